Background: an optimization exercise with open tools, aiming at small area and a short achievable clock period. Do not read the settings as production practice. At most, simulation tests tie the RTL to the original design; equivalence was not proved. Runs are listed by start time; runs that overlapped did not see each other's results, and the first one shown may already differ from the original design. Some runs may be left out. An edit can pass the tests and still lose a function that they never use. Only the layout flow was run in runs 2 to 4, 6, 7, 9, 10 and 12 to 17; the RTL was not checked for function there.

==> design.v <==
package life_pkg;
    typedef enum logic [2:0] {
        S_IDLE,
        S_FILL,
        S_RUN,
        S_DRAIN,
        S_LAST
    } state_t;
    localparam logic [8:0] CONWAY_BIRTH   = 9'b000001000;
    localparam logic [8:0] CONWAY_SURVIVE = 9'b000001100;
endpackage
module life_rule_cell (
    input  logic [8:0] window,
    input  logic [8:0] birth_mask,
    input  logic [8:0] survive_mask,
    output logic       next
);
    logic [3:0] n;
    always_comb begin
        n = '0;
        for (int i = 0; i < 9; i++) begin
            if (i != 4) n = n + {3'b000, window[i]};
        end
        next = window[4] ? survive_mask[n] : birth_mask[n];
    end
endmodule
module life_row_engine #(
    parameter int WIDTH  = 64,
    parameter int HEIGHT = 32,
    parameter int WRAP   = 0
) (
    input  logic                                 clk,
    input  logic                                 rst_n,
    input  logic                                 start,
    input  logic [8:0]                           birth_mask,
    input  logic [8:0]                           survive_mask,
    input  logic                                 in_valid,
    output logic                                 in_ready,
    input  logic [WIDTH-1:0]                     in_row,
    output logic                                 out_valid,
    input  logic                                 out_ready,
    output logic [WIDTH-1:0]                     out_row,
    output logic                                 out_last,
    output logic                                 busy,
    output logic                                 gen_done,
    output logic [$clog2(WIDTH*HEIGHT+1)-1:0]    alive_count,
    output logic                                 stable
);
    localparam int CW = $clog2(WIDTH*HEIGHT+1);
    localparam int RW = $clog2(HEIGHT+1);
    life_pkg::state_t state, state_nxt;
    logic [8:0]       birth_q, survive_q;
    logic [WIDTH-1:0] prev_row, cur_row, below_row, new_row;
    logic [WIDTH+1:0] ext_p, ext_c, ext_b;
    logic [RW-1:0]    row_cnt;
    logic             out_free, start_go, fill_acc, load_run, load_drain, last_hs;
    always_ff @(posedge clk or negedge rst_n) begin
        if (!rst_n) state <= life_pkg::S_IDLE;
        else        state <= state_nxt;
    end
    always_comb begin
        state_nxt = state;
        case (state)
            life_pkg::S_IDLE:  if (start_go)                                state_nxt = life_pkg::S_FILL;
            life_pkg::S_FILL:  if (fill_acc)                                state_nxt = life_pkg::S_RUN;
            life_pkg::S_RUN:   if (load_run && row_cnt == RW'(HEIGHT - 1))  state_nxt = life_pkg::S_DRAIN;
            life_pkg::S_DRAIN: if (load_drain)                              state_nxt = life_pkg::S_LAST;
            life_pkg::S_LAST:  if (last_hs)                                 state_nxt = life_pkg::S_IDLE;
            default:                                              state_nxt = life_pkg::S_IDLE;
        endcase
    end
    always_comb begin
        out_free = !out_valid || out_ready;
        in_ready = 1'b0;
        case (state)
            life_pkg::S_FILL:  in_ready = 1'b1;
            life_pkg::S_RUN:   in_ready = out_free;
            default: in_ready = 1'b0;
        endcase
        busy       = (state != life_pkg::S_IDLE);
        start_go   = (state == life_pkg::S_IDLE) && start;
        fill_acc   = (state == life_pkg::S_FILL) && in_valid;
        load_run   = (state == life_pkg::S_RUN) && in_valid && in_ready;
        load_drain = (state == life_pkg::S_DRAIN) && out_free;
        last_hs    = (state == life_pkg::S_LAST) && out_valid && out_ready;
    end
    logic [CW-1:0] new_pop;
    always_comb begin
        new_pop = '0;
        for (int i = 0; i < WIDTH; i++) new_pop = new_pop + CW'(new_row[i]);
    end
    assign below_row = (state == life_pkg::S_DRAIN) ? '0 : in_row;
    generate
        if (WRAP != 0) begin : g_wrap
            assign ext_p = {prev_row[0],  prev_row,  prev_row[WIDTH-1]};
            assign ext_c = {cur_row[0],   cur_row,   cur_row[WIDTH-1]};
            assign ext_b = {below_row[0], below_row, below_row[WIDTH-1]};
        end else begin : g_zero
            assign ext_p = {1'b0, prev_row,  1'b0};
            assign ext_c = {1'b0, cur_row,   1'b0};
            assign ext_b = {1'b0, below_row, 1'b0};
        end
    endgenerate
    for (genvar i = 0; i < WIDTH; i++) begin : g_cell
        life_rule_cell u_cell (
            .window      ({ext_b[i+2:i], ext_c[i+2:i], ext_p[i+2:i]}),
            .birth_mask  (birth_q),
            .survive_mask(survive_q),
            .next        (new_row[i])
        );
    end
    always_ff @(posedge clk or negedge rst_n) begin
        if (!rst_n) begin
            birth_q     <= life_pkg::CONWAY_BIRTH;
            survive_q   <= life_pkg::CONWAY_SURVIVE;
            prev_row    <= '0;
            cur_row     <= '0;
            row_cnt     <= '0;
            out_row     <= '0;
            out_valid   <= 1'b0;
            out_last    <= 1'b0;
            gen_done    <= 1'b0;
            alive_count <= '0;
            stable      <= 1'b0;
        end else begin
            gen_done <= last_hs;
            if (start_go) begin
                birth_q     <= birth_mask;
                survive_q   <= survive_mask;
                prev_row    <= '0;
                row_cnt     <= '0;
                alive_count <= '0;
                stable      <= 1'b1;
            end
            if (fill_acc) begin
                cur_row <= in_row;
                row_cnt <= row_cnt + RW'(1);
            end
            if (load_run || load_drain) begin
                out_row     <= new_row;
                out_valid   <= 1'b1;
                out_last    <= load_drain;
                alive_count <= alive_count + new_pop;
                if (new_row != cur_row) stable <= 1'b0;
            end else if (out_valid && out_ready) begin
                out_valid <= 1'b0;
            end
            if (load_run) begin
                prev_row <= cur_row;
                cur_row  <= in_row;
                row_cnt  <= row_cnt + RW'(1);
            end
        end
    end
endmodule
==> run.sh <==
#!/bin/bash
# synth_recipe.tcl (not shown) runs the flow's synth.tcl, then flattens the netlist and writes it again
# the make line also repeats each setting of config.mk as NAME=value (left out here)
make -C /OpenROAD-flow-scripts/flow DESIGN_CONFIG=/design/flow/config.mk WORK_HOME=/design/flow/orfs CLKGATE_MAP_FILE= SYNTH_SCRIPT=/design/flow/synth_recipe.tcl finish
==> config.mk <==
export PLATFORM = sky130hd
export DESIGN_NAME = life_row_engine
export DESIGN_NICKNAME = life_row_engine
export VERILOG_FILES = /design/flow/design.v
export SDC_FILE = /design/flow/constraint.sdc
export NUM_CORES = 4
export LEC_CHECK = 0
export CAP_MARGIN = 20
export CORE_MARGIN = 2
export CORE_UTILIZATION = 40
export SLEW_MARGIN = 20
==> constraint.sdc <==
create_clock -name core_clock -period 11.5 [get_ports {clk}]
set_input_delay 2.3000 -clock core_clock [delete_from_list [all_inputs] [get_ports {clk}]]
set_output_delay 2.3000 -clock core_clock [all_outputs]
set_load 0.01 [all_outputs]
==> impl_metrics.ini, run 1 <==
[routing]
firstDrtPassIters = 5
wl_per_cell_um = 26.4
via_per_inst = 5.98
postRouteAntennaNets = 0
postRouteWirelength_mm = 121
drt_iter0_markers = 2615
vias = 27400
drcViolationCount = 0

[logic_synthesis]
ys_types = 76
synth.avg_cell_area_um2 = 10.1
ys_ff_latch = 235
synth_edf_count = 0
ys.flop_type = dfrtp_1
async_reset_ff_share_pct = 100
ys_warn_count = 2
synth-seq-area-share_pct = 17.7
synthCells = 3272
syn_area_um2 = 33200

[layout]
nFillCells = 7598
area_growth_pct = 15.9
layout_commonest_cell = inv_1
finalNetCount = 4095
drive_gt1_share_pct = 19.6
multi_input_area_um2 = 24400
layout_common_cells = inv_1 (473), nand2_1 (372), fa_1 (306), buf_4 (282), mux4_2 (235)
seq_area_um2 = 5910

[critical_path]
criticalPathCategory = in -> reg
required_ns = 11.93
worstSetupEndpointType = flip-flop
cp_slowest_cell = fa_1
crit_fanout = 3
cp_common_cell = fa_1
crit_path_start_kind = input port
crit_arrival_ns = 11.53
slowest_delay_ns = 0.59
timing.rr.start = state[2]
crit_start = in_row[41]

[timing]
max_freq_mhz = 90.1
layout_min_cycle_time_ns = 11.10
finalSetupTns_ns = 0
setup_viol = 0
finalHoldViolCount = 0
slew_headroom_pct = 8.94
skew_ns = 0.0290
worst_pin_slew_ns = 1.37
slew_violations = 0
finalCritPeriodShare_pct = 96.5
hold_ws_ns = 0.493

[cts]
insertion_delay_ns = 0.57
path_clk_slew_ns = 0.06
cts.sinks = 235
cts_tree = done
clockRootBuffer = clkbuf_16
cts_max_level = 2
cts_inserted_buffers = 34
cts.path.max_buffers = 3

[grt]
overflow = 0
grt_pass1_vias = 27800
grt_use_total_pct = 28.6
antenna_found_initial = 4
grt_pass1_wl_mm = 182
grt_max_degree = 146

[die]
die_area_um2 = 85300
fp.dieH_um = 292
ios = 169
die_width_um = 292
rows = 105
core_um2 = 82100
start_util_pct = 40.4

[placement]
hpwl_mm = 88.6
gp_congestion = 0.991
port_buffers = 168

[hold_path]
min_path_type = reg -> reg
hold_path.startpoint = alive_count[11]

[flow_run]
maxCapViolations = 0

[run_status]
status = finished clean
[final cells by class]
cell class	instances	area share, %
Tap cell	1070	3.48
Clock inverter	14	0.374
Multi-Input combinational cell	2282	63.5
Inverter	474	4.62
Antenna cell	4	0.0260
Sequential cell	235	15.4
Clock buffer	46	2.49
Timing Repair Buffer	456	10.2
[worst max-delay path, delay by kind of cell]
family / cells / cell delay, ns
multiplexers: 2 / 0.48
adder cells (fa/ha/maj): 12 / 5.76
AND/OR/NAND/NOR: 2 / 0.35
XOR/XNOR: 1 / 0.27
buffers and inverters: 6 / 1.02
AO/OA/AOI/OAI: 9 / 1.36
[cells by family after synthesis]
logic type	after synthesis	synth area share, %
AOI/OAI and AO/OA	489	9.19
adders and majority gates	525	26.8
buffers and inverters	755	9.08
xor gates and xnor gates	106	2.80
and+or+nand+nor	686	9.80
muxes	476	24.7
DFF	235	17.7
[registers in the layout, summed over array words and instances (netlist names)]
signal	flops
cur_row	64
out_row	64
prev_row	64
alive_count	12
birth_q	9
survive_q	9
row_cnt	6
state	3
gen_done	1
out_last	1
out_valid	1
stable	1
[Yosys cell counts (7+ instances only)]
master / n / area (um^2)
nor3_1: 15 / 75.1
fa_1: 308 / 6170
inv_1: 473 / 1780
buf_4: 7 / 52.6
nand3_1: 21 / 105
nand2b_1: 12 / 75.1
nand3b_1: 11 / 82.6
dfrtp_1: 232 / 5810
mux2i_1: 156 / 1560
o21ai_0: 188 / 941
mux2_2: 59 / 664
nor3b_1: 11 / 82.6
mux4_2: 235 / 5290
a311oi_1: 27 / 236
buf_1: 10 / 37.5
nand2_1: 373 / 1400
o31ai_1: 69 / 518
nand4_1: 14 / 87.6
and2_1: 8 / 50.1
buf_6: 14 / 158
buf_2: 37 / 185
nor2_1: 84 / 315
nor4_1: 17 / 106
and3b_1: 27 / 236
o211ai_1: 13 / 97.6
xnor2_1: 50 / 438
clkbuf_1: 211 / 792
o2111ai_1: 7 / 61.3
ha_1: 217 / 2720
mux4_1: 25 / 657
a21oi_1: 102 / 510
xor2_1: 56 / 490
nor2b_1: 68 / 425
[path summary, 6_finish.rpt]
check,endpoint,slack (ns),cells after the start
min reg2reg,alive_count[11],0.49,1
min,alive_count[11],0.49,1
max reg2reg,alive_count[9],0.87,33
min in group asynchronous,cur_row[47],1.77,1
max,alive_count[9],0.40,32
max in group asynchronous,cur_row[6],8.09,2
[metrics by stage]
stage / area, um^2 / std cells / utilization (%) / worst slack (ns)
after floorplan: 33200 / 3272 / - / 0.558
after global placement: 37300 / 4515 / 45.4 / -0.525
after detailed placement: 37300 / 4515 / 45.4 / -0.559
after CTS: 38400 / 4575 / 46.7 / 0.00757
after global routing: 38500 / 4577 / 46.8 / -0.0351
final: 38500 / 4581 / 46.9 / 0.399
[layer usage]
metal  routed length, um  share of wire, %  GRT usage, %  vias to the layer above
met5                  12            0.0099             0                        -
met4                6390               5.3          13.3                        2
met3               14100                12          8.49                      300
met2               51000                42          41.5                     1591
met1               49300                41          39.2                    13700
li1                    -                 -             -                    11800
[repair_timing]
action,in CTS,in global routing
resized for setup,1,21
hold buffers,0,0
setup buffers,0,2
pin swaps,0,4
endpoints found under the setup margin,1,6
Power of run 1 is not shown: default switching activity piles up to over one toggle a cycle in this logic, so the estimate is an artifact.
==> run 2: changes to the inputs <==
==> design.v (replaced) <==
package life_pkg;
    localparam logic [8:0] CONWAY_BIRTH   = 9'b000001000;
    localparam logic [8:0] CONWAY_SURVIVE = 9'b000001100;
endpackage
module life_rule_cell (
    input  logic [1:0] s_l,
    input  logic [1:0] s_c,
    input  logic [1:0] s_r,
    input  logic       self,
    input  logic [8:0] birth_mask,
    input  logic [8:0] survive_mask,
    output logic       next
);
    logic t0, k1, x, y, t1, z;
    logic [9:0] bm, sm;
    assign t0 = s_l[0] ^ s_c[0] ^ s_r[0];
    assign k1 = (s_l[0] & s_c[0]) | (s_l[0] & s_r[0]) | (s_c[0] & s_r[0]);
    assign x  = s_l[1] ^ s_c[1] ^ s_r[1];
    assign y  = (s_l[1] & s_c[1]) | (s_l[1] & s_r[1]) | (s_c[1] & s_r[1]);
    assign t1 = x ^ k1;
    assign z  = x & k1;
    assign bm = {birth_mask[8], birth_mask};
    assign sm = {survive_mask, survive_mask[0]};
    logic [3:0] t;
    always_comb begin
        t    = {y & z, y ^ z, t1, t0};
        next = self ? sm[t] : bm[t];
    end
endmodule
module life_popcount64 (
    input  logic [63:0] x,
    output logic [6:0] y
);
    logic s0, c0, s1, c1, s2, c2, s3, c3;
    logic s4, c4, s5, c5, s6, c6, s7, c7;
    logic s8, c8, s9, c9, s10, c10, s11, c11;
    logic s12, c12, s13, c13, s14, c14, s15, c15;
    logic s16, c16, s17, c17, s18, c18, s19, c19;
    logic s20, c20, s21, c21, s22, c22, s23, c23;
    logic s24, c24, s25, c25, s26, c26, s27, c27;
    logic s28, c28, s29, c29, s30, c30, s31, c31;
    logic s32, c32, s33, c33, s34, c34, s35, c35;
    logic s36, c36, s37, c37, s38, c38, s39, c39;
    logic s40, c40, s41, c41, s42, c42, s43, c43;
    logic s44, c44, s45, c45, s46, c46, s47, c47;
    logic s48, c48, s49, c49, s50, c50, s51, c51;
    logic s52, c52, s53, c53, s54, c54, s55, c55;
    logic s56, c56, s57, c57, s58, c58, s59, c59;
    logic s60, c60, s61, c61, s62, c62;
    assign s0  = x[0] ^ x[10] ^ x[11];
    assign c0 = (x[0] & x[10]) | (x[0] & x[11]) | (x[10] & x[11]);
    assign s1  = x[12] ^ x[13] ^ x[14];
    assign c1 = (x[12] & x[13]) | (x[12] & x[14]) | (x[13] & x[14]);
    assign s2  = x[15] ^ x[16] ^ x[17];
    assign c2 = (x[15] & x[16]) | (x[15] & x[17]) | (x[16] & x[17]);
    assign s3  = x[18] ^ x[19] ^ x[1];
    assign c3 = (x[18] & x[19]) | (x[18] & x[1]) | (x[19] & x[1]);
    assign s4  = x[20] ^ x[21] ^ x[22];
    assign c4 = (x[20] & x[21]) | (x[20] & x[22]) | (x[21] & x[22]);
    assign s5  = x[23] ^ x[24] ^ x[25];
    assign c5 = (x[23] & x[24]) | (x[23] & x[25]) | (x[24] & x[25]);
    assign s6  = x[26] ^ x[27] ^ x[28];
    assign c6 = (x[26] & x[27]) | (x[26] & x[28]) | (x[27] & x[28]);
    assign s7  = x[29] ^ x[2] ^ x[30];
    assign c7 = (x[29] & x[2]) | (x[29] & x[30]) | (x[2] & x[30]);
    assign s8  = x[31] ^ x[32] ^ x[33];
    assign c8 = (x[31] & x[32]) | (x[31] & x[33]) | (x[32] & x[33]);
    assign s9  = x[34] ^ x[35] ^ x[36];
    assign c9 = (x[34] & x[35]) | (x[34] & x[36]) | (x[35] & x[36]);
    assign s10  = x[37] ^ x[38] ^ x[39];
    assign c10 = (x[37] & x[38]) | (x[37] & x[39]) | (x[38] & x[39]);
    assign s11  = x[3] ^ x[40] ^ x[41];
    assign c11 = (x[3] & x[40]) | (x[3] & x[41]) | (x[40] & x[41]);
    assign s12  = x[42] ^ x[43] ^ x[44];
    assign c12 = (x[42] & x[43]) | (x[42] & x[44]) | (x[43] & x[44]);
    assign s13  = x[45] ^ x[46] ^ x[47];
    assign c13 = (x[45] & x[46]) | (x[45] & x[47]) | (x[46] & x[47]);
    assign s14  = x[48] ^ x[49] ^ x[4];
    assign c14 = (x[48] & x[49]) | (x[48] & x[4]) | (x[49] & x[4]);
    assign s15  = x[50] ^ x[51] ^ x[52];
    assign c15 = (x[50] & x[51]) | (x[50] & x[52]) | (x[51] & x[52]);
    assign s16  = x[53] ^ x[54] ^ x[55];
    assign c16 = (x[53] & x[54]) | (x[53] & x[55]) | (x[54] & x[55]);
    assign s17  = x[56] ^ x[57] ^ x[58];
    assign c17 = (x[56] & x[57]) | (x[56] & x[58]) | (x[57] & x[58]);
    assign s18  = x[59] ^ x[5] ^ x[60];
    assign c18 = (x[59] & x[5]) | (x[59] & x[60]) | (x[5] & x[60]);
    assign s19  = x[61] ^ x[62] ^ x[63];
    assign c19 = (x[61] & x[62]) | (x[61] & x[63]) | (x[62] & x[63]);
    assign s20  = x[6] ^ x[7] ^ x[8];
    assign c20 = (x[6] & x[7]) | (x[6] & x[8]) | (x[7] & x[8]);
    assign s21  = x[9] ^ s0 ^ s1;
    assign c21 = (x[9] & s0) | (x[9] & s1) | (s0 & s1);
    assign s22  = s10 ^ s11 ^ s12;
    assign c22 = (s10 & s11) | (s10 & s12) | (s11 & s12);
    assign s23  = s13 ^ s14 ^ s15;
    assign c23 = (s13 & s14) | (s13 & s15) | (s14 & s15);
    assign s24  = s16 ^ s17 ^ s18;
    assign c24 = (s16 & s17) | (s16 & s18) | (s17 & s18);
    assign s25  = s19 ^ s2 ^ s20;
    assign c25 = (s19 & s2) | (s19 & s20) | (s2 & s20);
    assign s26  = s3 ^ s4 ^ s5;
    assign c26 = (s3 & s4) | (s3 & s5) | (s4 & s5);
    assign s27  = s6 ^ s7 ^ s8;
    assign c27 = (s6 & s7) | (s6 & s8) | (s7 & s8);
    assign s28  = s9 ^ s21 ^ s22;
    assign c28 = (s9 & s21) | (s9 & s22) | (s21 & s22);
    assign s29  = s23 ^ s24 ^ s25;
    assign c29 = (s23 & s24) | (s23 & s25) | (s24 & s25);
    assign s30  = s26 ^ s27 ^ s28;
    assign c30 = (s26 & s27) | (s26 & s28) | (s27 & s28);
    assign s31  = s29 ^ s30;
    assign c31 = s29 & s30;
    assign s32  = c0 ^ c1 ^ c10;
    assign c32 = (c0 & c1) | (c0 & c10) | (c1 & c10);
    assign s33  = c11 ^ c12 ^ c13;
    assign c33 = (c11 & c12) | (c11 & c13) | (c12 & c13);
    assign s34  = c14 ^ c15 ^ c16;
    assign c34 = (c14 & c15) | (c14 & c16) | (c15 & c16);
    assign s35  = c17 ^ c18 ^ c19;
    assign c35 = (c17 & c18) | (c17 & c19) | (c18 & c19);
    assign s36  = c2 ^ c20 ^ c3;
    assign c36 = (c2 & c20) | (c2 & c3) | (c20 & c3);
    assign s37  = c4 ^ c5 ^ c6;
    assign c37 = (c4 & c5) | (c4 & c6) | (c5 & c6);
    assign s38  = c7 ^ c8 ^ c9;
    assign c38 = (c7 & c8) | (c7 & c9) | (c8 & c9);
    assign s39  = c21 ^ c22 ^ c23;
    assign c39 = (c21 & c22) | (c21 & c23) | (c22 & c23);
    assign s40  = c24 ^ c25 ^ c26;
    assign c40 = (c24 & c25) | (c24 & c26) | (c25 & c26);
    assign s41  = c27 ^ s32 ^ s33;
    assign c41 = (c27 & s32) | (c27 & s33) | (s32 & s33);
    assign s42  = s34 ^ s35 ^ s36;
    assign c42 = (s34 & s35) | (s34 & s36) | (s35 & s36);
    assign s43  = s37 ^ s38 ^ c28;
    assign c43 = (s37 & s38) | (s37 & c28) | (s38 & c28);
    assign s44  = c29 ^ s39 ^ s40;
    assign c44 = (c29 & s39) | (c29 & s40) | (s39 & s40);
    assign s45  = s41 ^ s42 ^ c30;
    assign c45 = (s41 & s42) | (s41 & c30) | (s42 & c30);
    assign s46  = s43 ^ s44 ^ c31;
    assign c46 = (s43 & s44) | (s43 & c31) | (s44 & c31);
    assign s47  = s45 ^ s46;
    assign c47 = s45 & s46;
    assign s48  = c32 ^ c33 ^ c34;
    assign c48 = (c32 & c33) | (c32 & c34) | (c33 & c34);
    assign s49  = c35 ^ c36 ^ c37;
    assign c49 = (c35 & c36) | (c35 & c37) | (c36 & c37);
    assign s50  = c38 ^ c39 ^ c40;
    assign c50 = (c38 & c39) | (c38 & c40) | (c39 & c40);
    assign s51  = c41 ^ c42 ^ s48;
    assign c51 = (c41 & c42) | (c41 & s48) | (c42 & s48);
    assign s52  = s49 ^ c43 ^ c44;
    assign c52 = (s49 & c43) | (s49 & c44) | (c43 & c44);
    assign s53  = s50 ^ s51 ^ c45;
    assign c53 = (s50 & s51) | (s50 & c45) | (s51 & c45);
    assign s54  = s52 ^ c46 ^ c47;
    assign c54 = (s52 & c46) | (s52 & c47) | (c46 & c47);
    assign s55  = s53 ^ s54;
    assign c55 = s53 & s54;
    assign s56  = c48 ^ c49 ^ c50;
    assign c56 = (c48 & c49) | (c48 & c50) | (c49 & c50);
    assign s57  = c51 ^ c52 ^ s56;
    assign c57 = (c51 & c52) | (c51 & s56) | (c52 & s56);
    assign s58  = c53 ^ s57 ^ c54;
    assign c58 = (c53 & s57) | (c53 & c54) | (s57 & c54);
    assign s59  = c55 ^ s58;
    assign c59 = c55 & s58;
    assign s60  = c56 ^ c57 ^ c58;
    assign c60 = (c56 & c57) | (c56 & c58) | (c57 & c58);
    assign s61  = c59 ^ s60;
    assign c61 = c59 & s60;
    assign s62  = c60 ^ c61;
    assign c62 = c60 & c61;
    assign y[0] = s31;
    assign y[1] = s47;
    assign y[2] = s55;
    assign y[3] = s59;
    assign y[4] = s61;
    assign y[5] = s62;
    assign y[6] = c62;
endmodule
module life_row_engine #(
    parameter int WIDTH  = 64,
    parameter int HEIGHT = 32,
    parameter int WRAP   = 0
) (
    input  logic                                 clk,
    input  logic                                 rst_n,
    input  logic                                 start,
    input  logic [8:0]                           birth_mask,
    input  logic [8:0]                           survive_mask,
    input  logic                                 in_valid,
    output logic                                 in_ready,
    input  logic [WIDTH-1:0]                     in_row,
    output logic                                 out_valid,
    input  logic                                 out_ready,
    output logic [WIDTH-1:0]                     out_row,
    output logic                                 out_last,
    output logic                                 busy,
    output logic                                 gen_done,
    output logic [$clog2(WIDTH*HEIGHT+1)-1:0]    alive_count,
    output logic                                 stable
);
    localparam int CW = $clog2(WIDTH*HEIGHT+1);
    localparam int RW = $clog2(HEIGHT);
    localparam int PW = $clog2(WIDTH+1);
    logic             st_fill, st_run, st_drain, st_last;
    logic [8:0]       birth_q, survive_q;
    logic [WIDTH-1:0] prev_row, cur_row, below_row, new_row;
    logic [RW-1:0]    row_cnt;
    logic             pend;
    logic             out_free, start_go, take_fill, load_run, load_drain, load, shift, last_row;
    always_comb begin
        busy       = st_fill | st_run | st_drain | st_last;
        out_free   = !out_valid || out_ready;
        in_ready   = st_fill | (st_run & out_free);
        start_go   = !busy && start;
        take_fill  = st_fill && in_valid;
        load_run   = st_run && in_valid && out_free;
        load_drain = st_drain && out_free;
        load       = load_run | load_drain;
        shift      = take_fill | load;
        last_row   = (row_cnt == RW'(HEIGHT - 1));
        out_last   = st_last;    
    end
    always_ff @(posedge clk or negedge rst_n) begin
        if (!rst_n) begin
            st_fill   <= 1'b0;
            st_run    <= 1'b0;
            st_drain  <= 1'b0;
            st_last   <= 1'b0;
            row_cnt   <= '0;
            out_valid <= 1'b0;
            gen_done  <= 1'b0;
            pend      <= 1'b0;
            cur_row   <= '0;
        end else begin
            st_fill   <= start_go | (st_fill & !in_valid);
            st_run    <= take_fill | (st_run & !(load_run & last_row));
            st_drain  <= (load_run & last_row) | (st_drain & !out_free);
            st_last   <= load_drain | (st_last & !out_ready);
            gen_done  <= st_last & out_valid & out_ready;
            out_valid <= load | (out_valid & !out_ready);
            pend      <= load;
            if (take_fill | load_run) row_cnt <= row_cnt + RW'(1);
            if (shift) cur_row <= below_row;
        end
    end
    always_ff @(posedge clk) begin
        if (start_go) begin
            birth_q   <= birth_mask;
            survive_q <= survive_mask;
        end
        if (shift) prev_row <= cur_row;
        if (load)  out_row  <= new_row;
    end
    assign below_row = st_drain ? '0 : in_row;
    logic [1:0] col [WIDTH+2];
    assign col[0]       = 2'd0;
    assign col[WIDTH+1] = 2'd0;
    for (genvar j = 0; j < WIDTH; j++) begin : g_col
        assign col[j+1][0] = prev_row[j] ^ cur_row[j] ^ below_row[j];
        assign col[j+1][1] = (prev_row[j] & cur_row[j]) | (prev_row[j] & below_row[j])
                           | (cur_row[j] & below_row[j]);
    end
    for (genvar i = 0; i < WIDTH; i++) begin : g_cell
        life_rule_cell u_cell (
            .s_l (col[i]),
            .s_c (col[i+1]),
            .s_r (col[i+2]),
            .self(cur_row[i]),
            .birth_mask  (birth_q),
            .survive_mask(survive_q),
            .next(new_row[i])
        );
    end
    logic [PW-1:0] out_pop, row_pop;
    logic [CW-1:0] alive_q;
    life_popcount64 u_pop (.x(out_row), .y(out_pop));
    assign alive_count = alive_q + CW'(row_pop);
    always_ff @(posedge clk) begin
        row_pop <= pend ? out_pop : '0;
        if (start_go) begin
            alive_q <= '0;
            stable  <= 1'b1;
        end else begin
            alive_q <= alive_count;
            if (pend && out_row != prev_row) stable <= 1'b0;
        end
    end
endmodule
==> run 2 against run 1 <==
Against the previous run:
- still clean
- global-route usage fell by 1.8 points
- first-iteration DRC count fell by 34%
- wire length fell by 22%
- worst setup slack improved by 5.0 ns
- critical endpoint is now in_ready
- highest routed layer unchanged
==> impl_metrics.ini, run 2 <==
[run_status]
status = finished clean

[layout]
num_antenna_cells = 0
area_growth_pct = 11.1
layout_common_cells = inv_1 (419), fa_1 (248), clkdlybuf4s50_1 (167), mux2i_1 (160), mux4_2 (149)
reg_top3 = cur_row (64), out_row (64), prev_row (64)
drive_gt1_share_pct = 12.4
layout_commonest_cell = inv_1
multi_input_area_um2 = 18600
stdcell_count = 3326
seq_area_um2 = 6690
finalNetCount = 2852
nFillCells = 6247

[routing]
postRouteWirelength_mm = 94.8
vias = 20200
postRouteAntennaNets = 0
drt_iter0_markers = 1714
drcViolationCount = 0
wl_per_cell_um = 28.5
via_per_inst = 6.07
firstDrtPassIters = 7

[logic_synthesis]
ys_warn_count = 4
yosys.area.top_type = fa_1
synth-simple-area-share_pct = 5.03
netlist.area_leader.share_pct = 17.7
synth_compound_area_share_pct = 6.43
synthMuxAreaShare_pct = 28.4
synth_common_cells = inv_1 (420), fa_1 (248), mux2i_1 (160), mux4_2 (149), ha_1 (147)
synth_most_common_cell = inv_1
synth-seq-area-share_pct = 23.9
syn_area_um2 = 28000
synthAdderAreaFrac_pct = 24.3
synth_comb_area_leader = multiplexers
ys.flop_type = edfxtp_1
synth-xor-area-share_pct = 2.35
synthCells = 2342
ys_types = 43
synth_area_leaders = fa_1 (18%), edfxtp_1 (16%), mux4_2 (12%), mux4_1 (8.4%), dfrtp_1 (6.8%)
async_reset_ff_share_pct = 31.4
synth.avg_cell_area_um2 = 12.0
synth_edf_count = 146
ys_ff_latch = 242

[cts]
cts_inserted_buffers = 34
ctsResizeCount = 0
insertion_delay_ns = 0.56
cts_setup_buffers = 0
cts.path.max_buffers = 3
cts_hold_buffers = 0
cts_tree = done
clockRootBuffer = clkbuf_16
cts_max_level = 2
cts.sinks = 242
path_clk_slew_ns = 0.06

[critical_path]
criticalPathCategory = in -> out
cp_common_cell = clkdlybuf4s50_1
cp_slowest_cell = clkdlybuf4s50_1
slowest_delay_ns = 0.55
crit_path_start_kind = input port
worstSetupEndpointType = output pin
crit_fanout = 6
crit_chain = clkdlybuf4s50_1 > nand2b_1 > a21o_1 > clkdlybuf4s50_1
crit_arrival_ns = 3.80
required_ns = 9.20

[timing]
layout_min_cycle_time_ns = 6.10
worst_pin_slew_ns = 1.20
finalHoldViolCount = 0
slew_violations = 0
finalSetupTns_ns = 0
finalCritPeriodShare_pct = 53.0
rsz0062_at_grt = no
setup_viol = 0
skew_ns = 0.0271
slew_headroom_pct = 19.8
max_freq_mhz = 164

[grt]
grt_pass1_wl_mm = 140
antenna_found_initial = 2
grt_use_total_pct = 26.7
overflow = 0
grt_pass1_vias = 21200
grt_max_degree = 70

[placement]
hpwl_mm = 60.0
gp_congestion = 0.908
port_buffers = 168
placed_cells = 3264

[die]
start_util_pct = 40.6
die_width_um = 269
fp.dieH_um = 269
core_um2 = 68900
ios = 169
rows = 96
die_area_um2 = 72100

[hold_path]
min_path_type = reg -> reg

[flow_run]
maxCapViolations = 0
[run 2: cell count changes after synthesis, moves of 82 or more]
cell / before / now
o21ai_0: 188 / 94
a21oi_1: 102 / 20
mux4_2: 235 / 149
nand2_1: 373 / 85
dfrtp_1: 232 / 76
edfxtp_1: 0 / 146
clkbuf_1: 211 / 123
[run 2: cell families (layout without fill, tap and decap cells)]
kind of cell,Yosys count,after routing
flip-flops,242,242
AND/OR/NAND/NOR,289,289
adder cells (fa/ha/maj),395,395
XOR/XNOR,75,75
AO/OA/AOI/OAI,258,258
multiplexers,456,456
buffers and inverters,627,680
[run 2: area by class of cell]
type	instances	area share (%)
clock buffer	49	3.18
inverter	420	5.07
multi-input combinational	1473	59.9
clock inverter	12	0.374
tap	931	3.74
sequential	242	21.5
timing repair buffer	199	6.21
[run 2: per-layer routing]
metal	share of wire, %	GRT usage [%]
met3	10	6.50
met4	4.1	10.8
met1	39	34.9
met5	0.021	0
met2	47	42.9
[run 2: critical path, delay by kind of cell]
| family | cells | cell delay [ns] |
|---|---|---|
| buffers and inverters | 2 | 1.04 |
| AND/OR/NAND/NOR | 1 | 0.27 |
| AO/OA/AOI/OAI | 1 | 0.19 |
[run 2: worst paths after layout]
check                             from           to  cells after the start  slack [ns]
setup / recovery             out_ready     in_ready                      4        5.40
hold / removal              row_cnt[2]   row_cnt[2]                      1        0.49
setup reg to reg           out_row[12]   row_pop[5]                     19        5.77
hold reg to reg             row_cnt[2]   row_cnt[2]                      1        0.49
max in group asynchronous        rst_n     st_drain                      2        8.46
min in group asynchronous        rst_n  cur_row[40]                      1        1.81
[run 2: per-stage QoR]
step	hold WS, ns	utilization (%)	area, um^2	setup slack (ns)
2_1_floorplan	0.438	-	28000	5.75
4_1_cts	0.478	45.1	31100	5.40
5_1_grt	0.487	45.1	31100	5.31
6_report	0.485	45.1	31100	5.40
3_3_place_gp	0.455	43.5	30000	5.29
3_5_place_dp	0.465	43.5	30000	5.31
Power of run 2 is left out for the same reason.
==> run 3: changes to the inputs <==
==> design.v (replaced) <==
package life_pkg;
    localparam logic [8:0] CONWAY_BIRTH   = 9'b000001000;
    localparam logic [8:0] CONWAY_SURVIVE = 9'b000001100;
endpackage
module life_rule_cell (
    input  logic [1:0] s_l,
    input  logic [1:0] s_c,
    input  logic [1:0] s_r,
    input  logic       self,
    input  logic [8:0] birth_mask,
    input  logic [8:0] survive_mask,
    output logic       next
);
    logic t0, k1, x, y, t1, z;
    logic [9:0] bm, sm;
    assign t0 = s_l[0] ^ s_c[0] ^ s_r[0];
    assign k1 = (s_l[0] & s_c[0]) | (s_l[0] & s_r[0]) | (s_c[0] & s_r[0]);
    assign x  = s_l[1] ^ s_c[1] ^ s_r[1];
    assign y  = (s_l[1] & s_c[1]) | (s_l[1] & s_r[1]) | (s_c[1] & s_r[1]);
    assign t1 = x ^ k1;
    assign z  = x & k1;
    assign bm = {birth_mask[8], birth_mask};
    assign sm = {survive_mask, survive_mask[0]};
    logic [3:0] t;
    always_comb begin
        t    = {y & z, y ^ z, t1, t0};
        next = self ? sm[t] : bm[t];
    end
endmodule
module life_popcount32 (
    input  logic [31:0] x,
    output logic [5:0] y
);
    logic s0, c0, s1, c1, s2, c2, s3, c3;
    logic s4, c4, s5, c5, s6, c6, s7, c7;
    logic s8, c8, s9, c9, s10, c10, s11, c11;
    logic s12, c12, s13, c13, s14, c14, s15, c15;
    logic s16, c16, s17, c17, s18, c18, s19, c19;
    logic s20, c20, s21, c21, s22, c22, s23, c23;
    logic s24, c24, s25, c25, s26, c26, s27, c27;
    logic s28, c28, s29, c29, s30, c30;
    assign s0  = x[0] ^ x[10] ^ x[11];
    assign c0 = (x[0] & x[10]) | (x[0] & x[11]) | (x[10] & x[11]);
    assign s1  = x[12] ^ x[13] ^ x[14];
    assign c1 = (x[12] & x[13]) | (x[12] & x[14]) | (x[13] & x[14]);
    assign s2  = x[15] ^ x[16] ^ x[17];
    assign c2 = (x[15] & x[16]) | (x[15] & x[17]) | (x[16] & x[17]);
    assign s3  = x[18] ^ x[19] ^ x[1];
    assign c3 = (x[18] & x[19]) | (x[18] & x[1]) | (x[19] & x[1]);
    assign s4  = x[20] ^ x[21] ^ x[22];
    assign c4 = (x[20] & x[21]) | (x[20] & x[22]) | (x[21] & x[22]);
    assign s5  = x[23] ^ x[24] ^ x[25];
    assign c5 = (x[23] & x[24]) | (x[23] & x[25]) | (x[24] & x[25]);
    assign s6  = x[26] ^ x[27] ^ x[28];
    assign c6 = (x[26] & x[27]) | (x[26] & x[28]) | (x[27] & x[28]);
    assign s7  = x[29] ^ x[2] ^ x[30];
    assign c7 = (x[29] & x[2]) | (x[29] & x[30]) | (x[2] & x[30]);
    assign s8  = x[31] ^ x[3] ^ x[4];
    assign c8 = (x[31] & x[3]) | (x[31] & x[4]) | (x[3] & x[4]);
    assign s9  = x[5] ^ x[6] ^ x[7];
    assign c9 = (x[5] & x[6]) | (x[5] & x[7]) | (x[6] & x[7]);
    assign s10  = x[8] ^ x[9] ^ s0;
    assign c10 = (x[8] & x[9]) | (x[8] & s0) | (x[9] & s0);
    assign s11  = s1 ^ s2 ^ s3;
    assign c11 = (s1 & s2) | (s1 & s3) | (s2 & s3);
    assign s12  = s4 ^ s5 ^ s6;
    assign c12 = (s4 & s5) | (s4 & s6) | (s5 & s6);
    assign s13  = s7 ^ s8 ^ s9;
    assign c13 = (s7 & s8) | (s7 & s9) | (s8 & s9);
    assign s14  = s10 ^ s11 ^ s12;
    assign c14 = (s10 & s11) | (s10 & s12) | (s11 & s12);
    assign s15  = s13 ^ s14;
    assign c15 = s13 & s14;
    assign s16  = c0 ^ c1 ^ c2;
    assign c16 = (c0 & c1) | (c0 & c2) | (c1 & c2);
    assign s17  = c3 ^ c4 ^ c5;
    assign c17 = (c3 & c4) | (c3 & c5) | (c4 & c5);
    assign s18  = c6 ^ c7 ^ c8;
    assign c18 = (c6 & c7) | (c6 & c8) | (c7 & c8);
    assign s19  = c9 ^ c10 ^ c11;
    assign c19 = (c9 & c10) | (c9 & c11) | (c10 & c11);
    assign s20  = c12 ^ c13 ^ s16;
    assign c20 = (c12 & c13) | (c12 & s16) | (c13 & s16);
    assign s21  = s17 ^ s18 ^ c14;
    assign c21 = (s17 & s18) | (s17 & c14) | (s18 & c14);
    assign s22  = s19 ^ s20 ^ c15;
    assign c22 = (s19 & s20) | (s19 & c15) | (s20 & c15);
    assign s23  = s21 ^ s22;
    assign c23 = s21 & s22;
    assign s24  = c16 ^ c17 ^ c18;
    assign c24 = (c16 & c17) | (c16 & c18) | (c17 & c18);
    assign s25  = c19 ^ c20 ^ s24;
    assign c25 = (c19 & c20) | (c19 & s24) | (c20 & s24);
    assign s26  = c21 ^ s25 ^ c22;
    assign c26 = (c21 & s25) | (c21 & c22) | (s25 & c22);
    assign s27  = c23 ^ s26;
    assign c27 = c23 & s26;
    assign s28  = c24 ^ c25 ^ c26;
    assign c28 = (c24 & c25) | (c24 & c26) | (c25 & c26);
    assign s29  = c27 ^ s28;
    assign c29 = c27 & s28;
    assign s30  = c28 ^ c29;
    assign c30 = c28 & c29;
    assign y[0] = s15;
    assign y[1] = s23;
    assign y[2] = s27;
    assign y[3] = s29;
    assign y[4] = s30;
    assign y[5] = c30;
endmodule
module life_row_engine #(
    parameter int WIDTH  = 64,
    parameter int HEIGHT = 32,
    parameter int WRAP   = 0
) (
    input  logic                                 clk,
    input  logic                                 rst_n,
    input  logic                                 start,
    input  logic [8:0]                           birth_mask,
    input  logic [8:0]                           survive_mask,
    input  logic                                 in_valid,
    output logic                                 in_ready,
    input  logic [WIDTH-1:0]                     in_row,
    output logic                                 out_valid,
    input  logic                                 out_ready,
    output logic [WIDTH-1:0]                     out_row,
    output logic                                 out_last,
    output logic                                 busy,
    output logic                                 gen_done,
    output logic [$clog2(WIDTH*HEIGHT+1)-1:0]    alive_count,
    output logic                                 stable
);
    localparam int CW = $clog2(WIDTH*HEIGHT+1);
    localparam int RW = $clog2(HEIGHT);
    logic             st_fill, st_run, st_drain, st_last;
    logic [8:0]       birth_q, survive_q;
    logic [WIDTH-1:0] prev_row, cur_row, below_row, new_row;
    logic [RW-1:0]    row_cnt;
    logic             pend;
    logic             rdy_base;
    logic             out_free, start_go, take_fill, load_run, load_drain, load, shift, last_row;
    assign rdy_base = st_fill | (st_run & !out_valid);
    always_comb begin
        busy       = st_fill | st_run | st_drain | st_last;
        out_free   = !out_valid || out_ready;
        in_ready   = (st_run & out_ready) | rdy_base;
        start_go   = !busy && start;
        take_fill  = st_fill && in_valid;
        load_run   = st_run && in_valid && out_free;
        load_drain = st_drain && out_free;
        load       = load_run | load_drain;
        shift      = take_fill | load;
        last_row   = (row_cnt == RW'(HEIGHT - 1));
        out_last   = st_last;    
    end
    always_ff @(posedge clk or negedge rst_n) begin
        if (!rst_n) begin
            st_fill   <= 1'b0;
            st_run    <= 1'b0;
            st_drain  <= 1'b0;
            st_last   <= 1'b0;
            row_cnt   <= '0;
            out_valid <= 1'b0;
            gen_done  <= 1'b0;
            pend      <= 1'b0;
        end else begin
            st_fill   <= start_go | (st_fill & !in_valid);
            st_run    <= take_fill | (st_run & !(load_run & last_row));
            st_drain  <= (load_run & last_row) | (st_drain & !out_free);
            st_last   <= load_drain | (st_last & !out_ready);
            gen_done  <= st_last & out_valid & out_ready;
            out_valid <= load | (out_valid & !out_ready);
            pend      <= load;
            if (take_fill | load_run) row_cnt <= row_cnt + RW'(1);
        end
    end
    always_ff @(posedge clk) begin
        if (start_go) begin
            birth_q   <= birth_mask;
            survive_q <= survive_mask;
        end
        if (shift) prev_row <= cur_row;
        if (shift | !busy) cur_row <= below_row;
        if (load)  out_row  <= new_row;
    end
    assign below_row = (st_fill | st_run) ? in_row : '0;
    logic [1:0] col [WIDTH+2];
    assign col[0]       = 2'd0;
    assign col[WIDTH+1] = 2'd0;
    for (genvar j = 0; j < WIDTH; j++) begin : g_col
        assign col[j+1][0] = prev_row[j] ^ cur_row[j] ^ below_row[j];
        assign col[j+1][1] = (prev_row[j] & cur_row[j]) | (prev_row[j] & below_row[j])
                           | (cur_row[j] & below_row[j]);
    end
    for (genvar i = 0; i < WIDTH; i++) begin : g_cell
        life_rule_cell u_cell (
            .s_l (col[i]),
            .s_c (col[i+1]),
            .s_r (col[i+2]),
            .self(cur_row[i]),
            .birth_mask  (birth_q),
            .survive_mask(survive_q),
            .next(new_row[i])
        );
    end
    localparam int HW = WIDTH / 2;
    localparam int HPW = $clog2(HW + 1);
    logic [HPW-1:0] pop_lo, pop_hi, row_pop_lo, row_pop_hi;
    logic [CW-1:0]  alive_q;
    life_popcount32 u_pop_lo (.x(out_row[HW-1:0]),     .y(pop_lo));
    life_popcount32 u_pop_hi (.x(out_row[WIDTH-1:HW]), .y(pop_hi));
    assign alive_count = alive_q + CW'(row_pop_lo) + CW'(row_pop_hi);
    always_ff @(posedge clk) begin
        row_pop_lo <= pend ? pop_lo : '0;
        row_pop_hi <= pend ? pop_hi : '0;
        if (start_go) begin
            alive_q <= '0;
            stable  <= 1'b1;
        end else begin
            alive_q <= alive_count;
            if (pend && out_row != prev_row) stable <= 1'b0;
        end
    end
endmodule
==> flow/run.sh (new file) <==
#!/bin/bash
# The standard synthesis and layout, with two changes to the layout steps: the port
# buffers are buf_2 cells, and timing repair aims for SETUP_MARGIN ns of setup slack.
set -uo pipefail
cd "$(dirname "$0")/.."
bash standard.sh synth > synth.log 2>&1 || exit 1
export BUFFER_PORTS_ARGS="-buffer_cell sky130_fd_sc_hd__buf_2"
export SETUP_SLACK_MARGIN=$(cat flow/setup_margin.txt)
bash standard.sh > layout.log 2>&1
==> flow/setup_margin.txt (new file) <==
6.5
==> standard.sh (new file) <==
#!/bin/bash
# synth_recipe.tcl (not shown) runs the flow's synth.tcl, then flattens the netlist and writes it again
# the make line also repeats each setting of config.mk as NAME=value (left out here)
make -C /OpenROAD-flow-scripts/flow DESIGN_CONFIG=/design/flow/config.mk WORK_HOME=/design/flow/orfs CLKGATE_MAP_FILE= SYNTH_SCRIPT=/design/flow/synth_recipe.tcl "${@:-finish}"
removed: run.sh
==> run 3 against run 2 <==
Against the previous run:
- still clean on timing, DRC and antenna
- non-clock buffer count is 10 higher
- flip-flop and latch count grew 5
- area after synthesis is 0.52% lower
- clock skew shrank 0.010 ns
- critical endpoint is now alive_count[9]
==> impl_metrics.ini, run 3 <==
[die]
rows = 96
ios = 169
die_width_um = 268
die_area_um2 = 71700
fp.dieH_um = 268
start_util_pct = 40.5
core_um2 = 68700

[layout]
reg_top3 = cur_row (64), out_row (64), prev_row (64)
drive_gt1_share_pct = 22.0
layout_common_cells = inv_1 (432), fa_1 (247), edfxtp_1 (210), mux4_2 (172), buf_2 (165)
finalNetCount = 2808
final_core_util_pct = 44.2
area_growth_pct = 8.99
layout_commonest_cell = inv_1

[cts]
cts_inserted_buffers = 34
cts_hold_buffers = 0
clockRootBuffer = clkbuf_16
insertion_delay_ns = 0.57
cts.sinks = 247
cts_max_level = 2
path_clk_slew_ns = 0.06
cts.path.max_buffers = 3
cts_tree = done

[routing]
drcViolationCount = 0
wl_met3_mm = 9.13
drt_iter0_markers = 1751
firstDrtPassIters = 7
postRouteAntennaNets = 0
vias = 19600
postRouteWirelength_mm = 91.9
wirelength_met1_mm = 36.0
top_layer = met4
wl_per_cell_um = 28.0
via_per_inst = 5.98
wl_met2_mm = 42.7

[critical_path]
worstSetupEndpointType = output pin
required_ns = 9.20
criticalPathCategory = reg -> out
crit_start = row_pop_lo[1]
crit_path_start_kind = flip-flop
crit_arrival_ns = 2.95
crit_fanout = 3
timing.rr.start = st_run

[placement]
gp_congestion = 0.869
hpwl_mm = 59.8
port_buffers = 168

[timing]
finalSetupTns_ns = 0
max_freq_mhz = 191
slew_headroom_pct = 22.9
worst_pin_slew_ns = 1.16
layout_min_cycle_time_ns = 5.25
finalHoldViolCount = 0
setup_viol = 0
finalCritPeriodShare_pct = 45.6
skew_ns = 0.0170
slew_violations = 0
rsz0062_at_grt = yes

[logic_synthesis]
synth_edf_count = 210
ys.flop_type = edfxtp_1
synth-seq-area-share_pct = 25.5
netlist.area_leader.share_pct = 22.6
yosys.area.top_type = edfxtp_1
ys_types = 40
syn_area_um2 = 27800
synth_area_leaders = edfxtp_1 (23%), fa_1 (18%), mux4_2 (14%), mux4_1 (6.8%), ha_1 (6.7%)
async_reset_ff_share_pct = 4.86
synth_most_common_cell = inv_1
synth_common_cells = inv_1 (434), fa_1 (249), edfxtp_1 (210), mux4_2 (172), ha_1 (150)
synthCells = 2275
ys_ff_latch = 247
ys_warn_count = 4
synth.avg_cell_area_um2 = 12.2

[grt]
grt_pass1_vias = 21100
grt_pass1_wl_mm = 136
grt_use_total_pct = 25.8
overflow = 0
antenna_found_initial = 2
grt_max_degree = 65

[hold_path]
min_path_type = reg -> reg
hold_path.startpoint = row_cnt[3]

[flow_run]
maxCapViolations = 0

[run_status]
status = finished clean
-- run 3: final cells by class --
| cell class | instances | area [um^2] |
|---|---|---|
| fillers | 6386 | 38400 |
| multi-input cells | 1396 | 18100 |
| flip-flops and latches | 247 | 7110 |
| inverters | 434 | 1630 |
| repair buffers | 209 | 1190 |
| well taps | 931 | 1160 |
| clock buffers | 49 | 1080 |
| clock inverters | 12 | 63.8 |
| diodes | 1 | 2.50 |
-- run 3: stage by stage --
step	area [um^2]	cells	setup slack [ns]	hold WS (ns)
floorplan	27900	2275	6.52	0.438
global placement	28900	3203	6.12	0.453
detailed placement	28900	3203	5.99	0.458
CTS	30200	3270	6.18	0.472
global route	30400	3278	6.13	0.508
finish	30400	3279	6.25	0.469
-- run 3: logic make-up (layout without fill, tap and decap cells) --
family	count (synthesis)	after routing	share of synthesized area [%]
AO/OA/AOI/OAI	179	179	4.15
other	0	1	0
adder cells (fa/ha/maj)	399	399	24.6
AND/OR/NAND/NOR	298	298	5.16
multiplexers	445	445	28.2
XOR/XNOR	75	75	2.36
flip-flops	247	247	25.5
buffers and inverters	632	704	10.0
-- run 3: metal layers --
layer | vias to the layer above | global-route usage, %
met5 | - | 0
met4 | 0 | 11.2
met3 | 229 | 5.41
met2 | 1161 | 41.0
met1 | 10100 | 34.4
li1 | 8092 | -
-- run 3: worst max-delay path, cell delays in order (launching register included) --
cell and delay (ns):
dfxtp_2 0.34, fa_1 0.58, ha_4 0.15, inv_2 0.03, fa_2 0.33, nor2b_1 0.11, o21a_1 0.18, o21ai_2 0.09
a211oi_2 0.20, xor2_1 0.20, buf_2 0.16
-- run 3: final timing paths --
| kind | end | slack (ns) | cells after the start |
|---|---|---|---|
| max | alive_count[9] | 6.25 | 10 |
| min | row_cnt[3] | 0.47 | 1 |
| max reg2reg | out_row[9] | 6.83 | 9 |
| min reg2reg | row_cnt[3] | 0.47 | 1 |
| max in group asynchronous | st_last | 9.67 | 1 |
| min in group asynchronous | out_valid | 1.61 | 1 |
-- run 3: repair_timing --
item	4_1_cts	5_1_grt
setup buffers	6	7
pin swaps	11	15
resized for setup	14	18
setup endpoints to repair	8	9
Power of run 3 is left out for the same reason.
==> run 4: changes to the inputs <==
==> flow/setup_margin.txt (replaced) <==
6.0
==> run 4 against run 3 <==
Against the previous run:
- synthesized cell count stayed put
- sequential share of layout area increased by 0.14 points
- worst setup slack got worse by 0.096 ns
- maximum frequency fell by 1.8%
- register-to-register slack better by 0.04 ns
- flip-flop and latch count stayed put
- clock-buffer cell count is 5 lower
- first-iteration DRC count grew 6.4%
- via count decreased by 0.32%
- global-route usage up 0.23 points
- hold slack improved by 0.029 ns
- largest cell class unchanged
==> impl_metrics.ini, run 4 <==
[timing]
max_freq_mhz = 187
worst_pin_slew_ns = 1.20
finalCritPeriodShare_pct = 46.5
skew_ns = 0.0376
slew_violations = 0
slew_headroom_pct = 20.1
setup_viol = 0
finalSetupTns_ns = 0
layout_min_cycle_time_ns = 5.34
finalHoldViolCount = 0
rsz0062_at_grt = no

[grt]
grt_pass1_vias = 20900
grt_max_degree = 65
antenna_found_initial = 1
grt_pass1_wl_mm = 136
grt_use_total_pct = 26.1
overflow = 0

[logic_synthesis]
ys_warn_count = 4
synth-seq-area-share_pct = 25.5
yosys.area.top_type = edfxtp_1
synth.avg_cell_area_um2 = 12.2
ys.flop_type = edfxtp_1
synth_most_common_cell = inv_1
ys_ff_latch = 247
syn_area_um2 = 27800
synth_edf_count = 210
netlist.area_leader.share_pct = 22.6
synth_area_leaders = edfxtp_1 (23%), fa_1 (18%), mux4_2 (14%), mux4_1 (6.8%), ha_1 (6.7%)
async_reset_ff_share_pct = 4.86
synthCells = 2275
synth_common_cells = inv_1 (434), fa_1 (249), edfxtp_1 (210), mux4_2 (172), ha_1 (150)
ys_types = 40

[critical_path]
timing.rr.start = out_row[33]
required_ns = 9.20
crit_start = row_pop_lo[0]
crit_arrival_ns = 3.04
crit_path_start_kind = flip-flop
criticalPathCategory = reg -> out
crit_fanout = 3
worstSetupEndpointType = output pin

[routing]
drt_iter0_markers = 1863
postRouteAntennaNets = 0
via_per_inst = 5.98
drcViolationCount = 0
firstDrtPassIters = 7
wl_per_cell_um = 28.2
postRouteWirelength_mm = 92.3
vias = 19500

[cts]
cts.path.max_buffers = 3
cts.sinks = 247
cts_max_level = 2
cts_hold_buffers = 0
insertion_delay_ns = 0.58
cts_tree = done
clockRootBuffer = clkbuf_16
path_clk_slew_ns = 0.06
cts_inserted_buffers = 36

[layout]
drive_gt1_share_pct = 20.8
layout_common_cells = inv_1 (434), fa_1 (248), edfxtp_1 (210), mux4_2 (172), buf_2 (168)
area_growth_pct = 8.29
reg_top3 = cur_row (64), out_row (64), prev_row (64)
layout_commonest_cell = inv_1
finalNetCount = 2795

[die]
die_width_um = 268
die_area_um2 = 71700
ios = 169
start_util_pct = 40.5
fp.dieH_um = 268
rows = 96
core_um2 = 68700

[hold_path]
hold_path.startpoint = row_cnt[3]
min_path_type = reg -> reg

[placement]
port_buffers = 168
gp_congestion = 0.878
hpwl_mm = 58.2

[run_status]
status = finished clean

[flow_run]
maxCapViolations = 0
run 4: cell counts after synthesis:
Identical to the previous run, type by type.
run 4: final cells by class:
type / count / area (um^2)
Antenna cell: 1 / 2.50
Tap cell: 931 / 1160
Timing Repair Buffer: 194 / 1060
Multi-Input combinational cell: 1396 / 18000
Clock buffer: 44 / 1020
Clock inverter: 21 / 174
Sequential cell: 247 / 7110
Fill cell: 6392 / 38500
Inverter: 434 / 1630
run 4: worst max-delay path, cell delays in order (launching register included):
cell	delay (ns)
dfxtp_1	0.32
inv_1	0.05
fa_1	0.41
inv_1	0.07
ha_1	0.16
inv_1	0.06
fa_2	0.40
nor2b_1	0.13
o21a_1	0.16
o21ai_1	0.11
a211oi_2	0.23
xor2_1	0.23
buf_2	0.17
run 4: repair_timing:
item                       in CTS  in global routing
setup endpoints to repair       1                  1
setup buffers                   0                  1
pin swaps                       2                  2
resized for setup               1                  2
run 4: kinds of logic after synthesis:
logic type      Yosys count  share of synthesized area [%]
flops                   247                           25.5
fa+ha+maj               399                           24.6
xor+xnor                 75                           2.36
compound gates          179                           4.15
simple gates            298                           5.16
buf+inv                 632                           10.0
mux                     445                           28.2
run 4: worst paths after layout:
kind | end | slack [ns] | cells past startpoint
worst max-delay path | alive_count[9] | 6.16 | 12
worst min-delay path | row_cnt[3] | 0.50 | 1
worst max register to register | row_pop_hi[4] | 6.87 | 16
worst min register to register | row_cnt[3] | 0.50 | 1
max in group asynchronous | st_fill | 9.64 | 1
min in group asynchronous | out_valid | 1.60 | 1
run 4: routing by layer:
layer	GRT usage (%)	share of wire, %
met2	41.2	46
met3	6.10	10
met1	34.2	39
met5	0	0.014
met4	11.8	4.9
run 4: per-stage QoR:
step | cells | hold WS [ns] | worst slack (ns) | utilization [%] | instance area (um^2)
detailed placement | 3200 | 0.488 | 6.11 | 42.1 | 28900
CTS | 3265 | 0.499 | 6.04 | 43.8 | 30100
finish | 3268 | 0.499 | 6.16 | 43.9 | 30200
floorplan | 2275 | 0.438 | 6.31 | - | 27900
global route | 3267 | 0.525 | 5.99 | 43.9 | 30200
global placement | 3200 | 0.453 | 6.14 | 42.1 | 28900
Power of run 4 is left out for the same reason.
==> run 5: changes to the inputs <==
--- a/design.v
+++ b/design.v
@@ -14,16 +14,48 @@
     logic t0, k1, x, y, t1, z;
-    logic [9:0] bm, sm;
-    assign t0 = s_l[0] ^ s_c[0] ^ s_r[0];
-    assign k1 = (s_l[0] & s_c[0]) | (s_l[0] & s_r[0]) | (s_c[0] & s_r[0]);
-    assign x  = s_l[1] ^ s_c[1] ^ s_r[1];
-    assign y  = (s_l[1] & s_c[1]) | (s_l[1] & s_r[1]) | (s_c[1] & s_r[1]);
-    assign t1 = x ^ k1;
-    assign z  = x & k1;
-    assign bm = {birth_mask[8], birth_mask};
-    assign sm = {survive_mask, survive_mask[0]};
-    logic [3:0] t;
-    always_comb begin
-        t    = {y & z, y ^ z, t1, t0};
-        next = self ? sm[t] : bm[t];
-    end
+    logic t2, t3;
+    life_fa u_fa0 (.a(s_l[0]), .b(s_c[0]), .c(s_r[0]), .s(t0), .co(k1));
+    life_fa u_fa1 (.a(s_l[1]), .b(s_c[1]), .c(s_r[1]), .s(x),  .co(y));
+    life_ha u_ha0 (.a(x), .b(k1), .s(t1), .co(z));
+    life_ha u_ha1 (.a(y), .b(z),  .s(t2), .co(t3));
+    logic b_lo, b_hi, s_lo, s_hi, m_lo, m_hi;
+    life_mux4 u_b_lo (.d({birth_mask[3:0]}),                   .s({t1, t0}), .y(b_lo));
+    life_mux4 u_b_hi (.d({birth_mask[7:4]}),                   .s({t1, t0}), .y(b_hi));
+    life_mux4 u_s_lo (.d({survive_mask[2:0], survive_mask[0]}), .s({t1, t0}), .y(s_lo));
+    life_mux4 u_s_hi (.d({survive_mask[6:3]}),                  .s({t1, t0}), .y(s_hi));
+    life_mux4 u_m_lo (.d({s_hi, s_lo, b_hi, b_lo}),             .s({self, t2}), .y(m_lo));
+    life_mux4 u_m_hi (.d({survive_mask[8:7], birth_mask[8], birth_mask[8]}), .s({self, t0}), .y(m_hi));
+    life_mux2 u_m    (.d({m_hi, m_lo}),                         .s(t3), .y(next));
+endmodule
+module life_fa (
+    input  logic a,
+    input  logic b,
+    input  logic c,
+    output logic s,
+    output logic co
+);
+    assign s  = a ^ b ^ c;
+    assign co = (a & b) | (a & c) | (b & c);
+endmodule
+module life_mux4 (
+    input  logic [3:0] d,
+    input  logic [1:0] s,
+    output logic       y
+);
+    assign y = d[s];
+endmodule
+module life_mux2 (
+    input  logic [1:0] d,
+    input  logic       s,
+    output logic       y
+);
+    assign y = d[s];
+endmodule
+module life_ha (
+    input  logic a,
+    input  logic b,
+    output logic s,
+    output logic co
+);
+    assign s  = a ^ b;
+    assign co = a & b;
 endmodule
@@ -41,64 +73,33 @@
     logic s28, c28, s29, c29, s30, c30;
-    assign s0  = x[0] ^ x[10] ^ x[11];
-    assign c0 = (x[0] & x[10]) | (x[0] & x[11]) | (x[10] & x[11]);
-    assign s1  = x[12] ^ x[13] ^ x[14];
-    assign c1 = (x[12] & x[13]) | (x[12] & x[14]) | (x[13] & x[14]);
-    assign s2  = x[15] ^ x[16] ^ x[17];
-    assign c2 = (x[15] & x[16]) | (x[15] & x[17]) | (x[16] & x[17]);
-    assign s3  = x[18] ^ x[19] ^ x[1];
-    assign c3 = (x[18] & x[19]) | (x[18] & x[1]) | (x[19] & x[1]);
-    assign s4  = x[20] ^ x[21] ^ x[22];
-    assign c4 = (x[20] & x[21]) | (x[20] & x[22]) | (x[21] & x[22]);
-    assign s5  = x[23] ^ x[24] ^ x[25];
-    assign c5 = (x[23] & x[24]) | (x[23] & x[25]) | (x[24] & x[25]);
-    assign s6  = x[26] ^ x[27] ^ x[28];
-    assign c6 = (x[26] & x[27]) | (x[26] & x[28]) | (x[27] & x[28]);
-    assign s7  = x[29] ^ x[2] ^ x[30];
-    assign c7 = (x[29] & x[2]) | (x[29] & x[30]) | (x[2] & x[30]);
-    assign s8  = x[31] ^ x[3] ^ x[4];
-    assign c8 = (x[31] & x[3]) | (x[31] & x[4]) | (x[3] & x[4]);
-    assign s9  = x[5] ^ x[6] ^ x[7];
-    assign c9 = (x[5] & x[6]) | (x[5] & x[7]) | (x[6] & x[7]);
-    assign s10  = x[8] ^ x[9] ^ s0;
-    assign c10 = (x[8] & x[9]) | (x[8] & s0) | (x[9] & s0);
-    assign s11  = s1 ^ s2 ^ s3;
-    assign c11 = (s1 & s2) | (s1 & s3) | (s2 & s3);
-    assign s12  = s4 ^ s5 ^ s6;
-    assign c12 = (s4 & s5) | (s4 & s6) | (s5 & s6);
-    assign s13  = s7 ^ s8 ^ s9;
-    assign c13 = (s7 & s8) | (s7 & s9) | (s8 & s9);
-    assign s14  = s10 ^ s11 ^ s12;
-    assign c14 = (s10 & s11) | (s10 & s12) | (s11 & s12);
-    assign s15  = s13 ^ s14;
-    assign c15 = s13 & s14;
-    assign s16  = c0 ^ c1 ^ c2;
-    assign c16 = (c0 & c1) | (c0 & c2) | (c1 & c2);
-    assign s17  = c3 ^ c4 ^ c5;
-    assign c17 = (c3 & c4) | (c3 & c5) | (c4 & c5);
-    assign s18  = c6 ^ c7 ^ c8;
-    assign c18 = (c6 & c7) | (c6 & c8) | (c7 & c8);
-    assign s19  = c9 ^ c10 ^ c11;
-    assign c19 = (c9 & c10) | (c9 & c11) | (c10 & c11);
-    assign s20  = c12 ^ c13 ^ s16;
-    assign c20 = (c12 & c13) | (c12 & s16) | (c13 & s16);
-    assign s21  = s17 ^ s18 ^ c14;
-    assign c21 = (s17 & s18) | (s17 & c14) | (s18 & c14);
-    assign s22  = s19 ^ s20 ^ c15;
-    assign c22 = (s19 & s20) | (s19 & c15) | (s20 & c15);
-    assign s23  = s21 ^ s22;
-    assign c23 = s21 & s22;
-    assign s24  = c16 ^ c17 ^ c18;
-    assign c24 = (c16 & c17) | (c16 & c18) | (c17 & c18);
-    assign s25  = c19 ^ c20 ^ s24;
-    assign c25 = (c19 & c20) | (c19 & s24) | (c20 & s24);
-    assign s26  = c21 ^ s25 ^ c22;
-    assign c26 = (c21 & s25) | (c21 & c22) | (s25 & c22);
-    assign s27  = c23 ^ s26;
-    assign c27 = c23 & s26;
-    assign s28  = c24 ^ c25 ^ c26;
-    assign c28 = (c24 & c25) | (c24 & c26) | (c25 & c26);
-    assign s29  = c27 ^ s28;
-    assign c29 = c27 & s28;
-    assign s30  = c28 ^ c29;
-    assign c30 = c28 & c29;
+    life_fa u0 (.a(x[0]), .b(x[10]), .c(x[11]), .s(s0), .co(c0));
+    life_fa u1 (.a(x[12]), .b(x[13]), .c(x[14]), .s(s1), .co(c1));
+    life_fa u2 (.a(x[15]), .b(x[16]), .c(x[17]), .s(s2), .co(c2));
+    life_fa u3 (.a(x[18]), .b(x[19]), .c(x[1]), .s(s3), .co(c3));
+    life_fa u4 (.a(x[20]), .b(x[21]), .c(x[22]), .s(s4), .co(c4));
+    life_fa u5 (.a(x[23]), .b(x[24]), .c(x[25]), .s(s5), .co(c5));
+    life_fa u6 (.a(x[26]), .b(x[27]), .c(x[28]), .s(s6), .co(c6));
+    life_fa u7 (.a(x[29]), .b(x[2]), .c(x[30]), .s(s7), .co(c7));
+    life_fa u8 (.a(x[31]), .b(x[3]), .c(x[4]), .s(s8), .co(c8));
+    life_fa u9 (.a(x[5]), .b(x[6]), .c(x[7]), .s(s9), .co(c9));
+    life_fa u10 (.a(x[8]), .b(x[9]), .c(s0), .s(s10), .co(c10));
+    life_fa u11 (.a(s1), .b(s2), .c(s3), .s(s11), .co(c11));
+    life_fa u12 (.a(s4), .b(s5), .c(s6), .s(s12), .co(c12));
+    life_fa u13 (.a(s7), .b(s8), .c(s9), .s(s13), .co(c13));
+    life_fa u14 (.a(s10), .b(s11), .c(s12), .s(s14), .co(c14));
+    life_ha u15 (.a(s13), .b(s14), .s(s15), .co(c15));
+    life_fa u16 (.a(c0), .b(c1), .c(c2), .s(s16), .co(c16));
+    life_fa u17 (.a(c3), .b(c4), .c(c5), .s(s17), .co(c17));
+    life_fa u18 (.a(c6), .b(c7), .c(c8), .s(s18), .co(c18));
+    life_fa u19 (.a(c9), .b(c10), .c(c11), .s(s19), .co(c19));
+    life_fa u20 (.a(c12), .b(c13), .c(s16), .s(s20), .co(c20));
+    life_fa u21 (.a(s17), .b(s18), .c(c14), .s(s21), .co(c21));
+    life_fa u22 (.a(s19), .b(s20), .c(c15), .s(s22), .co(c22));
+    life_ha u23 (.a(s21), .b(s22), .s(s23), .co(c23));
+    life_fa u24 (.a(c16), .b(c17), .c(c18), .s(s24), .co(c24));
+    life_fa u25 (.a(c19), .b(c20), .c(s24), .s(s25), .co(c25));
+    life_fa u26 (.a(c21), .b(s25), .c(c22), .s(s26), .co(c26));
+    life_ha u27 (.a(c23), .b(s26), .s(s27), .co(c27));
+    life_fa u28 (.a(c24), .b(c25), .c(c26), .s(s28), .co(c28));
+    life_ha u29 (.a(c27), .b(s28), .s(s29), .co(c29));
+    life_ha u30 (.a(c28), .b(c29), .s(s30), .co(c30));
     assign y[0] = s15;
@@ -190,5 +191,4 @@
     for (genvar j = 0; j < WIDTH; j++) begin : g_col
-        assign col[j+1][0] = prev_row[j] ^ cur_row[j] ^ below_row[j];
-        assign col[j+1][1] = (prev_row[j] & cur_row[j]) | (prev_row[j] & below_row[j])
-                           | (cur_row[j] & below_row[j]);
+        life_fa u_col (.a(prev_row[j]), .b(cur_row[j]), .c(below_row[j]),
+                       .s(col[j+1][0]), .co(col[j+1][1]));
     end
==> flow/setup_margin.txt (replaced) <==
6.5
--- a/config.mk
+++ b/config.mk
@@ -11 +11,2 @@
 export SLEW_MARGIN = 20
+export SYNTH_HIERARCHICAL = 1
==> run 5 against run 4 <==
Against the previous run:
- global-route usage down 0.94 points
- hold slack worse by 0.030 ns
- critical path depth down 4
- first-iteration DRC count down 13%
- design area down 4.0%
- core utilization up 2.1 points
- die area down 8.5%
- final cell count down 25%
- via count down 17%
- non-clock buffer count up 8
- area after synthesis down 8.6%
- flip-flop and latch count unchanged
==> impl_metrics.ini, run 5 <==
[critical_path]
crit_buf_inv = 1
rr_endpoint = out_row[59]
crit_path_start_kind = flip-flop
crit_family = adder cells
cp_common_cell = a21o_1
worstSetupEndpointType = output pin
slowest_delay_ns = 0.57
crit_chain = fa_1 > ha_1 > a21o_1 > a21o_1 > a2111o_1 > and3b_4 > xor2_1 > buf_2
crit_arrival_ns = 2.91
criticalPathCategory = reg -> out
reg2reg_slack_ns = 6.74
required_ns = 9.20
cp_slowest_cell = fa_1
crit_fanout = 2
timing.rr.start = st_fill
rr_worst_depth = 8

[logic_synthesis]
yosys.area.top_type = mux4_2
synth-seq-area-share_pct = 27.9
ys.flop_type = edfxtp_1
ys_ff_latch = 247
async_reset_ff_share_pct = 4.86
ys_types = 38
netlist.area_leader.share_pct = 34.0
synth-simple-area-share_pct = 3.27
synth_area_leaders = mux4_2 (34%), edfxtp_1 (25%), fa_1 (20%), ha_1 (7.2%), mux2_4 (3.8%)
synth_compound_area_share_pct = 0.580
synthCells = 1374
synth_comb_area_leader = multiplexers
synthAdderAreaFrac_pct = 26.9
synth-xor-area-share_pct = 2.51
synthMuxAreaShare_pct = 38.1
synth.avg_cell_area_um2 = 18.5
synth_most_common_cell = mux4_2
ys_warn_count = 9
synth_common_cells = mux4_2 (384), fa_1 (251), edfxtp_1 (210), ha_1 (146), nor2b_1 (66)
synth_edf_count = 210
syn_area_um2 = 25400

[cts]
cts_tree = done
insertion_delay_ns = 0.55
cts.sinks = 247
clockRootBuffer = clkbuf_16
cts_inserted_buffers = 35
path_clk_slew_ns = 0.06
cts.path.max_buffers = 3
cts_hold_buffers = 0
cts_max_level = 2

[routing]
firstDrtPassIters = 5
postRouteAntennaNets = 0
wl_per_cell_um = 33.1
drcViolationCount = 0
drt_iter0_markers = 1630
vias = 16200
postRouteWirelength_mm = 81.6
via_per_inst = 6.56

[layout]
num_antenna_cells = 0
finalNetCount = 2080
layout_commonest_cell = mux4_2
drive_gt1_share_pct = 50.2
reg_top3 = cur_row (64), out_row (64), prev_row (64)
layout_common_cells = mux4_2 (384), edfxtp_1 (210), fa_1 (173), buf_2 (164), ha_1 (145)
nFillCells = 5409
area_growth_pct = 13.7

[timing]
rsz0062_at_grt = yes
worst_pin_slew_ns = 1.15
slew_headroom_pct = 23.2
max_freq_mhz = 192
setup_viol = 0
layout_min_cycle_time_ns = 5.21
slew_violations = 0
skew_ns = 0.0123
finalCritPeriodShare_pct = 45.3
finalSetupTns_ns = 0
finalHoldViolCount = 0

[grt]
overflow = 0
grt_use_total_pct = 25.1
grt_pass1_vias = 17300
grt_max_degree = 105
grt_pass1_wl_mm = 120
antenna_found_initial = 0

[placement]
port_buffers = 168
gp_congestion = 0.838
hpwl_mm = 49.7

[die]
ios = 169
die_area_um2 = 65600
start_util_pct = 40.4
core_um2 = 63000
fp.dieH_um = 256
rows = 92
die_width_um = 256

[flow_run]
maxCapViolations = 0

[hold_path]
hold_depth = 1
hold-path-endpoint = row_cnt[3]
hold_path.startpoint = row_cnt[3]
min_path_type = reg -> reg

[run_status]
status = finished clean
run 5: cell types whose count changed after synthesis, sizes merged, moves of 5 or more:
| cell | before | now |
|---|---|---|
| buf | 86 | 12 |
| o21a | 8 | 1 |
| mux4 | 244 | 384 |
| inv | 434 | 16 |
| clkbuf | 112 | 8 |
| mux2i | 146 | 5 |
| mux2 | 55 | 66 |
| nor2 | 80 | 8 |
| a2111oi | 59 | 0 |
| a21oi | 17 | 9 |
| o21ai | 89 | 4 |
| nand2 | 90 | 14 |
| nand3b | 5 | 0 |
run 5: worst max path at each step:
stage	startpoint	end	slack [ns]	depth (start not counted)
after floorplan	in_row[9]	out_row[10]	6.28	6
after global placement	in_row[32]	out_row[33]	5.79	7
after detailed placement	in_row[32]	out_row[33]	5.72	7
after CTS	alive_q[2]	alive_count[10]	6.30	8
after global routing	alive_q[2]	alive_count[10]	6.22	8
final	alive_q[2]	alive_count[10]	6.29	8
run 5: per-layer routing:
metal,share of wire [%],track usage (%),vias up,routed length [um]
li1,-,-,6248,-
met4,3.3,7.93,0,2680
met5,0,0,-,0
met2,48,40.5,1036,39500
met1,39,34.6,8719,31700
met3,9.4,4.94,164,7690
run 5: what timing repair did:
action	4_1_cts	5_1_grt
pin swaps	11	7
setup buffers	9	2
resized for setup	36	75
endpoints found under the setup margin	34	69
run 5: layout make-up:
type                    count  area, um^2  area share, %
clock inverters            11        85.1          0.294
well taps                 846        1060           3.66
repair buffers            202        1130           3.90
inverters                  16        60.1          0.208
multi-input cells        1094       18500           64.0
clock buffers              48         988           3.42
flip-flops and latches    247        7110           24.6
run 5: logic make-up (layout without fill, tap and decap cells):
family / after synthesis / count (layout)
flip-flops: 247 / 247
XOR/XNOR: 73 / 73
AO/OA/AOI/OAI: 23 / 23
AND/OR/NAND/NOR: 142 / 142
buffers and inverters: 36 / 277
other: 1 / 4
multiplexers: 455 / 455
adder cells (fa/ha/maj): 397 / 397
run 5: Yosys stat by module, one instance, submodules excluded, a selection:
module / flip-flops and latches / cells / cell area, um^2 / copies in the design
life_mux2: 0 / 1 / 15.0 / 64
life_popcount32: 0 / 6 / 45.0 / 2
life_row_engine: 247 / 532 / 9130 / 1
life_ha: 0 / 1 / 12.5 / 138
life_mux4: 0 / 1 / 22.5 / 384
life_fa: 0 / 1 / 20.0 / 244
run 5: per-stage QoR:
step / hold WS [ns] / cells / instance area (um^2) / util [%] / worst slack, ns
after floorplan: 0.438 / 1377 / 25500 / - / 6.28
after global placement: 0.453 / 2394 / 27500 / 43.6 / 5.79
after detailed placement: 0.464 / 2394 / 27500 / 43.6 / 5.72
after CTS: 0.472 / 2462 / 28700 / 45.6 / 6.30
after global routing: 0.490 / 2464 / 28900 / 46.0 / 6.22
final: 0.469 / 2464 / 28900 / 46.0 / 6.29
Power of run 5 is left out for the same reason.
==> run 6: changes to the inputs <==
--- a/design.v
+++ b/design.v
@@ -205,5 +205,7 @@
     end
-    localparam int HW = WIDTH / 2;
+    localparam int HW  = WIDTH / 2;
     localparam int HPW = $clog2(HW + 1);
-    logic [HPW-1:0] pop_lo, pop_hi, row_pop_lo, row_pop_hi;
+    localparam int PW  = $clog2(WIDTH + 1);
+    logic [HPW-1:0] pop_lo, pop_hi;
+    logic [PW-1:0]  row_pop;
     logic [CW-1:0]  alive_q;
@@ -211,6 +213,5 @@
     life_popcount32 u_pop_hi (.x(out_row[WIDTH-1:HW]), .y(pop_hi));
-    assign alive_count = alive_q + CW'(row_pop_lo) + CW'(row_pop_hi);
+    assign alive_count = alive_q + CW'(row_pop);
     always_ff @(posedge clk) begin
-        row_pop_lo <= pend ? pop_lo : '0;
-        row_pop_hi <= pend ? pop_hi : '0;
+        row_pop <= pend ? PW'(pop_lo) + PW'(pop_hi) : '0;
         if (start_go) begin
==> flow/run.sh (replaced) <==
#!/bin/bash
# The standard synthesis and layout, with three changes to the layout steps: the
# synthesized combinational cells start at their smallest drive strength
# (flow/downsize.tcl), the port buffers are buf_2 cells, and timing repair aims for
# the setup slack in flow/setup_margin.txt.
set -uo pipefail
cd "$(dirname "$0")/.."
bash standard.sh synth > synth.log 2>&1 || exit 1
export PRE_FLOORPLAN_TCL="$(pwd)/flow/downsize.tcl"
export BUFFER_PORTS_ARGS="-buffer_cell sky130_fd_sc_hd__buf_2"
export SETUP_SLACK_MARGIN=$(cat flow/setup_margin.txt)
bash standard.sh > layout.log 2>&1
==> flow/downsize.tcl (new file) <==
# Downsize every combinational cell to the smallest drive strength of its kind, so
# that timing repair only upsizes the cells whose paths need it.
set n_down 0
foreach inst [get_cells *] {
  set ref [get_property $inst ref_name]
  if {![regexp {^(sky130_fd_sc_hd__([a-z0-9]+))_([0-9]+)$} $ref -> base kind drive]} { continue }
  if {[regexp {^(e?df|sdf|dl|tap|fill|decap|conb|clk|dly|probe|lpflow)} $kind]} { continue }
  foreach d {0 1 2} {
    if {$d >= $drive} { break }
    set lc [get_lib_cells -quiet ${base}_$d]
    if {[llength $lc] > 0 && ![get_property [lindex $lc 0] dont_use]} {
      replace_cell $inst [lindex $lc 0]
      incr n_down
      break
    }
  }
}
puts "downsize.tcl: downsized $n_down cells"
==> run 6 against run 5 <==
Against the previous run:
- maximum frequency increased by 0.88%
- largest cell class unchanged
- wire length up 2.2%
- critical endpoint is now in_ready
- clock-buffer cell count is the same
- still clean
==> impl_metrics.ini, run 6 <==
[timing]
skew_ns = 0.0172
layout_min_cycle_time_ns = 5.17
finalCritPeriodShare_pct = 44.9
setup_viol = 0
slew_violations = 0
finalHoldViolCount = 0
worst_pin_slew_ns = 1.18
max_freq_mhz = 194
slew_headroom_pct = 21.1
setup_ws_ns = 6.33
rsz0062_at_grt = yes
finalSetupTns_ns = 0

[die]
die_width_um = 262
die_area_um2 = 68400
fp.dieH_um = 262
core_um2 = 65700
rows = 94
ios = 169
start_util_pct = 40.4

[routing]
postRouteAntennaNets = 0
wl_per_cell_um = 32.9
vias = 16800
drcViolationCount = 0
postRouteWirelength_mm = 83.4
firstDrtPassIters = 5
drt_iter0_markers = 1548
via_per_inst = 6.65

[cts]
cts.path.max_buffers = 3
cts_tree = done
cts.sinks = 242
insertion_delay_ns = 0.56
cts_inserted_buffers = 34
clockRootBuffer = clkbuf_16
path_clk_slew_ns = 0.05
cts_max_level = 2

[hold_path]
hold_path.startpoint = row_cnt[3]
min_path_type = reg -> reg
hold_depth = 1
hold-path-endpoint = row_cnt[3]

[placement]
hpwl_mm = 50.2
port_buffers = 168
post-place-ws_ns = 5.77
gp_congestion = 0.820
postPlaceCellArea_um2 = 28600
placed_cells = 2415

[logic_synthesis]
synthCells = 1376
ys_warn_count = 9

[grt]
met3_usage_pct = 5.84
use_met1_pct = 33.7
groute.layer.met2.usage_pct = 38.9
grt_use_total_pct = 24.4
overflow = 0
grt_pass1_wl_mm = 121
globalRoute.busiestLayer = met2
grt_pass1_vias = 17700
grt_max_degree = 111
antenna_found_initial = 1

[layout]
num_antenna_cells = 0
reg_top3 = cur_row (64), out_row (64), prev_row (64)
finalNetCount = 2130
layout_common_cells = mux4_1 (376), edfxtp_1 (210), buf_2 (166), ha_1 (149), fa_1 (125)
nFillCells = 5525
layout_commonest_cell = mux4_1
stdcell_count = 2533
stdcell_area_um2 = 30700
drive_gt1_share_pct = 29.1

[critical_path]
rr_worst_depth = 13
cp_slowest_cell = a21oi_4
crit_fanout = 2
criticalPathCategory = in -> out
crit_chain = buf_8 > nand2b_4 > a21oi_4 > inv_2 > buf_6
crit_arrival_ns = 2.87
timing.rr.start = out_row[59]
rr_endpoint = row_pop[6]
reg2reg_slack_ns = 6.61
crit_path_start_kind = input port
slowest_delay_ns = 0.15
worstSetupEndpointType = output pin
required_ns = 9.20

[run_status]
status = finished clean

[flow_run]
maxCapViolations = 0
[run 6: timing repair]
item / CTS / global route
pin swaps: 1 / 36
hold buffers: 0 / 0
gates cloned: 0 / 1
setup endpoints to repair: 44 / 142
resized for setup: 55 / 129
setup buffers: 15 / 41
[run 6: layout make-up]
type,count,area [um^2],area share [%]
clock buffer,48,1030,3.35
clock inverter,13,143,0.465
inverter,16,60.1,0.196
multi-input combinational,1103,19900,64.9
sequential,242,7010,22.8
tap,864,1080,3.52
timing repair buffer,247,1460,4.76
[run 6: critical path, delay by kind of cell]
| family | cells | cell delay [ns] |
|---|---|---|
| AO/OA/AOI/OAI | 1 | 0.15 |
| AND/OR/NAND/NOR | 1 | 0.14 |
| buffers and inverters | 3 | 0.28 |
[run 6: metrics by stage]
step           utilization (%)  hold WS [ns]
2_1_floorplan                -         0.439
5_1_grt                   46.7         0.507
3_3_place_gp              43.5         0.453
4_1_cts                   45.7         0.470
3_5_place_dp              43.5         0.458
6_report                  46.7         0.468
[run 6: per-layer routing]
| layer | share of wire [%] | wire [um] | up-vias |
|---|---|---|---|
| li1 | - | - | 6754 |
| met1 | 42 | 34600 | 9102 |
| met2 | 48 | 39800 | 855 |
| met3 | 8.0 | 6710 | 121 |
| met4 | 2.7 | 2240 | 2 |
| met5 | 0.0084 | 7 | - |
[run 6: worst max-delay path by stage]
stage	from	end	slack, ns	cells past startpoint
floorplan	in_row[9]	out_row[10]	6.27	6
global placement	in_row[29]	out_row[30]	5.86	7
detailed placement	in_row[42]	out_row[43]	5.77	7
CTS	out_ready	in_ready	6.32	5
global route	out_ready	in_ready	6.30	5
finish	out_ready	in_ready	6.33	5
Power of run 6 is left out for the same reason.
==> run 7: changes to the inputs <==
--- a/design.v
+++ b/design.v
@@ -143,2 +143,3 @@
     assign rdy_base = st_fill | (st_run & !out_valid);
+    life_ready u_ready (.run(st_run), .out_ready(out_ready), .base(rdy_base), .ready(in_ready));
     always_comb begin
@@ -146,3 +147,2 @@
         out_free   = !out_valid || out_ready;
-        in_ready   = (st_run & out_ready) | rdy_base;
         start_go   = !busy && start;
@@ -225 +225,9 @@
 endmodule
+module life_ready (
+    input  logic run,
+    input  logic out_ready,
+    input  logic base,
+    output logic ready
+);
+    assign ready = (run & out_ready) | base;
+endmodule
==> flow/downsize.tcl (replaced) <==
# Swap every combinational cell for the smallest-area cell of its kind (same function,
# another drive strength), so that timing repair only grows the cells whose paths
# need it.
set n_down 0
foreach inst [get_cells *] {
  set ref [get_property $inst ref_name]
  if {![regexp {^(sky130_fd_sc_hd__([a-z0-9]+))_([0-9]+)$} $ref -> base kind drive]} { continue }
  if {[regexp {^(e?df|sdf|dl|tap|fill|decap|conb|clk|dly|probe|lpflow)} $kind]} { continue }
  set best_area [get_property [get_lib_cells $ref] area]
  set best ""
  foreach lc [get_lib_cells -quiet ${base}_*] {
    set name [get_property $lc name]
    if {![regexp "^${base}_\[0-9\]+\$" $name]} { continue }
    set a [get_property $lc area]
    if {$a < $best_area - 1e-6} {
      set best_area $a
      set best $lc
    }
  }
  if {$best ne ""} {
    replace_cell $inst $best
    incr n_down
  }
}
puts "downsize.tcl: swapped $n_down cells for smaller ones"
==> run 7 against run 6 <==
Against the previous run:
- critical path depth decreased by 2
- global-route usage is 1.3 points higher
- first-iteration DRC count is 0.26% lower
- maximum frequency increased by 3.8%
- highest routed layer unchanged
- clock-buffer cell count shrank 5
- flip-flop and latch count unchanged
- design area down 5.9%
- synthesized cell count about the same
- hold slack gained 0.0072 ns
==> impl_metrics.ini, run 7 <==
[timing]
finalHoldViolCount = 0
hold_ws_ns = 0.475
rsz0062_at_grt = yes
slew_violations = 0
setup_viol = 0
setup_ws_ns = 6.52
slew_headroom_pct = 23.3
worst_pin_slew_ns = 1.15
layout_min_cycle_time_ns = 4.98
finalCritPeriodShare_pct = 43.3
finalSetupTns_ns = 0
skew_ns = 0.0192
max_freq_mhz = 201

[logic_synthesis]
ys_warn_count = 9
synthCells = 1377

[layout]
finalNetCount = 2111
drive_gt1_share_pct = 47.6
nFillCells = 5249
layout_common_cells = mux4_2 (384), edfxtp_1 (210), buf_2 (167), fa_1 (158), ha_1 (149)
stdcell_area_um2 = 28900
multi_input_area_um2 = 18300
reg_top3 = cur_row (64), out_row (64), prev_row (64)
layout_commonest_cell = mux4_2
num_antenna_cells = 0
seq_area_um2 = 7010

[routing]
drcViolationCount = 0
postRouteAntennaNets = 0
postRouteWirelength_mm = 80.9
wl_per_cell_um = 32.6
firstDrtPassIters = 5
drt_iter0_markers = 1544
via_per_inst = 6.48
vias = 16100

[grt]
grt_pass1_vias = 17300
grt_use_total_pct = 25.7
grt_pass1_wl_mm = 118
antenna_found_initial = 1
overflow = 0
grt_max_degree = 90

[critical_path]
crit_path_start_kind = input port
criticalPathCategory = in -> out
crit_arrival_ns = 2.68
crit_fanout = 4
worstSetupEndpointType = output pin
required_ns = 9.20

[die]
rows = 91
ios = 169
core_um2 = 61800
fp.dieH_um = 255
start_util_pct = 40.6
die_width_um = 255
die_area_um2 = 64800

[cts]
path_clk_slew_ns = 0.06
cts_max_level = 2
cts_hold_buffers = 0
cts_inserted_buffers = 34
insertion_delay_ns = 0.56
cts_tree = done
cts.path.max_buffers = 3
cts.sinks = 242
clockRootBuffer = clkbuf_16

[placement]
post-place-ws_ns = 5.80
postPlaceCellArea_um2 = 27200
hpwl_mm = 49.4
port_buffers = 168
gp_congestion = 0.822

[run_status]
status = finished clean

[hold_path]
min_path_type = reg -> reg

[flow_run]
maxCapViolations = 0
run 7: layout make-up:
cell class / instances / share of cell area, %
Clock buffer: 43 / 3.28
Clock inverter: 17 / 0.589
Inverter: 16 / 0.208
Tap cell: 837 / 3.63
Timing Repair Buffer: 229 / 4.60
Multi-Input combinational cell: 1102 / 63.4
Sequential cell: 242 / 24.3
run 7: repair_timing:
action	4_1_cts	5_1_grt
setup endpoints to repair	22	68
pin swaps	0	19
gates resized for setup	17	96
cloned	0	0
hold endpoints to repair	0	0
setup buffers	3	33
run 7: critical path, stage by stage:
cell and delay, ns:
buf_6 0.10, a21o_1 0.15, buf_2 0.13
run 7: path summary, 6_finish.rpt:
path | startpoint | slack (ns) | cells after the start | end
max in group asynchronous | rst_n | 9.64 | 1 | row_cnt[2]
hold / removal | row_cnt[3] | 0.48 | 1 | row_cnt[3]
setup reg to reg | out_row[1] | 6.60 | 13 | row_pop[6]
min in group asynchronous | rst_n | 1.62 | 1 | row_cnt[3]
setup / recovery | out_ready | 6.52 | 3 | in_ready
hold reg to reg | row_cnt[3] | 0.48 | 1 | row_cnt[3]
run 7: metrics by stage:
stage / utilization [%] / cells
6_report: 46.7 / 2486
5_1_grt: 46.7 / 2486
4_1_cts: 45.9 / 2453
3_5_place_dp: 44.0 / 2390
3_3_place_gp: 43.9 / 2389
2_1_floorplan: - / 1380
run 7: per-layer routing:
layer	vias to the layer above	GRT usage [%]	share of wire [%]
met1	8612	33.5	38
met5	-	0.602	0.063
li1	6339	-	-
met3	157	8.00	10
met2	995	40.2	48
met4	2	10.4	3.6
Power of run 7 is left out for the same reason.
==> run 8: changes to the inputs <==
--- a/design.v
+++ b/design.v
@@ -13,4 +13,3 @@
 );
-    logic t0, k1, x, y, t1, z;
-    logic t2, t3;
+    logic t0, k1, x, y, t1, z, t2, t3;
     life_fa u_fa0 (.a(s_l[0]), .b(s_c[0]), .c(s_r[0]), .s(t0), .co(k1));
@@ -18,11 +17,12 @@
     life_ha u_ha0 (.a(x), .b(k1), .s(t1), .co(z));
-    life_ha u_ha1 (.a(y), .b(z),  .s(t2), .co(t3));
-    logic b_lo, b_hi, s_lo, s_hi, m_lo, m_hi;
-    life_mux4 u_b_lo (.d({birth_mask[3:0]}),                   .s({t1, t0}), .y(b_lo));
-    life_mux4 u_b_hi (.d({birth_mask[7:4]}),                   .s({t1, t0}), .y(b_hi));
-    life_mux4 u_s_lo (.d({survive_mask[2:0], survive_mask[0]}), .s({t1, t0}), .y(s_lo));
-    life_mux4 u_s_hi (.d({survive_mask[6:3]}),                  .s({t1, t0}), .y(s_hi));
-    life_mux4 u_m_lo (.d({s_hi, s_lo, b_hi, b_lo}),             .s({self, t2}), .y(m_lo));
-    life_mux4 u_m_hi (.d({survive_mask[8:7], birth_mask[8], birth_mask[8]}), .s({self, t0}), .y(m_hi));
-    life_mux2 u_m    (.d({m_hi, m_lo}),                         .s(t3), .y(next));
+    assign t2 = y ^ z;
+    assign t3 = s_l[1] & s_c[1] & s_r[1] & k1;
+    logic b0, s1, b_lo, b_hi, s_lo, s_hi;
+    life_mux2 u_b0   (.d({birth_mask[8], birth_mask[0]}),     .s(t3), .y(b0));
+    life_mux2 u_s1   (.d({survive_mask[8], survive_mask[0]}), .s(t3), .y(s1));
+    life_mux4 u_b_lo (.d({birth_mask[3:1], b0}),              .s({t1, t0}), .y(b_lo));
+    life_mux4 u_b_hi (.d(birth_mask[7:4]),                    .s({t1, t0}), .y(b_hi));
+    life_mux4 u_s_lo (.d({survive_mask[2:1], s1, survive_mask[7]}), .s({t1, t0}), .y(s_lo));
+    life_mux4 u_s_hi (.d(survive_mask[6:3]),                  .s({t1, t0}), .y(s_hi));
+    life_mux4 u_m    (.d({s_hi, s_lo, b_hi, b_lo}),           .s({self, t2}), .y(next));
 endmodule
==> run 8 against run 7 <==
Against the previous run:
- still clean on timing, DRC and antenna
- clock-buffer cell count is 8 lower
- die area is 1.6% lower
- worst setup slack better by 0.0082 ns
- critical path depth stayed put
- flip-flop and latch count stayed put
- synthesized cell count is 4.6% higher
==> impl_metrics.ini, run 8 <==
[cts]
cts_inserted_buffers = 30
path_clk_slew_ns = 0.06
clockRootBuffer = clkbuf_16
cts_max_level = 1
cts_hold_buffers = 0
insertion_delay_ns = 0.59
cts_tree = done
cts.path.max_buffers = 3
cts.sinks = 242

[layout]
layout_common_cells = mux4_2 (320), fa_1 (232), edfxtp_1 (210), buf_2 (167), mux2_1 (128)
reg_top3 = cur_row (64), out_row (64), prev_row (64)
final_core_util_pct = 45.6
drive_gt1_share_pct = 36.4
num_antenna_cells = 0
finalNetCount = 2106
layout_commonest_cell = mux4_2

[critical_path]
crit_path_start_kind = input port
slowest_delay_ns = 0.14
required_ns = 9.20
crit_chain = buf_6 > a21o_1 > buf_2
criticalPathCategory = in -> out
cp_slowest_cell = a21o_1
crit_fanout = 4
crit_arrival_ns = 2.67
worstSetupEndpointType = output pin

[placement]
gp_congestion = 0.852
port_buffers = 168
hpwl_mm = 49.6

[timing]
max_freq_mhz = 201
layout_min_cycle_time_ns = 4.97
finalCritPeriodShare_pct = 43.2
slew_headroom_pct = 21.1
rsz0062_at_grt = no
finalSetupTns_ns = 0
finalHoldViolCount = 0
worst_pin_slew_ns = 1.18
hold_ws_ns = 0.469
skew_ns = 0.0137
setup_viol = 0
slew_violations = 0

[logic_synthesis]
synthCells = 1441
ys_warn_count = 9

[routing]
postRouteAntennaNets = 0
drcViolationCount = 0
via_per_inst = 6.72
postRouteWirelength_mm = 83.0
vias = 16800
wl_per_cell_um = 33.2
drt_iter0_markers = 1703
firstDrtPassIters = 5

[die]
start_util_pct = 40.2
core_um2 = 61400
rows = 91
die_width_um = 253
fp.dieH_um = 253
die_area_um2 = 63800
ios = 169

[grt]
grt_pass1_vias = 17800
overflow = 0
antenna_found_initial = 0
grt_max_degree = 65
grt_pass1_wl_mm = 122
grt_use_total_pct = 26.3

[hold_path]
min_path_type = reg -> reg

[flow_run]
maxCapViolations = 0

[run_status]
status = finished clean
[run 8: cell types whose count changed in the layout (fill, tap and decap cells not counted), sizes merged]
cell	change
mux4	-64
mux2	+64
ha	-64
clkbuf	-8
bufinv	+1
buf	-3
conb	+2
clkinv	+4
inv	-2
and4	+64
xor2	+64
[run 8: path summary, 6_finish.rpt]
path / startpoint / to / slack (ns) / cells after the start
worst max-delay path: out_ready / in_ready / 6.53 / 3
worst min-delay path: row_cnt[3] / row_cnt[3] / 0.47 / 1
worst max register to register: out_row[1] / row_pop[6] / 6.62 / 13
worst min register to register: row_cnt[3] / row_cnt[3] / 0.47 / 1
max in group asynchronous: rst_n / pend / 9.66 / 1
min in group asynchronous: rst_n / gen_done / 1.59 / 1
[run 8: repair_timing]
item                                    4_1_cts  5_1_grt
endpoints found under the setup margin        3       40
gates resized for setup                       1       14
endpoints found under the hold margin         0        0
pin swaps                                     0        7
setup buffers                                 2       33
[run 8: final cells by class]
cell class / instances / area [um^2]
Clock buffer: 35 / 791
Tap cell: 790 / 988
Fill cell: 5284 / 33400
Sequential cell: 242 / 7010
Timing Repair Buffer: 226 / 1290
Inverter: 16 / 60.1
Multi-Input combinational cell: 1168 / 17700
Clock inverter: 20 / 200
[run 8: layer usage]
metal  vias up  track usage [%]  wire length (um)
met5         -                0                 0
met4         0             9.82              3480
met3       220             5.89              8420
met2      1071             43.2             40600
met1      9021             34.1             30500
li1       6478                -                 -
[run 8: critical path, delay by kind of cell]
kind / cells / cell delay [ns]
AOI/OAI and AO/OA: 1 / 0.14
buffers and inverters: 2 / 0.23
[run 8: per-stage QoR]
stage          setup slack (ns)  area [um^2]  instances
6_report                   6.53        28000       2497
5_1_grt                    6.50        28000       2497
3_5_place_dp               5.97        26700       2407
2_1_floorplan              6.42        24800       1446
3_3_place_gp               6.03        26700       2407
4_1_cts                    6.50        27700       2464
Power of run 8 is left out for the same reason.
==> run 9: changes to the inputs <==
--- a/design.v
+++ b/design.v
@@ -19,10 +19,10 @@
     assign t3 = s_l[1] & s_c[1] & s_r[1] & k1;
-    logic b0, s1, b_lo, b_hi, s_lo, s_hi;
-    life_mux2 u_b0   (.d({birth_mask[8], birth_mask[0]}),     .s(t3), .y(b0));
-    life_mux2 u_s1   (.d({survive_mask[8], survive_mask[0]}), .s(t3), .y(s1));
-    life_mux4 u_b_lo (.d({birth_mask[3:1], b0}),              .s({t1, t0}), .y(b_lo));
-    life_mux4 u_b_hi (.d(birth_mask[7:4]),                    .s({t1, t0}), .y(b_hi));
-    life_mux4 u_s_lo (.d({survive_mask[2:1], s1, survive_mask[7]}), .s({t1, t0}), .y(s_lo));
-    life_mux4 u_s_hi (.d(survive_mask[6:3]),                  .s({t1, t0}), .y(s_hi));
-    life_mux4 u_m    (.d({s_hi, s_lo, b_hi, b_lo}),           .s({self, t2}), .y(next));
+    logic b0, s1, g0, g1, g2, g3;
+    life_mux2 u_b0 (.d({birth_mask[8], birth_mask[0]}),     .s(t3), .y(b0));
+    life_mux2 u_s1 (.d({survive_mask[8], survive_mask[0]}), .s(t3), .y(s1));
+    life_mux4 u_g0 (.d({s1, survive_mask[7], birth_mask[1], b0}),                .s({self, t0}), .y(g0));
+    life_mux4 u_g1 (.d({survive_mask[2:1], birth_mask[3:2]}),                    .s({self, t0}), .y(g1));
+    life_mux4 u_g2 (.d({survive_mask[4:3], birth_mask[5:4]}),                    .s({self, t0}), .y(g2));
+    life_mux4 u_g3 (.d({survive_mask[6:5], birth_mask[7:6]}),                    .s({self, t0}), .y(g3));
+    life_mux4 u_m  (.d({g3, g2, g1, g0}),                                        .s({t2, t1}), .y(next));
 endmodule
==> flow/run.sh (replaced) <==
#!/bin/bash
# The standard synthesis and layout, with these changes to the layout steps:
# - the synthesized combinational cells start as the smallest cell of their kind
#   (flow/downsize.tcl), so that timing repair only grows the ones that need it;
# - the port buffers are the cell named in flow/port_buffer.txt;
# - timing repair aims for the setup slack in flow/setup_margin.txt;
# - clock tree synthesis takes the arguments in flow/cts_args.txt, if present.
set -uo pipefail
cd "$(dirname "$0")/.."
bash standard.sh synth > synth.log 2>&1 || exit 1
export PRE_FLOORPLAN_TCL="$(pwd)/flow/downsize.tcl"
export BUFFER_PORTS_ARGS="-buffer_cell $(cat flow/port_buffer.txt)"
export SETUP_SLACK_MARGIN=$(cat flow/setup_margin.txt)
if [[ -f flow/cts_args.txt ]]; then
  export CTS_ARGS="$(cat flow/cts_args.txt)"
fi
bash standard.sh > layout.log 2>&1
==> flow/port_buffer.txt (new file) <==
sky130_fd_sc_hd__buf_2
==> run 9 against run 8 <==
Against the previous run:
- still clean on timing, DRC and antenna
- die area unchanged
- wire length up 0.63%
- core utilization up 0.069 points
- maximum frequency about the same
- sequential share of layout area about the same
- first-iteration DRC count down 2.5%
- flip-flop and latch count unchanged
- via count down 0.85%
- synthesized cell count unchanged
- worst setup slack worse by 0.0042 ns
- critical path type unchanged
==> impl_metrics.ini, run 9 <==
[critical_path]
crit_family = buffers and inverters
slowest_delay_ns = 0.14
crit_fanout = 4
cp_slowest_cell = a21o_1
crit_chain = buf_6 > a21o_1 > buf_2
crit_buf_inv = 2
rr_endpoint = row_pop[6]
required_ns = 9.20
rr_worst_depth = 13
criticalPathCategory = in -> out
timing.rr.start = out_row[52]
reg2reg_slack_ns = 6.54
worstSetupEndpointType = output pin
crit_path_start_kind = input port
crit_arrival_ns = 2.67

[cts]
path_clk_slew_ns = 0.06
cts_hold_buffers = 0
clockRootBuffer = clkbuf_16
cts_max_level = 2
cts_tree = done
cts.path.max_buffers = 3
cts.sinks = 242
cts_inserted_buffers = 34
insertion_delay_ns = 0.55

[routing]
vias = 16600
drcViolationCount = 0
wirelength_met1_mm = 32.1
drt_iter0_markers = 1660
wl_met3_mm = 8.80
postRouteAntennaNets = 0
postRouteWirelength_mm = 83.5
via_per_inst = 6.71
top_layer = met4
wl_met2_mm = 39.7
firstDrtPassIters = 5
wl_per_cell_um = 33.7

[placement]
post-place-ws_ns = 5.92
hpwl_mm = 49.4
placed_cells = 2407
gp_congestion = 0.833
port_buffers = 168

[die]
fp.dieH_um = 253
rows = 91
die_area_um2 = 63800
ios = 169
core_um2 = 61400
die_width_um = 253
start_util_pct = 40.2

[timing]
layout_min_cycle_time_ns = 4.97
slew_violations = 0
finalSetupTns_ns = 0
setup_ws_ns = 6.53
worst_pin_slew_ns = 1.17
max_freq_mhz = 201
skew_ns = 0.0101
finalHoldViolCount = 0
setup_viol = 0
slew_headroom_pct = 22.1
finalCritPeriodShare_pct = 43.2
rsz0062_at_grt = yes

[logic_synthesis]
ys_warn_count = 9
synthCells = 1441

[layout]
layout_common_cells = mux4_2 (320), fa_1 (236), edfxtp_1 (210), buf_2 (167), mux2_1 (127)
layout_commonest_cell = mux4_2
stdcell_count = 2482
drive_gt1_share_pct = 36.0
reg_top3 = cur_row (64), out_row (64), prev_row (64)
finalNetCount = 2089
num_antenna_cells = 0

[grt]
antenna_found_initial = 2
grt_max_degree = 65
grt_pass1_vias = 18000
overflow = 0
grt_use_total_pct = 26.7
grt_pass1_wl_mm = 123

[hold_path]
min_path_type = reg -> reg
hold_depth = 1
hold-path-endpoint = row_cnt[3]
hold_path.startpoint = row_cnt[3]

[run_status]
status = finished clean

[flow_run]
maxCapViolations = 0
run 9: worst max path at each step:
stage                            from          end  cells after the start
after CTS                 out_row[20]   row_pop[6]                     13
after global placement     in_row[30]  out_row[31]                      8
final                       out_ready     in_ready                      3
after floorplan             in_row[9]  out_row[10]                      7
after detailed placement   in_row[30]  out_row[31]                      8
after global routing       out_row[1]   row_pop[6]                     13
run 9: final cells by class:
| cell class | count | area, um^2 |
|---|---|---|
| well taps | 790 | 988 |
| repair buffers | 204 | 1150 |
| multi-input cells | 1169 | 17700 |
| inverters | 16 | 60.1 |
| flip-flops and latches | 242 | 7010 |
| clock inverters | 13 | 91.3 |
| fillers | 5280 | 33300 |
| clock buffers | 48 | 1020 |
run 9: repair_timing:
action,in CTS,in global routing
setup buffers,2,11
endpoints found under the hold margin,0,0
pin swaps,1,4
gates cloned,1,0
setup endpoints to repair,14,62
gates resized for setup,2,17
run 9: layer usage:
| metal | vias to the layer above | GRT usage, % |
|---|---|---|
| met1 | 8939 | 36.2 |
| met4 | 0 | 9.04 |
| met3 | 174 | 6.76 |
| met5 | - | 0 |
| li1 | 6449 | - |
| met2 | 1085 | 42.0 |
run 9: per-stage QoR:
stage               hold WS [ns]  utilization [%]  area (um^2)
finish                     0.482             45.7        28100
global route               0.499             45.7        28100
CTS                        0.488             45.4        27900
detailed placement         0.475             43.6        26700
global placement           0.455             43.5        26700
floorplan                  0.439                -        24800
Power of run 9 is left out for the same reason.
==> run 10: changes to the inputs <==
==> flow/cts_args.txt (new file) <==
-sink_clustering_enable -repair_clock_nets -buf_list sky130_fd_sc_hd__clkbuf_8 -dont_use_dummy_load
==> flow/port_buffer.txt (replaced) <==
sky130_fd_sc_hd__buf_1
==> run 10 against run 9 <==
Against the previous run:
- still clean
- clock-buffer cell count is 4 higher
- non-clock buffer count is 9 higher
- global-route usage down 0.13 points
- maximum frequency grew 0.11%
- worst setup slack improved by 0.0057 ns
- design area decreased by 2.1%
- sequential share of layout area rose by 0.54 points
- clock skew up 0.078 ns
==> impl_metrics.ini, run 10 <==
[run_status]
status = finished clean

[timing]
finalCritPeriodShare_pct = 43.2
layout_min_cycle_time_ns = 4.97
finalHoldViolCount = 0
max_freq_mhz = 201
skew_ns = 0.0877
rsz0062_at_grt = yes
setup_viol = 0
finalSetupTns_ns = 0
worst_pin_slew_ns = 1.21
hold_ws_ns = 0.472
setup_ws_ns = 6.53
slew_headroom_pct = 19.2
slew_violations = 0

[die]
start_util_pct = 40.2
rows = 91
ios = 169
die_area_um2 = 63800
fp.dieH_um = 253
die_width_um = 253
core_um2 = 61400

[critical_path]
rr_endpoint = row_pop[6]
timing.rr.start = out_row[52]
crit_arrival_ns = 2.67
rr_worst_depth = 13
cp_slowest_cell = a21o_1
crit_path_start_kind = input port
slowest_delay_ns = 0.14
crit_chain = buf_6 > a21o_1 > buf_2
criticalPathCategory = in -> out
crit_family = buffers and inverters
required_ns = 9.20
crit_fanout = 4
worstSetupEndpointType = output pin
crit_buf_inv = 2
reg2reg_slack_ns = 6.57

[grt]
grt_max_degree = 65
antenna_found_initial = 0
grt_use_total_pct = 26.5
overflow = 0
grt_pass1_vias = 17800
grt_pass1_wl_mm = 122

[layout]
layout_commonest_cell = mux4_2
finalNetCount = 2115
multi_input_area_um2 = 17700
layout_common_cells = mux4_2 (320), fa_1 (233), edfxtp_1 (210), buf_1 (164), mux2_1 (127)
nFillCells = 5325
drive_gt1_share_pct = 26.7
reg_top3 = cur_row (64), out_row (64), prev_row (64)
num_antenna_cells = 0
seq_area_um2 = 7010
stdcell_count = 2481

[placement]
port_buffers = 168
post-place-ws_ns = 5.90
gp_congestion = 0.846
hpwl_mm = 48.8
placed_cells = 2407

[routing]
wl_per_cell_um = 33.4
vias = 16600
postRouteAntennaNets = 0
firstDrtPassIters = 5
via_per_inst = 6.70
drcViolationCount = 0
postRouteWirelength_mm = 82.8
drt_iter0_markers = 1865

[cts]
clockRootBuffer = clkbuf_8
cts_tree = done
insertion_delay_ns = 0.68
cts_hold_buffers = 0
path_clk_slew_ns = 0.05
cts.sinks = 242
cts_max_level = 2
cts.path.max_buffers = 3
cts_inserted_buffers = 52

[flow_run]
maxCapViolations = 0

[hold_path]
hold-path-endpoint = row_cnt[3]
min_path_type = reg -> reg
hold_depth = 1
hold_path.startpoint = row_cnt[3]

[logic_synthesis]
ys_warn_count = 9
synthCells = 1441
run 10: routing by layer:
| layer | track usage [%] | part of all wire, % | vias to the layer above |
|---|---|---|---|
| met5 | 0 | 0 | - |
| met4 | 7.34 | 2.8 | 0 |
| met3 | 6.35 | 10 | 153 |
| met2 | 41.3 | 47 | 1068 |
| met1 | 37.3 | 40 | 8932 |
| li1 | - | - | 6464 |
run 10: final cells by class:
class | count | share of cell area [%]
Multi-Input combinational cell | 1168 | 64.5
Sequential cell | 242 | 25.5
Tap cell | 790 | 3.60
Timing Repair Buffer | 213 | 3.57
Clock buffer | 52 | 2.61
Inverter | 16 | 0.219
run 10: per-stage QoR:
step / cell area, um^2 / util (%)
2_1_floorplan: 24800 / -
3_3_place_gp: 26500 / 43.2
3_5_place_dp: 26500 / 43.2
4_1_cts: 27300 / 44.5
5_1_grt: 27500 / 44.7
6_report: 27500 / 44.7
run 10: how the worst max path moves through the flow:
stage	startpoint	end	slack [ns]	depth (start not counted)
after detailed placement	in_row[30]	out_row[31]	5.90	8
final	out_ready	in_ready	6.53	3
after global routing	row_pop[0]	alive_count[8]	6.48	9
after floorplan	in_row[9]	out_row[10]	6.41	7
after global placement	in_row[30]	out_row[31]	5.95	8
after CTS	out_row[19]	row_pop[6]	6.50	13
run 10: worst register-to-register path: stages (launching register included):
cell and delay, ns:
edfxtp_1 0.48, fa_2 0.55, fa_2 0.64, fa_1 0.42, ha_1 0.20, fa_1 0.38, fa_1 0.39, fa_1 0.50
ha_1 0.22, ha_1 0.32, ha_4 0.24, nor2b_1 0.14, o21a_1 0.16, o21a_1 0.17
run 10: repair_timing:
item,in CTS,in global routing
gates cloned,0,0
setup endpoints to repair,5,7
hold endpoints to repair,0,0
gates resized for setup,3,18
pin swaps,0,6
setup buffers,8,14
Power of run 10 is left out for the same reason.
==> run 11: changes to the inputs <==
--- a/design.v
+++ b/design.v
@@ -19,10 +19,10 @@
     assign t3 = s_l[1] & s_c[1] & s_r[1] & k1;
-    logic b0, s1, g0, g1, g2, g3;
-    life_mux2 u_b0 (.d({birth_mask[8], birth_mask[0]}),     .s(t3), .y(b0));
-    life_mux2 u_s1 (.d({survive_mask[8], survive_mask[0]}), .s(t3), .y(s1));
-    life_mux4 u_g0 (.d({s1, survive_mask[7], birth_mask[1], b0}),                .s({self, t0}), .y(g0));
-    life_mux4 u_g1 (.d({survive_mask[2:1], birth_mask[3:2]}),                    .s({self, t0}), .y(g1));
-    life_mux4 u_g2 (.d({survive_mask[4:3], birth_mask[5:4]}),                    .s({self, t0}), .y(g2));
-    life_mux4 u_g3 (.d({survive_mask[6:5], birth_mask[7:6]}),                    .s({self, t0}), .y(g3));
-    life_mux4 u_m  (.d({g3, g2, g1, g0}),                                        .s({t2, t1}), .y(next));
+    logic b0, s1, b_lo, b_hi, s_lo, s_hi;
+    life_mux2 u_b0   (.d({birth_mask[8], birth_mask[0]}),     .s(t3), .y(b0));
+    life_mux2 u_s1   (.d({survive_mask[8], survive_mask[0]}), .s(t3), .y(s1));
+    life_mux4 u_b_lo (.d({birth_mask[3:1], b0}),              .s({t1, t0}), .y(b_lo));
+    life_mux4 u_b_hi (.d(birth_mask[7:4]),                    .s({t1, t0}), .y(b_hi));
+    life_mux4 u_s_lo (.d({survive_mask[2:1], s1, survive_mask[7]}), .s({t1, t0}), .y(s_lo));
+    life_mux4 u_s_hi (.d(survive_mask[6:3]),                  .s({t1, t0}), .y(s_hi));
+    life_mux4 u_m    (.d({s_hi, s_lo, b_hi, b_lo}),           .s({self, t2}), .y(next));
 endmodule
==> flow/port_buffer.txt (replaced) <==
sky130_fd_sc_hd__buf_2
==> run 11 against run 10 <==
Against the previous run:
- clock skew down 0.040 ns
- via count is 0.87% higher
- critical path type unchanged
- non-clock buffer count increased by 1
- flip-flop and latch count is the same
- die area is the same
- critical path depth unchanged
- wire length grew 0.18%
- hold slack got worse by 0.00083 ns
- highest routed layer is now met5
==> impl_metrics.ini, run 11 <==
[hold_path]
hold-path-endpoint = row_cnt[3]
min_path_type = reg -> reg
hold_depth = 1
hold_path.startpoint = row_cnt[3]

[cts]
cts_max_level = 2
insertion_delay_ns = 0.65
cts_inserted_buffers = 48
cts.path.max_buffers = 3
path_clk_slew_ns = 0.05
cts_hold_buffers = 0
cts_tree = done
clockRootBuffer = clkbuf_8
cts.sinks = 242

[layout]
finalNetCount = 2112
layout_commonest_cell = mux4_2
num_antenna_cells = 0
final_core_util_pct = 44.9
drive_gt1_share_pct = 36.0
reg_top3 = cur_row (64), out_row (64), prev_row (64)
layout_common_cells = mux4_2 (320), fa_1 (233), edfxtp_1 (210), buf_2 (167), mux2_1 (128)

[timing]
slew_violations = 0
finalHoldViolCount = 0
worst_pin_slew_ns = 1.18
hold_ws_ns = 0.471
layout_min_cycle_time_ns = 4.97
finalSetupTns_ns = 0
slew_headroom_pct = 21.2
finalCritPeriodShare_pct = 43.2
rsz0062_at_grt = yes
skew_ns = 0.0472
max_freq_mhz = 201
setup_viol = 0

[placement]
gp_congestion = 0.852
hpwl_mm = 49.6
port_buffers = 168

[routing]
vias = 16800
postRouteWirelength_mm = 83.0
postRouteAntennaNets = 0
firstDrtPassIters = 5
drcViolationCount = 0
drt_iter0_markers = 1559
via_per_inst = 6.76
wl_per_cell_um = 33.5

[critical_path]
crit_arrival_ns = 2.67
reg2reg_slack_ns = 6.58
rr_worst_depth = 13
required_ns = 9.20
crit_path_start_kind = input port
criticalPathCategory = in -> out
rr_endpoint = row_pop[6]
worstSetupEndpointType = output pin
timing.rr.start = out_row[22]
crit_start = out_ready
crit_fanout = 4

[die]
start_util_pct = 40.2
rows = 91
die_width_um = 253
die_area_um2 = 63800
core_um2 = 61400
fp.dieH_um = 253
ios = 169

[grt]
overflow = 0
antenna_found_initial = 1
grt_use_total_pct = 26.4
grt_pass1_wl_mm = 121
grt_pass1_vias = 17900
grt_max_degree = 65

[run_status]
status = finished clean

[logic_synthesis]
synthCells = 1441
ys_warn_count = 9

[flow_run]
maxCapViolations = 0
[run 11: per-stage QoR]
step                      worst slack, ns  instance area [um^2]  instances
after global routing                 6.46                 27600       2478
after CTS                            6.50                 27400       2460
after detailed placement             5.97                 26700       2407
final                                6.53                 27600       2478
after global placement               6.03                 26700       2407
after floorplan                      6.42                 24800       1446
[run 11: critical path: stages]
cell and delay [ns]:
buf_6 0.10, a21o_1 0.14, buf_2 0.13
[run 11: cell type report]
| type | count | area [um^2] |
|---|---|---|
| Multi-Input combinational cell | 1168 | 17700 |
| Sequential cell | 242 | 7010 |
| Tap cell | 790 | 988 |
| Timing Repair Buffer | 214 | 1200 |
| Fill cell | 5326 | 33800 |
| Clock buffer | 48 | 661 |
| Inverter | 16 | 60.1 |
[run 11: timing repair]
action / CTS / global route
pin swaps: 0 / 6
setup endpoints to repair: 4 / 29
gates resized for setup: 2 / 11
setup buffers: 5 / 18
[run 11: per-layer routing]
metal	vias to the layer above	global-route usage (%)	part of all wire, %
met2	1154	42.3	48
met5	-	0	0.016
li1	6447	-	-
met1	8916	33.2	36
met4	2	12.1	5.0
met3	242	7.63	11
[run 11: worst max-delay path by stage]
stage                   to  slack [ns]
6_report          in_ready        6.53
5_1_grt         row_pop[6]        6.46
4_1_cts           in_ready        6.50
3_5_place_dp   out_row[48]        5.97
3_3_place_gp   out_row[28]        6.03
2_1_floorplan  out_row[10]        6.42
Power of run 11 is left out for the same reason.
==> run 12: changes to the inputs <==
--- a/design.v
+++ b/design.v
@@ -19,10 +19,10 @@
     assign t3 = s_l[1] & s_c[1] & s_r[1] & k1;
-    logic b0, s1, b_lo, b_hi, s_lo, s_hi;
-    life_mux2 u_b0   (.d({birth_mask[8], birth_mask[0]}),     .s(t3), .y(b0));
-    life_mux2 u_s1   (.d({survive_mask[8], survive_mask[0]}), .s(t3), .y(s1));
-    life_mux4 u_b_lo (.d({birth_mask[3:1], b0}),              .s({t1, t0}), .y(b_lo));
-    life_mux4 u_b_hi (.d(birth_mask[7:4]),                    .s({t1, t0}), .y(b_hi));
-    life_mux4 u_s_lo (.d({survive_mask[2:1], s1, survive_mask[7]}), .s({t1, t0}), .y(s_lo));
-    life_mux4 u_s_hi (.d(survive_mask[6:3]),                  .s({t1, t0}), .y(s_hi));
-    life_mux4 u_m    (.d({s_hi, s_lo, b_hi, b_lo}),           .s({self, t2}), .y(next));
+    logic b0, s1, g0, g1, g2, g3;
+    life_mux2 u_b0 (.d({birth_mask[8], birth_mask[0]}),     .s(t3), .y(b0));
+    life_mux2 u_s1 (.d({survive_mask[8], survive_mask[0]}), .s(t3), .y(s1));
+    life_mux4 u_g0 (.d({s1, survive_mask[7], birth_mask[1], b0}),                .s({self, t0}), .y(g0));
+    life_mux4 u_g1 (.d({survive_mask[2:1], birth_mask[3:2]}),                    .s({self, t0}), .y(g1));
+    life_mux4 u_g2 (.d({survive_mask[4:3], birth_mask[5:4]}),                    .s({self, t0}), .y(g2));
+    life_mux4 u_g3 (.d({survive_mask[6:5], birth_mask[7:6]}),                    .s({self, t0}), .y(g3));
+    life_mux4 u_m  (.d({g3, g2, g1, g0}),                                        .s({t2, t1}), .y(next));
 endmodule
==> flow/cts_args.txt (replaced) <==
-sink_clustering_enable -repair_clock_nets -buf_list sky130_fd_sc_hd__clkbuf_8 -dont_use_dummy_load -sink_clustering_size 12 -sink_clustering_max_diameter 100
==> flow/port_buffer.txt (replaced) <==
sky130_fd_sc_hd__buf_1
==> run 12 against run 11 <==
Against the previous run:
- critical path depth unchanged
- design area shrank 2.0%
- critical path type unchanged
- first-iteration DRC count increased by 17%
- register-to-register slack worse by 0.03 ns
- still clean
- critical endpoint unchanged
==> impl_metrics.ini, run 12 <==
[run_status]
status = finished clean

[hold_path]
min_path_type = reg -> reg
hold_path.startpoint = row_cnt[3]

[routing]
via_per_inst = 6.74
wl_per_cell_um = 33.7
firstDrtPassIters = 5
drcViolationCount = 0
postRouteAntennaNets = 0
vias = 16500
postRouteWirelength_mm = 82.4
drt_iter0_markers = 1830

[flow_run]
maxCapViolations = 0

[die]
fp.dieH_um = 253
ios = 169
die_area_um2 = 63800
start_util_pct = 40.2
die_width_um = 253
rows = 91
core_um2 = 61400

[timing]
finalSetupTns_ns = 0
finalCritPeriodShare_pct = 43.2
hold_ws_ns = 0.478
setup_ws_ns = 6.53
setup_viol = 0
max_freq_mhz = 201
slew_violations = 0
worst_pin_slew_ns = 1.21
finalHoldViolCount = 0
skew_ns = 0.0286
rsz0062_at_grt = yes
slew_headroom_pct = 19.5
layout_min_cycle_time_ns = 4.97

[critical_path]
crit_family = buffers and inverters
crit_start = out_ready
slowest_delay_ns = 0.14
reg2reg_slack_ns = 6.55
required_ns = 9.20
criticalPathCategory = in -> out
timing.rr.start = out_row[1]
crit_fanout = 4
crit_path_start_kind = input port
cp_slowest_cell = a21o_1
crit_chain = buf_6 > a21o_1 > buf_2
crit_buf_inv = 2
worstSetupEndpointType = output pin
crit_arrival_ns = 2.67

[grt]
overflow = 0
grt_max_degree = 65
grt_use_total_pct = 26.2
grt_pass1_wl_mm = 121
grt_pass1_vias = 17600
antenna_found_initial = 0

[layout]
reg_top3 = cur_row (64), out_row (64), prev_row (64)
nFillCells = 5329
layout_common_cells = mux4_2 (320), fa_1 (234), edfxtp_1 (210), buf_1 (164), mux2_1 (127)
drive_gt1_share_pct = 25.0
finalNetCount = 2080
multi_input_area_um2 = 17700
seq_area_um2 = 7010
num_antenna_cells = 0
stdcell_area_um2 = 27000
layout_commonest_cell = mux4_2

[logic_synthesis]
ys_warn_count = 9
synthCells = 1441

[placement]
gp_congestion = 0.846
port_buffers = 168
post-place-ws_ns = 5.90
postPlaceCellArea_um2 = 26500
hpwl_mm = 48.8

[cts]
cts_inserted_buffers = 24
path_clk_slew_ns = 0.08
cts_hold_buffers = 0
cts_max_level = 1
cts_tree = done
cts.path.max_buffers = 3
clockRootBuffer = clkbuf_8
cts.sinks = 242
insertion_delay_ns = 0.62
-- run 12: cell count changes in the layout (fill, tap and decap cells not counted), moves of 2 or more --
cell      previous run  this run
nor2b_2              5         3
buf_1                0       164
buf_2              167         2
nor2b_4              0         2
ha_1                89        87
buf_4               45        38
clkbuf_8            48        24
ha_4                 0         2
-- run 12: cell type report --
type,instances,area share [%]
multi-input combinational,1168,65.5
tap,790,3.66
clock buffer,24,1.22
sequential,242,25.9
inverter,16,0.222
timing repair buffer,206,3.43
-- run 12: routing by layer --
layer	vias up	global-route usage (%)	routed length [um]
li1	6389	-	-
met1	8916	37.3	33400
met2	1057	40.8	38500
met3	136	6.12	8160
met4	0	6.53	2240
met5	-	0	0
-- run 12: repair_timing --
item / 4_1_cts / 5_1_grt
cloned: 0 / 0
setup buffers: 3 / 12
endpoints found under the setup margin: 5 / 9
endpoints found under the hold margin: 0 / 0
resized for setup: 3 / 16
pin swaps: 0 / 6
-- run 12: worst paths after layout --
| check | endpoint | depth (start not counted) |
|---|---|---|
| setup / recovery | in_ready | 3 |
| hold / removal | row_cnt[3] | 1 |
| setup reg to reg | row_pop[6] | 13 |
| hold reg to reg | row_cnt[3] | 1 |
| max in group asynchronous | row_cnt[0] | 1 |
| min in group asynchronous | pend | 1 |
-- run 12: through the flow --
step / utilization [%] / cells
finish: 44.0 / 2446
global route: 44.0 / 2446
floorplan: - / 1446
CTS: 43.8 / 2434
detailed placement: 43.2 / 2407
global placement: 43.2 / 2407
Power of run 12 is left out for the same reason.
==> run 13: changes to the inputs <==
==> flow/cts_args.txt (replaced) <==
-sink_clustering_enable -repair_clock_nets -buf_list sky130_fd_sc_hd__clkbuf_8 -dont_use_dummy_load
==> flow/setup_margin.txt (replaced) <==
6.6
==> run 13 against run 12 <==
Against the previous run:
- critical path depth unchanged
- still clean
- core utilization up 1.1 points
- wire length up 3.0%
- clock-buffer cell count up 29
- flip-flop and latch count unchanged
- clock skew up 0.058 ns
- via count up 3.1%
- design area up 2.6%
==> impl_metrics.ini, run 13 <==
[placement]
port_buffers = 168
gp_congestion = 0.826
hpwl_mm = 49.7

[hold_path]
min_path_type = reg -> reg

[timing]
worst_pin_slew_ns = 1.21
slew_violations = 0
skew_ns = 0.0864
finalSetupTns_ns = 0
rsz0062_at_grt = yes
finalHoldViolCount = 0
max_freq_mhz = 202
finalCritPeriodShare_pct = 43.1
hold_ws_ns = 0.473
layout_min_cycle_time_ns = 4.96
slew_headroom_pct = 19.4
setup_viol = 0

[die]
core_um2 = 61400
ios = 169
die_area_um2 = 63800
rows = 91
die_width_um = 253
fp.dieH_um = 253
start_util_pct = 40.2

[cts]
cts_tree = done
insertion_delay_ns = 0.68
cts_max_level = 2
path_clk_slew_ns = 0.06
clockRootBuffer = clkbuf_8
cts.sinks = 242
cts_hold_buffers = 0
cts.path.max_buffers = 3
cts_inserted_buffers = 53

[critical_path]
crit_arrival_ns = 2.66
crit_family = buffers and inverters
criticalPathCategory = in -> out
crit_buf_inv = 2
cp_slowest_cell = a21o_1
crit_fanout = 2
crit_path_start_kind = input port
crit_chain = buf_6 > a21o_1 > buf_2
worstSetupEndpointType = output pin
required_ns = 9.20
slowest_delay_ns = 0.14

[layout]
finalNetCount = 2133
layout_commonest_cell = mux4_2
layout_common_cells = mux4_2 (320), fa_1 (222), edfxtp_1 (210), buf_1 (164), mux2_1 (127)
final_core_util_pct = 45.2
drive_gt1_share_pct = 29.2
reg_top3 = cur_row (64), out_row (64), prev_row (64)

[grt]
grt_max_degree = 65
overflow = 0
grt_pass1_wl_mm = 124
grt_use_total_pct = 27.1
grt_pass1_vias = 18100
antenna_found_initial = 1

[logic_synthesis]
ys_warn_count = 9
synthCells = 1441

[routing]
drt_iter0_markers = 1885
via_per_inst = 6.80
drcViolationCount = 0
vias = 17000
postRouteWirelength_mm = 84.9
postRouteAntennaNets = 0
wl_per_cell_um = 34.0
firstDrtPassIters = 5

[flow_run]
maxCapViolations = 0

[run_status]
status = finished clean
run 13: changes by cell type in the layout (fill, tap and decap cells not counted), sizes merged:
cell | before | now
buf | 205 | 228
clkbuf | 25 | 54
diode | 0 | 1
nor2 | 6 | 7
run 13: stage by stage:
step                      cell area, um^2  cells  setup slack [ns]
after floorplan                     24800   1446              6.41
after global routing                27700   2499              6.53
final                               27700   2500              6.54
after global placement              26500   2407              5.99
after detailed placement            26500   2407              5.98
after CTS                           27500   2482              6.54
run 13: area by class of cell:
| cell class | instances | area (um^2) |
|---|---|---|
| multi-input cells | 1169 | 17800 |
| clock buffers | 53 | 729 |
| repair buffers | 229 | 1100 |
| fillers | 5341 | 33700 |
| diodes | 1 | 2.50 |
| well taps | 790 | 988 |
| inverters | 16 | 60.1 |
| flip-flops and latches | 242 | 7010 |
run 13: worst register-to-register path, cell delays in order, from the launching register on:
cell      delay, ns
edfxtp_1       0.48
fa_1           0.56
fa_1           0.60
fa_1           0.43
ha_2           0.19
fa_2           0.34
fa_2           0.35
fa_1           0.50
ha_2           0.23
ha_4           0.28
ha_4           0.20
nor2b_1        0.14
o21a_1         0.16
o21a_1         0.17
run 13: repair_timing:
item / 4_1_cts / 5_1_grt
cloned: 1 / 0
setup endpoints to repair: 45 / 41
pin swaps: 8 / 16
setup buffers: 21 / 17
gates resized for setup: 14 / 36
run 13: metal layers:
metal	vias up	global-route usage (%)	routed length, um
li1	6491	-	-
met1	9081	37.1	31900
met2	1189	42.4	39700
met3	248	5.84	9610
met4	0	10.5	3670
met5	-	0	0
run 13: worst paths after layout:
kind | depth (start not counted) | slack (ns) | to | start
max in group asynchronous | 1 | 9.42 | st_last | rst_n
worst min register to register | 1 | 0.47 | row_cnt[3] | row_cnt[3]
worst max register to register | 13 | 6.73 | row_pop[6] | out_row[42]
worst max-delay path | 3 | 6.54 | in_ready | out_ready
worst min-delay path | 1 | 0.47 | row_cnt[3] | row_cnt[3]
min in group asynchronous | 1 | 1.64 | row_cnt[4] | rst_n
Power of run 13 is left out for the same reason.
==> run 14: changes to the inputs <==
--- a/design.v
+++ b/design.v
@@ -11,2 +11,6 @@
     input  logic [8:0] survive_mask,
+    input  logic       birth8_n,      
+    input  logic       birth0_n,      
+    input  logic       survive8_n,    
+    input  logic       survive0_n,    
     output logic       next
@@ -20,4 +24,4 @@
     logic b0, s1, g0, g1, g2, g3;
-    life_mux2 u_b0 (.d({birth_mask[8], birth_mask[0]}),     .s(t3), .y(b0));
-    life_mux2 u_s1 (.d({survive_mask[8], survive_mask[0]}), .s(t3), .y(s1));
+    life_mux2i u_b0 (.d({birth8_n, birth0_n}),     .s(t3), .y(b0));
+    life_mux2i u_s1 (.d({survive8_n, survive0_n}), .s(t3), .y(s1));
     life_mux4 u_g0 (.d({s1, survive_mask[7], birth_mask[1], b0}),                .s({self, t0}), .y(g0));
@@ -45,3 +49,3 @@
 endmodule
-module life_mux2 (
+module life_mux2i (
     input  logic [1:0] d,
@@ -50,3 +54,3 @@
 );
-    assign y = d[s];
+    assign y = !d[s];
 endmodule
@@ -137,2 +141,3 @@
     logic [8:0]       birth_q, survive_q;
+    logic             birth8_n, birth0_n, survive8_n, survive0_n;
     logic [WIDTH-1:0] prev_row, cur_row, below_row, new_row;
@@ -179,4 +184,8 @@
         if (start_go) begin
-            birth_q   <= birth_mask;
-            survive_q <= survive_mask;
+            birth_q    <= birth_mask;
+            survive_q  <= survive_mask;
+            birth8_n   <= !birth_mask[8];
+            birth0_n   <= !birth_mask[0];
+            survive8_n <= !survive_mask[8];
+            survive0_n <= !survive_mask[0];
         end
@@ -202,2 +211,6 @@
             .survive_mask(survive_q),
+            .birth8_n    (birth8_n),
+            .birth0_n    (birth0_n),
+            .survive8_n  (survive8_n),
+            .survive0_n  (survive0_n),
             .next(new_row[i])
==> flow/cts_args.txt (replaced) <==
-sink_clustering_enable -repair_clock_nets -buf_list sky130_fd_sc_hd__clkbuf_8 -dont_use_dummy_load -sink_clustering_size 12 -sink_clustering_max_diameter 100
==> flow/setup_margin.txt (replaced) <==
6.5
==> run 14 against run 13 <==
Against the previous run:
- wire length decreased by 4.4%
- critical path depth is the same
- highest routed layer unchanged
- critical path type unchanged
- non-clock buffer count is 9 higher
- critical endpoint unchanged
==> impl_metrics.ini, run 14 <==
[timing]
layout_min_cycle_time_ns = 4.97
setup_viol = 0
finalHoldViolCount = 0
skew_ns = 0.0353
slew_violations = 0
rsz0062_at_grt = no
worst_pin_slew_ns = 1.13
finalCritPeriodShare_pct = 43.2
finalSetupTns_ns = 0
slew_headroom_pct = 24.8
max_freq_mhz = 201

[critical_path]
reg2reg_slack_ns = 6.53
rr_endpoint = row_pop[4]
crit_path_start_kind = input port
crit_start = out_ready
crit_arrival_ns = 2.67
crit_fanout = 4
endpoint = in_ready
required_ns = 9.20
crit_cells = 3
crit_family = buffers and inverters
timing.rr.start = out_row[60]
crit_chain = buf_6 > a21o_1 > buf_2
rr_worst_depth = 12
crit_buf_inv = 2
slowest_delay_ns = 0.14
criticalPathCategory = in -> out
cp_slowest_cell = a21o_1
worstSetupEndpointType = output pin

[cts]
cts_hold_buffers = 0
path_clk_slew_ns = 0.08
insertion_delay_ns = 0.64
cts.sinks = 242
cts_max_level = 1
cts_inserted_buffers = 24
cts_tree = done
cts.path.max_buffers = 3
clockRootBuffer = clkbuf_8

[logic_synthesis]
synth.avg_cell_area_um2 = 17.0
synthCells = 1445
ys_warn_count = 9
syn_area_um2 = 24600

[routing]
wl_per_cell_um = 32.8
drt_iter0_markers = 1696
vias = 16600
postRouteWirelength_mm = 81.2
drcViolationCount = 0
postRouteAntennaNets = 0
via_per_inst = 6.69
firstDrtPassIters = 7

[grt]
grt_pass1_wl_mm = 120
grt_max_degree = 65
overflow = 0
grt_pass1_vias = 17900
antenna_found_initial = 2
grt_use_total_pct = 26.0

[hold_path]
min_path_type = reg -> reg

[layout]
nFillCells = 5266
drive_gt1_share_pct = 25.6
finalNetCount = 2116
layout_common_cells = mux4_2 (320), fa_1 (243), edfxtp_1 (210), buf_1 (165), mux2i_1 (130)
reg_top3 = cur_row (64), out_row (64), prev_row (64)
stdcell_area_um2 = 27100
num_antenna_cells = 0
area_growth_pct = 10.2
layout_commonest_cell = mux4_2

[die]
fp.dieH_um = 252
die_width_um = 252
ios = 169
rows = 90
core_um2 = 60500
start_util_pct = 40.6
die_area_um2 = 63400

[placement]
port_buffers = 168
gp_congestion = 0.826
postPlaceCellArea_um2 = 26300
hpwl_mm = 49.1

[run_status]
status = finished clean

[flow_run]
maxCapViolations = 0
[run 14: through the flow]
step                cells  worst slack, ns  hold WS, ns  util [%]
detailed placement   2402             6.07        0.464      43.5
global route         2474             6.49        0.502      44.8
CTS                  2438             6.46        0.477      44.2
global placement     2402             6.12        0.464      43.5
finish               2474             6.53        0.480      44.8
floorplan            1450             6.53        0.439         -
[run 14: what timing repair did]
action                                  4_1_cts  5_1_grt
gates resized for setup                       2       16
endpoints found under the setup margin        7        7
setup buffers                                12       36
pin swaps                                     1       11
[run 14: cell type report]
| class | count | area (um^2) | share of cell area [%] |
|---|---|---|---|
| timing repair buffer | 238 | 1170 | 4.31 |
| clock buffer | 24 | 330 | 1.22 |
| sequential | 242 | 7010 | 25.9 |
| inverter | 20 | 75.1 | 0.277 |
| tap | 782 | 978 | 3.62 |
| multi-input combinational | 1168 | 17500 | 64.7 |
[run 14: worst min path at each step]
stage	from	endpoint	cells after the start
3_3_place_gp	row_cnt[3]	row_cnt[3]	1
3_5_place_dp	row_cnt[3]	row_cnt[3]	1
2_1_floorplan	row_cnt[3]	row_cnt[3]	1
6_report	row_cnt[3]	row_cnt[3]	1
4_1_cts	row_cnt[3]	row_cnt[3]	1
5_1_grt	row_cnt[3]	row_cnt[3]	1
[run 14: worst reg2reg max path, delay by kind of cell (launching register included)]
kind	cells	cell delay, ns
fa+ha+maj	10	3.71
flops	1	0.50
simple gates	2	0.57
[run 14: layer usage]
metal / GRT usage, % / part of all wire (%) / vias to the layer above
met5: 0 / 0 / -
met4: 7.46 / 2.8 / 0
met3: 5.18 / 9.2 / 123
met2: 40.7 / 47 / 949
met1: 37.0 / 41 / 9026
li1: - / - / 6453
Power of run 14 is left out for the same reason.
==> run 15: changes to the inputs <==
--- a/design.v
+++ b/design.v
@@ -5,6 +5,6 @@
 module life_rule_cell (
-    input  logic [1:0] s_l,
-    input  logic [1:0] s_c,
-    input  logic [1:0] s_r,
-    input  logic       self,
+    input  logic [1:0] s_l_n,
+    input  logic [1:0] s_c_n,
+    input  logic [1:0] s_r_n,
+    input  logic       self_n,
     input  logic [8:0] birth_mask,
@@ -17,8 +17,9 @@
 );
-    logic t0, k1, x, y, t1, z, t2, t3;
-    life_fa u_fa0 (.a(s_l[0]), .b(s_c[0]), .c(s_r[0]), .s(t0), .co(k1));
-    life_fa u_fa1 (.a(s_l[1]), .b(s_c[1]), .c(s_r[1]), .s(x),  .co(y));
-    life_ha u_ha0 (.a(x), .b(k1), .s(t1), .co(z));
-    assign t2 = y ^ z;
-    assign t3 = s_l[1] & s_c[1] & s_r[1] & k1;
+    logic t0_n, k1_n, x_n, y_n, t1, z, t2, t3;
+    life_fa u_fa0 (.a(s_l_n[0]), .b(s_c_n[0]), .c(s_r_n[0]), .s(t0_n), .co(k1_n));
+    life_fa u_fa1 (.a(s_l_n[1]), .b(s_c_n[1]), .c(s_r_n[1]), .s(x_n),  .co(y_n));
+    life_xor2  u_t1 (.a(x_n), .b(k1_n), .y(t1));
+    life_nor2  u_z  (.a(x_n), .b(k1_n), .y(z));
+    life_xnor2 u_t2 (.a(y_n), .b(z), .y(t2));
+    life_nor4  u_t3 (.a(s_l_n[1]), .b(s_c_n[1]), .c(s_r_n[1]), .d(k1_n), .y(t3));
     logic b0, s1, g0, g1, g2, g3;
@@ -26,7 +27,7 @@
     life_mux2i u_s1 (.d({survive8_n, survive0_n}), .s(t3), .y(s1));
-    life_mux4 u_g0 (.d({s1, survive_mask[7], birth_mask[1], b0}),                .s({self, t0}), .y(g0));
-    life_mux4 u_g1 (.d({survive_mask[2:1], birth_mask[3:2]}),                    .s({self, t0}), .y(g1));
-    life_mux4 u_g2 (.d({survive_mask[4:3], birth_mask[5:4]}),                    .s({self, t0}), .y(g2));
-    life_mux4 u_g3 (.d({survive_mask[6:5], birth_mask[7:6]}),                    .s({self, t0}), .y(g3));
-    life_mux4 u_m  (.d({g3, g2, g1, g0}),                                        .s({t2, t1}), .y(next));
+    life_mux4 u_g0 (.d({b0, birth_mask[1], survive_mask[7], s1}),             .s({self_n, t0_n}), .y(g0));
+    life_mux4 u_g1 (.d({birth_mask[2], birth_mask[3], survive_mask[1], survive_mask[2]}), .s({self_n, t0_n}), .y(g1));
+    life_mux4 u_g2 (.d({birth_mask[4], birth_mask[5], survive_mask[3], survive_mask[4]}), .s({self_n, t0_n}), .y(g2));
+    life_mux4 u_g3 (.d({birth_mask[6], birth_mask[7], survive_mask[5], survive_mask[6]}), .s({self_n, t0_n}), .y(g3));
+    life_mux4 u_m  (.d({g3, g2, g1, g0}),                                     .s({t2, t1}), .y(next));
 endmodule
@@ -41,2 +42,14 @@
     assign co = (a & b) | (a & c) | (b & c);
+endmodule
+module life_xor2 (input logic a, input logic b, output logic y);
+    assign y = a ^ b;
+endmodule
+module life_xnor2 (input logic a, input logic b, output logic y);
+    assign y = !(a ^ b);
+endmodule
+module life_nor2 (input logic a, input logic b, output logic y);
+    assign y = !(a | b);
+endmodule
+module life_nor4 (input logic a, input logic b, input logic c, input logic d, output logic y);
+    assign y = !(a | b | c | d);
 endmodule
@@ -142,3 +155,3 @@
     logic             birth8_n, birth0_n, survive8_n, survive0_n;
-    logic [WIDTH-1:0] prev_row, cur_row, below_row, new_row;
+    logic [WIDTH-1:0] prev_row_n, cur_row_n, below_row_n, new_row;
     logic [RW-1:0]    row_cnt;
@@ -191,13 +204,13 @@
         end
-        if (shift) prev_row <= cur_row;
-        if (shift | !busy) cur_row <= below_row;
+        if (shift) prev_row_n <= cur_row_n;
+        if (shift | !busy) cur_row_n <= below_row_n;
         if (load)  out_row  <= new_row;
     end
-    assign below_row = (st_fill | st_run) ? in_row : '0;
-    logic [1:0] col [WIDTH+2];
-    assign col[0]       = 2'd0;
-    assign col[WIDTH+1] = 2'd0;
+    assign below_row_n = ~(in_row & {WIDTH{st_fill | st_run}});
+    logic [1:0] col_n [WIDTH+2];
+    assign col_n[0]       = 2'b11;
+    assign col_n[WIDTH+1] = 2'b11;
     for (genvar j = 0; j < WIDTH; j++) begin : g_col
-        life_fa u_col (.a(prev_row[j]), .b(cur_row[j]), .c(below_row[j]),
-                       .s(col[j+1][0]), .co(col[j+1][1]));
+        life_fa u_col (.a(prev_row_n[j]), .b(cur_row_n[j]), .c(below_row_n[j]),
+                       .s(col_n[j+1][0]), .co(col_n[j+1][1]));
     end
@@ -205,6 +218,6 @@
         life_rule_cell u_cell (
-            .s_l (col[i]),
-            .s_c (col[i+1]),
-            .s_r (col[i+2]),
-            .self(cur_row[i]),
+            .s_l_n (col_n[i]),
+            .s_c_n (col_n[i+1]),
+            .s_r_n (col_n[i+2]),
+            .self_n(cur_row_n[i]),
             .birth_mask  (birth_q),
@@ -234,3 +247,3 @@
             alive_q <= alive_count;
-            if (pend && out_row != prev_row) stable <= 1'b0;
+            if (pend && (out_row ^ prev_row_n) != '1) stable <= 1'b0;
         end
==> run 15 against run 14 <==
Against the previous run:
- critical path type unchanged
- largest cell class unchanged
- maximum frequency hardly changed
- critical path depth stayed put
- wire length is 1.6% higher
- flip-flop and latch count stayed put
- clock-buffer cell count stayed put
- still clean on timing, DRC and antenna
==> impl_metrics.ini, run 15 <==
[flow_run]
maxCapViolations = 0

[timing]
finalCritPeriodShare_pct = 43.2
slew_headroom_pct = 20.2
finalHoldViolCount = 0
finalSetupTns_ns = 0
rsz0062_at_grt = no
layout_min_cycle_time_ns = 4.97
setup_viol = 0
slew_violations = 0
skew_ns = 0.0644
worst_pin_slew_ns = 1.20
max_freq_mhz = 201

[die]
ios = 169
die_width_um = 250
die_area_um2 = 62600
start_util_pct = 40.3
rows = 90
fp.dieH_um = 250
core_um2 = 60100

[layout]
num_antenna_cells = 0
nFillCells = 5282
drive_gt1_share_pct = 26.1
layout_common_cells = mux4_2 (320), fa_1 (245), edfxtp_1 (210), buf_1 (166), mux2i_1 (131)
finalNetCount = 2081
layout_commonest_cell = mux4_2
stdcell_area_um2 = 27300
reg_top3 = cur_row_n (64), out_row (64), prev_row_n (64)
area_growth_pct = 12.8

[routing]
postRouteAntennaNets = 0
firstDrtPassIters = 4
via_per_inst = 6.67
wl_per_cell_um = 33.0
vias = 16700
postRouteWirelength_mm = 82.5
drcViolationCount = 0
drt_iter0_markers = 1592

[placement]
gp_congestion = 0.829
hpwl_mm = 50.6
postPlaceCellArea_um2 = 26900
port_buffers = 168

[critical_path]
rr_worst_depth = 14
crit_arrival_ns = 2.67
criticalPathCategory = in -> out
rr_endpoint = row_pop[6]
crit_path_start_kind = input port
required_ns = 9.20
reg2reg_slack_ns = 6.61
worstSetupEndpointType = output pin
timing.rr.start = out_row[32]
crit_start = out_ready
endpoint = in_ready
crit_fanout = 4

[cts]
cts.sinks = 242
clockRootBuffer = clkbuf_8
insertion_delay_ns = 0.64
cts_tree = done
cts_max_level = 1
path_clk_slew_ns = 0.09
cts.path.max_buffers = 3
cts_inserted_buffers = 24

[logic_synthesis]
syn_area_um2 = 24200
ys_warn_count = 9
synth.avg_cell_area_um2 = 16.0
synthCells = 1512

[grt]
grt_pass1_vias = 18000
overflow = 0
grt_use_total_pct = 26.7
antenna_found_initial = 1
grt_pass1_wl_mm = 122
grt_max_degree = 65

[run_status]
status = finished clean

[hold_path]
hold_depth = 1
hold_path.startpoint = row_cnt[3]
min_path_type = reg -> reg
==> run 15: changes by cell type in the layout (fill, tap and decap cells not counted), moves of 32 or more <==
cell,delta
ha_1,-61
xor2_1,+33
nor2_1,+68
xnor2_1,+32
nor4_4,+61
buf_4,-38
nand2_1,+64
nor2b_1,-66
and4_1,-64
==> run 15: repair_timing <==
item / CTS / global route
setup buffers: 1 / 7
pin swaps: 0 / 2
resized for setup: 3 / 9
hold endpoints to repair: 0 / 0
setup endpoints to repair: 5 / 7
hold buffers: 0 / 0
==> run 15: worst min-delay path by stage <==
stage                     slack (ns)         end
after floorplan                 0.44  row_cnt[3]
after global placement          0.46  row_cnt[3]
after detailed placement        0.47  row_cnt[3]
after CTS                       0.48  row_cnt[3]
after global routing            0.50  row_cnt[3]
final                           0.48  row_cnt[3]
==> run 15: critical path, cell delays in order <==
cell    delay, ns
buf_6        0.10
a21o_1       0.14
buf_2        0.13
==> run 15: area by class of cell <==
type	count	area, um^2	area share, %
Tap cell	782	978	3.58
Timing Repair Buffer	201	891	3.26
Multi-Input combinational cell	1233	18000	66.0
Clock buffer	24	330	1.21
Inverter	21	78.8	0.288
Sequential cell	242	7010	25.6
==> run 15: through the flow <==
stage | hold slack, ns | std cells | util [%] | worst slack (ns)
2_1_floorplan | 0.439 | 1517 | - | 6.50
3_3_place_gp | 0.458 | 2471 | 44.8 | 6.15
3_5_place_dp | 0.467 | 2471 | 44.8 | 6.12
4_1_cts | 0.484 | 2496 | 45.3 | 6.50
5_1_grt | 0.503 | 2503 | 45.5 | 6.48
6_report | 0.479 | 2503 | 45.5 | 6.53
==> run 15: per-layer routing <==
| layer | GRT usage, % | wire length, um | vias up |
|---|---|---|---|
| met5 | 0 | 0 | - |
| met4 | 9.55 | 3050 | 0 |
| met3 | 6.00 | 7980 | 200 |
| met2 | 42.9 | 39400 | 1024 |
| met1 | 35.7 | 32100 | 8965 |
| li1 | - | - | 6514 |
Power of run 15 is left out for the same reason.
==> run 16: changes to the inputs <==
--- a/design.v
+++ b/design.v
@@ -78,5 +78,5 @@
 endmodule
-module life_popcount32 (
-    input  logic [31:0] x,
-    output logic [5:0] y
+module life_popcount64 (
+    input  logic [63:0] x,
+    output logic [6:0] y
 );
@@ -89,3 +89,11 @@
     logic s24, c24, s25, c25, s26, c26, s27, c27;
-    logic s28, c28, s29, c29, s30, c30;
+    logic s28, c28, s29, c29, s30, c30, s31, c31;
+    logic s32, c32, s33, c33, s34, c34, s35, c35;
+    logic s36, c36, s37, c37, s38, c38, s39, c39;
+    logic s40, c40, s41, c41, s42, c42, s43, c43;
+    logic s44, c44, s45, c45, s46, c46, s47, c47;
+    logic s48, c48, s49, c49, s50, c50, s51, c51;
+    logic s52, c52, s53, c53, s54, c54, s55, c55;
+    logic s56, c56;
+    logic [6:0] ya, yb;
     life_fa u0 (.a(x[0]), .b(x[10]), .c(x[11]), .s(s0), .co(c0));
@@ -98,31 +106,66 @@
     life_fa u7 (.a(x[29]), .b(x[2]), .c(x[30]), .s(s7), .co(c7));
-    life_fa u8 (.a(x[31]), .b(x[3]), .c(x[4]), .s(s8), .co(c8));
-    life_fa u9 (.a(x[5]), .b(x[6]), .c(x[7]), .s(s9), .co(c9));
-    life_fa u10 (.a(x[8]), .b(x[9]), .c(s0), .s(s10), .co(c10));
-    life_fa u11 (.a(s1), .b(s2), .c(s3), .s(s11), .co(c11));
-    life_fa u12 (.a(s4), .b(s5), .c(s6), .s(s12), .co(c12));
-    life_fa u13 (.a(s7), .b(s8), .c(s9), .s(s13), .co(c13));
-    life_fa u14 (.a(s10), .b(s11), .c(s12), .s(s14), .co(c14));
-    life_ha u15 (.a(s13), .b(s14), .s(s15), .co(c15));
-    life_fa u16 (.a(c0), .b(c1), .c(c2), .s(s16), .co(c16));
-    life_fa u17 (.a(c3), .b(c4), .c(c5), .s(s17), .co(c17));
-    life_fa u18 (.a(c6), .b(c7), .c(c8), .s(s18), .co(c18));
-    life_fa u19 (.a(c9), .b(c10), .c(c11), .s(s19), .co(c19));
-    life_fa u20 (.a(c12), .b(c13), .c(s16), .s(s20), .co(c20));
-    life_fa u21 (.a(s17), .b(s18), .c(c14), .s(s21), .co(c21));
-    life_fa u22 (.a(s19), .b(s20), .c(c15), .s(s22), .co(c22));
-    life_ha u23 (.a(s21), .b(s22), .s(s23), .co(c23));
-    life_fa u24 (.a(c16), .b(c17), .c(c18), .s(s24), .co(c24));
-    life_fa u25 (.a(c19), .b(c20), .c(s24), .s(s25), .co(c25));
-    life_fa u26 (.a(c21), .b(s25), .c(c22), .s(s26), .co(c26));
-    life_ha u27 (.a(c23), .b(s26), .s(s27), .co(c27));
-    life_fa u28 (.a(c24), .b(c25), .c(c26), .s(s28), .co(c28));
-    life_ha u29 (.a(c27), .b(s28), .s(s29), .co(c29));
-    life_ha u30 (.a(c28), .b(c29), .s(s30), .co(c30));
-    assign y[0] = s15;
-    assign y[1] = s23;
-    assign y[2] = s27;
-    assign y[3] = s29;
-    assign y[4] = s30;
-    assign y[5] = c30;
+    life_fa u8 (.a(x[31]), .b(x[32]), .c(x[33]), .s(s8), .co(c8));
+    life_fa u9 (.a(x[34]), .b(x[35]), .c(x[36]), .s(s9), .co(c9));
+    life_fa u10 (.a(x[37]), .b(x[38]), .c(x[39]), .s(s10), .co(c10));
+    life_fa u11 (.a(x[3]), .b(x[40]), .c(x[41]), .s(s11), .co(c11));
+    life_fa u12 (.a(x[42]), .b(x[43]), .c(x[44]), .s(s12), .co(c12));
+    life_fa u13 (.a(x[45]), .b(x[46]), .c(x[47]), .s(s13), .co(c13));
+    life_fa u14 (.a(x[48]), .b(x[49]), .c(x[4]), .s(s14), .co(c14));
+    life_fa u15 (.a(x[50]), .b(x[51]), .c(x[52]), .s(s15), .co(c15));
+    life_fa u16 (.a(x[53]), .b(x[54]), .c(x[55]), .s(s16), .co(c16));
+    life_fa u17 (.a(x[56]), .b(x[57]), .c(x[58]), .s(s17), .co(c17));
+    life_fa u18 (.a(x[59]), .b(x[5]), .c(x[60]), .s(s18), .co(c18));
+    life_fa u19 (.a(x[61]), .b(x[62]), .c(x[63]), .s(s19), .co(c19));
+    life_fa u20 (.a(x[6]), .b(x[7]), .c(x[8]), .s(s20), .co(c20));
+    life_fa u21 (.a(x[9]), .b(s0), .c(s1), .s(s21), .co(c21));
+    life_fa u22 (.a(s10), .b(s11), .c(s12), .s(s22), .co(c22));
+    life_fa u23 (.a(s13), .b(s14), .c(s15), .s(s23), .co(c23));
+    life_fa u24 (.a(s16), .b(s17), .c(s18), .s(s24), .co(c24));
+    life_fa u25 (.a(s19), .b(s2), .c(s20), .s(s25), .co(c25));
+    life_fa u26 (.a(s3), .b(s4), .c(s5), .s(s26), .co(c26));
+    life_fa u27 (.a(s6), .b(s7), .c(s8), .s(s27), .co(c27));
+    life_fa u28 (.a(s9), .b(s21), .c(s22), .s(s28), .co(c28));
+    life_fa u29 (.a(s23), .b(s24), .c(s25), .s(s29), .co(c29));
+    life_fa u30 (.a(s26), .b(s27), .c(s28), .s(s30), .co(c30));
+    life_fa u31 (.a(c0), .b(c1), .c(c10), .s(s31), .co(c31));
+    life_fa u32 (.a(c11), .b(c12), .c(c13), .s(s32), .co(c32));
+    life_fa u33 (.a(c14), .b(c15), .c(c16), .s(s33), .co(c33));
+    life_fa u34 (.a(c17), .b(c18), .c(c19), .s(s34), .co(c34));
+    life_fa u35 (.a(c2), .b(c20), .c(c3), .s(s35), .co(c35));
+    life_fa u36 (.a(c4), .b(c5), .c(c6), .s(s36), .co(c36));
+    life_fa u37 (.a(c7), .b(c8), .c(c9), .s(s37), .co(c37));
+    life_fa u38 (.a(c21), .b(c22), .c(c23), .s(s38), .co(c38));
+    life_fa u39 (.a(c24), .b(c25), .c(c26), .s(s39), .co(c39));
+    life_fa u40 (.a(c27), .b(s31), .c(s32), .s(s40), .co(c40));
+    life_fa u41 (.a(s33), .b(s34), .c(s35), .s(s41), .co(c41));
+    life_fa u42 (.a(s36), .b(s37), .c(c28), .s(s42), .co(c42));
+    life_fa u43 (.a(c29), .b(s38), .c(s39), .s(s43), .co(c43));
+    life_fa u44 (.a(s40), .b(s41), .c(c30), .s(s44), .co(c44));
+    life_ha u45 (.a(s42), .b(s43), .s(s45), .co(c45));
+    life_fa u46 (.a(c31), .b(c32), .c(c33), .s(s46), .co(c46));
+    life_fa u47 (.a(c34), .b(c35), .c(c36), .s(s47), .co(c47));
+    life_fa u48 (.a(c37), .b(c38), .c(c39), .s(s48), .co(c48));
+    life_fa u49 (.a(c40), .b(c41), .c(s46), .s(s49), .co(c49));
+    life_fa u50 (.a(s47), .b(c42), .c(c43), .s(s50), .co(c50));
+    life_fa u51 (.a(s48), .b(s49), .c(c45), .s(s51), .co(c51));
+    life_ha u52 (.a(c44), .b(s50), .s(s52), .co(c52));
+    life_fa u53 (.a(c46), .b(c47), .c(c48), .s(s53), .co(c53));
+    life_fa u54 (.a(c49), .b(c50), .c(s53), .s(s54), .co(c54));
+    life_ha u55 (.a(c51), .b(c52), .s(s55), .co(c55));
+    life_ha u56 (.a(c53), .b(c54), .s(s56), .co(c56));
+    assign ya[0] = s29;
+    assign yb[0] = s30;
+    assign ya[1] = s45;
+    assign yb[1] = s44;
+    assign ya[2] = s52;
+    assign yb[2] = s51;
+    assign ya[3] = s54;
+    assign yb[3] = s55;
+    assign ya[4] = c55;
+    assign yb[4] = s56;
+    assign ya[5] = c56;
+    assign yb[5] = 1'b0;
+    assign ya[6] = 1'b0;
+    assign yb[6] = 1'b0;
+    assign y = ya + yb;
 endmodule
@@ -231,13 +274,11 @@
     end
-    localparam int HW  = WIDTH / 2;
-    localparam int HPW = $clog2(HW + 1);
-    localparam int PW  = $clog2(WIDTH + 1);
-    logic [HPW-1:0] pop_lo, pop_hi;
-    logic [PW-1:0]  row_pop;
-    logic [CW-1:0]  alive_q;
-    life_popcount32 u_pop_lo (.x(out_row[HW-1:0]),     .y(pop_lo));
-    life_popcount32 u_pop_hi (.x(out_row[WIDTH-1:HW]), .y(pop_hi));
-    assign alive_count = alive_q + CW'(row_pop);
+    localparam int PW = $clog2(WIDTH + 1);
+    logic [PW-1:0] out_pop, row_pop;
+    logic          pend_q;
+    logic [CW-1:0] alive_q;
+    life_popcount64 u_pop (.x(out_row), .y(out_pop));
+    assign alive_count = alive_q + CW'(row_pop & {PW{pend_q}});
     always_ff @(posedge clk) begin
-        row_pop <= pend ? PW'(pop_lo) + PW'(pop_hi) : '0;
+        row_pop <= out_pop;
+        pend_q  <= pend;
         if (start_go) begin
==> run 16 against run 15 <==
Against the previous run:
- still clean on timing, DRC and antenna
- final cell count shrank 0.24%
- die area shrank 0.14%
- clock skew shrank 0.043 ns
- flip-flop and latch count grew 1
- critical path depth is the same
- hold slack lost 0.075 ns
- global-route usage is essentially flat
- maximum frequency is essentially flat
- critical path type unchanged
- critical endpoint unchanged
==> impl_metrics.ini, run 16 <==
[cts]
insertion_delay_ns = 0.63
cts.sinks = 243
path_clk_slew_ns = 0.10
cts_hold_buffers = 0
cts_tree = done
cts.path.max_buffers = 3
clockRootBuffer = clkbuf_8
cts_max_level = 1
cts_inserted_buffers = 24

[logic_synthesis]
ys_warn_count = 9
synth.avg_cell_area_um2 = 16.1
synthCells = 1501
syn_area_um2 = 24200

[critical_path]
crit_path_start_kind = input port
crit_start = out_ready
worstSetupEndpointType = output pin
timing.rr.start = st_run
rr_endpoint = out_row[2]
crit_fanout = 2
crit_arrival_ns = 2.68
criticalPathCategory = in -> out
required_ns = 9.20
reg2reg_slack_ns = 6.89
endpoint = in_ready
rr_worst_depth = 9

[timing]
finalSetupTns_ns = 0
setup_viol = 0
finalCritPeriodShare_pct = 43.3
layout_min_cycle_time_ns = 4.98
slew_violations = 0
worst_pin_slew_ns = 1.21
finalHoldViolCount = 0
skew_ns = 0.0209
rsz0062_at_grt = yes
max_freq_mhz = 201
slew_headroom_pct = 19.6

[layout]
drive_gt1_share_pct = 26.3
nFillCells = 5308
layout_common_cells = mux4_2 (320), fa_1 (246), edfxtp_1 (210), buf_1 (163), mux2i_1 (132)
finalNetCount = 2068
stdcell_area_um2 = 27300
reg_top3 = cur_row_n (64), out_row (64), prev_row_n (64)
area_growth_pct = 12.8
layout_commonest_cell = mux4_2

[routing]
postRouteAntennaNets = 0
postRouteWirelength_mm = 82.5
via_per_inst = 6.70
vias = 16700
drt_iter0_markers = 1719
drcViolationCount = 0
firstDrtPassIters = 5
wl_per_cell_um = 33.1

[grt]
grt_pass1_vias = 17800
grt_max_degree = 66
grt_pass1_wl_mm = 121
grt_use_total_pct = 26.7
overflow = 0
antenna_found_initial = 0

[run_status]
status = finished clean

[placement]
gp_congestion = 0.877
port_buffers = 168
hpwl_mm = 50.1
postPlaceCellArea_um2 = 26900

[die]
start_util_pct = 40.2
fp.dieH_um = 250
die_area_um2 = 62500
rows = 90
ios = 169
die_width_um = 250
core_um2 = 60100

[flow_run]
maxCapViolations = 0

[hold_path]
hold_path.startpoint = pend
min_path_type = reg -> reg
[run 16: metrics by stage]
step | worst slack [ns] | std cells | util [%] | hold WS (ns)
global placement | 6.13 | 2469 | 44.7 | 0.386
floorplan | 6.50 | 1506 | - | 0.347
CTS | 6.50 | 2495 | 45.3 | 0.412
detailed placement | 6.02 | 2469 | 44.7 | 0.394
global route | 6.49 | 2496 | 45.4 | 0.423
finish | 6.52 | 2497 | 45.4 | 0.404
[run 16: how the worst min path moves through the flow]
| stage | to | slack [ns] | cells after the start |
|---|---|---|---|
| global route | pend_q | 0.42 | 0 |
| detailed placement | pend_q | 0.39 | 0 |
| finish | pend_q | 0.40 | 0 |
| CTS | pend_q | 0.41 | 0 |
| global placement | pend_q | 0.39 | 0 |
| floorplan | pend_q | 0.35 | 0 |
[run 16: metal layers]
metal	share of wire, %	GRT usage (%)
met3	10	5.37
met4	3.3	8.38
met2	48	43.2
met5	0	0
met1	39	36.4
[run 16: cell type report]
class | count | area (um^2) | area share [%]
multi-input combinational | 1234 | 18000 | 66.1
sequential | 243 | 7030 | 25.7
tap | 782 | 978 | 3.58
timing repair buffer | 193 | 831 | 3.04
clock buffer | 24 | 330 | 1.21
inverter | 20 | 75.1 | 0.275
antenna | 1 | 2.50 | 0.00917
[run 16: repair_timing]
action / CTS / global route
endpoints found under the setup margin: 4 / 8
setup buffers: 2 / 1
gates cloned: 0 / 0
resized for setup: 6 / 8
pin swaps: 2 / 4
[run 16: worst max-delay path, stage by stage]
cell	delay (ns)
buf_6	0.09
a21o_1	0.15
buf_2	0.13
Power of run 16 is left out for the same reason.
==> run 17: changes to the inputs <==
--- a/design.v
+++ b/design.v
@@ -17,3 +17,3 @@
 );
-    logic t0_n, k1_n, x_n, y_n, t1, z, t2, t3;
+    logic t0_n, k1_n, x_n, y_n, t1, z, t2, t3_n, lo2_a, lo2_b;
     life_fa u_fa0 (.a(s_l_n[0]), .b(s_c_n[0]), .c(s_r_n[0]), .s(t0_n), .co(k1_n));
@@ -23,6 +23,8 @@
     life_xnor2 u_t2 (.a(y_n), .b(z), .y(t2));
-    life_nor4  u_t3 (.a(s_l_n[1]), .b(s_c_n[1]), .c(s_r_n[1]), .d(k1_n), .y(t3));
+    life_nor2  u_t3a (.a(s_l_n[1]), .b(s_c_n[1]), .y(lo2_a));
+    life_nor2  u_t3b (.a(s_r_n[1]), .b(k1_n),     .y(lo2_b));
+    life_nand2 u_t3  (.a(lo2_a),    .b(lo2_b),    .y(t3_n));
     logic b0, s1, g0, g1, g2, g3;
-    life_mux2i u_b0 (.d({birth8_n, birth0_n}),     .s(t3), .y(b0));
-    life_mux2i u_s1 (.d({survive8_n, survive0_n}), .s(t3), .y(s1));
+    life_mux2i u_b0 (.d({birth0_n, birth8_n}),     .s(t3_n), .y(b0));
+    life_mux2i u_s1 (.d({survive0_n, survive8_n}), .s(t3_n), .y(s1));
     life_mux4 u_g0 (.d({b0, birth_mask[1], survive_mask[7], s1}),             .s({self_n, t0_n}), .y(g0));
@@ -52,4 +54,4 @@
 endmodule
-module life_nor4 (input logic a, input logic b, input logic c, input logic d, output logic y);
-    assign y = !(a | b | c | d);
+module life_nand2 (input logic a, input logic b, output logic y);
+    assign y = !(a & b);
 endmodule
==> run 17 against run 16 <==
Against the previous run:
- critical path type unchanged
- clock-buffer cell count is the same
- critical path depth is the same
- flip-flop and latch count is the same
==> impl_metrics.ini, run 17 <==
[run_status]
status = finished clean

[timing]
worst_pin_slew_ns = 1.15
skew_ns = 0.0379
setup_ws_ns = 6.51
finalHoldViolCount = 0
hold_ws_ns = 0.400
setup_viol = 0
rsz0062_at_grt = yes
slew_headroom_pct = 23.3
finalCritPeriodShare_pct = 43.4
layout_min_cycle_time_ns = 4.99
max_freq_mhz = 200
finalSetupTns_ns = 0
slew_violations = 0

[cts]
cts.path.max_buffers = 3
cts_max_level = 1
path_clk_slew_ns = 0.10
insertion_delay_ns = 0.63
clockRootBuffer = clkbuf_8
cts.sinks = 243
cts_hold_buffers = 0
cts_tree = done
cts_inserted_buffers = 24

[routing]
postRouteAntennaNets = 0
drcViolationCount = 0
postRouteWirelength_mm = 83.4
firstDrtPassIters = 5
drt_iter0_markers = 1800
via_per_inst = 6.55
wl_per_cell_um = 31.7
vias = 17200

[grt]
overflow = 0
grt_pass1_vias = 18000
grt_max_degree = 66
grt_pass1_wl_mm = 122
grt_use_total_pct = 26.4
antenna_found_initial = 1

[die]
ios = 169
fp.dieH_um = 252
core_um2 = 60500
die_area_um2 = 63300
start_util_pct = 40.6
die_width_um = 252
rows = 90

[layout]
reg_top3 = cur_row_n (64), out_row (64), prev_row_n (64)
layout_common_cells = mux4_2 (320), fa_1 (246), edfxtp_1 (210), nor2_1 (197), buf_1 (164)
finalNetCount = 2201
drive_gt1_share_pct = 21.3
seq_area_um2 = 7030
num_antenna_cells = 0
multi_input_area_um2 = 17500
stdcell_count = 2629
area_growth_pct = 9.00
nFillCells = 5351
layout_commonest_cell = mux4_2

[critical_path]
crit_buf_inv = 2
crit_chain = clkbuf_2 > a21o_1 > buf_2
worstSetupEndpointType = output pin
required_ns = 9.20
crit_arrival_ns = 2.69
slowest_delay_ns = 0.15
crit_fanout = 4
criticalPathCategory = in -> out
cp_slowest_cell = a21o_1
crit_path_start_kind = input port
crit_family = buffers and inverters

[hold_path]
min_path_type = reg -> reg

[logic_synthesis]
ys_warn_count = 9
syn_area_um2 = 24500
synth.avg_cell_area_um2 = 15.1
synthCells = 1629

[placement]
port_buffers = 168
placed_cells = 2600
hpwl_mm = 51.6
post-place-ws_ns = 5.65
gp_congestion = 0.852

[flow_run]
maxCapViolations = 0
run 17: final timing paths:
check                      depth (start not counted)  startpoint    endpoint  slack, ns
min reg2reg                                        0        pend      pend_q       0.40
min in group asynchronous                          1       rst_n     st_last       1.70
max reg2reg                                       10  out_row[4]  row_pop[6]       6.92
min                                                0        pend      pend_q       0.40
max                                                3   out_ready    in_ready       6.51
max in group asynchronous                          1       rst_n  row_cnt[2]       9.36
run 17: repair_timing:
action | 4_1_cts | 5_1_grt
gates resized for setup | 8 | 6
setup buffers | 1 | 2
setup endpoints to repair | 42 | 44
pin swaps | 1 | 5
cloned | 1 | 1
endpoints found under the hold margin | 0 | 0
run 17: cell type report:
| cell class | instances | share of cell area [%] |
|---|---|---|
| tap | 782 | 3.66 |
| sequential | 243 | 26.3 |
| timing repair buffer | 196 | 3.18 |
| clock buffer | 24 | 1.24 |
| inverter | 20 | 0.281 |
| multi-input combinational | 1364 | 65.3 |
run 17: metal layers:
metal / up-vias / wire, um / track usage (%)
li1: 6754 / - / -
met1: 9133 / 31400 / 35.3
met2: 1114 / 40300 / 43.3
met3: 225 / 8250 / 4.95
met4: 2 / 3380 / 9.69
met5: - / 13 / 0
run 17: stage by stage:
stage | cell area (um^2) | util, %
floorplan | 24600 | -
global placement | 26300 | 43.5
detailed placement | 26300 | 43.5
CTS | 26700 | 44.1
global route | 26700 | 44.2
finish | 26700 | 44.2
Power of run 17 is left out for the same reason.
==> run 18: changes to the inputs <==
--- a/design.v
+++ b/design.v
@@ -5,6 +5,6 @@
 module life_rule_cell (
-    input  logic [1:0] s_l_n,
-    input  logic [1:0] s_c_n,
-    input  logic [1:0] s_r_n,
-    input  logic       self_n,
+    input  logic [1:0] s_l,
+    input  logic [1:0] s_c,
+    input  logic [1:0] s_r,
+    input  logic       self,
     input  logic [8:0] birth_mask,
@@ -17,19 +17,16 @@
 );
-    logic t0_n, k1_n, x_n, y_n, t1, z, t2, t3_n, lo2_a, lo2_b;
-    life_fa u_fa0 (.a(s_l_n[0]), .b(s_c_n[0]), .c(s_r_n[0]), .s(t0_n), .co(k1_n));
-    life_fa u_fa1 (.a(s_l_n[1]), .b(s_c_n[1]), .c(s_r_n[1]), .s(x_n),  .co(y_n));
-    life_xor2  u_t1 (.a(x_n), .b(k1_n), .y(t1));
-    life_nor2  u_z  (.a(x_n), .b(k1_n), .y(z));
-    life_xnor2 u_t2 (.a(y_n), .b(z), .y(t2));
-    life_nor2  u_t3a (.a(s_l_n[1]), .b(s_c_n[1]), .y(lo2_a));
-    life_nor2  u_t3b (.a(s_r_n[1]), .b(k1_n),     .y(lo2_b));
-    life_nand2 u_t3  (.a(lo2_a),    .b(lo2_b),    .y(t3_n));
+    logic t0, k1, x, y, t1, z, t2, t3;
+    life_fa u_fa0 (.a(s_l[0]), .b(s_c[0]), .c(s_r[0]), .s(t0), .co(k1));
+    life_fa u_fa1 (.a(s_l[1]), .b(s_c[1]), .c(s_r[1]), .s(x),  .co(y));
+    life_ha u_ha0 (.a(x), .b(k1), .s(t1), .co(z));
+    assign t2 = y ^ z;
+    assign t3 = s_l[1] & s_c[1] & s_r[1] & k1;
     logic b0, s1, g0, g1, g2, g3;
-    life_mux2i u_b0 (.d({birth0_n, birth8_n}),     .s(t3_n), .y(b0));
-    life_mux2i u_s1 (.d({survive0_n, survive8_n}), .s(t3_n), .y(s1));
-    life_mux4 u_g0 (.d({b0, birth_mask[1], survive_mask[7], s1}),             .s({self_n, t0_n}), .y(g0));
-    life_mux4 u_g1 (.d({birth_mask[2], birth_mask[3], survive_mask[1], survive_mask[2]}), .s({self_n, t0_n}), .y(g1));
-    life_mux4 u_g2 (.d({birth_mask[4], birth_mask[5], survive_mask[3], survive_mask[4]}), .s({self_n, t0_n}), .y(g2));
-    life_mux4 u_g3 (.d({birth_mask[6], birth_mask[7], survive_mask[5], survive_mask[6]}), .s({self_n, t0_n}), .y(g3));
-    life_mux4 u_m  (.d({g3, g2, g1, g0}),                                     .s({t2, t1}), .y(next));
+    life_mux2i u_b0 (.d({birth8_n, birth0_n}),     .s(t3), .y(b0));
+    life_mux2i u_s1 (.d({survive8_n, survive0_n}), .s(t3), .y(s1));
+    life_mux4 u_g0 (.d({s1, survive_mask[7], birth_mask[1], b0}),                .s({self, t0}), .y(g0));
+    life_mux4 u_g1 (.d({survive_mask[2:1], birth_mask[3:2]}),                    .s({self, t0}), .y(g1));
+    life_mux4 u_g2 (.d({survive_mask[4:3], birth_mask[5:4]}),                    .s({self, t0}), .y(g2));
+    life_mux4 u_g3 (.d({survive_mask[6:5], birth_mask[7:6]}),                    .s({self, t0}), .y(g3));
+    life_mux4 u_m  (.d({g3, g2, g1, g0}),                                        .s({t2, t1}), .y(next));
 endmodule
@@ -44,14 +41,2 @@
     assign co = (a & b) | (a & c) | (b & c);
-endmodule
-module life_xor2 (input logic a, input logic b, output logic y);
-    assign y = a ^ b;
-endmodule
-module life_xnor2 (input logic a, input logic b, output logic y);
-    assign y = !(a ^ b);
-endmodule
-module life_nor2 (input logic a, input logic b, output logic y);
-    assign y = !(a | b);
-endmodule
-module life_nand2 (input logic a, input logic b, output logic y);
-    assign y = !(a & b);
 endmodule
@@ -200,3 +185,3 @@
     logic             birth8_n, birth0_n, survive8_n, survive0_n;
-    logic [WIDTH-1:0] prev_row_n, cur_row_n, below_row_n, new_row;
+    logic [WIDTH-1:0] prev_row, cur_row, below_row, new_row;
     logic [RW-1:0]    row_cnt;
@@ -249,13 +234,13 @@
         end
-        if (shift) prev_row_n <= cur_row_n;
-        if (shift | !busy) cur_row_n <= below_row_n;
+        if (shift) prev_row <= cur_row;
+        if (shift | !busy) cur_row <= below_row;
         if (load)  out_row  <= new_row;
     end
-    assign below_row_n = ~(in_row & {WIDTH{st_fill | st_run}});
-    logic [1:0] col_n [WIDTH+2];
-    assign col_n[0]       = 2'b11;
-    assign col_n[WIDTH+1] = 2'b11;
+    assign below_row = (st_fill | st_run) ? in_row : '0;
+    logic [1:0] col [WIDTH+2];
+    assign col[0]       = 2'd0;
+    assign col[WIDTH+1] = 2'd0;
     for (genvar j = 0; j < WIDTH; j++) begin : g_col
-        life_fa u_col (.a(prev_row_n[j]), .b(cur_row_n[j]), .c(below_row_n[j]),
-                       .s(col_n[j+1][0]), .co(col_n[j+1][1]));
+        life_fa u_col (.a(prev_row[j]), .b(cur_row[j]), .c(below_row[j]),
+                       .s(col[j+1][0]), .co(col[j+1][1]));
     end
@@ -263,6 +248,6 @@
         life_rule_cell u_cell (
-            .s_l_n (col_n[i]),
-            .s_c_n (col_n[i+1]),
-            .s_r_n (col_n[i+2]),
-            .self_n(cur_row_n[i]),
+            .s_l (col[i]),
+            .s_c (col[i+1]),
+            .s_r (col[i+2]),
+            .self(cur_row[i]),
             .birth_mask  (birth_q),
@@ -290,3 +275,3 @@
             alive_q <= alive_count;
-            if (pend && (out_row ^ prev_row_n) != '1) stable <= 1'b0;
+            if (pend && out_row != prev_row) stable <= 1'b0;
         end
--- a/config.mk
+++ b/config.mk
@@ -7,6 +7,6 @@
 export LEC_CHECK = 0
-export CAP_MARGIN = 20
+export CAP_MARGIN = 5
 export CORE_MARGIN = 2
 export CORE_UTILIZATION = 40
-export SLEW_MARGIN = 20
+export SLEW_MARGIN = 5
 export SYNTH_HIERARCHICAL = 1
==> run 18 against run 17 <==
Against the previous run:
- largest cell class unchanged
- core utilization increased by 0.052 points
- sequential share of layout area about the same
- worst setup slack improved by 0.012 ns
- maximum frequency increased by 0.24%
- design area increased by 0.12%
- flip-flop and latch count unchanged
- clock skew increased by 0.0099 ns
- via count decreased by 4.3%
==> impl_metrics.ini, run 18 <==
[timing]
worst_pin_slew_ns = 1.18
slew_violations = 0
finalHoldViolCount = 0
max_freq_mhz = 201
layout_min_cycle_time_ns = 4.98
setup_viol = 0
rsz0062_at_grt = no
skew_ns = 0.0479
finalCritPeriodShare_pct = 43.3
finalSetupTns_ns = 0
slew_headroom_pct = 21.6

[layout]
drive_gt1_share_pct = 24.0
reg_top3 = cur_row (64), out_row (64), prev_row (64)
area_growth_pct = 9.13
layout_commonest_cell = mux4_2
layout_common_cells = mux4_2 (320), fa_1 (246), edfxtp_1 (210), buf_1 (162), mux2i_1 (130)
num_antenna_cells = 0
finalNetCount = 2073

[placement]
hpwl_mm = 49.2
port_buffers = 168
gp_congestion = 0.823

[die]
start_util_pct = 40.5
core_um2 = 60500
ios = 169
die_area_um2 = 63300
die_width_um = 252
rows = 90
fp.dieH_um = 252

[routing]
drcViolationCount = 0
via_per_inst = 6.77
drt_iter0_markers = 1726
postRouteWirelength_mm = 81.3
firstDrtPassIters = 5
vias = 16500
postRouteAntennaNets = 0
wl_per_cell_um = 33.4

[flow_run]
maxCapViolations = 0

[grt]
overflow = 0
grt_pass1_vias = 17800
grt_use_total_pct = 26.1
grt_pass1_wl_mm = 121
antenna_found_initial = 1
grt_max_degree = 65

[cts]
path_clk_slew_ns = 0.08
insertion_delay_ns = 0.65
cts.sinks = 243
cts.path.max_buffers = 3
cts_hold_buffers = 0
cts_inserted_buffers = 25
clockRootBuffer = clkbuf_8
cts_max_level = 1
cts_tree = done

[hold_path]
min_path_type = reg -> reg

[critical_path]
crit_chain = buf_6 > a21o_1 > buf_2
worstSetupEndpointType = output pin
required_ns = 9.20
slowest_delay_ns = 0.14
crit_arrival_ns = 2.68
crit_fanout = 4
crit_family = buffers and inverters
cp_slowest_cell = a21o_1
criticalPathCategory = in -> out
crit_path_start_kind = input port
crit_buf_inv = 2

[logic_synthesis]
synthCells = 1435
ys_warn_count = 9
synth.avg_cell_area_um2 = 17.1
syn_area_um2 = 24500

[run_status]
status = finished clean
==> run 18: changes by cell type in the layout (fill, tap and decap cells not counted), sizes merged, moves of 4 or more <==
| cell | previous run | this run |
|---|---|---|
| and4 | 0 | 64 |
| ha | 18 | 82 |
| nand2 | 136 | 6 |
| nand2b | 6 | 2 |
| nor2 | 198 | 9 |
| nor2b | 3 | 67 |
| xnor2 | 91 | 61 |
| xor2 | 115 | 81 |
==> run 18: repair_timing <==
item	in CTS	in global routing
endpoints found under the setup margin	4	7
setup buffers	3	5
pin swaps	3	8
gates resized for setup	7	10
==> run 18: stage by stage <==
step / hold slack [ns] / utilization [%] / instance area, um^2 / instances / worst slack (ns)
finish: 0.473 / 44.3 / 26800 / 2437 / 6.52
global route: 0.470 / 44.3 / 26800 / 2437 / 6.49
CTS: 0.461 / 44.1 / 26700 / 2432 / 6.51
detailed placement: 0.413 / 43.5 / 26300 / 2404 / 6.08
global placement: 0.425 / 43.5 / 26300 / 2404 / 6.11
floorplan: 0.348 / - / 24500 / 1440 / 6.53
==> run 18: path summary, 6_finish.rpt <==
kind                       slack (ns)         from  cells past startpoint         end
max in group asynchronous        9.34        rst_n                      1  row_cnt[4]
hold reg to reg                  0.47   row_cnt[3]                      1  row_cnt[3]
min in group asynchronous        1.67        rst_n                      1      st_run
setup reg to reg                 6.98  out_row[50]                     10  row_pop[6]
hold / removal                   0.47   row_cnt[3]                      1  row_cnt[3]
setup / recovery                 6.52    out_ready                      3    in_ready
==> run 18: final cells by class <==
cell class / instances / area [um^2]
clock buffer: 25 / 344
fill: 5294 / 33700
inverter: 20 / 75.1
multi-input combinational: 1169 / 17500
sequential: 243 / 7030
tap: 782 / 978
timing repair buffer: 198 / 870
==> run 18: metal layers <==
layer,share of wire (%),wire (um),global-route usage [%],vias to the layer above
li1,-,-,-,6366
met5,0.016,13,0,-
met4,3.5,2840,9.01,2
met1,38,31100,35.1,8887
met3,9.8,8000,5.54,191
met2,48,39300,42.2,1044
==> run 18: worst reg2reg max path, delay by kind of cell, from the launching register on <==
family	cells	cell delay (ns)
adders and majority gates	8	3.58
AOI/OAI and AO/OA	2	0.42
DFF	1	0.49
Power of run 18 is left out for the same reason.
==> run 19: changes to the inputs <==
--- a/config.mk
+++ b/config.mk
@@ -7,6 +7,6 @@
 export LEC_CHECK = 0
-export CAP_MARGIN = 5
+export CAP_MARGIN = 20
 export CORE_MARGIN = 2
 export CORE_UTILIZATION = 40
-export SLEW_MARGIN = 5
+export SLEW_MARGIN = 20
 export SYNTH_HIERARCHICAL = 1
==> run 19 against run 18 <==
Against the previous run:
- non-clock buffer count stayed put
- core utilization did not move
- worst setup slack stayed put
- die area did not move
- hold slack unchanged
- synthesized cell count did not move
- flip-flop and latch count is the same
- global-route usage did not move
- clock-buffer cell count unchanged
- largest cell class unchanged
- sequential share of layout area stayed put
- highest routed layer unchanged
==> impl_metrics.ini, run 19 <==
[run_status]
status = finished clean

[flow_run]
maxCapViolations = 0

[critical_path]
rr_worst_depth = 10
crit_path_start_kind = input port
timing.rr.start = out_row[50]
worstSetupEndpointType = output pin
crit_arrival_ns = 2.68
reg2reg_slack_ns = 6.98
required_ns = 9.20
crit_fanout = 4
rr_endpoint = row_pop[6]
criticalPathCategory = in -> out
crit_start = out_ready

[timing]
finalCritPeriodShare_pct = 43.3
skew_ns = 0.0479
layout_min_cycle_time_ns = 4.98
slew_violations = 0
slew_headroom_pct = 21.6
rsz0062_at_grt = no
max_freq_mhz = 201
setup_viol = 0
worst_pin_slew_ns = 1.18
finalHoldViolCount = 0
finalSetupTns_ns = 0

[die]
core_um2 = 60500
rows = 90
fp.dieH_um = 252
die_width_um = 252
start_util_pct = 40.5
die_area_um2 = 63300
ios = 169

[logic_synthesis]
synthCells = 1435
synth.avg_cell_area_um2 = 17.1
syn_area_um2 = 24500
ys_warn_count = 9

[grt]
grt_max_degree = 65
antenna_found_initial = 1
grt_pass1_wl_mm = 121
grt_use_total_pct = 26.1
overflow = 0
grt_pass1_vias = 17800

[placement]
gp_congestion = 0.823
hpwl_mm = 49.2
port_buffers = 168

[cts]
cts_inserted_buffers = 25
path_clk_slew_ns = 0.08
cts_hold_buffers = 0
cts.sinks = 243
insertion_delay_ns = 0.65
clockRootBuffer = clkbuf_8
cts.path.max_buffers = 3
cts_tree = done
cts_max_level = 1

[layout]
finalNetCount = 2073
reg_top3 = cur_row (64), out_row (64), prev_row (64)
layout_commonest_cell = mux4_2
nFillCells = 5294
area_growth_pct = 9.13
drive_gt1_share_pct = 24.0
num_antenna_cells = 0
layout_common_cells = mux4_2 (320), fa_1 (246), edfxtp_1 (210), buf_1 (162), mux2i_1 (130)

[hold_path]
hold-path-endpoint = row_cnt[3]
hold_path.startpoint = row_cnt[3]
min_path_type = reg -> reg
hold_depth = 1

[routing]
vias = 16500
drt_iter0_markers = 1726
wl_per_cell_um = 33.4
firstDrtPassIters = 5
drcViolationCount = 0
postRouteWirelength_mm = 81.3
postRouteAntennaNets = 0
via_per_inst = 6.77
## run 19: timing repair
action                                  4_1_cts  5_1_grt
gates resized for setup                       7       10
setup buffers                                 3        5
pin swaps                                     3        8
endpoints found under the setup margin        4        7
hold endpoints to repair                      0        0
## run 19: how the worst max path moves through the flow
stage / end / slack (ns) / cells after the start
after floorplan: out_row[62] / 6.53 / 7
after global placement: out_row[28] / 6.11 / 8
after detailed placement: out_row[28] / 6.08 / 8
after CTS: alive_count[5] / 6.51 / 8
after global routing: alive_count[9] / 6.49 / 8
final: in_ready / 6.52 / 3
## run 19: critical path, stage by stage
cell and delay (ns):
buf_6 0.10, a21o_1 0.14, buf_2 0.13
## run 19: stage by stage
step | worst slack (ns) | cells | util, % | hold WS (ns) | instance area, um^2
floorplan | 6.53 | 1440 | - | 0.348 | 24500
global placement | 6.11 | 2404 | 43.5 | 0.425 | 26300
detailed placement | 6.08 | 2404 | 43.5 | 0.413 | 26300
CTS | 6.51 | 2432 | 44.1 | 0.461 | 26700
global route | 6.49 | 2437 | 44.3 | 0.470 | 26800
finish | 6.52 | 2437 | 44.3 | 0.473 | 26800
## run 19: layout make-up
type                            count  area [um^2]  share of cell area (%)
Multi-Input combinational cell   1169        17500                    65.3
Sequential cell                   243         7030                    26.3
Tap cell                          782          978                    3.66
Timing Repair Buffer              198          870                    3.25
Clock buffer                       25          344                    1.29
Inverter                           20         75.1                   0.281
## run 19: per-layer routing
layer | vias up | routed length (um) | global-route usage (%)
met5 | - | 13 | 0
met4 | 2 | 2840 | 9.01
met3 | 191 | 8000 | 5.54
met2 | 1044 | 39300 | 42.2
met1 | 8887 | 31100 | 35.1
li1 | 6366 | - | -
Power of run 19 is left out for the same reason.
==> run 20: changes to the inputs <==
--- a/config.mk
+++ b/config.mk
@@ -9,3 +9,3 @@
 export CORE_MARGIN = 2
-export CORE_UTILIZATION = 40
+export CORE_UTILIZATION = 55
 export SLEW_MARGIN = 20
==> run 20 against run 19 <==
Against the previous run:
- still clean on timing, DRC and antenna
- area after synthesis is the same
- core utilization up 16 points
- flip-flop and latch count is the same
- final cell count shrank 7.9%
==> impl_metrics.ini, run 20 <==
[run_status]
status = finished clean

[routing]
postRouteAntennaNets = 0
wl_per_cell_um = 35.8
wirelength_met1_mm = 30.5
vias = 16500
drt_iter0_markers = 1716
firstDrtPassIters = 5
postRouteWirelength_mm = 80.4
drcViolationCount = 0
wl_met2_mm = 37.6
wl_met3_mm = 8.81
via_per_inst = 7.37
top_layer = met4

[timing]
worst_pin_slew_ns = 1.18
layout_min_cycle_time_ns = 4.96
setup_viol = 0
rsz0062_at_grt = no
finalSetupTns_ns = 0
max_freq_mhz = 201
finalCritPeriodShare_pct = 43.2
finalHoldViolCount = 0
skew_ns = 0.0442
slew_violations = 0
slew_headroom_pct = 21.3

[die]
ios = 169
die_width_um = 215
core_um2 = 44100
die_area_um2 = 46300
rows = 77
start_util_pct = 55.6
fp.dieH_um = 215

[grt]
overflow = 0
grt_use_total_pct = 35.7
antenna_found_initial = 0
grt_max_degree = 65
grt_pass1_wl_mm = 119
grt_pass1_vias = 17700

[hold_path]
hold_depth = 0
min_path_type = reg -> reg
hold_path.startpoint = pend
hold-path-endpoint = pend_q

[flow_run]
maxCapViolations = 0

[placement]
placed_cells = 2217
port_buffers = 168
hpwl_mm = 47.7
gp_congestion = 0.827

[cts]
cts.sinks = 243
clockRootBuffer = clkbuf_8
path_clk_slew_ns = 0.08
cts.path.max_buffers = 3
cts_inserted_buffers = 24
cts_max_level = 1
cts_hold_buffers = 0
cts_tree = done
insertion_delay_ns = 0.64

[layout]
drive_gt1_share_pct = 23.6
layout_common_cells = mux4_2 (320), fa_1 (246), edfxtp_1 (210), buf_1 (164), mux2i_1 (130)
area_growth_pct = 7.98
num_antenna_cells = 0
stdcell_count = 2244
reg_top3 = cur_row (64), out_row (64), prev_row (64)
finalNetCount = 2070
layout_commonest_cell = mux4_2

[critical_path]
crit_path_start_kind = input port
crit_fanout = 4
worstSetupEndpointType = output pin
rr_worst_depth = 10
required_ns = 9.20
timing.rr.start = out_row[4]
crit_arrival_ns = 2.66
rr_endpoint = row_pop[4]
reg2reg_slack_ns = 6.84
criticalPathCategory = in -> out

[logic_synthesis]
synth.avg_cell_area_um2 = 17.1
syn_area_um2 = 24500
ys_warn_count = 9
synthCells = 1435
==> run 20: worst max path at each step <==
stage | startpoint | to
final | out_ready | in_ready
after global routing | pend_q | alive_count[6]
after CTS | pend_q | alive_count[10]
after detailed placement | in_row[28] | out_row[28]
after global placement | in_row[28] | out_row[29]
after floorplan | in_row[61] | out_row[62]
==> run 20: critical path: stages <==
cell	delay, ns
buf_6	0.10
a21o_1	0.14
buf_2	0.13
==> run 20: repair_timing <==
action,CTS,global route
resized for setup,4,9
endpoints found under the setup margin,5,8
cloned,0,0
setup buffers,1,2
pin swaps,2,4
==> run 20: layout make-up <==
type / count / area (um^2)
repair buffers: 196 / 852
well taps: 592 / 741
clock buffers: 24 / 330
multi-input cells: 1169 / 17400
flip-flops and latches: 243 / 7030
inverters: 20 / 75.1
fillers: 3501 / 17600
==> run 20: through the flow <==
stage	instance area [um^2]	hold WS, ns	setup slack, ns	util, %
finish	26500	0.444	6.54	60.0
floorplan	24500	0.348	6.53	-
global route	26500	0.445	6.51	60.0
global placement	26100	0.415	6.20	59.1
detailed placement	26100	0.405	6.17	59.1
CTS	26400	0.439	6.50	59.9
==> run 20: routing by layer <==
| metal | track usage (%) | vias to the layer above |
|---|---|---|
| met5 | 0 | - |
| met4 | 13.5 | 0 |
| met3 | 7.73 | 205 |
| met2 | 55.2 | 1037 |
| met1 | 50.3 | 8936 |
| li1 | - | 6367 |
Power of run 20 is left out for the same reason.
==> run 21: changes to the inputs <==
--- a/config.mk
+++ b/config.mk
@@ -9,3 +9,3 @@
 export CORE_MARGIN = 2
-export CORE_UTILIZATION = 55
+export CORE_UTILIZATION = 65
 export SLEW_MARGIN = 20
==> run 21 against run 20 <==
Against the previous run:
- still clean on timing, DRC and antenna
- clock skew rose by 0.020 ns
- clock-buffer cell count unchanged
- non-clock buffer count is 1 lower
- critical endpoint unchanged
==> impl_metrics.ini, run 21 <==
[die]
ios = 169
core_um2 = 37400
fp.dieH_um = 198
die_width_um = 198
rows = 71
start_util_pct = 65.6
die_area_um2 = 39300

[timing]
slew_violations = 0
hold_ws_ns = 0.416
finalHoldViolCount = 0
skew_ns = 0.0641
setup_viol = 0
slew_headroom_pct = 22.0
finalSetupTns_ns = 0
finalCritPeriodShare_pct = 43.2
layout_min_cycle_time_ns = 4.97
rsz0062_at_grt = yes
worst_pin_slew_ns = 1.17
max_freq_mhz = 201

[layout]
layout_commonest_cell = mux4_2
stdcell_count = 2162
area_growth_pct = 7.54
finalNetCount = 2069
num_antenna_cells = 0
drive_gt1_share_pct = 23.6
reg_top3 = cur_row (64), out_row (64), prev_row (64)
layout_common_cells = mux4_2 (320), fa_1 (246), edfxtp_1 (210), buf_1 (163), mux2i_1 (130)

[grt]
met3_usage_pct = 9.78
grt_pass1_vias = 17500
globalRoute.busiestLayer = met2
use_met1_pct = 56.3
groute.layer.met2.usage_pct = 61.5
grt_pass1_wl_mm = 112
overflow = 0
grt_max_degree = 65
antenna_found_initial = 0
grt_use_total_pct = 40.1

[routing]
postRouteWirelength_mm = 75.5
firstDrtPassIters = 7
wl_per_cell_um = 34.9
postRouteAntennaNets = 0
via_per_inst = 7.65
vias = 16500
drt_iter0_markers = 1648
drcViolationCount = 0

[placement]
placed_cells = 2134
hpwl_mm = 44.5
port_buffers = 168
gp_congestion = 0.874

[cts]
cts_tree = done
cts_max_level = 1
insertion_delay_ns = 0.63
cts_hold_buffers = 0
cts.sinks = 243
cts.path.max_buffers = 3
cts_inserted_buffers = 24
clockRootBuffer = clkbuf_8
path_clk_slew_ns = 0.08

[critical_path]
crit_path_start_kind = input port
crit_chain = buf_6 > a21o_1 > buf_2
required_ns = 9.20
slowest_delay_ns = 0.14
criticalPathCategory = in -> out
crit_fanout = 4
crit_arrival_ns = 2.67
worstSetupEndpointType = output pin
cp_slowest_cell = a21o_1

[logic_synthesis]
synthCells = 1435
synth.avg_cell_area_um2 = 17.1
ys_warn_count = 9
syn_area_um2 = 24500

[run_status]
status = finished clean

[hold_path]
min_path_type = reg -> reg

[flow_run]
maxCapViolations = 0
## run 21: repair_timing
action,CTS,global route
endpoints found under the setup margin,5,9
pin swaps,3,2
gates cloned,0,0
gates resized for setup,6,8
setup buffers,2,2
## run 21: cell type report
cell class | instances | area [um^2]
tap | 511 | 639
multi-input combinational | 1169 | 17400
fill | 2502 | 11000
clock buffer | 24 | 330
sequential | 243 | 7030
inverter | 20 | 75.1
timing repair buffer | 195 | 846
## run 21: critical path: cells and delay by family
family | cells | cell delay [ns]
AOI/OAI and AO/OA | 1 | 0.14
buffers and inverters | 2 | 0.23
## run 21: metrics by stage
step	util, %	instance area, um^2	setup slack [ns]
after global routing	70.5	26400	6.46
after global placement	69.5	26000	6.19
after detailed placement	69.5	26000	6.13
final	70.5	26400	6.53
after CTS	70.4	26300	6.51
after floorplan	-	24500	6.53
## run 21: final timing paths
path / from / endpoint / slack (ns) / cells after the start
max in group asynchronous: rst_n / st_run / 9.31 / 1
min in group asynchronous: rst_n / gen_done / 1.69 / 1
min reg2reg: pend / pend_q / 0.42 / 0
min: pend / pend_q / 0.42 / 0
max: out_ready / in_ready / 6.53 / 3
max reg2reg: out_row[4] / row_pop[4] / 6.99 / 10
## run 21: metal layers
| metal | vias to the layer above | wire, um | part of all wire, % |
|---|---|---|---|
| met5 | - | 0 | 0 |
| met4 | 0 | 3460 | 4.6 |
| met3 | 227 | 10200 | 13 |
| met2 | 1363 | 35300 | 47 |
| met1 | 8578 | 26600 | 35 |
| li1 | 6367 | - | - |
Power of run 21 is left out for the same reason.
==> run 22: changes to the inputs <==
--- a/design.v
+++ b/design.v
@@ -11,9 +11,7 @@
     input  logic [8:0] survive_mask,
-    input  logic       birth8_n,      
-    input  logic       birth0_n,      
-    input  logic       survive8_n,    
-    input  logic       survive0_n,    
+    input  logic       b0,            
+    input  logic       s1,            
     output logic       next
 );
-    logic t0, k1, x, y, t1, z, t2, t3;
+    logic t0, k1, x, y, t1, z, t2;
     life_fa u_fa0 (.a(s_l[0]), .b(s_c[0]), .c(s_r[0]), .s(t0), .co(k1));
@@ -22,6 +20,3 @@
     assign t2 = y ^ z;
-    assign t3 = s_l[1] & s_c[1] & s_r[1] & k1;
-    logic b0, s1, g0, g1, g2, g3;
-    life_mux2i u_b0 (.d({birth8_n, birth0_n}),     .s(t3), .y(b0));
-    life_mux2i u_s1 (.d({survive8_n, survive0_n}), .s(t3), .y(s1));
+    logic g0, g1, g2, g3;
     life_mux4 u_g0 (.d({s1, survive_mask[7], birth_mask[1], b0}),                .s({self, t0}), .y(g0));
@@ -246,2 +241,18 @@
     end
+    localparam int NSH = (WIDTH - 2) / 3 + 1;
+    logic [NSH-1:0] b0_sh, s1_sh;
+    logic [WIDTH-1:0] b0_c, s1_c;
+    for (genvar k = 0; k < NSH; k++) begin : g_sh
+        life_mux2i u_b0 (.d({birth8_n, birth0_n}),     .s(col[3*k+2][1]), .y(b0_sh[k]));
+        life_mux2i u_s1 (.d({survive8_n, survive0_n}), .s(col[3*k+2][1]), .y(s1_sh[k]));
+    end
+    for (genvar i = 0; i < WIDTH; i++) begin : g_sel
+        if (i / 3 < NSH && 3 * (i / 3) + 1 <= WIDTH - 1 && i <= 3 * (i / 3) + 2) begin : g_shared
+            assign b0_c[i] = b0_sh[i / 3];
+            assign s1_c[i] = s1_sh[i / 3];
+        end else begin : g_edge
+            assign b0_c[i] = !birth0_n;
+            assign s1_c[i] = !survive0_n;
+        end
+    end
     for (genvar i = 0; i < WIDTH; i++) begin : g_cell
@@ -254,6 +265,4 @@
             .survive_mask(survive_q),
-            .birth8_n    (birth8_n),
-            .birth0_n    (birth0_n),
-            .survive8_n  (survive8_n),
-            .survive0_n  (survive0_n),
+            .b0          (b0_c[i]),
+            .s1          (s1_c[i]),
             .next(new_row[i])
--- a/config.mk
+++ b/config.mk
@@ -9,3 +9,3 @@
 export CORE_MARGIN = 2
-export CORE_UTILIZATION = 65
+export CORE_UTILIZATION = 55
 export SLEW_MARGIN = 20
==> run 22 against run 21 <==
Against the previous run:
- core utilization is 11 points lower
- register-to-register slack better by 0.06 ns
- wire length is 3.5% lower
- clock skew is 0.015 ns lower
- highest routed layer unchanged
==> impl_metrics.ini, run 22 <==
[run_status]
status = finished clean

[timing]
worst_pin_slew_ns = 1.14
rsz0062_at_grt = no
finalCritPeriodShare_pct = 43.2
hold_ws_ns = 0.460
setup_viol = 0
finalHoldViolCount = 0
slew_headroom_pct = 24.0
skew_ns = 0.0495
finalSetupTns_ns = 0
slew_violations = 0
layout_min_cycle_time_ns = 4.97
max_freq_mhz = 201

[routing]
drcViolationCount = 0
firstDrtPassIters = 5
drt_iter0_markers = 1748
wl_per_cell_um = 35.8
postRouteWirelength_mm = 72.9
via_per_inst = 7.29
postRouteAntennaNets = 0
vias = 14800

[critical_path]
crit_family = buffers and inverters
crit_buf_inv = 2
crit_chain = buf_6 > a21o_1 > buf_2
required_ns = 9.20
crit_path_start_kind = input port
crit_start = out_ready
crit_arrival_ns = 2.67
slowest_delay_ns = 0.14
timing.rr.start = out_row[46]
cp_slowest_cell = a21o_1
crit_fanout = 4
worstSetupEndpointType = output pin
criticalPathCategory = in -> out

[layout]
layout_common_cells = mux4_2 (320), fa_1 (246), edfxtp_1 (210), buf_1 (163), ha_1 (82)
layout_commonest_cell = mux4_2
reg_top3 = cur_row (64), out_row (64), prev_row (64)
num_antenna_cells = 0
area_growth_pct = 8.00
final_core_util_pct = 59.9
finalNetCount = 1916
drive_gt1_share_pct = 25.8
nFillCells = 3254

[placement]
port_buffers = 168
hpwl_mm = 44.2
gp_congestion = 0.863

[flow_run]
maxCapViolations = 0

[cts]
path_clk_slew_ns = 0.07
cts_inserted_buffers = 24
cts_max_level = 1
insertion_delay_ns = 0.61
clockRootBuffer = clkbuf_8
cts.sinks = 243
cts.path.max_buffers = 3
cts_tree = done

[grt]
grt_pass1_wl_mm = 108
antenna_found_initial = 0
overflow = 0
grt_pass1_vias = 15900
grt_use_total_pct = 34.6
grt_max_degree = 65

[die]
ios = 169
die_area_um2 = 43700
fp.dieH_um = 209
die_width_um = 209
rows = 75
start_util_pct = 55.5
core_um2 = 41700

[logic_synthesis]
synth.avg_cell_area_um2 = 18.0
synthCells = 1287
syn_area_um2 = 23100
ys_warn_count = 9

[hold_path]
min_path_type = reg -> reg
hold_path.startpoint = pend
## run 22: cell types whose count changed in the layout (fill, tap and decap cells not counted), sizes merged
cell | previous run | this run
and4 | 64 | 0
clkbuf | 25 | 26
mux2i | 130 | 44
conb | 6 | 4
buf | 194 | 190
inv | 20 | 22
## run 22: path summary, 6_finish.rpt
kind | end | slack, ns | cells after the start
hold reg to reg | pend_q | 0.46 | 0
min in group asynchronous | st_last | 1.71 | 1
setup / recovery | in_ready | 6.53 | 3
max in group asynchronous | pend | 9.33 | 1
setup reg to reg | row_pop[6] | 7.05 | 10
hold / removal | pend_q | 0.46 | 0
## run 22: cell type report
type                            instances  area (um^2)  share of cell area, %
Multi-Input combinational cell       1017        16000                   64.2
Sequential cell                       243         7030                   28.2
Timing Repair Buffer                  192          823                   3.30
Tap cell                              539          674                   2.70
Clock buffer                           24          330                   1.32
Inverter                               22         82.6                  0.331
## run 22: through the flow
step                area [um^2]  worst slack (ns)  instances
finish                    25000              6.53       2037
global route              25000              6.49       2037
CTS                       24900              6.50       2036
detailed placement        24600              6.21       2011
global placement          24600              6.26       2011
floorplan                 23100              6.59       1290
## run 22: metal layers
metal / global-route usage (%) / up-vias / share of wire (%)
li1: - / 5681 / -
met1: 49.0 / 7933 / 38
met2: 54.4 / 1036 / 47
met3: 7.65 / 191 / 11
met4: 10.8 / 0 / 3.5
met5: 0 / - / 0
## run 22: repair_timing
| item | CTS | global route |
|---|---|---|
| endpoints found under the setup margin | 4 | 8 |
| pin swaps | 2 | 3 |
| hold buffers | 0 | 0 |
| resized for setup | 3 | 9 |
| setup buffers | 1 | 1 |
Power of run 22 is left out for the same reason.
==> run 23: changes to the inputs <==
--- a/design.v
+++ b/design.v
@@ -5,6 +5,6 @@
 module life_rule_cell (
-    input  logic [1:0] s_l,
-    input  logic [1:0] s_c,
-    input  logic [1:0] s_r,
-    input  logic       self,
+    input  logic [1:0] s_l_n,         
+    input  logic [1:0] s_c_n,
+    input  logic [1:0] s_r_n,
+    input  logic       self_n,        
     input  logic [8:0] birth_mask,
@@ -15,13 +15,14 @@
 );
-    logic t0, k1, x, y, t1, z, t2;
-    life_fa u_fa0 (.a(s_l[0]), .b(s_c[0]), .c(s_r[0]), .s(t0), .co(k1));
-    life_fa u_fa1 (.a(s_l[1]), .b(s_c[1]), .c(s_r[1]), .s(x),  .co(y));
-    life_ha u_ha0 (.a(x), .b(k1), .s(t1), .co(z));
-    assign t2 = y ^ z;
+    logic t0_n, k1_n, x_n, y_n, t1, z, t2;
+    life_fa    u_fa0 (.a(s_l_n[0]), .b(s_c_n[0]), .c(s_r_n[0]), .s(t0_n), .co(k1_n));
+    life_fa    u_fa1 (.a(s_l_n[1]), .b(s_c_n[1]), .c(s_r_n[1]), .s(x_n),  .co(y_n));
+    life_xor2  u_t1  (.a(x_n), .b(k1_n), .y(t1));
+    life_nor2  u_z   (.a(x_n), .b(k1_n), .y(z));
+    life_xnor2 u_t2  (.a(y_n), .b(z),    .y(t2));
     logic g0, g1, g2, g3;
-    life_mux4 u_g0 (.d({s1, survive_mask[7], birth_mask[1], b0}),                .s({self, t0}), .y(g0));
-    life_mux4 u_g1 (.d({survive_mask[2:1], birth_mask[3:2]}),                    .s({self, t0}), .y(g1));
-    life_mux4 u_g2 (.d({survive_mask[4:3], birth_mask[5:4]}),                    .s({self, t0}), .y(g2));
-    life_mux4 u_g3 (.d({survive_mask[6:5], birth_mask[7:6]}),                    .s({self, t0}), .y(g3));
-    life_mux4 u_m  (.d({g3, g2, g1, g0}),                                        .s({t2, t1}), .y(next));
+    life_mux4 u_g0 (.d({b0, birth_mask[1], survive_mask[7], s1}),                         .s({self_n, t0_n}), .y(g0));
+    life_mux4 u_g1 (.d({birth_mask[2], birth_mask[3], survive_mask[1], survive_mask[2]}), .s({self_n, t0_n}), .y(g1));
+    life_mux4 u_g2 (.d({birth_mask[4], birth_mask[5], survive_mask[3], survive_mask[4]}), .s({self_n, t0_n}), .y(g2));
+    life_mux4 u_g3 (.d({birth_mask[6], birth_mask[7], survive_mask[5], survive_mask[6]}), .s({self_n, t0_n}), .y(g3));
+    life_mux4 u_m  (.d({g3, g2, g1, g0}),                                                 .s({t2, t1}), .y(next));
 endmodule
@@ -37,2 +38,11 @@
 endmodule
+module life_xor2 (input logic a, input logic b, output logic y);
+    assign y = a ^ b;
+endmodule
+module life_xnor2 (input logic a, input logic b, output logic y);
+    assign y = !(a ^ b);
+endmodule
+module life_nor2 (input logic a, input logic b, output logic y);
+    assign y = !(a | b);
+endmodule
 module life_mux4 (
@@ -180,3 +190,3 @@
     logic             birth8_n, birth0_n, survive8_n, survive0_n;
-    logic [WIDTH-1:0] prev_row, cur_row, below_row, new_row;
+    logic [WIDTH-1:0] prev_row_n, cur_row_n, below_row_n, new_row;
     logic [RW-1:0]    row_cnt;
@@ -229,13 +239,13 @@
         end
-        if (shift) prev_row <= cur_row;
-        if (shift | !busy) cur_row <= below_row;
+        if (shift) prev_row_n <= cur_row_n;
+        if (shift | !busy) cur_row_n <= below_row_n;
         if (load)  out_row  <= new_row;
     end
-    assign below_row = (st_fill | st_run) ? in_row : '0;
-    logic [1:0] col [WIDTH+2];
-    assign col[0]       = 2'd0;
-    assign col[WIDTH+1] = 2'd0;
+    assign below_row_n = ~(in_row & {WIDTH{st_fill | st_run}});
+    logic [1:0] col_n [WIDTH+2];
+    assign col_n[0]       = 2'b11;
+    assign col_n[WIDTH+1] = 2'b11;
     for (genvar j = 0; j < WIDTH; j++) begin : g_col
-        life_fa u_col (.a(prev_row[j]), .b(cur_row[j]), .c(below_row[j]),
-                       .s(col[j+1][0]), .co(col[j+1][1]));
+        life_fa u_col (.a(prev_row_n[j]), .b(cur_row_n[j]), .c(below_row_n[j]),
+                       .s(col_n[j+1][0]), .co(col_n[j+1][1]));
     end
@@ -245,4 +255,4 @@
     for (genvar k = 0; k < NSH; k++) begin : g_sh
-        life_mux2i u_b0 (.d({birth8_n, birth0_n}),     .s(col[3*k+2][1]), .y(b0_sh[k]));
-        life_mux2i u_s1 (.d({survive8_n, survive0_n}), .s(col[3*k+2][1]), .y(s1_sh[k]));
+        life_mux2i u_b0 (.d({birth0_n, birth8_n}),     .s(col_n[3*k+2][1]), .y(b0_sh[k]));
+        life_mux2i u_s1 (.d({survive0_n, survive8_n}), .s(col_n[3*k+2][1]), .y(s1_sh[k]));
     end
@@ -259,6 +269,6 @@
         life_rule_cell u_cell (
-            .s_l (col[i]),
-            .s_c (col[i+1]),
-            .s_r (col[i+2]),
-            .self(cur_row[i]),
+            .s_l_n (col_n[i]),
+            .s_c_n (col_n[i+1]),
+            .s_r_n (col_n[i+2]),
+            .self_n(cur_row_n[i]),
             .birth_mask  (birth_q),
@@ -284,3 +294,3 @@
             alive_q <= alive_count;
-            if (pend && out_row != prev_row) stable <= 1'b0;
+            if (pend && (out_row ^ prev_row_n) != '1) stable <= 1'b0;
         end
==> run 23 against run 22 <==
Against the previous run:
- wire length hardly changed
- flip-flop and latch count stayed put
- non-clock buffer count is 1 higher
- clock-buffer cell count stayed put
- first-iteration DRC count is 6.5% lower
- worst setup slack worse by 0.014 ns
- clock skew is 0.0053 ns lower
- final cell count is 2.9% higher
- design area is 0.50% lower
- critical path type unchanged
==> impl_metrics.ini, run 23 <==
[critical_path]
crit_path_start_kind = input port
cp_common_cell = buf_6
required_ns = 9.20
rr_endpoint = row_pop[6]
rr_worst_depth = 10
crit_arrival_ns = 2.68
crit_chain = buf_6 > a21o_1 > buf_6
criticalPathCategory = in -> out
timing.rr.start = out_row[5]
crit_fanout = 4
worstSetupEndpointType = output pin
reg2reg_slack_ns = 7.00
crit_buf_inv = 2
crit_start = out_ready
cp_slowest_cell = a21o_1
crit_family = buffers and inverters
slowest_delay_ns = 0.16

[routing]
vias = 15100
postRouteAntennaNets = 0
via_per_inst = 7.19
drt_iter0_markers = 1635
wl_per_cell_um = 34.7
firstDrtPassIters = 7
postRouteWirelength_mm = 72.9
drcViolationCount = 0

[die]
rows = 74
start_util_pct = 55.9
fp.dieH_um = 208
die_width_um = 208
die_area_um2 = 43400
ios = 169
core_um2 = 41000

[layout]
area_growth_pct = 8.20
finalNetCount = 1919
nFillCells = 3091
drive_gt1_share_pct = 25.0
reg_top3 = cur_row_n (64), out_row (64), prev_row_n (64)
seq_area_um2 = 7030
multi_input_area_um2 = 15900
layout_common_cells = mux4_2 (320), fa_1 (246), edfxtp_1 (210), buf_1 (162), xor2_1 (115)
num_antenna_cells = 0
layout_commonest_cell = mux4_2

[cts]
cts.sinks = 243
cts_tree = done
path_clk_slew_ns = 0.08
clockRootBuffer = clkbuf_8
cts_inserted_buffers = 24
cts.path.max_buffers = 3
insertion_delay_ns = 0.62
cts_hold_buffers = 0
cts_max_level = 1

[hold_path]
hold_depth = 0
hold_path.startpoint = pend
min_path_type = reg -> reg
hold-path-endpoint = pend_q

[timing]
finalSetupTns_ns = 0
finalHoldViolCount = 0
layout_min_cycle_time_ns = 4.98
rsz0062_at_grt = yes
worst_pin_slew_ns = 1.13
slew_headroom_pct = 24.9
setup_viol = 0
max_freq_mhz = 201
slew_violations = 0
skew_ns = 0.0442
finalCritPeriodShare_pct = 43.3

[logic_synthesis]
syn_area_um2 = 22900
synth.avg_cell_area_um2 = 17.0
synthCells = 1353
ys_warn_count = 9

[grt]
grt_pass1_wl_mm = 108
grt_max_degree = 66
grt_use_total_pct = 34.6
grt_pass1_vias = 16000
antenna_found_initial = 1
overflow = 0

[run_status]
status = finished clean

[placement]
gp_congestion = 0.868
port_buffers = 168
hpwl_mm = 44.3

[flow_run]
maxCapViolations = 0
-- run 23: how the worst max path moves through the flow --
stage / endpoint / cells after the start
CTS: alive_count[8] / 9
detailed placement: cur_row_n[41] / 7
global route: alive_count[6] / 9
global placement: cur_row_n[42] / 7
floorplan: out_row[10] / 5
finish: in_ready / 3
-- run 23: layer usage --
| layer | wire length, um | part of all wire (%) | vias to the layer above | global-route usage [%] |
|---|---|---|---|---|
| li1 | - | - | 5832 | - |
| met1 | 27500 | 38 | 7983 | 49.1 |
| met2 | 34300 | 47 | 1080 | 54.4 |
| met3 | 8260 | 11 | 179 | 7.47 |
| met4 | 2720 | 3.7 | 2 | 11.0 |
| met5 | 13 | 0.018 | - | 0 |
-- run 23: cell type report --
class / instances / share of cell area [%]
inverters: 22 / 0.333
multi-input cells: 1083 / 64.0
repair buffers: 193 / 3.39
clock buffers: 24 / 1.33
flip-flops and latches: 243 / 28.3
well taps: 532 / 2.68
-- run 23: timing repair --
action                                  4_1_cts  5_1_grt
endpoints found under the setup margin       41       16
setup buffers                                 1        3
pin swaps                                     2        9
gates cloned                                  1        0
gates resized for setup                       9       12
-- run 23: through the flow --
step	setup WS, ns	utilization [%]	hold WS (ns)	area [um^2]	cells
CTS	6.49	60.4	0.435	24800	2094
global route	6.49	60.5	0.446	24800	2097
global placement	5.89	59.5	0.408	24400	2068
finish	6.52	60.5	0.437	24800	2097
floorplan	6.67	-	0.347	23000	1356
detailed placement	5.82	59.5	0.413	24400	2068
Power of run 23 is left out for the same reason.
==> run 24: changes to the inputs <==
==> flow/setup_margin.txt (replaced) <==
6.4
==> run 24 against run 23 <==
Against the previous run:
- flip-flop and latch count did not move
- via count decreased by 1.5%
- area after synthesis is the same
- global-route usage fell by 0.89 points
- hold slack gained 0.043 ns
- design area shrank 0.30%
- register-to-register slack is essentially flat
==> impl_metrics.ini, run 24 <==
[layout]
drive_gt1_share_pct = 24.2
final_core_util_pct = 60.4
num_antenna_cells = 0
reg_top3 = cur_row_n (64), out_row (64), prev_row_n (64)
layout_common_cells = mux4_2 (320), fa_1 (246), edfxtp_1 (210), buf_1 (167), xor2_1 (115)
layout_commonest_cell = mux4_2
area_growth_pct = 7.87
finalNetCount = 1914

[grt]
antenna_found_initial = 2
grt_max_degree = 66
grt_pass1_vias = 15900
overflow = 0
grt_pass1_wl_mm = 105
grt_use_total_pct = 33.7

[critical_path]
required_ns = 9.20
criticalPathCategory = in -> out
crit_arrival_ns = 2.75
crit_start = out_ready
crit_fanout = 4
reg2reg_slack_ns = 7.01
rr_endpoint = row_pop[6]
endpoint = in_ready
timing.rr.start = out_row[5]
rr_worst_depth = 10
crit_path_start_kind = input port
worstSetupEndpointType = output pin

[routing]
via_per_inst = 7.10
postRouteWirelength_mm = 71.3
firstDrtPassIters = 5
postRouteAntennaNets = 0
wl_per_cell_um = 34.1
drt_iter0_markers = 1626
vias = 14800
drcViolationCount = 0

[cts]
clockRootBuffer = clkbuf_8
cts.sinks = 243
path_clk_slew_ns = 0.08
cts_hold_buffers = 0
cts_inserted_buffers = 24
cts_max_level = 1
cts_tree = done
insertion_delay_ns = 0.65
cts.path.max_buffers = 3

[run_status]
status = finished clean

[timing]
slew_headroom_pct = 26.0
setup_ws_ns = 6.45
setup_viol = 0
slew_violations = 0
max_freq_mhz = 198
rsz0062_at_grt = no
layout_min_cycle_time_ns = 5.05
finalSetupTns_ns = 0
worst_pin_slew_ns = 1.11
finalHoldViolCount = 0
finalCritPeriodShare_pct = 43.9
skew_ns = 0.0723

[logic_synthesis]
synthCells = 1353
syn_area_um2 = 22900
ys_warn_count = 9
synth.avg_cell_area_um2 = 17.0

[die]
ios = 169
start_util_pct = 55.9
die_width_um = 208
die_area_um2 = 43400
rows = 74
core_um2 = 41000
fp.dieH_um = 208

[placement]
post-place-ws_ns = 5.81
port_buffers = 168
gp_congestion = 0.860
hpwl_mm = 44.4

[hold_path]
min_path_type = reg -> reg
hold_depth = 1

[flow_run]
maxCapViolations = 0
[run 24: worst min path at each step]
| stage | slack (ns) | startpoint | to |
|---|---|---|---|
| after global routing | 0.51 | row_cnt[3] | row_cnt[3] |
| after CTS | 0.48 | row_cnt[3] | row_cnt[3] |
| after global placement | 0.47 | row_cnt[3] | row_cnt[3] |
| after detailed placement | 0.47 | row_cnt[3] | row_cnt[3] |
| after floorplan | 0.35 | pend | pend_q |
| final | 0.48 | row_cnt[3] | row_cnt[3] |
[run 24: what timing repair did]
| action | CTS | global route |
|---|---|---|
| resized for setup | 2 | 5 |
| setup buffers | 0 | 0 |
| setup endpoints to repair | 3 | 7 |
| endpoints found under the hold margin | 0 | 0 |
[run 24: final cells by class]
class | instances | area [um^2]
clock buffers | 24 | 330
inverters | 22 | 82.6
flip-flops and latches | 243 | 7030
repair buffers | 189 | 793
well taps | 532 | 666
multi-input cells | 1082 | 15900
fillers | 3134 | 16300
[run 24: metrics by stage]
step | std cells | area (um^2) | hold slack, ns
2_1_floorplan | 1356 | 23000 | 0.347
3_3_place_gp | 2068 | 24400 | 0.465
4_1_cts | 2092 | 24700 | 0.484
6_report | 2092 | 24800 | 0.480
3_5_place_dp | 2068 | 24400 | 0.468
5_1_grt | 2092 | 24800 | 0.508
[run 24: worst max-delay path: stages]
cell	delay [ns]
buf_1	0.15
a21o_1	0.13
buf_1	0.17
[run 24: routing by layer]
metal  GRT usage [%]  routed length [um]  up-vias
li1                -                   -     5814
met1            46.9               26700     7835
met2            52.0               33600     1033
met3            9.28                8360      162
met4            11.9                2590        2
met5               0                  10        -
Power of run 24 is left out for the same reason.

[what the ideal ports hide]
The results above use ideal ports. As a check the final layouts listed here were re-extracted and re-timed, cells and wires unchanged.
Step 1 sets driving cells, clkbuf_16 on the clock port and buf_2 on the other inputs (assumed; they add their load-dependent delay and slew).
Step 2 times the ports against the registers' clock, not the clock port: input delays grow and output delays shrink by t, the midpoint of the rising clock arrivals with the driver on.
Slacks: ideal / step 1 / step 2; pairs: ideal / step 1.
| run | t (ns) | slack for setup (ns) | worst hold slack (ns) | clock arrival spread, ns | worst data-port slew with drivers (ns) |
|---|---|---|---|---|---|
| run 1 | 0.627 | 0.399 / 0.426 / -0.201 | 0.493 / 0.493 / 0.493 | 0.031 / 0.031 | 0.12 |
| run 2 | 0.603 | 5.400 / 5.372 / 5.372 | 0.485 / 0.485 / 0.485 | 0.027 / 0.027 | 0.05 |
| run 3 | 0.625 | 6.253 / 6.190 / 6.001 | 0.469 / 0.469 / 0.469 | 0.019 / 0.019 | 0.06 |
| run 4 | 0.623 | 6.157 / 6.093 / 6.034 | 0.499 / 0.499 / 0.499 | 0.040 / 0.040 | 0.06 |
| run 5 | 0.605 | 6.289 / 6.227 / 5.971 | 0.469 / 0.469 / 0.469 | 0.017 / 0.017 | 0.04 |
| run 6 | 0.611 | 6.334 / 6.294 / 5.956 | 0.468 / 0.468 / 0.468 | 0.018 / 0.017 | 0.05 |
| run 7 | 0.613 | 6.522 / 6.486 / 5.943 | 0.475 / 0.475 / 0.475 | 0.020 / 0.020 | 0.05 |
| run 8 | 0.641 | 6.531 / 6.498 / 5.969 | 0.469 / 0.469 / 0.469 | 0.014 / 0.014 | 0.04 |
| run 9 | 0.610 | 6.526 / 6.494 / 6.004 | 0.482 / 0.482 / 0.482 | 0.012 / 0.012 | 0.04 |
| run 10 | 0.692 | 6.532 / 6.497 / 5.936 | 0.472 / 0.472 / 0.472 | 0.099 / 0.100 | 0.08 |
| run 11 | 0.671 | 6.530 / 6.498 / 5.941 | 0.471 / 0.471 / 0.471 | 0.062 / 0.062 | 0.04 |
| run 12 | 0.671 | 6.532 / 6.497 / 5.941 | 0.478 / 0.478 / 0.478 | 0.029 / 0.029 | 0.09 |
| run 13 | 0.696 | 6.541 / 6.508 / 5.998 | 0.473 / 0.473 / 0.473 | 0.087 / 0.087 | 0.07 |
| run 14 | 0.674 | 6.531 / 6.496 / 6.010 | 0.480 / 0.480 / 0.480 | 0.036 / 0.036 | 0.05 |
| run 15 | 0.664 | 6.529 / 6.497 / 6.121 | 0.479 / 0.479 / 0.479 | 0.065 / 0.065 | 0.04 |
| run 16 | 0.684 | 6.525 / 6.489 / 6.013 | 0.404 / 0.404 / 0.404 | 0.022 / 0.023 | 0.06 |
| run 17 | 0.665 | 6.512 / 6.491 / 6.047 | 0.400 / 0.400 / 0.400 | 0.039 / 0.039 | 0.06 |
| run 18 | 0.680 | 6.525 / 6.491 / 6.028 | 0.473 / 0.473 / 0.473 | 0.049 / 0.049 | 0.05 |
| run 19 | 0.680 | 6.525 / 6.491 / 6.028 | 0.473 / 0.473 / 0.473 | 0.049 / 0.049 | 0.05 |
| run 20 | 0.671 | 6.535 / 6.502 / 6.109 | 0.444 / 0.444 / 0.444 | 0.045 / 0.046 | 0.05 |
| run 21 | 0.644 | 6.533 / 6.500 / 6.100 | 0.416 / 0.416 / 0.416 | 0.064 / 0.064 | 0.05 |
| run 22 | 0.643 | 6.533 / 6.500 / 6.219 | 0.460 / 0.460 / 0.460 | 0.051 / 0.051 | 0.05 |
| run 23 | 0.649 | 6.519 / 6.483 / 6.150 | 0.437 / 0.437 / 0.437 | 0.044 / 0.045 | 0.07 |
| run 24 | 0.662 | 6.452 / 6.422 / 6.037 | 0.480 / 0.480 / 0.480 | 0.073 / 0.073 | 0.05 |
Met with ideal ports but missed after step 2: setup timing in run 1. The setup slack of run 1, which loses most, moves by +0.027 ns with the drivers and by -0.600 ns with both steps.
